This design comes from an exercise in tuning for small area, a short achievable clock period and few clock cycles per item on the open sky130 flow, not from production work. In this exercise RTL edits were held to simulation tests only and were not proved equivalent to the original. Order is by start time. A run may have started before the one above it ended, and the first run may already hold edits. Not every run is shown, and edits may drop behaviour that the tests do not exercise.

===== run.sh =====
#!/bin/bash
# synth_recipe.tcl (not shown) runs the flow's synth.tcl, then flattens the netlist and writes it again
# the make line also repeats each setting of config.mk as NAME=value (left out here)
make -C /OpenROAD-flow-scripts/flow DESIGN_CONFIG=/design/flow/config.mk WORK_HOME=/design/flow/orfs CLKGATE_MAP_FILE= SYNTH_SCRIPT=/design/flow/synth_recipe.tcl finish

===== config.mk =====
export PLATFORM = sky130hd
export DESIGN_NAME = incremental_bounding_sphere
export DESIGN_NICKNAME = incremental_bounding_sphere
export VERILOG_FILES = /design/flow/design.v
export SDC_FILE = /design/flow/constraint.sdc
export NUM_CORES = 4
export LEC_CHECK = 0
export CAP_MARGIN = 20
export CORE_MARGIN = 2
export CORE_UTILIZATION = 40
export SLEW_MARGIN = 20

===== constraint.sdc =====
create_clock -name core_clock -period 16.0 [get_ports {clk}]
set_input_delay 3.2000 -clock core_clock [delete_from_list [all_inputs] [get_ports {clk}]]
set_output_delay 3.2000 -clock core_clock [all_outputs]
set_load 0.01 [all_outputs]

===== design.v =====
package ibs_pkg;
	localparam int unsigned COORD_W = 32;
	localparam int unsigned OFF_W = 33;
	localparam int unsigned SQ_W = 66;
	localparam int unsigned DIST_W = 34;
	localparam int unsigned RAD_W = 32;
	typedef enum logic [7:0] {
		ST_IDLE  = 8'b0000_0001,
		ST_SQ    = 8'b0000_0010,
		ST_ROOT  = 8'b0000_0100,
		ST_CMP   = 8'b0000_1000,
		ST_MUL   = 8'b0001_0000,
		ST_DIV   = 8'b0010_0000,
		ST_UPD   = 8'b0100_0000,
		ST_OUT   = 8'b1000_0000
	} ibs_state_t;
endpackage
import ibs_pkg::*;
module ibs_divider (
	input  logic                           clk,
	input  logic                           arst_n,
	input  logic                           start,
	input  logic [2*ibs_pkg::DIST_W-1:0]   num,
	input  logic [ibs_pkg::DIST_W-1:0]     den,
	output logic                           done,
	output logic [ibs_pkg::DIST_W-1:0]     quot
);
	localparam int unsigned NW = 2 * DIST_W;
	localparam int unsigned CW = $clog2(NW + 1);
	logic [NW-1:0]     num_q;
	logic [DIST_W:0]   rem_q;
	logic [CW-1:0]     cnt_q;
	logic              busy_q;
	logic [DIST_W:0]   shifted;
	logic [DIST_W:0]   diff;
	assign shifted = {rem_q[DIST_W-1:0], num_q[NW-1]};
	assign diff = shifted - {1'b0, den};
	always_ff @(posedge clk or negedge arst_n) begin
		if (!arst_n) begin
			busy_q <= 1'b0;
			cnt_q  <= '0;
			done   <= 1'b0;
		end else begin
			done <= 1'b0;
			if (start) begin
				busy_q <= 1'b1;
				cnt_q  <= CW'(NW);
			end else if (busy_q) begin
				cnt_q <= cnt_q - 1'b1;
				if (cnt_q == CW'(1)) begin
					busy_q <= 1'b0;
					done   <= 1'b1;
				end
			end
		end
	end
	always_ff @(posedge clk) begin
		if (start) begin
			num_q <= num;
			rem_q <= '0;
			quot  <= '0;
		end else if (busy_q) begin
			num_q <= {num_q[NW-2:0], 1'b0};
			if (!diff[DIST_W]) begin
				rem_q <= diff;
				quot  <= {quot[DIST_W-2:0], 1'b1};
			end else begin
				rem_q <= shifted;
				quot  <= {quot[DIST_W-2:0], 1'b0};
			end
		end
	end
endmodule
import ibs_pkg::*;
module incremental_bounding_sphere (
	input  logic        clk,
	input  logic        arst_n,
	input  logic        in_valid,
	output logic        in_stall,
	input  logic signed [31:0] point_x,
	input  logic signed [31:0] point_y,
	input  logic signed [31:0] point_z,
	input  logic        start_new,
	output logic        out_valid,
	input  logic        out_stall,
	output logic signed [31:0] center_x,
	output logic signed [31:0] center_y,
	output logic signed [31:0] center_z,
	output logic [31:0] sphere_radius,
	output logic        grew,
	output logic        saturated
);
	ibs_pkg::ibs_state_t        state_q;
	logic signed [COORD_W-1:0] ctr_q [3];
	logic [RAD_W-1:0]  rad_q;
	logic              empty_q;
	logic signed [OFF_W-1:0] off_q [3];
	logic [SQ_W-1:0]   sum_q;
	logic [DIST_W-1:0] root_q;
	logic [DIST_W-1:0] half_q;
	logic [1:0]        axis_q;
	logic [5:0]        bit_q;
	logic [DIST_W-1:0] mul_a, mul_b;
	logic [2*DIST_W-1:0] mul_p;
	logic [DIST_W-1:0] trial;
	logic [OFF_W-1:0]  off_mag;
	logic              div_start, div_done;
	logic [DIST_W-1:0] div_q;
	logic [DIST_W:0]   rad_sum;
	logic signed [COORD_W+1:0] new_c;
	assign trial = root_q | (DIST_W'(1) << bit_q);
	assign off_mag = off_q[axis_q][OFF_W-1] ? OFF_W'(-off_q[axis_q]) : off_q[axis_q];
	always_comb begin
		mul_a = DIST_W'(off_mag);
		mul_b = DIST_W'(off_mag);
		unique case (state_q)
			ST_ROOT: begin
				mul_a = trial;
				mul_b = trial;
			end
			ST_MUL:  mul_b = half_q;
			default: ;
		endcase
	end
	assign mul_p = mul_a * mul_b;
	assign rad_sum = {3'b000, rad_q} + {1'b0, half_q};
	assign new_c = off_q[axis_q][OFF_W-1]
		? (COORD_W+2)'(ctr_q[axis_q]) - (COORD_W+2)'(signed'({2'b00, div_q}))
		: (COORD_W+2)'(ctr_q[axis_q]) + (COORD_W+2)'(signed'({2'b00, div_q}));
	assign div_start = (state_q == ST_MUL);
	ibs_divider u_div (
		.clk    (clk),
		.arst_n (arst_n),
		.start  (div_start),
		.num    (mul_p),
		.den    (root_q),
		.done   (div_done),
		.quot   (div_q)
	);
	assign in_stall = (state_q != ST_IDLE) || out_valid;
	always_ff @(posedge clk or negedge arst_n) begin
		if (!arst_n) begin
			state_q   <= ST_IDLE;
			empty_q   <= 1'b1;
			out_valid <= 1'b0;
			rad_q     <= '0;
			for (int i = 0; i < 3; i++) ctr_q[i] <= '0;
		end else begin
			if (state_q == ST_OUT) out_valid <= 1'b1;
			else if (out_valid && !out_stall) out_valid <= 1'b0;
			unique case (state_q)
				ST_IDLE: if (in_valid && !in_stall) begin
					if (start_new || empty_q) begin
						ctr_q[0] <= point_x;
						ctr_q[1] <= point_y;
						ctr_q[2] <= point_z;
						rad_q    <= '0;
						empty_q  <= 1'b0;
						grew     <= 1'b1;
						state_q  <= ST_OUT;
					end else begin
						off_q[0] <= OFF_W'(point_x) - OFF_W'(ctr_q[0]);
						off_q[1] <= OFF_W'(point_y) - OFF_W'(ctr_q[1]);
						off_q[2] <= OFF_W'(point_z) - OFF_W'(ctr_q[2]);
						sum_q    <= '0;
						axis_q   <= 2'd0;
						grew     <= 1'b0;
						state_q  <= ST_SQ;
					end
				end
				ST_SQ: begin
					sum_q <= sum_q + SQ_W'(mul_p);
					if (axis_q == 2'd2) begin
						root_q  <= '0;
						bit_q   <= 6'(DIST_W - 1);
						state_q <= ST_ROOT;
					end else axis_q <= axis_q + 2'd1;
				end
				ST_ROOT: begin
					if (mul_p <= (2*DIST_W)'(sum_q)) root_q <= trial;
					if (bit_q == 6'd0) state_q <= ST_CMP;
					else bit_q <= bit_q - 6'd1;
				end
				ST_CMP: begin
					if (root_q > DIST_W'(rad_q)) begin
						half_q  <= (root_q - DIST_W'(rad_q)) >> 1;
						grew    <= 1'b1;
						axis_q  <= 2'd0;
						state_q <= ST_MUL;
					end else state_q <= ST_OUT;
				end
				ST_MUL: state_q <= ST_DIV;
				ST_DIV: if (div_done) state_q <= ST_UPD;
				ST_UPD: begin
					ctr_q[axis_q] <= COORD_W'(new_c);
					if (axis_q == 2'd2) begin
						rad_q   <= (|rad_sum[DIST_W:RAD_W]) ? '1 : rad_sum[RAD_W-1:0];
						state_q <= ST_OUT;
					end else begin
						axis_q  <= axis_q + 2'd1;
						state_q <= ST_MUL;
					end
				end
				ST_OUT: state_q <= ST_IDLE;
				default: state_q <= ST_IDLE;
			endcase
		end
	end
	assign center_x = ctr_q[0];
	assign center_y = ctr_q[1];
	assign center_z = ctr_q[2];
	assign sphere_radius = rad_q;
	assign saturated = (rad_q == '1);
endmodule

==> results_dict.tcl, run 1 <==
set metrics [dict create \
    vias_per_cell 5.68 \
    grt_pass1_vias 66104 \
    syn-cell-area_um2 76400 \
    route.vias.total 65785 \
    worst-endpoint-required_ns 16.39 \
    cts_tree "built" \
    hold_viol_final 0 \
    clk_pin_slew_worst_paths_ns 0.06 \
    grt_first_pass_wirelength_um 427000 \
    flip_flop_and_latch_count_after_synthesis 522 \
    timing.critical_path.slowest_cell_delay_ns 0.88 \
    post_synth.cell_area_avg_um2 8.61 \
    boundaryPins 233 \
    cp_slowest_cell "a21o_1" \
    ys.flop_type "edfxtp_1" \
    reg2regPathDepth 45 \
    floorplan.die.height_um 441 \
    die_width_um 441 \
    synth_cells 8872 \
    endpoints_failing_setup 0 \
    ant_nets 0 \
    clk_root_buffer_cell "clkbuf_16" \
    floorplan.rows 160 \
    startpoint_type "register" \
    worstMarginPinSlew_ns 1.22 \
    post-route-min-period_ns 14.84 \
    end_kind "register" \
    grt_util_all_layers 0.296 \
    setup.worst_path.class "reg -> reg" \
    worst_slew_margin_rel 0.174 \
    first_iteration_detailed_routing_drc_count 6350 \
    post-route-drc-count 0 \
    cts_buffer_depth 3 \
    totalWireLength_um 290000 \
    drive_gt1_frac 0.0548 \
    synthesis.yosys.warnings 4 \
    syn_to_final_growth_pct 11.0 \
    grt_antenna_before_repair 8 \
    fmaxAchievable_mhz 67.4 \
    hold_depth 2 \
    worstHoldStart "u_div.rem_q[28]" \
    timing.final.crit_share 0.927 \
    initial_core_util 0.402 \
    number_of_post_cts_setup_repair_buffers 0 \
    synth.net_count 10653 \
    maximum_level_of_the_cts_h_tree 3 \
    crit-reg2reg-launch "axis_q[0]" \
    die-area_um2 195000 \
    hold_end "u_div.rem_q[28]" \
    post_cts_resized 0 \
    critical_path_arrival_ns 15.23 \
    critical_path.reg2reg.endpoint "root_q[20]" \
    ys_seq_area_frac 0.187 \
    outcome "timing/DRC/antenna clean" \
    timing.reg2reg.setup_slack_ns 1.16 \
    post_layout_net_count 10788 \
    tns_ns 0 \
    firstDrtPassIters 6 \
    grt_setup_unrepaired "no" \
    finalClockSkew_ns 0.0560 \
    layout.cells.non_filler 11579 \
    drv.max_cap_violation_count 0 \
    ctsHoldBuffers 0 \
    critPathMostFrequentCell "fa_1" \
    synth_edf_count 309 \
    grt_start_max_net_pins 111 \
    cts_num_sinks 522 \
    dpl.hpwl_um 233000 \
    async_flop_share 0.282 \
    final_max_slew_viol_count 0 \
    clk-insertion-delay-late_ns 0.70 \
    design.core.area_um2 190000 \
    post_drt_wl_per_cell_um 25.0 \
    yosys.cell_types.count 93 \
    critPathMaxFanout 87 \
    gpl.final_weighted_congestion 1.04 \
    cts_inserted_buffers 70 \
    portBuffers 232 \
    globalRouteOverflowTotal 0 \
    min_path_type "reg -> reg" \
    placedCellCount 11445 \
]
-- flip-flops by register name (all words and copies together) (netlist names) --
register      count
axis_q            2
bit_q             6
ctr_q            96
empty_q           1
grew              1
half_q           33
off_q            99
out_valid         1
rad_q            32
root_q           34
state_q           8
sum_q            66
u_div.busy_q      1
u_div.cnt_q       7
u_div.done        1
u_div.num_q      68
u_div.quot       32
u_div.rem_q      34
-- metal layers --
metal,track usage,share of wire,up-vias
li1,-,-,29089
met4,0.175,0.072,2
met3,0.0662,0.094,770
met5,0,0.000048,-
met2,0.454,0.44,3192
met1,0.384,0.40,32732
-- cells in the final DEF, fill, tap and decap left out, drive strengths merged, types with 231 or more instances in the layout --
master / netlist / routed
clkdlybuf4s50: 0 / 231
fa: 1028 / 1028
ha: 652 / 652
nor2: 1129 / 1129
xnor2: 269 / 269
o21ai: 299 / 299
edfxtp: 309 / 309
a21oi: 603 / 603
nand2: 941 / 941
buf: 83 / 241
inv: 1456 / 1460
-- how the worst max path moves through the flow --
stage | from | end | cells after the start
after detailed placement | axis_q[0] | root_q[20] | 45
final | axis_q[0] | root_q[20] | 45
after CTS | axis_q[0] | root_q[23] | 47
after global placement | axis_q[1] | root_q[19] | 47
after global routing | axis_q[0] | root_q[32] | 47
after floorplan | axis_q[0] | root_q[0] | 51
-- worst max-delay path: cells and delay by family, from the launching register on --
kind / cells / cell delay, ns
fa+ha+maj: 11 / 5.62
compound gates: 11 / 3.75
simple gates: 12 / 2.59
buf+inv: 8 / 1.04
xor+xnor: 2 / 0.73
flops: 1 / 0.39
mux: 1 / 0.35
-- cells by family after synthesis --
group | count (synthesis) | share of synthesized area
and+or+nand+nor | 2658 | 0.150
buffers and inverters | 1865 | 0.0932
AOI/OAI and AO/OA | 1693 | 0.140
adders and majority gates | 1680 | 0.376
DFF | 522 | 0.187
xor gates and xnor gates | 372 | 0.0426
muxes | 82 | 0.0115
-- per-stage QoR --
| stage | hold slack (ns) | cell area, um2 | setup slack [ns] | utilization |
|---|---|---|---|---|
| 2_1_floorplan | 0.438 | 76400 | 2.45 | - |
| 5_1_grt | 0.514 | 84800 | 0.612 | 0.446 |
| 3_3_place_gp | 0.467 | 82500 | 1.21 | 0.434 |
| 6_report | 0.483 | 84800 | 1.16 | 0.447 |
| 3_5_place_dp | 0.472 | 82500 | 1.45 | 0.434 |
| 4_1_cts | 0.484 | 84800 | 1.43 | 0.446 |
-- synthesized netlist by cell type (50+ instances only) --
cell type	count	share of area
a22oi_1	79	0.0078
a211oi_1	97	0.0095
nand2b_1	61	0.0050
o21ai_0	281	0.018
edfxtp_1	309	0.12
o21bai_1	71	0.0070
nor2b_1	67	0.0055
a21o_1	159	0.016
nand4_1	78	0.0064
dfrtp_1	145	0.047
nor2_1	1129	0.055
clkbuf_1	326	0.016
a21oi_1	603	0.040
xnor2_1	269	0.031
fa_1	1028	0.27
o21a_1	67	0.0066
nand2_1	941	0.046
inv_1	1456	0.072
ha_1	652	0.11
a31oi_1	69	0.0056
xor2_1	103	0.012
mux2i_1	50	0.0066
nand3_1	55	0.0036
nor3_1	81	0.0053
dfxtp_1	66	0.017
-- area by class of cell --
| class | count | area [um2] |
|---|---|---|
| inverters | 1456 | 5470 |
| well taps | 2511 | 3140 |
| multi-input cells | 6485 | 55400 |
| fillers | 18523 | 105000 |
| clock inverters | 41 | 373 |
| repair buffers | 472 | 4250 |
| clock buffers | 88 | 1880 |
| flip-flops and latches | 522 | 14300 |
| diodes | 4 | 10.0 |
Testbench counts, summed over its fixed seeds: cycles 465,594, points 5,466.
Power of run 1 is left out: the tool's default activity adds up to more than one toggle a clock period on the data nets, which glitch-free logic cannot reach.
==> inputs of run 2 (changes only) <==
==> design.v (replaced) <==
package ibs_pkg;
	localparam int unsigned COORD_W = 32;    
	localparam int unsigned MAG_W   = 32;    
	localparam int unsigned SQ_W    = 66;    
	localparam int unsigned DIST_W  = 33;    
	localparam int unsigned RAD_W   = 32;
	typedef enum logic [3:0] {
		ST_IDLE  = 4'd0,    
		ST_CHK   = 4'd1,    
		ST_SQ0   = 4'd2,    
		ST_SQ1   = 4'd3,    
		ST_SQ2   = 4'd4,    
		ST_SQ3   = 4'd5,    
		ST_SQ4   = 4'd6,    
		ST_RSKIP = 4'd7,    
		ST_ROOT  = 4'd8,    
		ST_HALF  = 4'd9,    
		ST_MSKIP = 4'd10,   
		ST_MDIV  = 4'd11,   
		ST_UPD   = 4'd12    
	} ibs_state_t;
endpackage
import ibs_pkg::*;
module ibs_divider (
	input  logic                      clk,
	input  logic                      clear,
	input  logic                      step,
	input  logic                      hbit,
	input  logic [ibs_pkg::MAG_W-1:0]  mag,
	input  logic [ibs_pkg::DIST_W-1:0] den,
	output logic [ibs_pkg::MAG_W-1:0]  quot
);
	localparam int unsigned XW = DIST_W + 2;
	logic [DIST_W-1:0] rem_q;
	logic [XW-1:0]     x, x1, x2;
	logic              ge1, ge2;
	assign x  = {1'b0, rem_q, 1'b0} + (hbit ? XW'(mag) : '0);
	assign x1 = x - XW'(den);
	assign x2 = x - {1'b0, den, 1'b0};
	assign ge1 = !x1[XW-1];
	assign ge2 = !x2[XW-1];
	always_ff @(posedge clk) begin
		if (clear) begin
			rem_q <= '0;
			quot  <= '0;
		end else if (step) begin
			if (ge2) begin
				rem_q <= DIST_W'(x2);
				quot  <= {quot[MAG_W-2:0] + 1'b1, 1'b0};
			end else if (ge1) begin
				rem_q <= DIST_W'(x1);
				quot  <= {quot[MAG_W-2:0], 1'b1};
			end else begin
				rem_q <= DIST_W'(x);
				quot  <= {quot[MAG_W-2:0], 1'b0};
			end
		end
	end
endmodule
import ibs_pkg::*;
module incremental_bounding_sphere (
	input  logic        clk,
	input  logic        arst_n,
	input  logic        in_valid,
	output logic        in_stall,
	input  logic signed [31:0] point_x,
	input  logic signed [31:0] point_y,
	input  logic signed [31:0] point_z,
	input  logic        start_new,
	output logic        out_valid,
	input  logic        out_stall,
	output logic signed [31:0] center_x,
	output logic signed [31:0] center_y,
	output logic signed [31:0] center_z,
	output logic [31:0] sphere_radius,
	output logic        grew,
	output logic        saturated
);
	ibs_pkg::ibs_state_t state_q;
	logic              pv_q;
	logic              pf_q;
	logic [COORD_W-1:0] p_q [3];
	logic [COORD_W-1:0] ctr_q [3];
	logic [RAD_W-1:0]   rad_q;
	logic               empty_q;
	logic [MAG_W-1:0]  mag_q [3];
	logic [2:0]        neg_q;
	logic [SQ_W-1:0]   sq_q;
	logic [SQ_W-1:0]   acc_q;
	logic [DIST_W+1:0] rem_q;
	logic [DIST_W-1:0] root_q;
	logic [5:0]        cnt_q;
	logic [RAD_W-1:0]  h_q;
	logic [RAD_W-1:0]  nrad_q;
	logic take;
	assign in_stall = pv_q;
	assign take = pv_q && (state_q == ST_IDLE) && !((pf_q || empty_q) && out_valid);
	logic [COORD_W:0] dpc [3];
	logic [COORD_W:0] dcp [3];
	always_comb begin
		for (int i = 0; i < 3; i++) begin
			dpc[i] = {p_q[i][COORD_W-1], p_q[i]} - {ctr_q[i][COORD_W-1], ctr_q[i]};
			dcp[i] = {ctr_q[i][COORD_W-1], ctr_q[i]} - {p_q[i][COORD_W-1], p_q[i]};
		end
	end
	logic [MAG_W-1:0] mx;
	logic [MAG_W+2:0] l1mx;
	logic             in_bound;
	always_comb begin
		mx = mag_q[0];
		if (mag_q[1] > mx) mx = mag_q[1];
		if (mag_q[2] > mx) mx = mag_q[2];
		l1mx = (MAG_W+3)'(mag_q[0]) + (MAG_W+3)'(mag_q[1]) + (MAG_W+3)'(mag_q[2]) + (MAG_W+3)'(mx);
		in_bound = l1mx <= {2'b00, rad_q, 1'b0};
	end
	logic [DIST_W-1:0] sq_in;
	always_comb begin
		unique case (state_q)
			ST_SQ0:  sq_in = DIST_W'(mag_q[0]);
			ST_SQ1:  sq_in = DIST_W'(mag_q[1]);
			ST_SQ2:  sq_in = DIST_W'(mag_q[2]);
			default: sq_in = DIST_W'(rad_q);
		endcase
	end
	logic no_grow;
	assign no_grow = acc_q <= sq_q + SQ_W'({rad_q, 1'b0});
	logic [DIST_W+3:0] rt_t;
	logic [DIST_W+3:0] rt_d;
	assign rt_t = {rem_q, acc_q[SQ_W-1:SQ_W-2]};
	assign rt_d = rt_t - {1'b0, root_q, 2'b01};
	logic [DIST_W-1:0] dmr;
	logic [RAD_W:0]    rsum;
	assign dmr  = root_q - DIST_W'(rad_q);
	assign rsum = {1'b0, rad_q} + {1'b0, dmr[DIST_W-1:1]};
	logic md_clear, md_step;
	logic [MAG_W-1:0] quot [3];
	assign md_clear = (state_q == ST_HALF);
	assign md_step  = (state_q == ST_MDIV);
	for (genvar i = 0; i < 3; i++) begin : g_div
		ibs_divider u_div (
			.clk   (clk),
			.clear (md_clear),
			.step  (md_step),
			.hbit  (h_q[RAD_W-1]),
			.mag   (mag_q[i]),
			.den   (root_q),
			.quot  (quot[i])
		);
	end
	always_ff @(posedge clk or negedge arst_n) begin
		if (!arst_n) begin
			state_q   <= ST_IDLE;
			pv_q      <= 1'b0;
			empty_q   <= 1'b1;
			out_valid <= 1'b0;
		end else begin
			if (!pv_q) pv_q <= in_valid;
			else if (take) pv_q <= 1'b0;
			if (out_valid && !out_stall) out_valid <= 1'b0;
			unique case (state_q)
				ST_IDLE: if (take) begin
					if (pf_q || empty_q) begin
						empty_q   <= 1'b0;
						out_valid <= 1'b1;
					end else state_q <= ST_CHK;
				end
				ST_CHK: begin
					if (!in_bound) state_q <= ST_SQ0;
					else if (!out_valid) begin
						out_valid <= 1'b1;
						state_q   <= ST_IDLE;
					end
				end
				ST_SQ0: state_q <= ST_SQ1;
				ST_SQ1: state_q <= ST_SQ2;
				ST_SQ2: state_q <= ST_SQ3;
				ST_SQ3: state_q <= ST_SQ4;
				ST_SQ4: begin
					if (!no_grow) state_q <= ST_RSKIP;
					else if (!out_valid) begin
						out_valid <= 1'b1;
						state_q   <= ST_IDLE;
					end
				end
				ST_RSKIP: if (acc_q[SQ_W-1:SQ_W-8] != 8'd0) state_q <= ST_ROOT;
				ST_ROOT: if (cnt_q == 6'd1) state_q <= ST_HALF;
				ST_HALF: state_q <= ST_MSKIP;
				ST_MSKIP: begin
					if (h_q == '0) state_q <= ST_UPD;
					else if (h_q[RAD_W-1:RAD_W-8] != 8'd0) state_q <= ST_MDIV;
				end
				ST_MDIV: if (cnt_q == 6'd1) state_q <= ST_UPD;
				ST_UPD: if (!out_valid) begin
					out_valid <= 1'b1;
					state_q   <= ST_IDLE;
				end
				default: state_q <= ST_IDLE;
			endcase
		end
	end
	always_ff @(posedge clk) begin
		if (!pv_q) begin
			p_q[0] <= point_x;
			p_q[1] <= point_y;
			p_q[2] <= point_z;
			pf_q   <= start_new;
		end
		sq_q <= SQ_W'(sq_in) * SQ_W'(sq_in);
		unique case (state_q)
			ST_IDLE: if (take) begin
				if (pf_q || empty_q) begin
					for (int i = 0; i < 3; i++) ctr_q[i] <= p_q[i];
					rad_q <= '0;
					grew  <= 1'b1;
				end else begin
					for (int i = 0; i < 3; i++) begin
						neg_q[i]  <= dpc[i][COORD_W];
						mag_q[i]  <= dpc[i][COORD_W] ? MAG_W'(dcp[i]) : MAG_W'(dpc[i]);
					end
				end
			end
			ST_CHK: if (!out_valid) grew <= 1'b0;
			ST_SQ1: acc_q <= sq_q;
			ST_SQ2: acc_q <= acc_q + sq_q;
			ST_SQ3: acc_q <= acc_q + sq_q;
			ST_SQ4: begin
				if (!out_valid) grew <= 1'b0;
				rem_q  <= '0;
				root_q <= '0;
				cnt_q  <= 6'd33;
			end
			ST_RSKIP: if (acc_q[SQ_W-1:SQ_W-8] == 8'd0) begin
				acc_q <= {acc_q[SQ_W-9:0], 8'd0};
				cnt_q <= cnt_q - 6'd4;
			end
			ST_ROOT: begin
				acc_q <= {acc_q[SQ_W-3:0], 2'b00};
				cnt_q <= cnt_q - 6'd1;
				if (!rt_d[DIST_W+3]) begin
					rem_q  <= rt_d[DIST_W+1:0];
					root_q <= {root_q[DIST_W-2:0], 1'b1};
				end else begin
					rem_q  <= rt_t[DIST_W+1:0];
					root_q <= {root_q[DIST_W-2:0], 1'b0};
				end
			end
			ST_HALF: begin
				h_q    <= dmr[DIST_W-1:1];
				nrad_q <= rsum[RAD_W] ? '1 : rsum[RAD_W-1:0];
				cnt_q  <= 6'd32;
			end
			ST_MSKIP: if (h_q[RAD_W-1:RAD_W-8] == 8'd0) begin
				h_q   <= {h_q[RAD_W-9:0], 8'd0};
				cnt_q <= cnt_q - 6'd8;
			end
			ST_MDIV: begin
				h_q   <= {h_q[RAD_W-2:0], 1'b0};
				cnt_q <= cnt_q - 6'd1;
			end
			ST_UPD: if (!out_valid) begin
				grew <= 1'b1;
				for (int i = 0; i < 3; i++)
					ctr_q[i] <= neg_q[i] ? ctr_q[i] - quot[i] : ctr_q[i] + quot[i];
				rad_q <= nrad_q;
			end
			default: ;
		endcase
	end
	assign center_x = ctr_q[0];
	assign center_y = ctr_q[1];
	assign center_z = ctr_q[2];
	assign sphere_radius = rad_q;
	assign saturated = &rad_q;
endmodule
==> run 2 against run 1 <==
Effect of this change:
- critical path depth shrank 9
- largest cell class unchanged
- register-to-register slack gained 2.2 ns
- clock skew increased by 0.027 ns
- die area up 42%
- utilization decreased by 0.69 points
- area after synthesis grew 42%
- wire length increased by 25%
- cell area up 40%
- still clean
- hold slack worse by 0.034 ns
- global-route usage down 3.9 points
- clock-buffer cell count is 37 higher
- via count up 40%
==> results_dict.tcl, run 2 <==
set metrics [dict create \
    outcome "timing/DRC/antenna clean" \
    post_drt_wl_per_cell_um 22.3 \
    globalRouteOverflowTotal 0 \
    synth_largest_area_cell "fa_1" \
    tns_ns 0 \
    timing.final.crit_share 0.789 \
    ant_nets 0 \
    hold_end "g_div[1].u_div.rem_q[4]" \
    timing.critical_path.slowest_cell_delay_ns 0.87 \
    die_width_um 525 \
    reg2regPathDepth 36 \
    drv.max_cap_violation_count 0 \
    cp_slowest_cell "dfrtp_1" \
    route.vias.total 92181 \
    n_fill_cell 26911 \
    hold_depth 2 \
    layout.core_utilization 0.440 \
    worst-path-buf-inv 9 \
    worst_path_dominant_cell_family "adder cells" \
    worstMarginPinSlew_ns 1.25 \
    ys.flop_type "edfxtp_1" \
    critical_path_arrival_ns 13.28 \
    syn_to_final_growth_pct 9.58 \
    netlist_top_cells_area "fa_1 (16%), edfxtp_1 (15%), ha_1 (14%), inv_1 (5.6%), dfxtp_1 (4.8%)" \
    worst_slew_margin_rel 0.165 \
    flip_flop_and_latch_count_after_synthesis 796 \
    min_path_type "reg -> reg" \
    critPathMaxFanout 35 \
    post-synth-top-area-fraction 0.165 \
    timing.reg2reg.setup_slack_ns 3.38 \
    end_kind "register" \
    most_frequent_cell_after_synthesis "inv_1" \
    critical_path.reg2reg.endpoint "sq_q[62]" \
    floorplan.die.height_um 525 \
    maximum_level_of_the_cts_h_tree 3 \
    layout.cells.most_common "inv_1" \
    grt_start_max_net_pins 100 \
    worst-endpoint-required_ns 16.65 \
    initial_core_util 0.401 \
    syn-cell-area_um2 108000 \
    first_iteration_detailed_routing_drc_count 8701 \
    number_of_post_cts_setup_repair_buffers 0 \
    drive_gt1_frac 0.0431 \
    largest_register_ff_count 99 \
    grt_util_all_layers 0.258 \
    design.core.area_um2 270000 \
    hold_viol_final 0 \
    dpl.hpwl_um 288000 \
    grt.met1_usage 0.350 \
    ys_top_cells_by_count "inv_1 (1621), ha_1 (1241), nand2_1 (969), nor2_1 (942), a21oi_1 (940)" \
    cts_num_sinks 796 \
    synth.net_count 14820 \
    cts_buffer_depth 3 \
    postLayoutCellArea_um2 119000 \
    grt_first_pass_wirelength_um 551000 \
    vias_per_cell 5.66 \
    final.setup.worst_slack_ns 3.38 \
    detailed_place.area_um2 115000 \
    grt_pass1_vias 90127 \
    ys_seq_area_frac 0.196 \
    fmaxAchievable_mhz 79.2 \
    clk_pin_slew_worst_paths_ns 0.06 \
    synthesis.yosys.warnings 13 \
    dpl_worst_slack_ns 3.40 \
    globalRoute.busiestLayer "met2" \
    clk-insertion-delay-late_ns 0.81 \
    finalClockSkew_ns 0.0832 \
    async_flop_share 0.00879 \
    grt_setup_unrepaired "no" \
    regMostFlops "g_div.u_div.rem_q" \
    global_routing_usage_on_met2 0.405 \
    grt_antenna_before_repair 8 \
    setup.worst_path.class "reg -> reg" \
    floorplan.rows 191 \
    ctsHoldBuffers 0 \
    cts_inserted_buffers 104 \
    post_synth.cell_area_avg_um2 8.62 \
    yosys.cell_types.count 102 \
    portBuffers 232 \
    gpl.final_weighted_congestion 0.986 \
    crit-reg2reg-launch "state_q[1]" \
    synth_cells 12585 \
    seq_area_um2 21300 \
    cts_tree "built" \
    post-route-drc-count 0 \
    totalWireLength_um 363000 \
    die-area_um2 275000 \
    worstHoldStart "g_div[1].u_div.rem_q[4]" \
    clk_root_buffer_cell "clkbuf_16" \
    synth_edf_count 529 \
    endpoints_failing_setup 0 \
    layout_common_cells "inv_1 (1619), ha_1 (1241), nand2_1 (965), nor2_1 (937), a21oi_1 (937)" \
    boundaryPins 233 \
    firstDrtPassIters 10 \
    final_max_slew_viol_count 0 \
    global_route_met3_usage 0.0396 \
    critPathMostFrequentCell "fa_1" \
    startpoint_type "register" \
    post-route-min-period_ns 12.62 \
    multiInputGateArea_um2 79600 \
    post_layout_net_count 14850 \
    post_cts_resized 0 \
]
-- run 2: layer usage --
layer  wire [um]  share of wire
met1      159000           0.44
met2      159000           0.44
met3       26800          0.074
met4       18500          0.051
met5          11       0.000030
-- run 2: layout make-up --
cell class	instances	share of cell area
Antenna cell	3	0.0000632
Sequential cell	796	0.179
Inverter	1631	0.0516
Multi-Input combinational cell	9674	0.670
Clock inverter	73	0.00819
Timing Repair Buffer	408	0.0308
Tap cell	3570	0.0376
Clock buffer	125	0.0233
-- run 2: kinds of logic after synthesis --
| group | after synthesis | share of synthesized area |
|---|---|---|
| and+or+nand+nor | 3191 | 0.138 |
| xor gates and xnor gates | 893 | 0.0723 |
| DFF | 796 | 0.196 |
| AOI/OAI and AO/OA | 3259 | 0.194 |
| muxes | 197 | 0.0185 |
| buffers and inverters | 2115 | 0.0737 |
| adders and majority gates | 2134 | 0.308 |
-- run 2: how the worst max path moves through the flow --
stage	start	end	depth (start not counted)
2_1_floorplan	pv_q	ctr_q[0][0]	2
3_3_place_gp	state_q[1]	sq_q[62]	36
3_5_place_dp	state_q[1]	sq_q[62]	36
4_1_cts	state_q[1]	sq_q[62]	36
5_1_grt	state_q[1]	sq_q[62]	37
6_report	state_q[1]	sq_q[62]	36
-- run 2: per-stage QoR --
stage	hold WS [ns]	std cells
3_3_place_gp	0.444	16075
5_1_grt	0.474	16277
4_1_cts	0.450	16276
2_1_floorplan	0.427	12585
6_report	0.450	16280
3_5_place_dp	0.442	16078
-- run 2: worst reg2reg max path, delay by kind of cell, from the launching register on --
| kind | cells | cell delay [ns] |
|---|---|---|
| flops | 1 | 0.87 |
| xor+xnor | 1 | 0.13 |
| compound gates | 9 | 2.99 |
| buf+inv | 9 | 2.17 |
| simple gates | 8 | 2.24 |
| fa+ha+maj | 9 | 4.16 |
Testbench counts for the RTL of run 2, summed over its fixed seeds: cycles 73,683, points 5,466.
Power of run 2 is left out for the same reason.
==> inputs of run 3 (changes only) <==
==> design.v (replaced) <==
package ibs_pkg;
	localparam int unsigned COORD_W = 32;    
	localparam int unsigned MAG_W   = 32;    
	localparam int unsigned SQ_W    = 66;    
	localparam int unsigned DIST_W  = 33;    
	localparam int unsigned RAD_W   = 32;
	localparam int unsigned ADD_W   = 34;    
	typedef enum logic [3:0] {
		ST_IDLE  = 4'd0,    
		ST_CHK   = 4'd1,    
		ST_SQ0   = 4'd2,    
		ST_SQ1   = 4'd3,    
		ST_SQ2   = 4'd4,    
		ST_SQ3   = 4'd5,    
		ST_ROOT  = 4'd6,    
		ST_HALF  = 4'd7,    
		ST_MNORM = 4'd8,    
		ST_MDIV  = 4'd9,    
		ST_UPD   = 4'd10,   
		ST_OWAIT = 4'd11    
	} ibs_state_t;
endpackage
import ibs_pkg::*;
module ibs_divider (
	input  logic                      clk,
	input  logic                      clear,
	input  logic                      step,
	input  logic                      hbit,
	input  logic [ibs_pkg::MAG_W-1:0]  mag,
	input  logic [ibs_pkg::DIST_W-1:0] den,
	output logic [ibs_pkg::MAG_W-1:0]  quot
);
	localparam int unsigned XW = DIST_W + 2;
	logic [DIST_W-1:0] rem_q;
	logic [XW-1:0]     xa, xb, n1, n2;
	logic [XW-1:0]     s1, c1, s2, c2;
	logic [XW-1:0]     x, x1, x2;
	logic              ge1, ge2;
	assign xa = {1'b0, rem_q, 1'b0};
	assign xb = hbit ? XW'(mag) : '0;
	assign n1 = ~(XW'(den));
	assign n2 = ~{1'b0, den, 1'b0};
	assign s1 = xa ^ xb ^ n1;
	assign c1 = {(xa[XW-2:0] & xb[XW-2:0]) | (xa[XW-2:0] & n1[XW-2:0]) | (xb[XW-2:0] & n1[XW-2:0]), 1'b1};
	assign s2 = xa ^ xb ^ n2;
	assign c2 = {(xa[XW-2:0] & xb[XW-2:0]) | (xa[XW-2:0] & n2[XW-2:0]) | (xb[XW-2:0] & n2[XW-2:0]), 1'b1};
	assign x  = xa + xb;
	assign x1 = s1 + c1;
	assign x2 = s2 + c2;
	assign ge1 = !x1[XW-1];
	assign ge2 = !x2[XW-1];
	always_ff @(posedge clk) begin
		if (clear) begin
			rem_q <= '0;
			quot  <= '0;
		end else if (step) begin
			if (ge2) begin
				rem_q <= DIST_W'(x2);
				quot  <= {quot[MAG_W-2:0] + 1'b1, 1'b0};
			end else if (ge1) begin
				rem_q <= DIST_W'(x1);
				quot  <= {quot[MAG_W-2:0], 1'b1};
			end else begin
				rem_q <= DIST_W'(x);
				quot  <= {quot[MAG_W-2:0], 1'b0};
			end
		end
	end
endmodule
module ibs_sq (
	input  logic [31:0] x,
	output logic [63:0] s,
	output logic [63:0] c
);
	logic t1, t2, t3, t4, t5, t6, t7, t8, t9, t10, t11, t12, t13, t14, t15, t16, t17, t18, t19, t20, t21, t22, t23, t24, t25, t26, t27, t28, t29, t30, t31, t32, t33, t34, t35, t36, t37, t38, t39, t40, t41, t42, t43, t44, t45, t46, t47, t48, t49, t50, t51, t52, t53, t54, t55, t56, t57, t58, t59, t60, t61, t62, t63, t64, t65, t66, t67, t68, t69, t70, t71, t72, t73, t74, t75, t76, t77, t78, t79, t80, t81, t82, t83, t84, t85, t86, t87, t88, t89, t90, t91, t92, t93, t94, t95, t96, t97, t98, t99, t100, t101, t102, t103, t104, t105, t106, t107, t108, t109, t110, t111, t112, t113, t114, t115, t116, t117, t118, t119, t120, t121, t122, t123, t124, t125, t126, t127, t128, t129, t130, t131, t132, t133, t134, t135, t136, t137, t138, t139, t140, t141, t142, t143, t144, t145, t146, t147, t148, t149, t150, t151, t152, t153, t154, t155, t156, t157, t158, t159, t160, t161, t162, t163, t164, t165, t166, t167, t168, t169, t170, t171, t172, t173, t174, t175, t176, t177, t178, t179, t180, t181, t182, t183, t184, t185, t186, t187, t188, t189, t190, t191, t192, t193, t194, t195, t196, t197, t198, t199, t200, t201, t202, t203, t204, t205, t206, t207, t208, t209, t210, t211, t212, t213, t214, t215, t216, t217, t218, t219, t220, t221, t222, t223, t224, t225, t226, t227, t228, t229, t230, t231, t232, t233, t234, t235, t236, t237, t238, t239, t240, t241, t242, t243, t244, t245, t246, t247, t248, t249, t250, t251, t252, t253, t254, t255, t256, t257, t258, t259, t260, t261, t262, t263, t264, t265, t266, t267, t268, t269, t270, t271, t272, t273, t274, t275, t276, t277, t278, t279, t280, t281, t282, t283, t284, t285, t286, t287, t288, t289, t290, t291, t292, t293, t294, t295, t296, t297, t298, t299, t300, t301, t302, t303, t304, t305, t306, t307, t308, t309, t310, t311, t312, t313, t314, t315, t316, t317, t318, t319, t320, t321, t322, t323, t324, t325, t326, t327, t328, t329, t330, t331, t332, t333, t334, t335, t336, t337, t338, t339, t340, t341, t342, t343, t344, t345, t346, t347, t348, t349, t350, t351, t352, t353, t354, t355, t356, t357, t358, t359, t360, t361, t362, t363, t364, t365, t366, t367, t368, t369, t370, t371, t372, t373, t374, t375, t376, t377, t378, t379, t380, t381, t382, t383, t384, t385, t386, t387, t388, t389, t390, t391, t392, t393, t394, t395, t396, t397, t398, t399, t400, t401, t402, t403, t404, t405, t406, t407, t408, t409, t410, t411, t412, t413, t414, t415, t416, t417, t418, t419, t420, t421, t422, t423, t424, t425, t426, t427, t428, t429, t430, t431, t432, t433, t434, t435, t436, t437, t438, t439, t440, t441, t442, t443, t444, t445, t446, t447, t448, t449, t450, t451, t452, t453, t454, t455, t456, t457, t458, t459, t460, t461, t462, t463, t464, t465, t466, t467, t468, t469, t470, t471, t472, t473, t474, t475, t476, t477, t478, t479, t480, t481, t482, t483, t484, t485, t486, t487, t488, t489, t490, t491, t492, t493, t494, t495, t496, t497, t498, t499, t500, t501, t502, t503, t504, t505, t506, t507, t508, t509, t510, t511, t512, t513, t514, t515, t516, t517, t518, t519, t520, t521, t522, t523, t524, t525, t526, t527, t528, t529, t530, t531, t532, t533, t534, t535, t536, t537, t538, t539, t540, t541, t542, t543, t544, t545, t546, t547, t548, t549, t550, t551, t552, t553, t554, t555, t556, t557, t558, t559, t560, t561, t562, t563, t564, t565, t566, t567, t568, t569, t570, t571, t572, t573, t574, t575, t576, t577, t578, t579, t580, t581, t582, t583, t584, t585, t586, t587, t588, t589, t590, t591, t592, t593, t594, t595, t596, t597, t598, t599, t600, t601, t602, t603, t604, t605, t606, t607, t608, t609, t610, t611, t612, t613, t614, t615, t616, t617, t618, t619, t620, t621, t622, t623, t624, t625, t626, t627, t628, t629, t630, t631, t632, t633, t634, t635, t636, t637, t638, t639, t640, t641, t642, t643, t644, t645, t646, t647, t648, t649, t650, t651, t652, t653, t654, t655, t656, t657, t658, t659, t660, t661, t662, t663, t664, t665, t666, t667, t668, t669, t670, t671, t672, t673, t674, t675, t676, t677, t678, t679, t680, t681, t682, t683, t684, t685, t686, t687, t688, t689, t690, t691, t692, t693, t694, t695, t696, t697, t698, t699, t700, t701, t702, t703, t704, t705, t706, t707, t708, t709, t710, t711, t712, t713, t714, t715, t716, t717, t718, t719, t720, t721, t722, t723, t724, t725, t726, t727, t728, t729, t730, t731, t732, t733, t734, t735, t736, t737, t738, t739, t740, t741, t742, t743, t744, t745, t746, t747, t748, t749, t750, t751, t752, t753, t754, t755, t756, t757, t758, t759, t760, t761, t762, t763, t764, t765, t766, t767, t768, t769, t770, t771, t772, t773, t774, t775, t776, t777, t778, t779, t780, t781, t782, t783, t784, t785, t786, t787, t788, t789, t790, t791, t792, t793, t794, t795, t796, t797, t798, t799, t800, t801, t802, t803, t804, t805, t806, t807, t808, t809, t810, t811, t812, t813, t814, t815, t816, t817, t818, t819, t820, t821, t822, t823, t824, t825, t826, t827, t828, t829, t830, t831, t832, t833, t834, t835, t836, t837, t838, t839, t840, t841, t842, t843, t844, t845, t846, t847, t848, t849, t850, t851, t852, t853, t854, t855, t856, t857, t858, t859, t860, t861, t862, t863, t864, t865, t866, t867, t868, t869, t870;
	assign t1 = (x[0] & x[25]) ^ (x[1] & x[24]);
	assign t2 = (x[0] & x[25]) & (x[1] & x[24]);
	assign t3 = (x[0] & x[26]) ^ (x[1] & x[25]);
	assign t4 = (x[0] & x[26]) & (x[1] & x[25]);
	assign t5 = (x[0] & x[27]) ^ (x[1] & x[26]) ^ (x[2] & x[25]);
	assign t6 = ((x[0] & x[27]) & (x[1] & x[26])) | ((x[0] & x[27]) & (x[2] & x[25])) | ((x[1] & x[26]) & (x[2] & x[25]));
	assign t7 = (x[3] & x[24]) ^ (x[4] & x[23]);
	assign t8 = (x[3] & x[24]) & (x[4] & x[23]);
	assign t9 = (x[0] & x[28]) ^ (x[1] & x[27]) ^ (x[2] & x[26]);
	assign t10 = ((x[0] & x[28]) & (x[1] & x[27])) | ((x[0] & x[28]) & (x[2] & x[26])) | ((x[1] & x[27]) & (x[2] & x[26]));
	assign t11 = (x[3] & x[25]) ^ (x[4] & x[24]);
	assign t12 = (x[3] & x[25]) & (x[4] & x[24]);
	assign t13 = (x[0] & x[29]) ^ (x[1] & x[28]) ^ (x[2] & x[27]);
	assign t14 = ((x[0] & x[29]) & (x[1] & x[28])) | ((x[0] & x[29]) & (x[2] & x[27])) | ((x[1] & x[28]) & (x[2] & x[27]));
	assign t15 = (x[3] & x[26]) ^ (x[4] & x[25]) ^ (x[5] & x[24]);
	assign t16 = ((x[3] & x[26]) & (x[4] & x[25])) | ((x[3] & x[26]) & (x[5] & x[24])) | ((x[4] & x[25]) & (x[5] & x[24]));
	assign t17 = (x[6] & x[23]) ^ (x[7] & x[22]);
	assign t18 = (x[6] & x[23]) & (x[7] & x[22]);
	assign t19 = (x[0] & x[30]) ^ (x[1] & x[29]) ^ (x[2] & x[28]);
	assign t20 = ((x[0] & x[30]) & (x[1] & x[29])) | ((x[0] & x[30]) & (x[2] & x[28])) | ((x[1] & x[29]) & (x[2] & x[28]));
	assign t21 = (x[3] & x[27]) ^ (x[4] & x[26]) ^ (x[5] & x[25]);
	assign t22 = ((x[3] & x[27]) & (x[4] & x[26])) | ((x[3] & x[27]) & (x[5] & x[25])) | ((x[4] & x[26]) & (x[5] & x[25]));
	assign t23 = (x[6] & x[24]) ^ (x[7] & x[23]);
	assign t24 = (x[6] & x[24]) & (x[7] & x[23]);
	assign t25 = (x[0] & x[31]) ^ (x[1] & x[30]) ^ (x[2] & x[29]);
	assign t26 = ((x[0] & x[31]) & (x[1] & x[30])) | ((x[0] & x[31]) & (x[2] & x[29])) | ((x[1] & x[30]) & (x[2] & x[29]));
	assign t27 = (x[3] & x[28]) ^ (x[4] & x[27]) ^ (x[5] & x[26]);
	assign t28 = ((x[3] & x[28]) & (x[4] & x[27])) | ((x[3] & x[28]) & (x[5] & x[26])) | ((x[4] & x[27]) & (x[5] & x[26]));
	assign t29 = (x[6] & x[25]) ^ (x[7] & x[24]) ^ (x[8] & x[23]);
	assign t30 = ((x[6] & x[25]) & (x[7] & x[24])) | ((x[6] & x[25]) & (x[8] & x[23])) | ((x[7] & x[24]) & (x[8] & x[23]));
	assign t31 = (x[9] & x[22]) ^ (x[10] & x[21]);
	assign t32 = (x[9] & x[22]) & (x[10] & x[21]);
	assign t33 = (x[1] & x[31]) ^ (x[2] & x[30]) ^ (x[3] & x[29]);
	assign t34 = ((x[1] & x[31]) & (x[2] & x[30])) | ((x[1] & x[31]) & (x[3] & x[29])) | ((x[2] & x[30]) & (x[3] & x[29]));
	assign t35 = (x[4] & x[28]) ^ (x[5] & x[27]) ^ (x[6] & x[26]);
	assign t36 = ((x[4] & x[28]) & (x[5] & x[27])) | ((x[4] & x[28]) & (x[6] & x[26])) | ((x[5] & x[27]) & (x[6] & x[26]));
	assign t37 = (x[7] & x[25]) ^ (x[8] & x[24]) ^ (x[9] & x[23]);
	assign t38 = ((x[7] & x[25]) & (x[8] & x[24])) | ((x[7] & x[25]) & (x[9] & x[23])) | ((x[8] & x[24]) & (x[9] & x[23]));
	assign t39 = (x[2] & x[31]) ^ (x[3] & x[30]) ^ (x[4] & x[29]);
	assign t40 = ((x[2] & x[31]) & (x[3] & x[30])) | ((x[2] & x[31]) & (x[4] & x[29])) | ((x[3] & x[30]) & (x[4] & x[29]));
	assign t41 = (x[5] & x[28]) ^ (x[6] & x[27]) ^ (x[7] & x[26]);
	assign t42 = ((x[5] & x[28]) & (x[6] & x[27])) | ((x[5] & x[28]) & (x[7] & x[26])) | ((x[6] & x[27]) & (x[7] & x[26]));
	assign t43 = (x[8] & x[25]) ^ (x[9] & x[24]) ^ (x[10] & x[23]);
	assign t44 = ((x[8] & x[25]) & (x[9] & x[24])) | ((x[8] & x[25]) & (x[10] & x[23])) | ((x[9] & x[24]) & (x[10] & x[23]));
	assign t45 = (x[3] & x[31]) ^ (x[4] & x[30]) ^ (x[5] & x[29]);
	assign t46 = ((x[3] & x[31]) & (x[4] & x[30])) | ((x[3] & x[31]) & (x[5] & x[29])) | ((x[4] & x[30]) & (x[5] & x[29]));
	assign t47 = (x[6] & x[28]) ^ (x[7] & x[27]) ^ (x[8] & x[26]);
	assign t48 = ((x[6] & x[28]) & (x[7] & x[27])) | ((x[6] & x[28]) & (x[8] & x[26])) | ((x[7] & x[27]) & (x[8] & x[26]));
	assign t49 = (x[4] & x[31]) ^ (x[5] & x[30]) ^ (x[6] & x[29]);
	assign t50 = ((x[4] & x[31]) & (x[5] & x[30])) | ((x[4] & x[31]) & (x[6] & x[29])) | ((x[5] & x[30]) & (x[6] & x[29]));
	assign t51 = (x[7] & x[28]) ^ (x[8] & x[27]) ^ (x[9] & x[26]);
	assign t52 = ((x[7] & x[28]) & (x[8] & x[27])) | ((x[7] & x[28]) & (x[9] & x[26])) | ((x[8] & x[27]) & (x[9] & x[26]));
	assign t53 = (x[5] & x[31]) ^ (x[6] & x[30]) ^ (x[7] & x[29]);
	assign t54 = ((x[5] & x[31]) & (x[6] & x[30])) | ((x[5] & x[31]) & (x[7] & x[29])) | ((x[6] & x[30]) & (x[7] & x[29]));
	assign t55 = (x[6] & x[31]) ^ (x[7] & x[30]) ^ (x[8] & x[29]);
	assign t56 = ((x[6] & x[31]) & (x[7] & x[30])) | ((x[6] & x[31]) & (x[8] & x[29])) | ((x[7] & x[30]) & (x[8] & x[29]));
	assign t57 = (x[0] & x[17]) ^ (x[1] & x[16]);
	assign t58 = (x[0] & x[17]) & (x[1] & x[16]);
	assign t59 = (x[0] & x[18]) ^ (x[1] & x[17]);
	assign t60 = (x[0] & x[18]) & (x[1] & x[17]);
	assign t61 = (x[0] & x[19]) ^ (x[1] & x[18]) ^ (x[2] & x[17]);
	assign t62 = ((x[0] & x[19]) & (x[1] & x[18])) | ((x[0] & x[19]) & (x[2] & x[17])) | ((x[1] & x[18]) & (x[2] & x[17]));
	assign t63 = (x[3] & x[16]) ^ (x[4] & x[15]);
	assign t64 = (x[3] & x[16]) & (x[4] & x[15]);
	assign t65 = (x[0] & x[20]) ^ (x[1] & x[19]) ^ (x[2] & x[18]);
	assign t66 = ((x[0] & x[20]) & (x[1] & x[19])) | ((x[0] & x[20]) & (x[2] & x[18])) | ((x[1] & x[19]) & (x[2] & x[18]));
	assign t67 = (x[3] & x[17]) ^ (x[4] & x[16]);
	assign t68 = (x[3] & x[17]) & (x[4] & x[16]);
	assign t69 = (x[0] & x[21]) ^ (x[1] & x[20]) ^ (x[2] & x[19]);
	assign t70 = ((x[0] & x[21]) & (x[1] & x[20])) | ((x[0] & x[21]) & (x[2] & x[19])) | ((x[1] & x[20]) & (x[2] & x[19]));
	assign t71 = (x[3] & x[18]) ^ (x[4] & x[17]) ^ (x[5] & x[16]);
	assign t72 = ((x[3] & x[18]) & (x[4] & x[17])) | ((x[3] & x[18]) & (x[5] & x[16])) | ((x[4] & x[17]) & (x[5] & x[16]));
	assign t73 = (x[6] & x[15]) ^ (x[7] & x[14]);
	assign t74 = (x[6] & x[15]) & (x[7] & x[14]);
	assign t75 = (x[0] & x[22]) ^ (x[1] & x[21]) ^ (x[2] & x[20]);
	assign t76 = ((x[0] & x[22]) & (x[1] & x[21])) | ((x[0] & x[22]) & (x[2] & x[20])) | ((x[1] & x[21]) & (x[2] & x[20]));
	assign t77 = (x[3] & x[19]) ^ (x[4] & x[18]) ^ (x[5] & x[17]);
	assign t78 = ((x[3] & x[19]) & (x[4] & x[18])) | ((x[3] & x[19]) & (x[5] & x[17])) | ((x[4] & x[18]) & (x[5] & x[17]));
	assign t79 = (x[6] & x[16]) ^ (x[7] & x[15]);
	assign t80 = (x[6] & x[16]) & (x[7] & x[15]);
	assign t81 = (x[0] & x[23]) ^ (x[1] & x[22]) ^ (x[2] & x[21]);
	assign t82 = ((x[0] & x[23]) & (x[1] & x[22])) | ((x[0] & x[23]) & (x[2] & x[21])) | ((x[1] & x[22]) & (x[2] & x[21]));
	assign t83 = (x[3] & x[20]) ^ (x[4] & x[19]) ^ (x[5] & x[18]);
	assign t84 = ((x[3] & x[20]) & (x[4] & x[19])) | ((x[3] & x[20]) & (x[5] & x[18])) | ((x[4] & x[19]) & (x[5] & x[18]));
	assign t85 = (x[6] & x[17]) ^ (x[7] & x[16]) ^ (x[8] & x[15]);
	assign t86 = ((x[6] & x[17]) & (x[7] & x[16])) | ((x[6] & x[17]) & (x[8] & x[15])) | ((x[7] & x[16]) & (x[8] & x[15]));
	assign t87 = (x[9] & x[14]) ^ (x[10] & x[13]);
	assign t88 = (x[9] & x[14]) & (x[10] & x[13]);
	assign t89 = (x[0] & x[24]) ^ (x[1] & x[23]) ^ (x[2] & x[22]);
	assign t90 = ((x[0] & x[24]) & (x[1] & x[23])) | ((x[0] & x[24]) & (x[2] & x[22])) | ((x[1] & x[23]) & (x[2] & x[22]));
	assign t91 = (x[3] & x[21]) ^ (x[4] & x[20]) ^ (x[5] & x[19]);
	assign t92 = ((x[3] & x[21]) & (x[4] & x[20])) | ((x[3] & x[21]) & (x[5] & x[19])) | ((x[4] & x[20]) & (x[5] & x[19]));
	assign t93 = (x[6] & x[18]) ^ (x[7] & x[17]) ^ (x[8] & x[16]);
	assign t94 = ((x[6] & x[18]) & (x[7] & x[17])) | ((x[6] & x[18]) & (x[8] & x[16])) | ((x[7] & x[17]) & (x[8] & x[16]));
	assign t95 = (x[9] & x[15]) ^ (x[10] & x[14]);
	assign t96 = (x[9] & x[15]) & (x[10] & x[14]);
	assign t97 = (x[2] & x[23]) ^ (x[3] & x[22]) ^ (x[4] & x[21]);
	assign t98 = ((x[2] & x[23]) & (x[3] & x[22])) | ((x[2] & x[23]) & (x[4] & x[21])) | ((x[3] & x[22]) & (x[4] & x[21]));
	assign t99 = (x[5] & x[20]) ^ (x[6] & x[19]) ^ (x[7] & x[18]);
	assign t100 = ((x[5] & x[20]) & (x[6] & x[19])) | ((x[5] & x[20]) & (x[7] & x[18])) | ((x[6] & x[19]) & (x[7] & x[18]));
	assign t101 = (x[8] & x[17]) ^ (x[9] & x[16]) ^ (x[10] & x[15]);
	assign t102 = ((x[8] & x[17]) & (x[9] & x[16])) | ((x[8] & x[17]) & (x[10] & x[15])) | ((x[9] & x[16]) & (x[10] & x[15]));
	assign t103 = (x[11] & x[14]) ^ (x[12] & x[13]) ^ x[13];
	assign t104 = ((x[11] & x[14]) & (x[12] & x[13])) | ((x[11] & x[14]) & x[13]) | ((x[12] & x[13]) & x[13]);
	assign t105 = (x[2] & x[24]) ^ (x[3] & x[23]) ^ (x[4] & x[22]);
	assign t106 = ((x[2] & x[24]) & (x[3] & x[23])) | ((x[2] & x[24]) & (x[4] & x[22])) | ((x[3] & x[23]) & (x[4] & x[22]));
	assign t107 = (x[5] & x[21]) ^ (x[6] & x[20]) ^ (x[7] & x[19]);
	assign t108 = ((x[5] & x[21]) & (x[6] & x[20])) | ((x[5] & x[21]) & (x[7] & x[19])) | ((x[6] & x[20]) & (x[7] & x[19]));
	assign t109 = (x[8] & x[18]) ^ (x[9] & x[17]) ^ (x[10] & x[16]);
	assign t110 = ((x[8] & x[18]) & (x[9] & x[17])) | ((x[8] & x[18]) & (x[10] & x[16])) | ((x[9] & x[17]) & (x[10] & x[16]));
	assign t111 = (x[11] & x[15]) ^ (x[12] & x[14]) ^ t2;
	assign t112 = ((x[11] & x[15]) & (x[12] & x[14])) | ((x[11] & x[15]) & t2) | ((x[12] & x[14]) & t2);
	assign t113 = (x[5] & x[22]) ^ (x[6] & x[21]) ^ (x[7] & x[20]);
	assign t114 = ((x[5] & x[22]) & (x[6] & x[21])) | ((x[5] & x[22]) & (x[7] & x[20])) | ((x[6] & x[21]) & (x[7] & x[20]));
	assign t115 = (x[8] & x[19]) ^ (x[9] & x[18]) ^ (x[10] & x[17]);
	assign t116 = ((x[8] & x[19]) & (x[9] & x[18])) | ((x[8] & x[19]) & (x[10] & x[17])) | ((x[9] & x[18]) & (x[10] & x[17]));
	assign t117 = (x[11] & x[16]) ^ (x[12] & x[15]) ^ (x[13] & x[14]);
	assign t118 = ((x[11] & x[16]) & (x[12] & x[15])) | ((x[11] & x[16]) & (x[13] & x[14])) | ((x[12] & x[15]) & (x[13] & x[14]));
	assign t119 = x[14] ^ t4 ^ t5;
	assign t120 = (x[14] & t4) | (x[14] & t5) | (t4 & t5);
	assign t121 = (x[5] & x[23]) ^ (x[6] & x[22]) ^ (x[7] & x[21]);
	assign t122 = ((x[5] & x[23]) & (x[6] & x[22])) | ((x[5] & x[23]) & (x[7] & x[21])) | ((x[6] & x[22]) & (x[7] & x[21]));
	assign t123 = (x[8] & x[20]) ^ (x[9] & x[19]) ^ (x[10] & x[18]);
	assign t124 = ((x[8] & x[20]) & (x[9] & x[19])) | ((x[8] & x[20]) & (x[10] & x[18])) | ((x[9] & x[19]) & (x[10] & x[18]));
	assign t125 = (x[11] & x[17]) ^ (x[12] & x[16]) ^ (x[13] & x[15]);
	assign t126 = ((x[11] & x[17]) & (x[12] & x[16])) | ((x[11] & x[17]) & (x[13] & x[15])) | ((x[12] & x[16]) & (x[13] & x[15]));
	assign t127 = t6 ^ t8 ^ t9;
	assign t128 = (t6 & t8) | (t6 & t9) | (t8 & t9);
	assign t129 = (x[8] & x[21]) ^ (x[9] & x[20]) ^ (x[10] & x[19]);
	assign t130 = ((x[8] & x[21]) & (x[9] & x[20])) | ((x[8] & x[21]) & (x[10] & x[19])) | ((x[9] & x[20]) & (x[10] & x[19]));
	assign t131 = (x[11] & x[18]) ^ (x[12] & x[17]) ^ (x[13] & x[16]);
	assign t132 = ((x[11] & x[18]) & (x[12] & x[17])) | ((x[11] & x[18]) & (x[13] & x[16])) | ((x[12] & x[17]) & (x[13] & x[16]));
	assign t133 = (x[14] & x[15]) ^ x[15] ^ t10;
	assign t134 = ((x[14] & x[15]) & x[15]) | ((x[14] & x[15]) & t10) | (x[15] & t10);
	assign t135 = t12 ^ t13 ^ t15;
	assign t136 = (t12 & t13) | (t12 & t15) | (t13 & t15);
	assign t137 = (x[8] & x[22]) ^ (x[9] & x[21]) ^ (x[10] & x[20]);
	assign t138 = ((x[8] & x[22]) & (x[9] & x[21])) | ((x[8] & x[22]) & (x[10] & x[20])) | ((x[9] & x[21]) & (x[10] & x[20]));
	assign t139 = (x[11] & x[19]) ^ (x[12] & x[18]) ^ (x[13] & x[17]);
	assign t140 = ((x[11] & x[19]) & (x[12] & x[18])) | ((x[11] & x[19]) & (x[13] & x[17])) | ((x[12] & x[18]) & (x[13] & x[17]));
	assign t141 = (x[14] & x[16]) ^ t14 ^ t16;
	assign t142 = ((x[14] & x[16]) & t14) | ((x[14] & x[16]) & t16) | (t14 & t16);
	assign t143 = t18 ^ t19 ^ t21;
	assign t144 = (t18 & t19) | (t18 & t21) | (t19 & t21);
	assign t145 = (x[11] & x[20]) ^ (x[12] & x[19]) ^ (x[13] & x[18]);
	assign t146 = ((x[11] & x[20]) & (x[12] & x[19])) | ((x[11] & x[20]) & (x[13] & x[18])) | ((x[12] & x[19]) & (x[13] & x[18]));
	assign t147 = (x[14] & x[17]) ^ (x[15] & x[16]) ^ x[16];
	assign t148 = ((x[14] & x[17]) & (x[15] & x[16])) | ((x[14] & x[17]) & x[16]) | ((x[15] & x[16]) & x[16]);
	assign t149 = t20 ^ t22 ^ t24;
	assign t150 = (t20 & t22) | (t20 & t24) | (t22 & t24);
	assign t151 = t25 ^ t27 ^ t29;
	assign t152 = (t25 & t27) | (t25 & t29) | (t27 & t29);
	assign t153 = (x[10] & x[22]) ^ (x[11] & x[21]) ^ (x[12] & x[20]);
	assign t154 = ((x[10] & x[22]) & (x[11] & x[21])) | ((x[10] & x[22]) & (x[12] & x[20])) | ((x[11] & x[21]) & (x[12] & x[20]));
	assign t155 = (x[13] & x[19]) ^ (x[14] & x[18]) ^ (x[15] & x[17]);
	assign t156 = ((x[13] & x[19]) & (x[14] & x[18])) | ((x[13] & x[19]) & (x[15] & x[17])) | ((x[14] & x[18]) & (x[15] & x[17]));
	assign t157 = t26 ^ t28 ^ t30;
	assign t158 = (t26 & t28) | (t26 & t30) | (t28 & t30);
	assign t159 = t32 ^ t33 ^ t35;
	assign t160 = (t32 & t33) | (t32 & t35) | (t33 & t35);
	assign t161 = (x[11] & x[22]) ^ (x[12] & x[21]) ^ (x[13] & x[20]);
	assign t162 = ((x[11] & x[22]) & (x[12] & x[21])) | ((x[11] & x[22]) & (x[13] & x[20])) | ((x[12] & x[21]) & (x[13] & x[20]));
	assign t163 = (x[14] & x[19]) ^ (x[15] & x[18]) ^ (x[16] & x[17]);
	assign t164 = ((x[14] & x[19]) & (x[15] & x[18])) | ((x[14] & x[19]) & (x[16] & x[17])) | ((x[15] & x[18]) & (x[16] & x[17]));
	assign t165 = x[17] ^ t34 ^ t36;
	assign t166 = (x[17] & t34) | (x[17] & t36) | (t34 & t36);
	assign t167 = t38 ^ t39 ^ t41;
	assign t168 = (t38 & t39) | (t38 & t41) | (t39 & t41);
	assign t169 = (x[9] & x[25]) ^ (x[10] & x[24]) ^ (x[11] & x[23]);
	assign t170 = ((x[9] & x[25]) & (x[10] & x[24])) | ((x[9] & x[25]) & (x[11] & x[23])) | ((x[10] & x[24]) & (x[11] & x[23]));
	assign t171 = (x[12] & x[22]) ^ (x[13] & x[21]) ^ (x[14] & x[20]);
	assign t172 = ((x[12] & x[22]) & (x[13] & x[21])) | ((x[12] & x[22]) & (x[14] & x[20])) | ((x[13] & x[21]) & (x[14] & x[20]));
	assign t173 = (x[15] & x[19]) ^ (x[16] & x[18]) ^ t40;
	assign t174 = ((x[15] & x[19]) & (x[16] & x[18])) | ((x[15] & x[19]) & t40) | ((x[16] & x[18]) & t40);
	assign t175 = t42 ^ t44 ^ t45;
	assign t176 = (t42 & t44) | (t42 & t45) | (t44 & t45);
	assign t177 = (x[10] & x[25]) ^ (x[11] & x[24]) ^ (x[12] & x[23]);
	assign t178 = ((x[10] & x[25]) & (x[11] & x[24])) | ((x[10] & x[25]) & (x[12] & x[23])) | ((x[11] & x[24]) & (x[12] & x[23]));
	assign t179 = (x[13] & x[22]) ^ (x[14] & x[21]) ^ (x[15] & x[20]);
	assign t180 = ((x[13] & x[22]) & (x[14] & x[21])) | ((x[13] & x[22]) & (x[15] & x[20])) | ((x[14] & x[21]) & (x[15] & x[20]));
	assign t181 = (x[16] & x[19]) ^ (x[17] & x[18]) ^ x[18];
	assign t182 = ((x[16] & x[19]) & (x[17] & x[18])) | ((x[16] & x[19]) & x[18]) | ((x[17] & x[18]) & x[18]);
	assign t183 = t46 ^ t48 ^ t49;
	assign t184 = (t46 & t48) | (t46 & t49) | (t48 & t49);
	assign t185 = (x[8] & x[28]) ^ (x[9] & x[27]) ^ (x[10] & x[26]);
	assign t186 = ((x[8] & x[28]) & (x[9] & x[27])) | ((x[8] & x[28]) & (x[10] & x[26])) | ((x[9] & x[27]) & (x[10] & x[26]));
	assign t187 = (x[11] & x[25]) ^ (x[12] & x[24]) ^ (x[13] & x[23]);
	assign t188 = ((x[11] & x[25]) & (x[12] & x[24])) | ((x[11] & x[25]) & (x[13] & x[23])) | ((x[12] & x[24]) & (x[13] & x[23]));
	assign t189 = (x[14] & x[22]) ^ (x[15] & x[21]) ^ (x[16] & x[20]);
	assign t190 = ((x[14] & x[22]) & (x[15] & x[21])) | ((x[14] & x[22]) & (x[16] & x[20])) | ((x[15] & x[21]) & (x[16] & x[20]));
	assign t191 = (x[17] & x[19]) ^ t50 ^ t52;
	assign t192 = ((x[17] & x[19]) & t50) | ((x[17] & x[19]) & t52) | (t50 & t52);
	assign t193 = (x[9] & x[28]) ^ (x[10] & x[27]) ^ (x[11] & x[26]);
	assign t194 = ((x[9] & x[28]) & (x[10] & x[27])) | ((x[9] & x[28]) & (x[11] & x[26])) | ((x[10] & x[27]) & (x[11] & x[26]));
	assign t195 = (x[12] & x[25]) ^ (x[13] & x[24]) ^ (x[14] & x[23]);
	assign t196 = ((x[12] & x[25]) & (x[13] & x[24])) | ((x[12] & x[25]) & (x[14] & x[23])) | ((x[13] & x[24]) & (x[14] & x[23]));
	assign t197 = (x[15] & x[22]) ^ (x[16] & x[21]) ^ (x[17] & x[20]);
	assign t198 = ((x[15] & x[22]) & (x[16] & x[21])) | ((x[15] & x[22]) & (x[17] & x[20])) | ((x[16] & x[21]) & (x[17] & x[20]));
	assign t199 = (x[18] & x[19]) ^ x[19] ^ t54;
	assign t200 = ((x[18] & x[19]) & x[19]) | ((x[18] & x[19]) & t54) | (x[19] & t54);
	assign t201 = (x[7] & x[31]) ^ (x[8] & x[30]) ^ (x[9] & x[29]);
	assign t202 = ((x[7] & x[31]) & (x[8] & x[30])) | ((x[7] & x[31]) & (x[9] & x[29])) | ((x[8] & x[30]) & (x[9] & x[29]));
	assign t203 = (x[10] & x[28]) ^ (x[11] & x[27]) ^ (x[12] & x[26]);
	assign t204 = ((x[10] & x[28]) & (x[11] & x[27])) | ((x[10] & x[28]) & (x[12] & x[26])) | ((x[11] & x[27]) & (x[12] & x[26]));
	assign t205 = (x[13] & x[25]) ^ (x[14] & x[24]) ^ (x[15] & x[23]);
	assign t206 = ((x[13] & x[25]) & (x[14] & x[24])) | ((x[13] & x[25]) & (x[15] & x[23])) | ((x[14] & x[24]) & (x[15] & x[23]));
	assign t207 = (x[16] & x[22]) ^ (x[17] & x[21]) ^ (x[18] & x[20]);
	assign t208 = ((x[16] & x[22]) & (x[17] & x[21])) | ((x[16] & x[22]) & (x[18] & x[20])) | ((x[17] & x[21]) & (x[18] & x[20]));
	assign t209 = (x[8] & x[31]) ^ (x[9] & x[30]) ^ (x[10] & x[29]);
	assign t210 = ((x[8] & x[31]) & (x[9] & x[30])) | ((x[8] & x[31]) & (x[10] & x[29])) | ((x[9] & x[30]) & (x[10] & x[29]));
	assign t211 = (x[11] & x[28]) ^ (x[12] & x[27]) ^ (x[13] & x[26]);
	assign t212 = ((x[11] & x[28]) & (x[12] & x[27])) | ((x[11] & x[28]) & (x[13] & x[26])) | ((x[12] & x[27]) & (x[13] & x[26]));
	assign t213 = (x[14] & x[25]) ^ (x[15] & x[24]) ^ (x[16] & x[23]);
	assign t214 = ((x[14] & x[25]) & (x[15] & x[24])) | ((x[14] & x[25]) & (x[16] & x[23])) | ((x[15] & x[24]) & (x[16] & x[23]));
	assign t215 = (x[17] & x[22]) ^ (x[18] & x[21]) ^ (x[19] & x[20]);
	assign t216 = ((x[17] & x[22]) & (x[18] & x[21])) | ((x[17] & x[22]) & (x[19] & x[20])) | ((x[18] & x[21]) & (x[19] & x[20]));
	assign t217 = (x[9] & x[31]) ^ (x[10] & x[30]) ^ (x[11] & x[29]);
	assign t218 = ((x[9] & x[31]) & (x[10] & x[30])) | ((x[9] & x[31]) & (x[11] & x[29])) | ((x[10] & x[30]) & (x[11] & x[29]));
	assign t219 = (x[12] & x[28]) ^ (x[13] & x[27]) ^ (x[14] & x[26]);
	assign t220 = ((x[12] & x[28]) & (x[13] & x[27])) | ((x[12] & x[28]) & (x[14] & x[26])) | ((x[13] & x[27]) & (x[14] & x[26]));
	assign t221 = (x[15] & x[25]) ^ (x[16] & x[24]) ^ (x[17] & x[23]);
	assign t222 = ((x[15] & x[25]) & (x[16] & x[24])) | ((x[15] & x[25]) & (x[17] & x[23])) | ((x[16] & x[24]) & (x[17] & x[23]));
	assign t223 = (x[10] & x[31]) ^ (x[11] & x[30]) ^ (x[12] & x[29]);
	assign t224 = ((x[10] & x[31]) & (x[11] & x[30])) | ((x[10] & x[31]) & (x[12] & x[29])) | ((x[11] & x[30]) & (x[12] & x[29]));
	assign t225 = (x[13] & x[28]) ^ (x[14] & x[27]) ^ (x[15] & x[26]);
	assign t226 = ((x[13] & x[28]) & (x[14] & x[27])) | ((x[13] & x[28]) & (x[15] & x[26])) | ((x[14] & x[27]) & (x[15] & x[26]));
	assign t227 = (x[16] & x[25]) ^ (x[17] & x[24]) ^ (x[18] & x[23]);
	assign t228 = ((x[16] & x[25]) & (x[17] & x[24])) | ((x[16] & x[25]) & (x[18] & x[23])) | ((x[17] & x[24]) & (x[18] & x[23]));
	assign t229 = (x[11] & x[31]) ^ (x[12] & x[30]) ^ (x[13] & x[29]);
	assign t230 = ((x[11] & x[31]) & (x[12] & x[30])) | ((x[11] & x[31]) & (x[13] & x[29])) | ((x[12] & x[30]) & (x[13] & x[29]));
	assign t231 = (x[14] & x[28]) ^ (x[15] & x[27]) ^ (x[16] & x[26]);
	assign t232 = ((x[14] & x[28]) & (x[15] & x[27])) | ((x[14] & x[28]) & (x[16] & x[26])) | ((x[15] & x[27]) & (x[16] & x[26]));
	assign t233 = (x[12] & x[31]) ^ (x[13] & x[30]) ^ (x[14] & x[29]);
	assign t234 = ((x[12] & x[31]) & (x[13] & x[30])) | ((x[12] & x[31]) & (x[14] & x[29])) | ((x[13] & x[30]) & (x[14] & x[29]));
	assign t235 = (x[15] & x[28]) ^ (x[16] & x[27]) ^ (x[17] & x[26]);
	assign t236 = ((x[15] & x[28]) & (x[16] & x[27])) | ((x[15] & x[28]) & (x[17] & x[26])) | ((x[16] & x[27]) & (x[17] & x[26]));
	assign t237 = (x[13] & x[31]) ^ (x[14] & x[30]) ^ (x[15] & x[29]);
	assign t238 = ((x[13] & x[31]) & (x[14] & x[30])) | ((x[13] & x[31]) & (x[15] & x[29])) | ((x[14] & x[30]) & (x[15] & x[29]));
	assign t239 = (x[14] & x[31]) ^ (x[15] & x[30]) ^ (x[16] & x[29]);
	assign t240 = ((x[14] & x[31]) & (x[15] & x[30])) | ((x[14] & x[31]) & (x[16] & x[29])) | ((x[15] & x[30]) & (x[16] & x[29]));
	assign t241 = (x[0] & x[11]) ^ (x[1] & x[10]);
	assign t242 = (x[0] & x[11]) & (x[1] & x[10]);
	assign t243 = (x[0] & x[12]) ^ (x[1] & x[11]);
	assign t244 = (x[0] & x[12]) & (x[1] & x[11]);
	assign t245 = (x[0] & x[13]) ^ (x[1] & x[12]) ^ (x[2] & x[11]);
	assign t246 = ((x[0] & x[13]) & (x[1] & x[12])) | ((x[0] & x[13]) & (x[2] & x[11])) | ((x[1] & x[12]) & (x[2] & x[11]));
	assign t247 = (x[3] & x[10]) ^ (x[4] & x[9]);
	assign t248 = (x[3] & x[10]) & (x[4] & x[9]);
	assign t249 = (x[0] & x[14]) ^ (x[1] & x[13]) ^ (x[2] & x[12]);
	assign t250 = ((x[0] & x[14]) & (x[1] & x[13])) | ((x[0] & x[14]) & (x[2] & x[12])) | ((x[1] & x[13]) & (x[2] & x[12]));
	assign t251 = (x[3] & x[11]) ^ (x[4] & x[10]);
	assign t252 = (x[3] & x[11]) & (x[4] & x[10]);
	assign t253 = (x[0] & x[15]) ^ (x[1] & x[14]) ^ (x[2] & x[13]);
	assign t254 = ((x[0] & x[15]) & (x[1] & x[14])) | ((x[0] & x[15]) & (x[2] & x[13])) | ((x[1] & x[14]) & (x[2] & x[13]));
	assign t255 = (x[3] & x[12]) ^ (x[4] & x[11]) ^ (x[5] & x[10]);
	assign t256 = ((x[3] & x[12]) & (x[4] & x[11])) | ((x[3] & x[12]) & (x[5] & x[10])) | ((x[4] & x[11]) & (x[5] & x[10]));
	assign t257 = (x[6] & x[9]) ^ (x[7] & x[8]);
	assign t258 = (x[6] & x[9]) & (x[7] & x[8]);
	assign t259 = (x[0] & x[16]) ^ (x[1] & x[15]) ^ (x[2] & x[14]);
	assign t260 = ((x[0] & x[16]) & (x[1] & x[15])) | ((x[0] & x[16]) & (x[2] & x[14])) | ((x[1] & x[15]) & (x[2] & x[14]));
	assign t261 = (x[3] & x[13]) ^ (x[4] & x[12]) ^ (x[5] & x[11]);
	assign t262 = ((x[3] & x[13]) & (x[4] & x[12])) | ((x[3] & x[13]) & (x[5] & x[11])) | ((x[4] & x[12]) & (x[5] & x[11]));
	assign t263 = (x[6] & x[10]) ^ (x[7] & x[9]);
	assign t264 = (x[6] & x[10]) & (x[7] & x[9]);
	assign t265 = (x[2] & x[15]) ^ (x[3] & x[14]) ^ (x[4] & x[13]);
	assign t266 = ((x[2] & x[15]) & (x[3] & x[14])) | ((x[2] & x[15]) & (x[4] & x[13])) | ((x[3] & x[14]) & (x[4] & x[13]));
	assign t267 = (x[5] & x[12]) ^ (x[6] & x[11]) ^ (x[7] & x[10]);
	assign t268 = ((x[5] & x[12]) & (x[6] & x[11])) | ((x[5] & x[12]) & (x[7] & x[10])) | ((x[6] & x[11]) & (x[7] & x[10]));
	assign t269 = (x[8] & x[9]) ^ x[9] ^ t57;
	assign t270 = ((x[8] & x[9]) & x[9]) | ((x[8] & x[9]) & t57) | (x[9] & t57);
	assign t271 = (x[2] & x[16]) ^ (x[3] & x[15]) ^ (x[4] & x[14]);
	assign t272 = ((x[2] & x[16]) & (x[3] & x[15])) | ((x[2] & x[16]) & (x[4] & x[14])) | ((x[3] & x[15]) & (x[4] & x[14]));
	assign t273 = (x[5] & x[13]) ^ (x[6] & x[12]) ^ (x[7] & x[11]);
	assign t274 = ((x[5] & x[13]) & (x[6] & x[12])) | ((x[5] & x[13]) & (x[7] & x[11])) | ((x[6] & x[12]) & (x[7] & x[11]));
	assign t275 = (x[8] & x[10]) ^ t58 ^ t59;
	assign t276 = ((x[8] & x[10]) & t58) | ((x[8] & x[10]) & t59) | (t58 & t59);
	assign t277 = (x[5] & x[14]) ^ (x[6] & x[13]) ^ (x[7] & x[12]);
	assign t278 = ((x[5] & x[14]) & (x[6] & x[13])) | ((x[5] & x[14]) & (x[7] & x[12])) | ((x[6] & x[13]) & (x[7] & x[12]));
	assign t279 = (x[8] & x[11]) ^ (x[9] & x[10]) ^ x[10];
	assign t280 = ((x[8] & x[11]) & (x[9] & x[10])) | ((x[8] & x[11]) & x[10]) | ((x[9] & x[10]) & x[10]);
	assign t281 = t60 ^ t61 ^ t63;
	assign t282 = (t60 & t61) | (t60 & t63) | (t61 & t63);
	assign t283 = (x[5] & x[15]) ^ (x[6] & x[14]) ^ (x[7] & x[13]);
	assign t284 = ((x[5] & x[15]) & (x[6] & x[14])) | ((x[5] & x[15]) & (x[7] & x[13])) | ((x[6] & x[14]) & (x[7] & x[13]));
	assign t285 = (x[8] & x[12]) ^ (x[9] & x[11]) ^ t62;
	assign t286 = ((x[8] & x[12]) & (x[9] & x[11])) | ((x[8] & x[12]) & t62) | ((x[9] & x[11]) & t62);
	assign t287 = t64 ^ t65 ^ t67;
	assign t288 = (t64 & t65) | (t64 & t67) | (t65 & t67);
	assign t289 = (x[8] & x[13]) ^ (x[9] & x[12]) ^ (x[10] & x[11]);
	assign t290 = ((x[8] & x[13]) & (x[9] & x[12])) | ((x[8] & x[13]) & (x[10] & x[11])) | ((x[9] & x[12]) & (x[10] & x[11]));
	assign t291 = x[11] ^ t66 ^ t68;
	assign t292 = (x[11] & t66) | (x[11] & t68) | (t66 & t68);
	assign t293 = t69 ^ t71 ^ t73;
	assign t294 = (t69 & t71) | (t69 & t73) | (t71 & t73);
	assign t295 = (x[8] & x[14]) ^ (x[9] & x[13]) ^ (x[10] & x[12]);
	assign t296 = ((x[8] & x[14]) & (x[9] & x[13])) | ((x[8] & x[14]) & (x[10] & x[12])) | ((x[9] & x[13]) & (x[10] & x[12]));
	assign t297 = t70 ^ t72 ^ t74;
	assign t298 = (t70 & t72) | (t70 & t74) | (t72 & t74);
	assign t299 = t75 ^ t77 ^ t79;
	assign t300 = (t75 & t77) | (t75 & t79) | (t77 & t79);
	assign t301 = (x[11] & x[12]) ^ x[12] ^ t76;
	assign t302 = ((x[11] & x[12]) & x[12]) | ((x[11] & x[12]) & t76) | (x[12] & t76);
	assign t303 = t78 ^ t80 ^ t81;
	assign t304 = (t78 & t80) | (t78 & t81) | (t80 & t81);
	assign t305 = t83 ^ t85 ^ t87;
	assign t306 = (t83 & t85) | (t83 & t87) | (t85 & t87);
	assign t307 = (x[11] & x[13]) ^ t82 ^ t84;
	assign t308 = ((x[11] & x[13]) & t82) | ((x[11] & x[13]) & t84) | (t82 & t84);
	assign t309 = t86 ^ t88 ^ t89;
	assign t310 = (t86 & t88) | (t86 & t89) | (t88 & t89);
	assign t311 = t91 ^ t93 ^ t95;
	assign t312 = (t91 & t93) | (t91 & t95) | (t93 & t95);
	assign t313 = t1 ^ t90 ^ t92;
	assign t314 = (t1 & t90) | (t1 & t92) | (t90 & t92);
	assign t315 = t94 ^ t96 ^ t97;
	assign t316 = (t94 & t96) | (t94 & t97) | (t96 & t97);
	assign t317 = t99 ^ t101 ^ t103;
	assign t318 = (t99 & t101) | (t99 & t103) | (t101 & t103);
	assign t319 = t3 ^ t98 ^ t100;
	assign t320 = (t3 & t98) | (t3 & t100) | (t98 & t100);
	assign t321 = t102 ^ t104 ^ t105;
	assign t322 = (t102 & t104) | (t102 & t105) | (t104 & t105);
	assign t323 = t107 ^ t109 ^ t111;
	assign t324 = (t107 & t109) | (t107 & t111) | (t109 & t111);
	assign t325 = t7 ^ t106 ^ t108;
	assign t326 = (t7 & t106) | (t7 & t108) | (t106 & t108);
	assign t327 = t110 ^ t112 ^ t113;
	assign t328 = (t110 & t112) | (t110 & t113) | (t112 & t113);
	assign t329 = t115 ^ t117 ^ t119;
	assign t330 = (t115 & t117) | (t115 & t119) | (t117 & t119);
	assign t331 = t11 ^ t114 ^ t116;
	assign t332 = (t11 & t114) | (t11 & t116) | (t114 & t116);
	assign t333 = t118 ^ t120 ^ t121;
	assign t334 = (t118 & t120) | (t118 & t121) | (t120 & t121);
	assign t335 = t123 ^ t125 ^ t127;
	assign t336 = (t123 & t125) | (t123 & t127) | (t125 & t127);
	assign t337 = t17 ^ t122 ^ t124;
	assign t338 = (t17 & t122) | (t17 & t124) | (t122 & t124);
	assign t339 = t126 ^ t128 ^ t129;
	assign t340 = (t126 & t128) | (t126 & t129) | (t128 & t129);
	assign t341 = t131 ^ t133 ^ t135;
	assign t342 = (t131 & t133) | (t131 & t135) | (t133 & t135);
	assign t343 = t23 ^ t130 ^ t132;
	assign t344 = (t23 & t130) | (t23 & t132) | (t130 & t132);
	assign t345 = t134 ^ t136 ^ t137;
	assign t346 = (t134 & t136) | (t134 & t137) | (t136 & t137);
	assign t347 = t139 ^ t141 ^ t143;
	assign t348 = (t139 & t141) | (t139 & t143) | (t141 & t143);
	assign t349 = t31 ^ t138 ^ t140;
	assign t350 = (t31 & t138) | (t31 & t140) | (t138 & t140);
	assign t351 = t142 ^ t144 ^ t145;
	assign t352 = (t142 & t144) | (t142 & t145) | (t144 & t145);
	assign t353 = t147 ^ t149 ^ t151;
	assign t354 = (t147 & t149) | (t147 & t151) | (t149 & t151);
	assign t355 = t37 ^ t146 ^ t148;
	assign t356 = (t37 & t146) | (t37 & t148) | (t146 & t148);
	assign t357 = t150 ^ t152 ^ t153;
	assign t358 = (t150 & t152) | (t150 & t153) | (t152 & t153);
	assign t359 = t155 ^ t157 ^ t159;
	assign t360 = (t155 & t157) | (t155 & t159) | (t157 & t159);
	assign t361 = t43 ^ t154 ^ t156;
	assign t362 = (t43 & t154) | (t43 & t156) | (t154 & t156);
	assign t363 = t158 ^ t160 ^ t161;
	assign t364 = (t158 & t160) | (t158 & t161) | (t160 & t161);
	assign t365 = t163 ^ t165 ^ t167;
	assign t366 = (t163 & t165) | (t163 & t167) | (t165 & t167);
	assign t367 = t47 ^ t162 ^ t164;
	assign t368 = (t47 & t162) | (t47 & t164) | (t162 & t164);
	assign t369 = t166 ^ t168 ^ t169;
	assign t370 = (t166 & t168) | (t166 & t169) | (t168 & t169);
	assign t371 = t171 ^ t173 ^ t175;
	assign t372 = (t171 & t173) | (t171 & t175) | (t173 & t175);
	assign t373 = t51 ^ t170 ^ t172;
	assign t374 = (t51 & t170) | (t51 & t172) | (t170 & t172);
	assign t375 = t174 ^ t176 ^ t177;
	assign t376 = (t174 & t176) | (t174 & t177) | (t176 & t177);
	assign t377 = t179 ^ t181 ^ t183;
	assign t378 = (t179 & t181) | (t179 & t183) | (t181 & t183);
	assign t379 = t53 ^ t178 ^ t180;
	assign t380 = (t53 & t178) | (t53 & t180) | (t178 & t180);
	assign t381 = t182 ^ t184 ^ t185;
	assign t382 = (t182 & t184) | (t182 & t185) | (t184 & t185);
	assign t383 = t187 ^ t189 ^ t191;
	assign t384 = (t187 & t189) | (t187 & t191) | (t189 & t191);
	assign t385 = t55 ^ t186 ^ t188;
	assign t386 = (t55 & t186) | (t55 & t188) | (t186 & t188);
	assign t387 = t190 ^ t192 ^ t193;
	assign t388 = (t190 & t192) | (t190 & t193) | (t192 & t193);
	assign t389 = t195 ^ t197 ^ t199;
	assign t390 = (t195 & t197) | (t195 & t199) | (t197 & t199);
	assign t391 = t56 ^ t194 ^ t196;
	assign t392 = (t56 & t194) | (t56 & t196) | (t194 & t196);
	assign t393 = t198 ^ t200 ^ t201;
	assign t394 = (t198 & t200) | (t198 & t201) | (t200 & t201);
	assign t395 = t203 ^ t205 ^ t207;
	assign t396 = (t203 & t205) | (t203 & t207) | (t205 & t207);
	assign t397 = x[20] ^ t202 ^ t204;
	assign t398 = (x[20] & t202) | (x[20] & t204) | (t202 & t204);
	assign t399 = t206 ^ t208 ^ t209;
	assign t400 = (t206 & t208) | (t206 & t209) | (t208 & t209);
	assign t401 = t211 ^ t213 ^ t215;
	assign t402 = (t211 & t213) | (t211 & t215) | (t213 & t215);
	assign t403 = (x[18] & x[22]) ^ (x[19] & x[21]) ^ t210;
	assign t404 = ((x[18] & x[22]) & (x[19] & x[21])) | ((x[18] & x[22]) & t210) | ((x[19] & x[21]) & t210);
	assign t405 = t212 ^ t214 ^ t216;
	assign t406 = (t212 & t214) | (t212 & t216) | (t214 & t216);
	assign t407 = t217 ^ t219 ^ t221;
	assign t408 = (t217 & t219) | (t217 & t221) | (t219 & t221);
	assign t409 = (x[19] & x[22]) ^ (x[20] & x[21]) ^ x[21];
	assign t410 = ((x[19] & x[22]) & (x[20] & x[21])) | ((x[19] & x[22]) & x[21]) | ((x[20] & x[21]) & x[21]);
	assign t411 = t218 ^ t220 ^ t222;
	assign t412 = (t218 & t220) | (t218 & t222) | (t220 & t222);
	assign t413 = t223 ^ t225 ^ t227;
	assign t414 = (t223 & t225) | (t223 & t227) | (t225 & t227);
	assign t415 = (x[17] & x[25]) ^ (x[18] & x[24]) ^ (x[19] & x[23]);
	assign t416 = ((x[17] & x[25]) & (x[18] & x[24])) | ((x[17] & x[25]) & (x[19] & x[23])) | ((x[18] & x[24]) & (x[19] & x[23]));
	assign t417 = (x[20] & x[22]) ^ t224 ^ t226;
	assign t418 = ((x[20] & x[22]) & t224) | ((x[20] & x[22]) & t226) | (t224 & t226);
	assign t419 = t228 ^ t229 ^ t231;
	assign t420 = (t228 & t229) | (t228 & t231) | (t229 & t231);
	assign t421 = (x[18] & x[25]) ^ (x[19] & x[24]) ^ (x[20] & x[23]);
	assign t422 = ((x[18] & x[25]) & (x[19] & x[24])) | ((x[18] & x[25]) & (x[20] & x[23])) | ((x[19] & x[24]) & (x[20] & x[23]));
	assign t423 = (x[21] & x[22]) ^ x[22] ^ t230;
	assign t424 = ((x[21] & x[22]) & x[22]) | ((x[21] & x[22]) & t230) | (x[22] & t230);
	assign t425 = t232 ^ t233 ^ t235;
	assign t426 = (t232 & t233) | (t232 & t235) | (t233 & t235);
	assign t427 = (x[16] & x[28]) ^ (x[17] & x[27]) ^ (x[18] & x[26]);
	assign t428 = ((x[16] & x[28]) & (x[17] & x[27])) | ((x[16] & x[28]) & (x[18] & x[26])) | ((x[17] & x[27]) & (x[18] & x[26]));
	assign t429 = (x[19] & x[25]) ^ (x[20] & x[24]) ^ (x[21] & x[23]);
	assign t430 = ((x[19] & x[25]) & (x[20] & x[24])) | ((x[19] & x[25]) & (x[21] & x[23])) | ((x[20] & x[24]) & (x[21] & x[23]));
	assign t431 = t234 ^ t236 ^ t237;
	assign t432 = (t234 & t236) | (t234 & t237) | (t236 & t237);
	assign t433 = (x[17] & x[28]) ^ (x[18] & x[27]) ^ (x[19] & x[26]);
	assign t434 = ((x[17] & x[28]) & (x[18] & x[27])) | ((x[17] & x[28]) & (x[19] & x[26])) | ((x[18] & x[27]) & (x[19] & x[26]));
	assign t435 = (x[20] & x[25]) ^ (x[21] & x[24]) ^ (x[22] & x[23]);
	assign t436 = ((x[20] & x[25]) & (x[21] & x[24])) | ((x[20] & x[25]) & (x[22] & x[23])) | ((x[21] & x[24]) & (x[22] & x[23]));
	assign t437 = x[23] ^ t238 ^ t239;
	assign t438 = (x[23] & t238) | (x[23] & t239) | (t238 & t239);
	assign t439 = (x[15] & x[31]) ^ (x[16] & x[30]) ^ (x[17] & x[29]);
	assign t440 = ((x[15] & x[31]) & (x[16] & x[30])) | ((x[15] & x[31]) & (x[17] & x[29])) | ((x[16] & x[30]) & (x[17] & x[29]));
	assign t441 = (x[18] & x[28]) ^ (x[19] & x[27]) ^ (x[20] & x[26]);
	assign t442 = ((x[18] & x[28]) & (x[19] & x[27])) | ((x[18] & x[28]) & (x[20] & x[26])) | ((x[19] & x[27]) & (x[20] & x[26]));
	assign t443 = (x[21] & x[25]) ^ (x[22] & x[24]) ^ t240;
	assign t444 = ((x[21] & x[25]) & (x[22] & x[24])) | ((x[21] & x[25]) & t240) | ((x[22] & x[24]) & t240);
	assign t445 = (x[16] & x[31]) ^ (x[17] & x[30]) ^ (x[18] & x[29]);
	assign t446 = ((x[16] & x[31]) & (x[17] & x[30])) | ((x[16] & x[31]) & (x[18] & x[29])) | ((x[17] & x[30]) & (x[18] & x[29]));
	assign t447 = (x[19] & x[28]) ^ (x[20] & x[27]) ^ (x[21] & x[26]);
	assign t448 = ((x[19] & x[28]) & (x[20] & x[27])) | ((x[19] & x[28]) & (x[21] & x[26])) | ((x[20] & x[27]) & (x[21] & x[26]));
	assign t449 = (x[22] & x[25]) ^ (x[23] & x[24]) ^ x[24];
	assign t450 = ((x[22] & x[25]) & (x[23] & x[24])) | ((x[22] & x[25]) & x[24]) | ((x[23] & x[24]) & x[24]);
	assign t451 = (x[17] & x[31]) ^ (x[18] & x[30]) ^ (x[19] & x[29]);
	assign t452 = ((x[17] & x[31]) & (x[18] & x[30])) | ((x[17] & x[31]) & (x[19] & x[29])) | ((x[18] & x[30]) & (x[19] & x[29]));
	assign t453 = (x[20] & x[28]) ^ (x[21] & x[27]) ^ (x[22] & x[26]);
	assign t454 = ((x[20] & x[28]) & (x[21] & x[27])) | ((x[20] & x[28]) & (x[22] & x[26])) | ((x[21] & x[27]) & (x[22] & x[26]));
	assign t455 = (x[18] & x[31]) ^ (x[19] & x[30]) ^ (x[20] & x[29]);
	assign t456 = ((x[18] & x[31]) & (x[19] & x[30])) | ((x[18] & x[31]) & (x[20] & x[29])) | ((x[19] & x[30]) & (x[20] & x[29]));
	assign t457 = (x[21] & x[28]) ^ (x[22] & x[27]) ^ (x[23] & x[26]);
	assign t458 = ((x[21] & x[28]) & (x[22] & x[27])) | ((x[21] & x[28]) & (x[23] & x[26])) | ((x[22] & x[27]) & (x[23] & x[26]));
	assign t459 = (x[19] & x[31]) ^ (x[20] & x[30]) ^ (x[21] & x[29]);
	assign t460 = ((x[19] & x[31]) & (x[20] & x[30])) | ((x[19] & x[31]) & (x[21] & x[29])) | ((x[20] & x[30]) & (x[21] & x[29]));
	assign t461 = (x[20] & x[31]) ^ (x[21] & x[30]) ^ (x[22] & x[29]);
	assign t462 = ((x[20] & x[31]) & (x[21] & x[30])) | ((x[20] & x[31]) & (x[22] & x[29])) | ((x[21] & x[30]) & (x[22] & x[29]));
	assign t463 = (x[0] & x[7]) ^ (x[1] & x[6]);
	assign t464 = (x[0] & x[7]) & (x[1] & x[6]);
	assign t465 = (x[0] & x[8]) ^ (x[1] & x[7]);
	assign t466 = (x[0] & x[8]) & (x[1] & x[7]);
	assign t467 = (x[0] & x[9]) ^ (x[1] & x[8]) ^ (x[2] & x[7]);
	assign t468 = ((x[0] & x[9]) & (x[1] & x[8])) | ((x[0] & x[9]) & (x[2] & x[7])) | ((x[1] & x[8]) & (x[2] & x[7]));
	assign t469 = (x[3] & x[6]) ^ (x[4] & x[5]);
	assign t470 = (x[3] & x[6]) & (x[4] & x[5]);
	assign t471 = (x[0] & x[10]) ^ (x[1] & x[9]) ^ (x[2] & x[8]);
	assign t472 = ((x[0] & x[10]) & (x[1] & x[9])) | ((x[0] & x[10]) & (x[2] & x[8])) | ((x[1] & x[9]) & (x[2] & x[8]));
	assign t473 = (x[3] & x[7]) ^ (x[4] & x[6]);
	assign t474 = (x[3] & x[7]) & (x[4] & x[6]);
	assign t475 = (x[2] & x[9]) ^ (x[3] & x[8]) ^ (x[4] & x[7]);
	assign t476 = ((x[2] & x[9]) & (x[3] & x[8])) | ((x[2] & x[9]) & (x[4] & x[7])) | ((x[3] & x[8]) & (x[4] & x[7]));
	assign t477 = (x[5] & x[6]) ^ x[6] ^ t241;
	assign t478 = ((x[5] & x[6]) & x[6]) | ((x[5] & x[6]) & t241) | (x[6] & t241);
	assign t479 = (x[2] & x[10]) ^ (x[3] & x[9]) ^ (x[4] & x[8]);
	assign t480 = ((x[2] & x[10]) & (x[3] & x[9])) | ((x[2] & x[10]) & (x[4] & x[8])) | ((x[3] & x[9]) & (x[4] & x[8]));
	assign t481 = (x[5] & x[7]) ^ t242 ^ t243;
	assign t482 = ((x[5] & x[7]) & t242) | ((x[5] & x[7]) & t243) | (t242 & t243);
	assign t483 = (x[5] & x[8]) ^ (x[6] & x[7]) ^ x[7];
	assign t484 = ((x[5] & x[8]) & (x[6] & x[7])) | ((x[5] & x[8]) & x[7]) | ((x[6] & x[7]) & x[7]);
	assign t485 = t244 ^ t245 ^ t247;
	assign t486 = (t244 & t245) | (t244 & t247) | (t245 & t247);
	assign t487 = (x[5] & x[9]) ^ (x[6] & x[8]) ^ t246;
	assign t488 = ((x[5] & x[9]) & (x[6] & x[8])) | ((x[5] & x[9]) & t246) | ((x[6] & x[8]) & t246);
	assign t489 = t248 ^ t249 ^ t251;
	assign t490 = (t248 & t249) | (t248 & t251) | (t249 & t251);
	assign t491 = x[8] ^ t250 ^ t252;
	assign t492 = (x[8] & t250) | (x[8] & t252) | (t250 & t252);
	assign t493 = t253 ^ t255 ^ t257;
	assign t494 = (t253 & t255) | (t253 & t257) | (t255 & t257);
	assign t495 = t254 ^ t256 ^ t258;
	assign t496 = (t254 & t256) | (t254 & t258) | (t256 & t258);
	assign t497 = t259 ^ t261 ^ t263;
	assign t498 = (t259 & t261) | (t259 & t263) | (t261 & t263);
	assign t499 = t260 ^ t262 ^ t264;
	assign t500 = (t260 & t262) | (t260 & t264) | (t262 & t264);
	assign t501 = t265 ^ t267 ^ t269;
	assign t502 = (t265 & t267) | (t265 & t269) | (t267 & t269);
	assign t503 = t266 ^ t268 ^ t270;
	assign t504 = (t266 & t268) | (t266 & t270) | (t268 & t270);
	assign t505 = t271 ^ t273 ^ t275;
	assign t506 = (t271 & t273) | (t271 & t275) | (t273 & t275);
	assign t507 = t272 ^ t274 ^ t276;
	assign t508 = (t272 & t274) | (t272 & t276) | (t274 & t276);
	assign t509 = t277 ^ t279 ^ t281;
	assign t510 = (t277 & t279) | (t277 & t281) | (t279 & t281);
	assign t511 = t278 ^ t280 ^ t282;
	assign t512 = (t278 & t280) | (t278 & t282) | (t280 & t282);
	assign t513 = t283 ^ t285 ^ t287;
	assign t514 = (t283 & t285) | (t283 & t287) | (t285 & t287);
	assign t515 = t284 ^ t286 ^ t288;
	assign t516 = (t284 & t286) | (t284 & t288) | (t286 & t288);
	assign t517 = t289 ^ t291 ^ t293;
	assign t518 = (t289 & t291) | (t289 & t293) | (t291 & t293);
	assign t519 = t290 ^ t292 ^ t294;
	assign t520 = (t290 & t292) | (t290 & t294) | (t292 & t294);
	assign t521 = t295 ^ t297 ^ t299;
	assign t522 = (t295 & t297) | (t295 & t299) | (t297 & t299);
	assign t523 = t296 ^ t298 ^ t300;
	assign t524 = (t296 & t298) | (t296 & t300) | (t298 & t300);
	assign t525 = t301 ^ t303 ^ t305;
	assign t526 = (t301 & t303) | (t301 & t305) | (t303 & t305);
	assign t527 = t302 ^ t304 ^ t306;
	assign t528 = (t302 & t304) | (t302 & t306) | (t304 & t306);
	assign t529 = t307 ^ t309 ^ t311;
	assign t530 = (t307 & t309) | (t307 & t311) | (t309 & t311);
	assign t531 = t308 ^ t310 ^ t312;
	assign t532 = (t308 & t310) | (t308 & t312) | (t310 & t312);
	assign t533 = t313 ^ t315 ^ t317;
	assign t534 = (t313 & t315) | (t313 & t317) | (t315 & t317);
	assign t535 = t314 ^ t316 ^ t318;
	assign t536 = (t314 & t316) | (t314 & t318) | (t316 & t318);
	assign t537 = t319 ^ t321 ^ t323;
	assign t538 = (t319 & t321) | (t319 & t323) | (t321 & t323);
	assign t539 = t320 ^ t322 ^ t324;
	assign t540 = (t320 & t322) | (t320 & t324) | (t322 & t324);
	assign t541 = t325 ^ t327 ^ t329;
	assign t542 = (t325 & t327) | (t325 & t329) | (t327 & t329);
	assign t543 = t326 ^ t328 ^ t330;
	assign t544 = (t326 & t328) | (t326 & t330) | (t328 & t330);
	assign t545 = t331 ^ t333 ^ t335;
	assign t546 = (t331 & t333) | (t331 & t335) | (t333 & t335);
	assign t547 = t332 ^ t334 ^ t336;
	assign t548 = (t332 & t334) | (t332 & t336) | (t334 & t336);
	assign t549 = t337 ^ t339 ^ t341;
	assign t550 = (t337 & t339) | (t337 & t341) | (t339 & t341);
	assign t551 = t338 ^ t340 ^ t342;
	assign t552 = (t338 & t340) | (t338 & t342) | (t340 & t342);
	assign t553 = t343 ^ t345 ^ t347;
	assign t554 = (t343 & t345) | (t343 & t347) | (t345 & t347);
	assign t555 = t344 ^ t346 ^ t348;
	assign t556 = (t344 & t346) | (t344 & t348) | (t346 & t348);
	assign t557 = t349 ^ t351 ^ t353;
	assign t558 = (t349 & t351) | (t349 & t353) | (t351 & t353);
	assign t559 = t350 ^ t352 ^ t354;
	assign t560 = (t350 & t352) | (t350 & t354) | (t352 & t354);
	assign t561 = t355 ^ t357 ^ t359;
	assign t562 = (t355 & t357) | (t355 & t359) | (t357 & t359);
	assign t563 = t356 ^ t358 ^ t360;
	assign t564 = (t356 & t358) | (t356 & t360) | (t358 & t360);
	assign t565 = t361 ^ t363 ^ t365;
	assign t566 = (t361 & t363) | (t361 & t365) | (t363 & t365);
	assign t567 = t362 ^ t364 ^ t366;
	assign t568 = (t362 & t364) | (t362 & t366) | (t364 & t366);
	assign t569 = t367 ^ t369 ^ t371;
	assign t570 = (t367 & t369) | (t367 & t371) | (t369 & t371);
	assign t571 = t368 ^ t370 ^ t372;
	assign t572 = (t368 & t370) | (t368 & t372) | (t370 & t372);
	assign t573 = t373 ^ t375 ^ t377;
	assign t574 = (t373 & t375) | (t373 & t377) | (t375 & t377);
	assign t575 = t374 ^ t376 ^ t378;
	assign t576 = (t374 & t376) | (t374 & t378) | (t376 & t378);
	assign t577 = t379 ^ t381 ^ t383;
	assign t578 = (t379 & t381) | (t379 & t383) | (t381 & t383);
	assign t579 = t380 ^ t382 ^ t384;
	assign t580 = (t380 & t382) | (t380 & t384) | (t382 & t384);
	assign t581 = t385 ^ t387 ^ t389;
	assign t582 = (t385 & t387) | (t385 & t389) | (t387 & t389);
	assign t583 = t386 ^ t388 ^ t390;
	assign t584 = (t386 & t388) | (t386 & t390) | (t388 & t390);
	assign t585 = t391 ^ t393 ^ t395;
	assign t586 = (t391 & t393) | (t391 & t395) | (t393 & t395);
	assign t587 = t392 ^ t394 ^ t396;
	assign t588 = (t392 & t394) | (t392 & t396) | (t394 & t396);
	assign t589 = t397 ^ t399 ^ t401;
	assign t590 = (t397 & t399) | (t397 & t401) | (t399 & t401);
	assign t591 = t398 ^ t400 ^ t402;
	assign t592 = (t398 & t400) | (t398 & t402) | (t400 & t402);
	assign t593 = t403 ^ t405 ^ t407;
	assign t594 = (t403 & t405) | (t403 & t407) | (t405 & t407);
	assign t595 = t404 ^ t406 ^ t408;
	assign t596 = (t404 & t406) | (t404 & t408) | (t406 & t408);
	assign t597 = t409 ^ t411 ^ t413;
	assign t598 = (t409 & t411) | (t409 & t413) | (t411 & t413);
	assign t599 = t410 ^ t412 ^ t414;
	assign t600 = (t410 & t412) | (t410 & t414) | (t412 & t414);
	assign t601 = t415 ^ t417 ^ t419;
	assign t602 = (t415 & t417) | (t415 & t419) | (t417 & t419);
	assign t603 = t416 ^ t418 ^ t420;
	assign t604 = (t416 & t418) | (t416 & t420) | (t418 & t420);
	assign t605 = t421 ^ t423 ^ t425;
	assign t606 = (t421 & t423) | (t421 & t425) | (t423 & t425);
	assign t607 = t422 ^ t424 ^ t426;
	assign t608 = (t422 & t424) | (t422 & t426) | (t424 & t426);
	assign t609 = t427 ^ t429 ^ t431;
	assign t610 = (t427 & t429) | (t427 & t431) | (t429 & t431);
	assign t611 = t428 ^ t430 ^ t432;
	assign t612 = (t428 & t430) | (t428 & t432) | (t430 & t432);
	assign t613 = t433 ^ t435 ^ t437;
	assign t614 = (t433 & t435) | (t433 & t437) | (t435 & t437);
	assign t615 = t434 ^ t436 ^ t438;
	assign t616 = (t434 & t436) | (t434 & t438) | (t436 & t438);
	assign t617 = t439 ^ t441 ^ t443;
	assign t618 = (t439 & t441) | (t439 & t443) | (t441 & t443);
	assign t619 = t440 ^ t442 ^ t444;
	assign t620 = (t440 & t442) | (t440 & t444) | (t442 & t444);
	assign t621 = t445 ^ t447 ^ t449;
	assign t622 = (t445 & t447) | (t445 & t449) | (t447 & t449);
	assign t623 = (x[23] & x[25]) ^ t446 ^ t448;
	assign t624 = ((x[23] & x[25]) & t446) | ((x[23] & x[25]) & t448) | (t446 & t448);
	assign t625 = t450 ^ t451 ^ t453;
	assign t626 = (t450 & t451) | (t450 & t453) | (t451 & t453);
	assign t627 = (x[24] & x[25]) ^ x[25] ^ t452;
	assign t628 = ((x[24] & x[25]) & x[25]) | ((x[24] & x[25]) & t452) | (x[25] & t452);
	assign t629 = t454 ^ t455 ^ t457;
	assign t630 = (t454 & t455) | (t454 & t457) | (t455 & t457);
	assign t631 = (x[22] & x[28]) ^ (x[23] & x[27]) ^ (x[24] & x[26]);
	assign t632 = ((x[22] & x[28]) & (x[23] & x[27])) | ((x[22] & x[28]) & (x[24] & x[26])) | ((x[23] & x[27]) & (x[24] & x[26]));
	assign t633 = t456 ^ t458 ^ t459;
	assign t634 = (t456 & t458) | (t456 & t459) | (t458 & t459);
	assign t635 = (x[23] & x[28]) ^ (x[24] & x[27]) ^ (x[25] & x[26]);
	assign t636 = ((x[23] & x[28]) & (x[24] & x[27])) | ((x[23] & x[28]) & (x[25] & x[26])) | ((x[24] & x[27]) & (x[25] & x[26]));
	assign t637 = x[26] ^ t460 ^ t461;
	assign t638 = (x[26] & t460) | (x[26] & t461) | (t460 & t461);
	assign t639 = (x[21] & x[31]) ^ (x[22] & x[30]) ^ (x[23] & x[29]);
	assign t640 = ((x[21] & x[31]) & (x[22] & x[30])) | ((x[21] & x[31]) & (x[23] & x[29])) | ((x[22] & x[30]) & (x[23] & x[29]));
	assign t641 = (x[24] & x[28]) ^ (x[25] & x[27]) ^ t462;
	assign t642 = ((x[24] & x[28]) & (x[25] & x[27])) | ((x[24] & x[28]) & t462) | ((x[25] & x[27]) & t462);
	assign t643 = (x[22] & x[31]) ^ (x[23] & x[30]) ^ (x[24] & x[29]);
	assign t644 = ((x[22] & x[31]) & (x[23] & x[30])) | ((x[22] & x[31]) & (x[24] & x[29])) | ((x[23] & x[30]) & (x[24] & x[29]));
	assign t645 = (x[25] & x[28]) ^ (x[26] & x[27]) ^ x[27];
	assign t646 = ((x[25] & x[28]) & (x[26] & x[27])) | ((x[25] & x[28]) & x[27]) | ((x[26] & x[27]) & x[27]);
	assign t647 = (x[23] & x[31]) ^ (x[24] & x[30]) ^ (x[25] & x[29]);
	assign t648 = ((x[23] & x[31]) & (x[24] & x[30])) | ((x[23] & x[31]) & (x[25] & x[29])) | ((x[24] & x[30]) & (x[25] & x[29]));
	assign t649 = (x[24] & x[31]) ^ (x[25] & x[30]) ^ (x[26] & x[29]);
	assign t650 = ((x[24] & x[31]) & (x[25] & x[30])) | ((x[24] & x[31]) & (x[26] & x[29])) | ((x[25] & x[30]) & (x[26] & x[29]));
	assign t651 = (x[0] & x[5]) ^ (x[1] & x[4]);
	assign t652 = (x[0] & x[5]) & (x[1] & x[4]);
	assign t653 = (x[0] & x[6]) ^ (x[1] & x[5]);
	assign t654 = (x[0] & x[6]) & (x[1] & x[5]);
	assign t655 = (x[2] & x[5]) ^ (x[3] & x[4]) ^ x[4];
	assign t656 = ((x[2] & x[5]) & (x[3] & x[4])) | ((x[2] & x[5]) & x[4]) | ((x[3] & x[4]) & x[4]);
	assign t657 = (x[2] & x[6]) ^ (x[3] & x[5]) ^ t464;
	assign t658 = ((x[2] & x[6]) & (x[3] & x[5])) | ((x[2] & x[6]) & t464) | ((x[3] & x[5]) & t464);
	assign t659 = x[5] ^ t466 ^ t467;
	assign t660 = (x[5] & t466) | (x[5] & t467) | (t466 & t467);
	assign t661 = t468 ^ t470 ^ t471;
	assign t662 = (t468 & t470) | (t468 & t471) | (t470 & t471);
	assign t663 = t472 ^ t474 ^ t475;
	assign t664 = (t472 & t474) | (t472 & t475) | (t474 & t475);
	assign t665 = t476 ^ t478 ^ t479;
	assign t666 = (t476 & t478) | (t476 & t479) | (t478 & t479);
	assign t667 = t480 ^ t482 ^ t483;
	assign t668 = (t480 & t482) | (t480 & t483) | (t482 & t483);
	assign t669 = t484 ^ t486 ^ t487;
	assign t670 = (t484 & t486) | (t484 & t487) | (t486 & t487);
	assign t671 = t488 ^ t490 ^ t491;
	assign t672 = (t488 & t490) | (t488 & t491) | (t490 & t491);
	assign t673 = t492 ^ t494 ^ t495;
	assign t674 = (t492 & t494) | (t492 & t495) | (t494 & t495);
	assign t675 = t496 ^ t498 ^ t499;
	assign t676 = (t496 & t498) | (t496 & t499) | (t498 & t499);
	assign t677 = t500 ^ t502 ^ t503;
	assign t678 = (t500 & t502) | (t500 & t503) | (t502 & t503);
	assign t679 = t504 ^ t506 ^ t507;
	assign t680 = (t504 & t506) | (t504 & t507) | (t506 & t507);
	assign t681 = t508 ^ t510 ^ t511;
	assign t682 = (t508 & t510) | (t508 & t511) | (t510 & t511);
	assign t683 = t512 ^ t514 ^ t515;
	assign t684 = (t512 & t514) | (t512 & t515) | (t514 & t515);
	assign t685 = t516 ^ t518 ^ t519;
	assign t686 = (t516 & t518) | (t516 & t519) | (t518 & t519);
	assign t687 = t520 ^ t522 ^ t523;
	assign t688 = (t520 & t522) | (t520 & t523) | (t522 & t523);
	assign t689 = t524 ^ t526 ^ t527;
	assign t690 = (t524 & t526) | (t524 & t527) | (t526 & t527);
	assign t691 = t528 ^ t530 ^ t531;
	assign t692 = (t528 & t530) | (t528 & t531) | (t530 & t531);
	assign t693 = t532 ^ t534 ^ t535;
	assign t694 = (t532 & t534) | (t532 & t535) | (t534 & t535);
	assign t695 = t536 ^ t538 ^ t539;
	assign t696 = (t536 & t538) | (t536 & t539) | (t538 & t539);
	assign t697 = t540 ^ t542 ^ t543;
	assign t698 = (t540 & t542) | (t540 & t543) | (t542 & t543);
	assign t699 = t544 ^ t546 ^ t547;
	assign t700 = (t544 & t546) | (t544 & t547) | (t546 & t547);
	assign t701 = t548 ^ t550 ^ t551;
	assign t702 = (t548 & t550) | (t548 & t551) | (t550 & t551);
	assign t703 = t552 ^ t554 ^ t555;
	assign t704 = (t552 & t554) | (t552 & t555) | (t554 & t555);
	assign t705 = t556 ^ t558 ^ t559;
	assign t706 = (t556 & t558) | (t556 & t559) | (t558 & t559);
	assign t707 = t560 ^ t562 ^ t563;
	assign t708 = (t560 & t562) | (t560 & t563) | (t562 & t563);
	assign t709 = t564 ^ t566 ^ t567;
	assign t710 = (t564 & t566) | (t564 & t567) | (t566 & t567);
	assign t711 = t568 ^ t570 ^ t571;
	assign t712 = (t568 & t570) | (t568 & t571) | (t570 & t571);
	assign t713 = t572 ^ t574 ^ t575;
	assign t714 = (t572 & t574) | (t572 & t575) | (t574 & t575);
	assign t715 = t576 ^ t578 ^ t579;
	assign t716 = (t576 & t578) | (t576 & t579) | (t578 & t579);
	assign t717 = t580 ^ t582 ^ t583;
	assign t718 = (t580 & t582) | (t580 & t583) | (t582 & t583);
	assign t719 = t584 ^ t586 ^ t587;
	assign t720 = (t584 & t586) | (t584 & t587) | (t586 & t587);
	assign t721 = t588 ^ t590 ^ t591;
	assign t722 = (t588 & t590) | (t588 & t591) | (t590 & t591);
	assign t723 = t592 ^ t594 ^ t595;
	assign t724 = (t592 & t594) | (t592 & t595) | (t594 & t595);
	assign t725 = t596 ^ t598 ^ t599;
	assign t726 = (t596 & t598) | (t596 & t599) | (t598 & t599);
	assign t727 = t600 ^ t602 ^ t603;
	assign t728 = (t600 & t602) | (t600 & t603) | (t602 & t603);
	assign t729 = t604 ^ t606 ^ t607;
	assign t730 = (t604 & t606) | (t604 & t607) | (t606 & t607);
	assign t731 = t608 ^ t610 ^ t611;
	assign t732 = (t608 & t610) | (t608 & t611) | (t610 & t611);
	assign t733 = t612 ^ t614 ^ t615;
	assign t734 = (t612 & t614) | (t612 & t615) | (t614 & t615);
	assign t735 = t616 ^ t618 ^ t619;
	assign t736 = (t616 & t618) | (t616 & t619) | (t618 & t619);
	assign t737 = t620 ^ t622 ^ t623;
	assign t738 = (t620 & t622) | (t620 & t623) | (t622 & t623);
	assign t739 = t624 ^ t626 ^ t627;
	assign t740 = (t624 & t626) | (t624 & t627) | (t626 & t627);
	assign t741 = t628 ^ t630 ^ t631;
	assign t742 = (t628 & t630) | (t628 & t631) | (t630 & t631);
	assign t743 = t632 ^ t634 ^ t635;
	assign t744 = (t632 & t634) | (t632 & t635) | (t634 & t635);
	assign t745 = t636 ^ t638 ^ t639;
	assign t746 = (t636 & t638) | (t636 & t639) | (t638 & t639);
	assign t747 = t640 ^ t642 ^ t643;
	assign t748 = (t640 & t642) | (t640 & t643) | (t642 & t643);
	assign t749 = (x[26] & x[28]) ^ t644 ^ t646;
	assign t750 = ((x[26] & x[28]) & t644) | ((x[26] & x[28]) & t646) | (t644 & t646);
	assign t751 = (x[27] & x[28]) ^ x[28] ^ t648;
	assign t752 = ((x[27] & x[28]) & x[28]) | ((x[27] & x[28]) & t648) | (x[28] & t648);
	assign t753 = (x[25] & x[31]) ^ (x[26] & x[30]) ^ (x[27] & x[29]);
	assign t754 = ((x[25] & x[31]) & (x[26] & x[30])) | ((x[25] & x[31]) & (x[27] & x[29])) | ((x[26] & x[30]) & (x[27] & x[29]));
	assign t755 = (x[26] & x[31]) ^ (x[27] & x[30]) ^ (x[28] & x[29]);
	assign t756 = ((x[26] & x[31]) & (x[27] & x[30])) | ((x[26] & x[31]) & (x[28] & x[29])) | ((x[27] & x[30]) & (x[28] & x[29]));
	assign t757 = (x[0] & x[3]) ^ (x[1] & x[2]);
	assign t758 = (x[0] & x[3]) & (x[1] & x[2]);
	assign t759 = (x[0] & x[4]) ^ (x[1] & x[3]);
	assign t760 = (x[0] & x[4]) & (x[1] & x[3]);
	assign t761 = (x[2] & x[3]) ^ x[3] ^ t651;
	assign t762 = ((x[2] & x[3]) & x[3]) | ((x[2] & x[3]) & t651) | (x[3] & t651);
	assign t763 = (x[2] & x[4]) ^ t652 ^ t653;
	assign t764 = ((x[2] & x[4]) & t652) | ((x[2] & x[4]) & t653) | (t652 & t653);
	assign t765 = t463 ^ t654 ^ t655;
	assign t766 = (t463 & t654) | (t463 & t655) | (t654 & t655);
	assign t767 = t465 ^ t656 ^ t657;
	assign t768 = (t465 & t656) | (t465 & t657) | (t656 & t657);
	assign t769 = t469 ^ t658 ^ t659;
	assign t770 = (t469 & t658) | (t469 & t659) | (t658 & t659);
	assign t771 = t473 ^ t660 ^ t661;
	assign t772 = (t473 & t660) | (t473 & t661) | (t660 & t661);
	assign t773 = t477 ^ t662 ^ t663;
	assign t774 = (t477 & t662) | (t477 & t663) | (t662 & t663);
	assign t775 = t481 ^ t664 ^ t665;
	assign t776 = (t481 & t664) | (t481 & t665) | (t664 & t665);
	assign t777 = t485 ^ t666 ^ t667;
	assign t778 = (t485 & t666) | (t485 & t667) | (t666 & t667);
	assign t779 = t489 ^ t668 ^ t669;
	assign t780 = (t489 & t668) | (t489 & t669) | (t668 & t669);
	assign t781 = t493 ^ t670 ^ t671;
	assign t782 = (t493 & t670) | (t493 & t671) | (t670 & t671);
	assign t783 = t497 ^ t672 ^ t673;
	assign t784 = (t497 & t672) | (t497 & t673) | (t672 & t673);
	assign t785 = t501 ^ t674 ^ t675;
	assign t786 = (t501 & t674) | (t501 & t675) | (t674 & t675);
	assign t787 = t505 ^ t676 ^ t677;
	assign t788 = (t505 & t676) | (t505 & t677) | (t676 & t677);
	assign t789 = t509 ^ t678 ^ t679;
	assign t790 = (t509 & t678) | (t509 & t679) | (t678 & t679);
	assign t791 = t513 ^ t680 ^ t681;
	assign t792 = (t513 & t680) | (t513 & t681) | (t680 & t681);
	assign t793 = t517 ^ t682 ^ t683;
	assign t794 = (t517 & t682) | (t517 & t683) | (t682 & t683);
	assign t795 = t521 ^ t684 ^ t685;
	assign t796 = (t521 & t684) | (t521 & t685) | (t684 & t685);
	assign t797 = t525 ^ t686 ^ t687;
	assign t798 = (t525 & t686) | (t525 & t687) | (t686 & t687);
	assign t799 = t529 ^ t688 ^ t689;
	assign t800 = (t529 & t688) | (t529 & t689) | (t688 & t689);
	assign t801 = t533 ^ t690 ^ t691;
	assign t802 = (t533 & t690) | (t533 & t691) | (t690 & t691);
	assign t803 = t537 ^ t692 ^ t693;
	assign t804 = (t537 & t692) | (t537 & t693) | (t692 & t693);
	assign t805 = t541 ^ t694 ^ t695;
	assign t806 = (t541 & t694) | (t541 & t695) | (t694 & t695);
	assign t807 = t545 ^ t696 ^ t697;
	assign t808 = (t545 & t696) | (t545 & t697) | (t696 & t697);
	assign t809 = t549 ^ t698 ^ t699;
	assign t810 = (t549 & t698) | (t549 & t699) | (t698 & t699);
	assign t811 = t553 ^ t700 ^ t701;
	assign t812 = (t553 & t700) | (t553 & t701) | (t700 & t701);
	assign t813 = t557 ^ t702 ^ t703;
	assign t814 = (t557 & t702) | (t557 & t703) | (t702 & t703);
	assign t815 = t561 ^ t704 ^ t705;
	assign t816 = (t561 & t704) | (t561 & t705) | (t704 & t705);
	assign t817 = t565 ^ t706 ^ t707;
	assign t818 = (t565 & t706) | (t565 & t707) | (t706 & t707);
	assign t819 = t569 ^ t708 ^ t709;
	assign t820 = (t569 & t708) | (t569 & t709) | (t708 & t709);
	assign t821 = t573 ^ t710 ^ t711;
	assign t822 = (t573 & t710) | (t573 & t711) | (t710 & t711);
	assign t823 = t577 ^ t712 ^ t713;
	assign t824 = (t577 & t712) | (t577 & t713) | (t712 & t713);
	assign t825 = t581 ^ t714 ^ t715;
	assign t826 = (t581 & t714) | (t581 & t715) | (t714 & t715);
	assign t827 = t585 ^ t716 ^ t717;
	assign t828 = (t585 & t716) | (t585 & t717) | (t716 & t717);
	assign t829 = t589 ^ t718 ^ t719;
	assign t830 = (t589 & t718) | (t589 & t719) | (t718 & t719);
	assign t831 = t593 ^ t720 ^ t721;
	assign t832 = (t593 & t720) | (t593 & t721) | (t720 & t721);
	assign t833 = t597 ^ t722 ^ t723;
	assign t834 = (t597 & t722) | (t597 & t723) | (t722 & t723);
	assign t835 = t601 ^ t724 ^ t725;
	assign t836 = (t601 & t724) | (t601 & t725) | (t724 & t725);
	assign t837 = t605 ^ t726 ^ t727;
	assign t838 = (t605 & t726) | (t605 & t727) | (t726 & t727);
	assign t839 = t609 ^ t728 ^ t729;
	assign t840 = (t609 & t728) | (t609 & t729) | (t728 & t729);
	assign t841 = t613 ^ t730 ^ t731;
	assign t842 = (t613 & t730) | (t613 & t731) | (t730 & t731);
	assign t843 = t617 ^ t732 ^ t733;
	assign t844 = (t617 & t732) | (t617 & t733) | (t732 & t733);
	assign t845 = t621 ^ t734 ^ t735;
	assign t846 = (t621 & t734) | (t621 & t735) | (t734 & t735);
	assign t847 = t625 ^ t736 ^ t737;
	assign t848 = (t625 & t736) | (t625 & t737) | (t736 & t737);
	assign t849 = t629 ^ t738 ^ t739;
	assign t850 = (t629 & t738) | (t629 & t739) | (t738 & t739);
	assign t851 = t633 ^ t740 ^ t741;
	assign t852 = (t633 & t740) | (t633 & t741) | (t740 & t741);
	assign t853 = t637 ^ t742 ^ t743;
	assign t854 = (t637 & t742) | (t637 & t743) | (t742 & t743);
	assign t855 = t641 ^ t744 ^ t745;
	assign t856 = (t641 & t744) | (t641 & t745) | (t744 & t745);
	assign t857 = t645 ^ t746 ^ t747;
	assign t858 = (t645 & t746) | (t645 & t747) | (t746 & t747);
	assign t859 = t647 ^ t748 ^ t749;
	assign t860 = (t647 & t748) | (t647 & t749) | (t748 & t749);
	assign t861 = t649 ^ t750 ^ t751;
	assign t862 = (t649 & t750) | (t649 & t751) | (t750 & t751);
	assign t863 = t650 ^ t752 ^ t753;
	assign t864 = (t650 & t752) | (t650 & t753) | (t752 & t753);
	assign t865 = x[29] ^ t754 ^ t755;
	assign t866 = (x[29] & t754) | (x[29] & t755) | (t754 & t755);
	assign t867 = (x[27] & x[31]) ^ (x[28] & x[30]) ^ t756;
	assign t868 = ((x[27] & x[31]) & (x[28] & x[30])) | ((x[27] & x[31]) & t756) | ((x[28] & x[30]) & t756);
	assign t869 = (x[28] & x[31]) ^ (x[29] & x[30]) ^ x[30];
	assign t870 = ((x[28] & x[31]) & (x[29] & x[30])) | ((x[28] & x[31]) & x[30]) | ((x[29] & x[30]) & x[30]);
	assign s[0] = x[0];
	assign c[0] = 1'b0;
	assign s[1] = 1'b0;
	assign c[1] = 1'b0;
	assign s[2] = (x[0] & x[1]);
	assign c[2] = x[1];
	assign s[3] = (x[0] & x[2]);
	assign c[3] = 1'b0;
	assign s[4] = x[2];
	assign c[4] = t757;
	assign s[5] = t758;
	assign c[5] = t759;
	assign s[6] = t760;
	assign c[6] = t761;
	assign s[7] = t762;
	assign c[7] = t763;
	assign s[8] = t764;
	assign c[8] = t765;
	assign s[9] = t766;
	assign c[9] = t767;
	assign s[10] = t768;
	assign c[10] = t769;
	assign s[11] = t770;
	assign c[11] = t771;
	assign s[12] = t772;
	assign c[12] = t773;
	assign s[13] = t774;
	assign c[13] = t775;
	assign s[14] = t776;
	assign c[14] = t777;
	assign s[15] = t778;
	assign c[15] = t779;
	assign s[16] = t780;
	assign c[16] = t781;
	assign s[17] = t782;
	assign c[17] = t783;
	assign s[18] = t784;
	assign c[18] = t785;
	assign s[19] = t786;
	assign c[19] = t787;
	assign s[20] = t788;
	assign c[20] = t789;
	assign s[21] = t790;
	assign c[21] = t791;
	assign s[22] = t792;
	assign c[22] = t793;
	assign s[23] = t794;
	assign c[23] = t795;
	assign s[24] = t796;
	assign c[24] = t797;
	assign s[25] = t798;
	assign c[25] = t799;
	assign s[26] = t800;
	assign c[26] = t801;
	assign s[27] = t802;
	assign c[27] = t803;
	assign s[28] = t804;
	assign c[28] = t805;
	assign s[29] = t806;
	assign c[29] = t807;
	assign s[30] = t808;
	assign c[30] = t809;
	assign s[31] = t810;
	assign c[31] = t811;
	assign s[32] = t812;
	assign c[32] = t813;
	assign s[33] = t814;
	assign c[33] = t815;
	assign s[34] = t816;
	assign c[34] = t817;
	assign s[35] = t818;
	assign c[35] = t819;
	assign s[36] = t820;
	assign c[36] = t821;
	assign s[37] = t822;
	assign c[37] = t823;
	assign s[38] = t824;
	assign c[38] = t825;
	assign s[39] = t826;
	assign c[39] = t827;
	assign s[40] = t828;
	assign c[40] = t829;
	assign s[41] = t830;
	assign c[41] = t831;
	assign s[42] = t832;
	assign c[42] = t833;
	assign s[43] = t834;
	assign c[43] = t835;
	assign s[44] = t836;
	assign c[44] = t837;
	assign s[45] = t838;
	assign c[45] = t839;
	assign s[46] = t840;
	assign c[46] = t841;
	assign s[47] = t842;
	assign c[47] = t843;
	assign s[48] = t844;
	assign c[48] = t845;
	assign s[49] = t846;
	assign c[49] = t847;
	assign s[50] = t848;
	assign c[50] = t849;
	assign s[51] = t850;
	assign c[51] = t851;
	assign s[52] = t852;
	assign c[52] = t853;
	assign s[53] = t854;
	assign c[53] = t855;
	assign s[54] = t856;
	assign c[54] = t857;
	assign s[55] = t858;
	assign c[55] = t859;
	assign s[56] = t860;
	assign c[56] = t861;
	assign s[57] = t862;
	assign c[57] = t863;
	assign s[58] = t864;
	assign c[58] = t865;
	assign s[59] = t866;
	assign c[59] = t867;
	assign s[60] = t868;
	assign c[60] = t869;
	assign s[61] = (x[29] & x[31]);
	assign c[61] = t870;
	assign s[62] = (x[30] & x[31]);
	assign c[62] = x[31];
	assign s[63] = 1'b0;
	assign c[63] = 1'b0;
endmodule
import ibs_pkg::*;
module incremental_bounding_sphere (
	input  logic        clk,
	input  logic        arst_n,
	input  logic        in_valid,
	output logic        in_stall,
	input  logic signed [31:0] point_x,
	input  logic signed [31:0] point_y,
	input  logic signed [31:0] point_z,
	input  logic        start_new,
	output logic        out_valid,
	input  logic        out_stall,
	output logic signed [31:0] center_x,
	output logic signed [31:0] center_y,
	output logic signed [31:0] center_z,
	output logic [31:0] sphere_radius,
	output logic        grew,
	output logic        saturated
);
	ibs_pkg::ibs_state_t state_q;
	logic               pv_q;
	logic               pf_q;
	logic [COORD_W-1:0] p_q [3];
	logic [COORD_W-1:0] ctr_q [3];
	logic [RAD_W-1:0]   rad_q;
	logic               empty_q;
	logic [MAG_W:0]     mag_q [3];
	logic [2:0]         neg_q;
	logic [2:0]         big_q;
	logic [2*MAG_W-1:0] sqs_q, sqc_q;
	logic [SQ_W-1:0]    acc_q;
	logic [DIST_W+1:0]  rem_q;
	logic [DIST_W-1:0]  root_q;
	logic [3:0]         pr_q;
	logic               first_q;
	logic               eq_q;
	logic [5:0]         cnt_q;
	logic [RAD_W-1:0]   h_q;
	logic               hbit_q;
	function automatic logic [5:0] bitlen(input logic [31:0] v);
		bitlen = '0;
		for (int i = 0; i < 32; i++)
			if (v[i]) bitlen = 6'(i + 1);
	endfunction
	logic take;
	assign in_stall = pv_q;
	assign take = pv_q && (state_q == ST_IDLE) && !((pf_q || empty_q) && out_valid);
	logic [ADD_W-1:0] add_a [3];
	logic [ADD_W-1:0] add_b [3];
	logic             add_c [3];
	logic [ADD_W-1:0] add_y [3];
	logic [MAG_W-1:0] quot [3];
	always_comb begin
		for (int i = 0; i < 3; i++) begin
			unique case (state_q)
				ST_IDLE: begin
					add_a[i] = {{(ADD_W-COORD_W){p_q[i][COORD_W-1]}}, p_q[i]};
					add_b[i] = ~{{(ADD_W-COORD_W){ctr_q[i][COORD_W-1]}}, ctr_q[i]};
					add_c[i] = 1'b1;
				end
				ST_CHK: begin
					add_a[i] = '0;
					add_b[i] = {{(ADD_W-MAG_W-1){mag_q[i][MAG_W]}}, mag_q[i]} ^ {ADD_W{neg_q[i]}};
					add_c[i] = neg_q[i];
				end
				ST_HALF: begin
					add_a[i] = ADD_W'(root_q);
					add_b[i] = (i == 0) ? ~(ADD_W'(rad_q)) : ADD_W'(rad_q);
					add_c[i] = (i == 0);
				end
				default: begin
					add_a[i] = {{(ADD_W-COORD_W){ctr_q[i][COORD_W-1]}}, ctr_q[i]};
					add_b[i] = ADD_W'(quot[i]) ^ {ADD_W{neg_q[i]}};
					add_c[i] = neg_q[i];
				end
			endcase
			add_y[i] = add_a[i] + add_b[i] + ADD_W'(add_c[i]);
		end
	end
	logic [MAG_W-1:0] bx [3];
	logic [MAG_W-1:0] bbig;
	logic [1:0]       bcst;
	logic [MAG_W+3:0] bsum;
	logic [MAG_W+2:0] blim;
	logic             in_bound;
	logic             chk;
	logic [2:0]       big;
	assign chk = (state_q == ST_CHK);
	always_comb begin
		for (int i = 0; i < 3; i++)
			bx[i] = mag_q[i][MAG_W-1:0] ^ {MAG_W{chk && neg_q[i]}};
		bbig = chk ? '0 : ((big_q[0] ? bx[0] : '0) | (big_q[1] ? bx[1] : '0) | (big_q[2] ? bx[2] : '0));
		bcst = chk ? 2'(neg_q[0]) + 2'(neg_q[1]) + 2'(neg_q[2]) : 2'd1;
		blim = chk ? (MAG_W+3)'(rad_q) : (MAG_W+3)'({rad_q, 1'b0});
		bsum = (MAG_W+4)'(bx[0]) + (MAG_W+4)'(bx[1]) + (MAG_W+4)'(bx[2]) + (MAG_W+4)'(bbig)
			+ (MAG_W+4)'(bcst) + {1'b1, ~blim};
		in_bound = bsum[MAG_W+3];
		big[0] = (bx[0] >= bx[1]) && (bx[0] >= bx[2]);
		big[1] = !big[0] && (bx[1] >= bx[2]);
		big[2] = !big[0] && !big[1];
	end
	logic [MAG_W-1:0]   sq_in;
	logic [2*MAG_W-1:0] sq_s, sq_c;
	always_comb begin
		unique case (state_q)
			ST_SQ0:  sq_in = mag_q[0][MAG_W-1:0];
			ST_SQ1:  sq_in = mag_q[1][MAG_W-1:0];
			default: sq_in = mag_q[2][MAG_W-1:0];
		endcase
	end
	ibs_sq u_sq (.x(sq_in), .s(sq_s), .c(sq_c));
	logic [SQ_W-1:0] acc_sum;
	assign acc_sum = ((state_q == ST_SQ1) ? '0 : acc_q) + SQ_W'(sqs_q) + SQ_W'(sqc_q);
	localparam int unsigned TW = DIST_W + 7;
	logic [SQ_W+1:0]   accx;
	logic [RAD_W+1:0]  radx;
	logic [4:0]        nib;
	logic [3:0]        pm, pn;
	logic [TW-1:0]     rt_t, rt_1, rt_2, rt_3;
	logic [1:0]        rt_dig;
	logic [DIST_W+1:0] rt_rem;
	logic [1:0]        rdig;
	always_comb begin
		accx = {2'b00, acc_q};
		radx = {2'b00, rad_q};
		nib  = cnt_q[5:1];
		pm   = accx[4*nib +: 4];
		pn   = accx[4*(nib - 5'd1) +: 4];
		rdig = radx[2*nib +: 2];
		rt_t = TW'({rem_q, pr_q});
		rt_1 = rt_t - TW'({root_q, 3'b001});
		rt_2 = rt_t - TW'({root_q, 4'b0100});
		rt_3 = rt_t - TW'({root_q, 4'b0000}) - TW'({root_q, 3'b000}) - TW'(9);
		if (first_q) begin
			rt_dig = (pm >= 4'd9) ? 2'd3 : (pm >= 4'd4) ? 2'd2 : (pm != 4'd0) ? 2'd1 : 2'd0;
			rt_rem = (DIST_W+2)'(pm - 4'(rt_dig) * 4'(rt_dig));
		end else if (!rt_3[TW-1]) begin
			rt_dig = 2'd3;
			rt_rem = rt_3[DIST_W+1:0];
		end else if (!rt_2[TW-1]) begin
			rt_dig = 2'd2;
			rt_rem = rt_2[DIST_W+1:0];
		end else if (!rt_1[TW-1]) begin
			rt_dig = 2'd1;
			rt_rem = rt_1[DIST_W+1:0];
		end else begin
			rt_dig = 2'd0;
			rt_rem = rt_t[DIST_W+1:0];
		end
	end
	logic rt_lt, rt_gt;
	assign rt_lt = eq_q && (rt_dig < rdig);
	assign rt_gt = rt_dig > rdig;
	logic md_clear, md_step;
	assign md_clear = (state_q == ST_HALF);
	assign md_step  = (state_q == ST_MDIV);
	for (genvar i = 0; i < 3; i++) begin : g_div
		ibs_divider u_div (
			.clk   (clk),
			.clear (md_clear),
			.step  (md_step),
			.hbit  (hbit_q),
			.mag   (mag_q[i][MAG_W-1:0]),
			.den   (root_q),
			.quot  (quot[i])
		);
	end
	logic keep_done;
	always_comb begin
		keep_done = 1'b0;
		unique case (state_q)
			ST_CHK, ST_SQ0: keep_done = in_bound;
			ST_ROOT:        keep_done = rt_lt || (cnt_q == 6'd1 && eq_q && !rt_gt);
			ST_OWAIT:       keep_done = 1'b1;
			default:        ;
		endcase
	end
	always_ff @(posedge clk or negedge arst_n) begin
		if (!arst_n) begin
			state_q   <= ST_IDLE;
			pv_q      <= 1'b0;
			empty_q   <= 1'b1;
			out_valid <= 1'b0;
		end else begin
			if (!pv_q) pv_q <= in_valid;
			else if (take) pv_q <= 1'b0;
			if (out_valid && !out_stall) out_valid <= 1'b0;
			if (keep_done) begin
				if (!out_valid) begin
					out_valid <= 1'b1;
					state_q   <= ST_IDLE;
				end else state_q <= ST_OWAIT;
			end else begin
				unique case (state_q)
					ST_IDLE: if (take) begin
						if (pf_q || empty_q) begin
							empty_q   <= 1'b0;
							out_valid <= 1'b1;
						end else state_q <= ST_CHK;
					end
					ST_CHK:   state_q <= ST_SQ0;
					ST_SQ0:   state_q <= ST_SQ1;
					ST_SQ1:   state_q <= ST_SQ2;
					ST_SQ2:   state_q <= ST_SQ3;
					ST_SQ3:   state_q <= ST_ROOT;
					ST_ROOT:  if (cnt_q == 6'd1) state_q <= ST_HALF;
					ST_HALF:  state_q <= ST_MNORM;
					ST_MNORM: state_q <= (h_q == '0) ? ST_UPD : ST_MDIV;
					ST_MDIV:  if (cnt_q == 6'd0) state_q <= ST_UPD;
					ST_UPD: if (!out_valid) begin
						out_valid <= 1'b1;
						state_q   <= ST_IDLE;
					end
					default: state_q <= ST_IDLE;
				endcase
			end
		end
	end
	always_ff @(posedge clk) begin
		if (!pv_q) begin
			p_q[0] <= point_x;
			p_q[1] <= point_y;
			p_q[2] <= point_z;
			pf_q   <= start_new;
		end
		sqs_q <= sq_s;
		sqc_q <= sq_c;
		if (keep_done && !out_valid) grew <= 1'b0;
		unique case (state_q)
			ST_IDLE: if (take) begin
				if (pf_q || empty_q) begin
					for (int i = 0; i < 3; i++) ctr_q[i] <= p_q[i];
					rad_q <= '0;
					grew  <= 1'b1;
				end else begin
					for (int i = 0; i < 3; i++) begin
						mag_q[i] <= add_y[i][MAG_W:0];
						neg_q[i] <= add_y[i][MAG_W];
					end
				end
			end
			ST_CHK: begin
				for (int i = 0; i < 3; i++) mag_q[i] <= {1'b0, add_y[i][MAG_W-1:0]};
				big_q <= big;
			end
			ST_SQ0: cnt_q <= bitlen(bbig) | 6'd1;
			ST_SQ1, ST_SQ2: acc_q <= acc_sum;
			ST_SQ3: begin
				acc_q   <= acc_sum;
				rem_q   <= '0;
				root_q  <= '0;
				eq_q    <= 1'b1;
				first_q <= 1'b1;
			end
			ST_ROOT: begin
				cnt_q   <= cnt_q - 6'd2;
				pr_q    <= pn;
				first_q <= 1'b0;
				rem_q   <= rt_rem;
				root_q  <= {root_q[DIST_W-3:0], rt_dig};
				if (rt_gt) eq_q <= 1'b0;
			end
			ST_HALF: begin
				h_q   <= add_y[0][RAD_W:1];
				acc_q <= SQ_W'(add_y[1][RAD_W+1] ? '1 : add_y[1][RAD_W:1]);
			end
			ST_MNORM: begin
				cnt_q  <= bitlen(h_q) - 6'd1;
				hbit_q <= 1'b1;
			end
			ST_MDIV: begin
				cnt_q  <= cnt_q - 6'd1;
				hbit_q <= h_q[cnt_q[4:0] - 5'd1];
			end
			ST_UPD: if (!out_valid) begin
				grew <= 1'b1;
				for (int i = 0; i < 3; i++) ctr_q[i] <= add_y[i][COORD_W-1:0];
				rad_q <= acc_q[RAD_W-1:0];
			end
			default: ;
		endcase
	end
	assign center_x = ctr_q[0];
	assign center_y = ctr_q[1];
	assign center_z = ctr_q[2];
	assign sphere_radius = rad_q;
	assign saturated = &rad_q;
endmodule
--- a/config.mk
+++ b/config.mk
@@ -7,5 +7,6 @@
 export LEC_CHECK = 0
+export ABC_CLOCK_PERIOD_IN_PS = 4000
 export CAP_MARGIN = 20
 export CORE_MARGIN = 2
-export CORE_UTILIZATION = 40
+export CORE_UTILIZATION = 50
 export SLEW_MARGIN = 20
==> run 3 against run 2 <==
Effect of this change:
- still clean on timing, DRC and antenna
- die area fell by 29%
- cell area fell by 11%
- non-clock buffer count increased by 61
- hold slack gained 0.0091 ns
- via count is 3.5% lower
- first-iteration DRC count increased by 16%
- wire length rose by 13%
- area after synthesis shrank 11%
- sequential cell count grew 38
- critical path depth down 14
==> results_dict.tcl, run 3 <==
set metrics [dict create \
    synth_compound_area_frac 0.199 \
    initial_core_util 0.501 \
    synthesis.yosys.warnings 19 \
    worstMarginPinSlew_ns 1.30 \
    timing.final.crit_share 0.544 \
    n_fill_cell 17850 \
    clk_pin_slew_worst_paths_ns 0.06 \
    netlist_top_cells_area "fa_1 (16%), edfxtp_1 (16%), ha_1 (10%), dfxtp_1 (6.6%), inv_1 (5.6%)" \
    cts_tree "built" \
    reg2regPathDepth 22 \
    outcome "timing/DRC/antenna clean" \
    endpoints_failing_setup 0 \
    ant_nets 0 \
    first_iteration_detailed_routing_drc_count 10125 \
    ys.flop_type "edfxtp_1" \
    maximum_level_of_the_cts_h_tree 3 \
    detailroute.wirelength.met2_um 180000 \
    worst-path-buf-inv 7 \
    syn-cell-area_um2 96200 \
    die_width_um 443 \
    worst_slew_margin_rel 0.132 \
    setup.worst_path.class "reg -> reg" \
    boundaryPins 233 \
    ys_seq_area_frac 0.227 \
    seq_area_um2 21800 \
    crit-reg2reg-launch "state_q[0]" \
    flip_flop_and_latch_count_after_synthesis 834 \
    timing.critical_path.slowest_cell_delay_ns 0.95 \
    dr.max_layer_used "met5" \
    synth_largest_area_cell "fa_1" \
    floorplan.die.height_um 443 \
    post-route-drc-count 0 \
    drv.max_cap_violation_count 0 \
    tns_ns 0 \
    met1Wirelength_um 154000 \
    yosys.cell_types.count 105 \
    post_synth.cell_area_avg_um2 8.42 \
    gpl.final_weighted_congestion 1.04 \
    layout_common_cells "inv_1 (1446), nor2_1 (1073), nand2_1 (995), a21oi_1 (987), o21ai_0 (806)" \
    syn_to_final_growth_pct 9.70 \
    cp_slowest_cell "a41oi_1" \
    grt_start_max_net_pins 171 \
    routed-wl-met3_um 40800 \
    die-area_um2 196000 \
    critical_path.reg2reg.endpoint "state_q[0]" \
    startpoint_type "register" \
    post_layout_net_count 13167 \
    cts_num_sinks 834 \
    synth_xor_xnor_area_share 0.0619 \
    post-synth-top-area-fraction 0.161 \
    min_path_type "reg -> reg" \
    post-route-min-period_ns 8.70 \
    totalWireLength_um 409000 \
    timing.reg2reg.setup_slack_ns 7.30 \
    hold_viol_final 0 \
    async_flop_share 0.00839 \
    grt_util_all_layers 0.410 \
    cts_buffer_depth 3 \
    most_frequent_cell_after_synthesis "inv_1" \
    synth_adder_area_share 0.264 \
    post_drt_wl_per_cell_um 28.9 \
    end_kind "register" \
    clk_root_buffer_cell "clkbuf_16" \
    hold_depth 1 \
    number_of_post_cts_setup_repair_buffers 0 \
    multiInputGateArea_um2 67300 \
    ctsHoldBuffers 0 \
    vias_per_cell 6.29 \
    grt_setup_unrepaired "no" \
    worstHoldStart "empty_q" \
    fmaxAchievable_mhz 115 \
    layout.cells.most_common "inv_1" \
    floorplan.rows 161 \
    firstDrtPassIters 9 \
    globalRouteOverflowTotal 0 \
    final_max_slew_viol_count 0 \
    cts_inserted_buffers 106 \
    design.core.area_um2 192000 \
    ys_top_cells_by_count "inv_1 (1448), nor2_1 (1080), nand2_1 (1000), a21oi_1 (989), o21ai_0 (806)" \
    synth_simple_gate_area_share 0.147 \
    grt_first_pass_wirelength_um 590000 \
    finalClockSkew_ns 0.0572 \
    drive_gt1_frac 0.0543 \
    critPathMaxFanout 104 \
    synth.mux.area_fraction 0.0241 \
    biggestRegsByFlops "g_div.u_div.rem_q: 99 flops, mag_q: 99 flops" \
    critical_path_arrival_ns 9.40 \
    synth.net_count 13093 \
    worst-endpoint-required_ns 16.69 \
    dpl.hpwl_um 316000 \
    worst_path_dominant_cell_family "buffers and inverters" \
    clk-insertion-delay-late_ns 0.81 \
    synth_cells 11428 \
    grt_antenna_before_repair 23 \
    crit_chain "buf_4 -> nand2_1 -> buf_4 -> inv_4 -> buf_12 -> nand2_2 -> buf_4 -> xnor2_1 -> a222oi_1 -> nor2_1 -> inv_1 -> fa_1 -> fa_1 -> fa_1 -> inv_1 -> ha_1 -> nand4_1 -> nor4_1 -> o2111ai_1 -> a41oi_1 -> nand2_1 -> o311ai_0" \
    route.vias.total 88955 \
    hold_end "empty_q" \
    grt_pass1_vias 86560 \
    synth_edf_count 509 \
    portBuffers 232 \
    synth_comb_area_leader "adder cells" \
    post_cts_resized 0 \
    timing.hold.ws_ns 0.459 \
]
[run 3: cell count changes in the layout (fill, tap and decap cells not counted), moves of 69 or more]
cell      before   now
a21o_1       465   257
a222oi_1      89    20
fa_1         893   775
ha_1        1241   789
inv_1       1619  1446
mux2i_1      175    62
nand4_1      138    69
nor2_1       937  1073
nor2b_1      142    70
o21ai_0      704   806
o22ai_1       18   120
xnor2_1      586   463
xor2_1       299   213
[run 3: cell type report]
class,instances,area share
clock buffers,129,0.0271
inverters,1459,0.0520
clock inverters,71,0.00767
diodes,16,0.000379
repair buffers,469,0.0392
well taps,2526,0.0299
flip-flops and latches,834,0.207
multi-input cells,8632,0.637
[run 3: stage by stage]
step / util / instances / area [um2] / setup slack [ns]
5_1_grt: 0.550 / 14120 / 106000 / 7.05
4_1_cts: 0.550 / 14120 / 106000 / 7.62
2_1_floorplan: - / 11428 / 96200 / 8.84
3_5_place_dp: 0.531 / 13920 / 102000 / 7.65
3_3_place_gp: 0.531 / 13919 / 102000 / 7.59
6_report: 0.550 / 14136 / 106000 / 7.30
[run 3: worst max-delay path by stage]
stage,from,to,slack (ns),depth (start not counted)
finish,state_q[0],state_q[0],7.30,22
global route,state_q[0],grew,7.05,26
CTS,state_q[0],state_q[0],7.62,26
detailed placement,state_q[0],state_q[0],7.65,26
global placement,state_q[0],grew,7.59,26
floorplan,state_q[2],ctr_q[0][0],8.84,5
[run 3: metal layers]
metal	vias to the layer above	track usage
li1	39532	-
met3	1124	0.0925
met2	4606	0.630
met4	20	0.292
met1	43673	0.510
met5	-	0
[run 3: cell families after synthesis]
logic type | count (synthesis)
and+or+nand+nor | 3133
AOI/OAI and AO/OA | 3101
buffers and inverters | 1962
adders and majority gates | 1564
DFF | 834
xor gates and xnor gates | 679
muxes | 155
Testbench counts for the RTL of run 3, summed over its fixed seeds: cycles 51,864, points 5,466.
Power of run 3 is left out for the same reason.
==> inputs of run 4 (changes only) <==
==> flow/run.sh (new file) <==
#!/bin/bash
# The standard layout (standard.sh: ORFS with the standard synthesis), with
# repair_timing asked for more setup slack than the clock period needs, so the
# resizer keeps working on the critical paths past the point the 16 ns clock needs.
set -euo pipefail
bash standard.sh SETUP_SLACK_MARGIN=10 finish > orfs_make.log 2>&1
==> standard.sh (new file) <==
#!/bin/bash
# synth_recipe.tcl (not shown) runs the flow's synth.tcl, then flattens the netlist and writes it again
# the make line also repeats each setting of config.mk as NAME=value (left out here)
make -C /OpenROAD-flow-scripts/flow DESIGN_CONFIG=/design/flow/config.mk WORK_HOME=/design/flow/orfs CLKGATE_MAP_FILE= SYNTH_SCRIPT=/design/flow/synth_recipe.tcl "${@:-finish}"
removed: run.sh
==> run 4 against run 3 <==
Effect of this change:
- cell area increased by 2.8%
- register-to-register slack gained 2.7 ns
- highest routed layer unchanged
- area after synthesis did not move
- via count up 1.3%
- largest cell class unchanged
- synthesized cell count stayed put
- clock-buffer cell count up 8
- non-clock buffer count is 113 higher
- maximum frequency rose by 45%
- hold slack gained 0.0038 ns
- global-route usage is 0.56 points higher
- utilization grew 1.5 points
- sequential cell count stayed put
==> results_dict.tcl, run 4 <==
set metrics [dict create \
    synth_cells 11428 \
    layout_common_cells "inv_1 (1443), nor2_1 (1069), nand2_1 (991), a21oi_1 (978), o21ai_0 (786)" \
    portBuffers 232 \
    cts_buffer_depth 3 \
    critical_path_arrival_ns 6.66 \
    yosys.cell_types.count 105 \
    finalClockSkew_ns 0.0723 \
    gpl.final_weighted_congestion 1.02 \
    flip_flop_and_latch_count_after_synthesis 834 \
    timing.critical_path.slowest_cell_delay_ns 0.53 \
    post-route-drc-count 0 \
    post_synth.cell_area_avg_um2 8.42 \
    post-synth-top-area-fraction 0.161 \
    crit_chain "nor3_4 -> buf_4 -> buf_6 -> buf_12 -> nor2_4 -> clkbuf_16 -> a21oi_1 -> o21ai_0 -> o22a_1 -> o22ai_1 -> a21oi_1 -> ha_1 -> nor3_1 -> or3_1 -> o31ai_4 -> a211oi_4 -> buf_4 -> a21oi_4 -> o2111ai_2 -> a31oi_4 -> xor2_2 -> nand2b_2 -> nor2_1 -> a21oi_1" \
    async_flop_share 0.00839 \
    globalRouteOverflowTotal 0 \
    clk_root_buffer_cell "clkbuf_16" \
    cp_slowest_cell "dfrtp_4" \
    ys.flop_type "edfxtp_1" \
    timing.final.crit_share 0.375 \
    dpl.hpwl_um 315000 \
    worstMarginPinSlew_ns 1.27 \
    clk_pin_slew_worst_paths_ns 0.07 \
    syn-cell-area_um2 96200 \
    ant_nets 0 \
    synth_edf_count 509 \
    fmaxAchievable_mhz 167 \
    tns_ns 0 \
    most_frequent_cell_after_synthesis "inv_1" \
    design.core.area_um2 192000 \
    startpoint_type "register" \
    hold_viol_final 0 \
    die-area_um2 196000 \
    post_drt_wl_per_cell_um 29.4 \
    postLayoutCellArea_um2 109000 \
    biggestRegsByFlops "g_div.u_div.rem_q: 99 flops, mag_q: 99 flops" \
    outcome "timing/DRC/antenna clean" \
    layout.cells.most_common "inv_1" \
    endpoints_failing_setup 0 \
    detailed_place.area_um2 102000 \
    grt_start_max_net_pins 124 \
    firstDrtPassIters 7 \
    cts_tree "built" \
    min_path_type "reg -> reg" \
    final_max_slew_viol_count 0 \
    drv.max_cap_violation_count 0 \
    ys_top_cells_by_count "inv_1 (1448), nor2_1 (1080), nand2_1 (1000), a21oi_1 (989), o21ai_0 (806)" \
    setup.worst_path.class "reg -> reg" \
    grt_pass1_vias 87487 \
    route.vias.total 90067 \
    totalWireLength_um 419000 \
    ys_seq_area_frac 0.227 \
    first_iteration_detailed_routing_drc_count 9314 \
    ctsHoldBuffers 0 \
    grt_setup_unrepaired "yes" \
    floorplan.rows 161 \
    synthesis.yosys.warnings 19 \
    initial_core_util 0.501 \
    floorplan.die.height_um 443 \
    end_kind "register" \
    vias_per_cell 6.31 \
    worst-endpoint-required_ns 16.66 \
    post_layout_net_count 13290 \
    worst_slew_margin_rel 0.150 \
    die_width_um 443 \
    syn_to_final_growth_pct 12.7 \
    grt_first_pass_wirelength_um 596000 \
    cts_inserted_buffers 106 \
    timing.hold.ws_ns 0.463 \
    synth_largest_area_cell "fa_1" \
    grt_util_all_layers 0.415 \
    maximum_level_of_the_cts_h_tree 3 \
    cts_num_sinks 834 \
    synth.net_count 13093 \
    post-route-min-period_ns 6.00 \
    critPathMaxFanout 19 \
    critPathMostFrequentCell "a21oi_1" \
    boundaryPins 233 \
    grt_antenna_before_repair 39 \
    drive_gt1_frac 0.0753 \
    clk-insertion-delay-late_ns 0.82 \
    netlist_top_cells_area "fa_1 (16%), edfxtp_1 (16%), ha_1 (10%), dfxtp_1 (6.6%), inv_1 (5.6%)" \
]
[run 4: final timing paths]
path	start	end	slack (ns)	cells after the start
setup reg to reg	state_q[3]	acc_q[6]	10.00	24
max in group asynchronous	arst_n	empty_q	12.99	1
hold reg to reg	empty_q	empty_q	0.46	1
min in group asynchronous	arst_n	state_q[3]	2.68	1
hold / removal	empty_q	empty_q	0.46	1
setup / recovery	state_q[3]	acc_q[6]	10.00	24
[run 4: stage by stage]
| step | utilization | setup slack [ns] | instances |
|---|---|---|---|
| finish | 0.565 | 10.00 | 14278 |
| global route | 0.565 | 9.91 | 14245 |
| CTS | 0.559 | 9.91 | 14199 |
| detailed placement | 0.530 | 7.87 | 13912 |
| global placement | 0.530 | 8.05 | 13912 |
| floorplan | - | 10.10 | 11428 |
[run 4: final cells by class]
type	count	area, um2
Fill cell	17731	83500
Multi-Input combinational cell	8638	68300
Sequential cell	834	21800
Timing Repair Buffer	582	5700
Inverter	1459	5550
Tap cell	2526	3160
Clock buffer	137	2980
Clock inverter	64	815
Antenna cell	34	85.1
Timing Repair inverter	4	37.5
[run 4: timing repair]
item | in CTS | in global routing
cloned | 16 | 10
resized for setup | 163 | 132
setup buffers | 70 | 34
pin swaps | 22 | 80
setup endpoints to repair | 402 | 243
[run 4: cell families (layout without fill, tap and decap cells)]
kind of cell    count (synthesis)  in the layout  share of synthesized area
flops                         834            834                      0.227
xor+xnor                      679            679                     0.0619
other cells                     0             34                          0
fa+ha+maj                    1564           1564                      0.264
buf+inv                      1962           2246                     0.0771
simple gates                 3133           3138                      0.147
mux                           155            155                     0.0241
compound gates               3101           3102                      0.199
[run 4: layer usage]
layer | up-vias | part of all wire | wire, um | GRT usage
met4 | 22 | 0.089 | 37500 | 0.319
li1 | 39876 | - | - | -
met2 | 4877 | 0.44 | 184000 | 0.637
met5 | - | 0.00032 | 136 | 0
met3 | 1392 | 0.10 | 42900 | 0.109
met1 | 43900 | 0.37 | 155000 | 0.498
[run 4: critical path, delay by kind of cell, from the launching register on]
kind / cells / cell delay [ns]
AO/OA/AOI/OAI: 11 / 2.49
XOR/XNOR: 1 / 0.34
adder cells (fa/ha/maj): 1 / 0.39
buffers and inverters: 5 / 0.78
flip-flops: 1 / 0.53
AND/OR/NAND/NOR: 6 / 1.28
Power of run 4 is left out for the same reason.
==> inputs of run 5 (changes only) <==
--- a/design.v
+++ b/design.v
@@ -7,15 +7,25 @@
 	localparam int unsigned ADD_W   = 34;    
-	typedef enum logic [3:0] {
-		ST_IDLE  = 4'd0,    
-		ST_CHK   = 4'd1,    
-		ST_SQ0   = 4'd2,    
-		ST_SQ1   = 4'd3,    
-		ST_SQ2   = 4'd4,    
-		ST_SQ3   = 4'd5,    
-		ST_ROOT  = 4'd6,    
-		ST_HALF  = 4'd7,    
-		ST_MNORM = 4'd8,    
-		ST_MDIV  = 4'd9,    
-		ST_UPD   = 4'd10,   
-		ST_OWAIT = 4'd11    
+	localparam int unsigned SI_IDLE  = 0;
+	localparam int unsigned SI_CHK   = 1;
+	localparam int unsigned SI_SQ0   = 2;
+	localparam int unsigned SI_SQ1   = 3;
+	localparam int unsigned SI_SQ2   = 4;
+	localparam int unsigned SI_ROOT  = 5;
+	localparam int unsigned SI_HALF  = 6;
+	localparam int unsigned SI_MNORM = 7;
+	localparam int unsigned SI_MDIV  = 8;
+	localparam int unsigned SI_UPD   = 9;
+	localparam int unsigned SI_OWAIT = 10;
+	typedef enum logic [10:0] {
+		ST_IDLE  = 11'd1,     
+		ST_CHK   = 11'd2,     
+		ST_SQ0   = 11'd4,     
+		ST_SQ1   = 11'd8,     
+		ST_SQ2   = 11'd16,    
+		ST_ROOT  = 11'd32,    
+		ST_HALF  = 11'd64,    
+		ST_MNORM = 11'd128,   
+		ST_MDIV  = 11'd256,   
+		ST_UPD   = 11'd512,   
+		ST_OWAIT = 11'd1024   
 	} ibs_state_t;
@@ -1100,2 +1110,3 @@
 	logic               empty_q;
+	logic               sat_q;
 	logic [MAG_W:0]     mag_q [3];
@@ -1120,3 +1131,3 @@
 	assign in_stall = pv_q;
-	assign take = pv_q && (state_q == ST_IDLE) && !((pf_q || empty_q) && out_valid);
+	assign take = pv_q && state_q[SI_IDLE] && !((pf_q || empty_q) && out_valid);
 	logic [ADD_W-1:0] add_a [3];
@@ -1125,28 +1136,21 @@
 	logic [ADD_W-1:0] add_y [3];
+	logic [ADD_W:0]   add_w [3];
 	logic [MAG_W-1:0] quot [3];
+	logic m_idle, m_chk, m_half, m_upd;
+	assign m_idle = state_q[SI_IDLE];
+	assign m_chk  = state_q[SI_CHK];
+	assign m_half = state_q[SI_HALF];
+	assign m_upd  = state_q[SI_UPD];
 	always_comb begin
 		for (int i = 0; i < 3; i++) begin
-			unique case (state_q)
-				ST_IDLE: begin
-					add_a[i] = {{(ADD_W-COORD_W){p_q[i][COORD_W-1]}}, p_q[i]};
-					add_b[i] = ~{{(ADD_W-COORD_W){ctr_q[i][COORD_W-1]}}, ctr_q[i]};
-					add_c[i] = 1'b1;
-				end
-				ST_CHK: begin
-					add_a[i] = '0;
-					add_b[i] = {{(ADD_W-MAG_W-1){mag_q[i][MAG_W]}}, mag_q[i]} ^ {ADD_W{neg_q[i]}};
-					add_c[i] = neg_q[i];
-				end
-				ST_HALF: begin
-					add_a[i] = ADD_W'(root_q);
-					add_b[i] = (i == 0) ? ~(ADD_W'(rad_q)) : ADD_W'(rad_q);
-					add_c[i] = (i == 0);
-				end
-				default: begin
-					add_a[i] = {{(ADD_W-COORD_W){ctr_q[i][COORD_W-1]}}, ctr_q[i]};
-					add_b[i] = ADD_W'(quot[i]) ^ {ADD_W{neg_q[i]}};
-					add_c[i] = neg_q[i];
-				end
-			endcase
-			add_y[i] = add_a[i] + add_b[i] + ADD_W'(add_c[i]);
+			add_a[i] = ({ADD_W{m_idle}} & {{(ADD_W-COORD_W){p_q[i][COORD_W-1]}}, p_q[i]})
+				| ({ADD_W{m_half}} & ADD_W'(root_q))
+				| ({ADD_W{m_upd}} & {{(ADD_W-COORD_W){ctr_q[i][COORD_W-1]}}, ctr_q[i]});
+			add_b[i] = ({ADD_W{m_idle}} & ~{{(ADD_W-COORD_W){ctr_q[i][COORD_W-1]}}, ctr_q[i]})
+				| ({ADD_W{m_chk}} & ({{(ADD_W-MAG_W-1){mag_q[i][MAG_W]}}, mag_q[i]} ^ {ADD_W{neg_q[i]}}))
+				| ({ADD_W{m_half}} & (ADD_W'(rad_q) ^ {ADD_W{i == 0}}))
+				| ({ADD_W{m_upd}} & (ADD_W'(quot[i]) ^ {ADD_W{neg_q[i]}}));
+			add_c[i] = m_idle || (m_chk && neg_q[i]) || (m_half && i == 0) || (m_upd && neg_q[i]);
+			add_w[i] = {add_a[i], 1'b1} + {add_b[i], add_c[i]};
+			add_y[i] = add_w[i][ADD_W:1];
 		end
@@ -1161,3 +1165,3 @@
 	logic [2:0]       big;
-	assign chk = (state_q == ST_CHK);
+	assign chk = state_q[SI_CHK];
 	always_comb begin
@@ -1177,12 +1181,10 @@
 	logic [2*MAG_W-1:0] sq_s, sq_c;
-	always_comb begin
-		unique case (state_q)
-			ST_SQ0:  sq_in = mag_q[0][MAG_W-1:0];
-			ST_SQ1:  sq_in = mag_q[1][MAG_W-1:0];
-			default: sq_in = mag_q[2][MAG_W-1:0];
-		endcase
-	end
+	logic [MAG_W-1:0] sq_x0;
+	assign sq_x0 = mag_q[0][MAG_W-1:0] ^ {MAG_W{neg_q[0]}};
+	assign sq_in = ({MAG_W{state_q[SI_CHK]}} & sq_x0)
+		| ({MAG_W{state_q[SI_SQ0]}} & mag_q[1][MAG_W-1:0])
+		| ({MAG_W{state_q[SI_SQ1]}} & mag_q[2][MAG_W-1:0]);
 	ibs_sq u_sq (.x(sq_in), .s(sq_s), .c(sq_c));
 	logic [SQ_W-1:0] acc_sum;
-	assign acc_sum = ((state_q == ST_SQ1) ? '0 : acc_q) + SQ_W'(sqs_q) + SQ_W'(sqc_q);
+	assign acc_sum = acc_q + SQ_W'(sqs_q) + SQ_W'(sqc_q);
 	localparam int unsigned TW = DIST_W + 7;
@@ -1228,4 +1230,4 @@
 	logic md_clear, md_step;
-	assign md_clear = (state_q == ST_HALF);
-	assign md_step  = (state_q == ST_MDIV);
+	assign md_clear = state_q[SI_HALF];
+	assign md_step  = state_q[SI_MDIV];
 	for (genvar i = 0; i < 3; i++) begin : g_div
@@ -1242,11 +1244,5 @@
 	logic keep_done;
-	always_comb begin
-		keep_done = 1'b0;
-		unique case (state_q)
-			ST_CHK, ST_SQ0: keep_done = in_bound;
-			ST_ROOT:        keep_done = rt_lt || (cnt_q == 6'd1 && eq_q && !rt_gt);
-			ST_OWAIT:       keep_done = 1'b1;
-			default:        ;
-		endcase
-	end
+	assign keep_done = ((state_q[SI_CHK] || state_q[SI_SQ0]) && in_bound)
+		|| (state_q[SI_ROOT] && (rt_lt || (cnt_q == 6'd1 && eq_q && !rt_gt)))
+		|| state_q[SI_OWAIT];
 	always_ff @(posedge clk or negedge arst_n) begin
@@ -1267,4 +1263,4 @@
 			end else begin
-				unique case (state_q)
-					ST_IDLE: if (take) begin
+				case (1'b1)
+					state_q[SI_IDLE]: if (take) begin
 						if (pf_q || empty_q) begin
@@ -1274,12 +1270,11 @@
 					end
-					ST_CHK:   state_q <= ST_SQ0;
-					ST_SQ0:   state_q <= ST_SQ1;
-					ST_SQ1:   state_q <= ST_SQ2;
-					ST_SQ2:   state_q <= ST_SQ3;
-					ST_SQ3:   state_q <= ST_ROOT;
-					ST_ROOT:  if (cnt_q == 6'd1) state_q <= ST_HALF;
-					ST_HALF:  state_q <= ST_MNORM;
-					ST_MNORM: state_q <= (h_q == '0) ? ST_UPD : ST_MDIV;
-					ST_MDIV:  if (cnt_q == 6'd0) state_q <= ST_UPD;
-					ST_UPD: if (!out_valid) begin
+					state_q[SI_CHK]:   state_q <= ST_SQ0;
+					state_q[SI_SQ0]:   state_q <= ST_SQ1;
+					state_q[SI_SQ1]:   state_q <= ST_SQ2;
+					state_q[SI_SQ2]:   state_q <= ST_ROOT;
+					state_q[SI_ROOT]:  if (cnt_q == 6'd1) state_q <= ST_HALF;
+					state_q[SI_HALF]:  state_q <= ST_MNORM;
+					state_q[SI_MNORM]: state_q <= (h_q == '0) ? ST_UPD : ST_MDIV;
+					state_q[SI_MDIV]:  if (cnt_q == 6'd0) state_q <= ST_UPD;
+					state_q[SI_UPD]: if (!out_valid) begin
 						out_valid <= 1'b1;
@@ -1302,4 +1297,4 @@
 		if (keep_done && !out_valid) grew <= 1'b0;
-		unique case (state_q)
-			ST_IDLE: if (take) begin
+		case (1'b1)
+			state_q[SI_IDLE]: if (take) begin
 				if (pf_q || empty_q) begin
@@ -1307,2 +1302,3 @@
 					rad_q <= '0;
+					sat_q <= 1'b0;
 					grew  <= 1'b1;
@@ -1315,3 +1311,4 @@
 			end
-			ST_CHK: begin
+			state_q[SI_CHK]: begin
+				acc_q <= neg_q[0] ? SQ_W'({sq_x0, 1'b1}) : '0;
 				for (int i = 0; i < 3; i++) mag_q[i] <= {1'b0, add_y[i][MAG_W-1:0]};
@@ -1319,5 +1316,8 @@
 			end
-			ST_SQ0: cnt_q <= bitlen(bbig) | 6'd1;
-			ST_SQ1, ST_SQ2: acc_q <= acc_sum;
-			ST_SQ3: begin
+			state_q[SI_SQ0]: begin
+				cnt_q <= bitlen(bbig) | 6'd1;
+				acc_q <= acc_sum;
+			end
+			state_q[SI_SQ1]: acc_q <= acc_sum;
+			state_q[SI_SQ2]: begin
 				acc_q   <= acc_sum;
@@ -1328,3 +1328,3 @@
 			end
-			ST_ROOT: begin
+			state_q[SI_ROOT]: begin
 				cnt_q   <= cnt_q - 6'd2;
@@ -1336,3 +1336,3 @@
 			end
-			ST_HALF: begin
+			state_q[SI_HALF]: begin
 				h_q   <= add_y[0][RAD_W:1];
@@ -1340,3 +1340,3 @@
 			end
-			ST_MNORM: begin
+			state_q[SI_MNORM]: begin
 				cnt_q  <= bitlen(h_q) - 6'd1;
@@ -1344,3 +1344,3 @@
 			end
-			ST_MDIV: begin
+			state_q[SI_MDIV]: begin
 				cnt_q  <= cnt_q - 6'd1;
@@ -1348,3 +1348,3 @@
 			end
-			ST_UPD: if (!out_valid) begin
+			state_q[SI_UPD]: if (!out_valid) begin
 				grew <= 1'b1;
@@ -1352,2 +1352,3 @@
 				rad_q <= acc_q[RAD_W-1:0];
+				sat_q <= &acc_q[RAD_W-1:0];
 			end
@@ -1360,3 +1361,3 @@
 	assign sphere_radius = rad_q;
-	assign saturated = &rad_q;
+	assign saturated = sat_q;
 endmodule
==> flow/run.sh (replaced) <==
#!/bin/bash
# The standard layout (standard.sh: ORFS with the standard synthesis, each
# ORFS step logging to orfs/logs/), with repair_timing asked for more setup slack
# than the 16 ns clock needs, so the resizer keeps working on the critical paths.
set -euo pipefail
bash standard.sh SETUP_SLACK_MARGIN=11 finish > orfs_make.log 2>&1
--- a/config.mk
+++ b/config.mk
@@ -10,3 +10,3 @@
 export CORE_MARGIN = 2
-export CORE_UTILIZATION = 50
+export CORE_UTILIZATION = 55
 export SLEW_MARGIN = 20
==> run 5 against run 4 <==
Effect of this change:
- still clean
- clock skew decreased by 0.011 ns
- maximum frequency increased by 5.9%
- via count increased by 1.4%
- synthesized cell count decreased by 6.1%
- wire length increased by 5.2%
- utilization increased by 11 points
- register-to-register slack improved by 0.33 ns
- die area decreased by 11%
- critical path depth decreased by 4
- sequential cell count increased by 8
- critical endpoint is now empty_q
==> results_dict.tcl, run 5 <==
set metrics [dict create \
    critPathMostFrequentCell "fa_1" \
    worstMarginPinSlew_ns 1.34 \
    crit_chain "buf_12 -> nand2_8 -> bufbuf_16 -> xnor2_1 -> a222oi_1 -> or2_2 -> fa_1 -> fa_1 -> fa_1 -> inv_1 -> ha_1 -> o21a_1 -> o2111ai_2 -> o21ai_4 -> a221o_1 -> inv_2 -> o311ai_4 -> nand2_4 -> buf_4 -> o31a_1" \
    ys.flop_type "edfxtp_1" \
    clk_root_buffer_cell "clkbuf_16" \
    final.setup.worst_slack_ns 10.34 \
    firstDrtPassIters 10 \
    grt_util_all_layers 0.481 \
    synth.net_count 12425 \
    layout.cells.non_filler 13704 \
    ys_seq_area_frac 0.234 \
    layout.core_utilization 0.673 \
    syn-cell-area_um2 94300 \
    clk_pin_slew_worst_paths_ns 0.06 \
    tns_ns 0 \
    synthesis.yosys.warnings 21 \
    vias_per_cell 6.67 \
    fmaxAchievable_mhz 177 \
    biggestRegsByFlops "g_div.u_div.rem_q: 99 flops, mag_q: 99 flops" \
    ctsHoldBuffers 0 \
    end_kind "register" \
    cts_tree "built" \
    timing.critical_path.slowest_cell_delay_ns 0.52 \
    cts_inserted_buffers 101 \
    critical_path_arrival_ns 6.41 \
    dpl_worst_slack_ns 8.75 \
    netlist_top_cells_area "fa_1 (16%), edfxtp_1 (16%), ha_1 (11%), dfxtp_1 (6.8%), inv_1 (5.7%)" \
    ant_nets 0 \
    hold_viol_final 0 \
    timing.final.crit_share 0.354 \
    boundaryPins 233 \
    finalClockSkew_ns 0.0614 \
    critical_path.reg2reg.endpoint "empty_q" \
    min_path_type "reg -> reg" \
    globalRouteOverflowTotal 0 \
    drv.max_cap_violation_count 0 \
    grt_first_pass_wirelength_um 603000 \
    post-route-min-period_ns 5.66 \
    layout.cells.most_common "inv_1" \
    startpoint_type "register" \
    post-route-drc-count 0 \
    cp_slowest_cell "fa_1" \
    critPathMaxFanout 16 \
    portBuffers 232 \
    reg2regPathDepth 20 \
    totalWireLength_um 441000 \
    initial_core_util 0.555 \
    post-synth-top-area-fraction 0.164 \
    maximum_level_of_the_cts_h_tree 3 \
    yosys.cell_types.count 89 \
    crit-reg2reg-launch "state_q[1]" \
    grt_start_max_net_pins 168 \
    dpl.hpwl_um 303000 \
    post_drt_wl_per_cell_um 32.2 \
    outcome "timing/DRC/antenna clean" \
    grt_pass1_vias 86637 \
    worst_slew_margin_rel 0.106 \
    floorplan.die.height_um 418 \
    die-area_um2 175000 \
    cts_num_sinks 842 \
    async_flop_share 0.0166 \
    endpoint "empty_q" \
    worst-endpoint-required_ns 16.75 \
    synth_cells 10728 \
    layout_common_cells "inv_1 (1402), nor2_1 (882), nand2_1 (849), ha_1 (764), fa_1 (749)" \
    drive_gt1_frac 0.149 \
    post_synth.cell_area_avg_um2 8.79 \
    n_fill_cell 13684 \
    synth_edf_count 510 \
    final_max_slew_viol_count 0 \
    cts_buffer_depth 3 \
    floorplan.rows 151 \
    grt_antenna_before_repair 68 \
    timing.reg2reg.setup_slack_ns 10.34 \
    die_width_um 418 \
    ys_top_cells_by_count "inv_1 (1441), nand2_1 (963), nor2_1 (914), ha_1 (823), fa_1 (773)" \
    worstSetupStartpoint "state_q[1]" \
    design.core.area_um2 170000 \
    grt_setup_unrepaired "yes" \
    clk-insertion-delay-late_ns 0.82 \
    gpl.final_weighted_congestion 1.06 \
    route.vias.total 91344 \
    setup.worst_path.class "reg -> reg" \
    flip_flop_and_latch_count_after_synthesis 842 \
    first_iteration_detailed_routing_drc_count 11893 \
    endpoints_failing_setup 0 \
    synth_largest_area_cell "fa_1" \
    syn_to_final_growth_pct 21.2 \
    most_frequent_cell_after_synthesis "inv_1" \
    post_layout_net_count 13043 \
    placedCellCount 12879 \
]
## run 5: cell count changes after synthesis, moves of 43 or more
cell / before / now
a21oi_1: 989 / 615
o21ai_0: 806 / 547
nor2_1: 1080 / 914
xor2_1: 213 / 361
a21o_1: 257 / 344
o22ai_1: 120 / 51
and2_1: 134 / 68
nand2b_1: 100 / 161
a221o_1: 13 / 71
nor2b_1: 70 / 128
o22a_1: 55 / 2
clkbuf_1: 422 / 370
o221ai_1: 25 / 74
o211ai_1: 74 / 117
## run 5: kinds of logic after synthesis
| kind of cell | synth area share |
|---|---|
| and+or+nand+nor | 0.137 |
| AOI/OAI and AO/OA | 0.182 |
| buffers and inverters | 0.0753 |
| adders and majority gates | 0.273 |
| DFF | 0.234 |
| xor gates and xnor gates | 0.0745 |
| muxes | 0.0235 |
## run 5: critical path, delay by kind of cell (launching register included)
kind,cells,cell delay [ns]
adder cells (fa/ha/maj),4,1.74
AND/OR/NAND/NOR,3,0.57
AO/OA/AOI/OAI,7,1.66
buffers and inverters,5,0.82
flip-flops,1,0.49
XOR/XNOR,1,0.28
## run 5: metal layers
metal  share of wire  vias up  GRT usage
li1                -    38222          -
met1            0.33    44172      0.548
met2            0.42     6678      0.697
met3            0.13     2234      0.171
met4            0.12       38      0.459
met5          0.0011        -    0.00583
## run 5: area by class of cell
type | instances | area, um2 | share of cell area
diodes | 54 | 135 | 0.00118
clock buffers | 131 | 2800 | 0.0245
clock inverters | 58 | 701 | 0.00613
inverters | 1447 | 5530 | 0.0484
multi-input cells | 8003 | 69200 | 0.605
flip-flops and latches | 842 | 22100 | 0.193
well taps | 2218 | 2780 | 0.0243
repair buffers | 950 | 11100 | 0.0972
repair inverters | 1 | 11.3 | 0.0000985
## run 5: per-stage QoR
stage | area (um2) | hold slack, ns
finish | 114000 | 0.478
global route | 114000 | 0.487
CTS | 109000 | 0.471
detailed placement | 99200 | 0.461
global placement | 99200 | 0.454
floorplan | 94500 | 0.440
## run 5: repair_timing
item / in CTS / in global routing
pin swaps: 114 / 225
setup endpoints to repair: 695 / 365
gates cloned: 45 / 41
gates resized for setup: 664 / 582
setup buffers: 304 / 191
## run 5: worst min-delay path by stage
| stage | from | end | depth (start not counted) |
|---|---|---|---|
| 4_1_cts | empty_q | empty_q | 1 |
| 6_report | empty_q | empty_q | 1 |
| 5_1_grt | empty_q | empty_q | 1 |
| 3_3_place_gp | g_div[2].u_div.rem_q[23] | g_div[2].u_div.rem_q[23] | 2 |
| 2_1_floorplan | g_div[2].u_div.rem_q[23] | g_div[2].u_div.rem_q[23] | 2 |
| 3_5_place_dp | empty_q | empty_q | 1 |
Testbench counts for the RTL of run 5, summed over its fixed seeds: cycles 50,083, points 5,466.
Power of run 5 is not shown: the default activity estimate is doubtful for this run.
==> inputs of run 6 (changes only) <==
--- a/design.v
+++ b/design.v
@@ -14,18 +14,16 @@
 	localparam int unsigned SI_HALF  = 6;
-	localparam int unsigned SI_MNORM = 7;
-	localparam int unsigned SI_MDIV  = 8;
-	localparam int unsigned SI_UPD   = 9;
-	localparam int unsigned SI_OWAIT = 10;
-	typedef enum logic [10:0] {
-		ST_IDLE  = 11'd1,     
-		ST_CHK   = 11'd2,     
-		ST_SQ0   = 11'd4,     
-		ST_SQ1   = 11'd8,     
-		ST_SQ2   = 11'd16,    
-		ST_ROOT  = 11'd32,    
-		ST_HALF  = 11'd64,    
-		ST_MNORM = 11'd128,   
-		ST_MDIV  = 11'd256,   
-		ST_UPD   = 11'd512,   
-		ST_OWAIT = 11'd1024   
+	localparam int unsigned SI_MDIV  = 7;
+	localparam int unsigned SI_UPD   = 8;
+	localparam int unsigned SI_OWAIT = 9;
+	typedef enum logic [9:0] {
+		ST_IDLE  = 10'd1,     
+		ST_CHK   = 10'd2,     
+		ST_SQ0   = 10'd4,     
+		ST_SQ1   = 10'd8,     
+		ST_SQ2   = 10'd16,    
+		ST_ROOT  = 10'd32,    
+		ST_HALF  = 10'd64,    
+		ST_MDIV  = 10'd128,   
+		ST_UPD   = 10'd256,   
+		ST_OWAIT = 10'd512    
 	} ibs_state_t;
@@ -37,3 +35,3 @@
 	input  logic                      step,
-	input  logic                      hbit,
+	input  logic                      nbit,
 	input  logic [ibs_pkg::MAG_W-1:0]  mag,
@@ -44,2 +42,3 @@
 	logic [DIST_W-1:0] rem_q;
+	logic [MAG_W-1:0]  xb_q;
 	logic [XW-1:0]     xa, xb, n1, n2;
@@ -49,3 +48,3 @@
 	assign xa = {1'b0, rem_q, 1'b0};
-	assign xb = hbit ? XW'(mag) : '0;
+	assign xb = XW'(xb_q);
 	assign n1 = ~(XW'(den));
@@ -62,2 +61,3 @@
 	always_ff @(posedge clk) begin
+		xb_q <= nbit ? mag : '0;
 		if (clear) begin
@@ -1114,2 +1114,4 @@
 	logic [2:0]         big_q;
+	logic [2:0]         xn_q;
+	logic               lim2_q;
 	logic [2*MAG_W-1:0] sqs_q, sqc_q;
@@ -1121,5 +1123,5 @@
 	logic               eq_q;
+	logic               lt_q;
 	logic [5:0]         cnt_q;
 	logic [RAD_W-1:0]   h_q;
-	logic               hbit_q;
 	function automatic logic [5:0] bitlen(input logic [31:0] v);
@@ -1163,11 +1165,9 @@
 	logic             in_bound;
-	logic             chk;
 	logic [2:0]       big;
-	assign chk = state_q[SI_CHK];
 	always_comb begin
 		for (int i = 0; i < 3; i++)
-			bx[i] = mag_q[i][MAG_W-1:0] ^ {MAG_W{chk && neg_q[i]}};
-		bbig = chk ? '0 : ((big_q[0] ? bx[0] : '0) | (big_q[1] ? bx[1] : '0) | (big_q[2] ? bx[2] : '0));
-		bcst = chk ? 2'(neg_q[0]) + 2'(neg_q[1]) + 2'(neg_q[2]) : 2'd1;
-		blim = chk ? (MAG_W+3)'(rad_q) : (MAG_W+3)'({rad_q, 1'b0});
+			bx[i] = mag_q[i][MAG_W-1:0] ^ {MAG_W{xn_q[i]}};
+		bbig = (big_q[0] ? bx[0] : '0) | (big_q[1] ? bx[1] : '0) | (big_q[2] ? bx[2] : '0);
+		bcst = 2'(xn_q[0]) + 2'(xn_q[1]) + 2'(xn_q[2]) + 2'(lim2_q);
+		blim = lim2_q ? (MAG_W+3)'({rad_q, 1'b0}) : (MAG_W+3)'(rad_q);
 		bsum = (MAG_W+4)'(bx[0]) + (MAG_W+4)'(bx[1]) + (MAG_W+4)'(bx[2]) + (MAG_W+4)'(bbig)
@@ -1226,6 +1226,9 @@
 	end
-	logic rt_lt, rt_gt;
+	logic rt_lt, rt_eq;
 	assign rt_lt = eq_q && (rt_dig < rdig);
-	assign rt_gt = rt_dig > rdig;
-	logic md_clear, md_step;
+	assign rt_eq = eq_q && (rt_dig == rdig);
+	logic md_clear, md_step, md_nbit;
+	assign md_nbit = state_q[SI_HALF] || (state_q[SI_MDIV] && h_q[cnt_q[4:0] - 5'd1]);
+	logic [RAD_W-1:0] h_new;
+	assign h_new = add_y[0][RAD_W:1];
 	assign md_clear = state_q[SI_HALF];
@@ -1237,3 +1240,3 @@
 			.step  (md_step),
-			.hbit  (hbit_q),
+			.nbit  (md_nbit),
 			.mag   (mag_q[i][MAG_W-1:0]),
@@ -1245,3 +1248,4 @@
 	assign keep_done = ((state_q[SI_CHK] || state_q[SI_SQ0]) && in_bound)
-		|| (state_q[SI_ROOT] && (rt_lt || (cnt_q == 6'd1 && eq_q && !rt_gt)))
+		|| (state_q[SI_ROOT] && lt_q)
+		|| (state_q[SI_HALF] && (lt_q || eq_q))
 		|| state_q[SI_OWAIT];
@@ -1275,4 +1279,3 @@
 					state_q[SI_ROOT]:  if (cnt_q == 6'd1) state_q <= ST_HALF;
-					state_q[SI_HALF]:  state_q <= ST_MNORM;
-					state_q[SI_MNORM]: state_q <= (h_q == '0) ? ST_UPD : ST_MDIV;
+					state_q[SI_HALF]:  state_q <= (h_new == '0) ? ST_UPD : ST_MDIV;
 					state_q[SI_MDIV]:  if (cnt_q == 6'd0) state_q <= ST_UPD;
@@ -1294,2 +1297,3 @@
 		end
+		lim2_q <= state_q[SI_CHK];
 		sqs_q <= sq_s;
@@ -1308,3 +1312,5 @@
 						neg_q[i] <= add_y[i][MAG_W];
+						xn_q[i]  <= add_y[i][MAG_W];
 					end
+					big_q <= '0;
 				end
@@ -1315,2 +1321,3 @@
 				big_q <= big;
+				xn_q  <= '0;
 			end
@@ -1326,2 +1333,3 @@
 				eq_q    <= 1'b1;
+				lt_q    <= 1'b0;
 				first_q <= 1'b1;
@@ -1334,16 +1342,11 @@
 				root_q  <= {root_q[DIST_W-3:0], rt_dig};
-				if (rt_gt) eq_q <= 1'b0;
+				eq_q    <= rt_eq;
+				lt_q    <= rt_lt;
 			end
 			state_q[SI_HALF]: begin
-				h_q   <= add_y[0][RAD_W:1];
+				h_q   <= h_new;
+				cnt_q <= bitlen(h_new) - 6'd1;
 				acc_q <= SQ_W'(add_y[1][RAD_W+1] ? '1 : add_y[1][RAD_W:1]);
 			end
-			state_q[SI_MNORM]: begin
-				cnt_q  <= bitlen(h_q) - 6'd1;
-				hbit_q <= 1'b1;
-			end
-			state_q[SI_MDIV]: begin
-				cnt_q  <= cnt_q - 6'd1;
-				hbit_q <= h_q[cnt_q[4:0] - 5'd1];
-			end
+			state_q[SI_MDIV]:  cnt_q <= cnt_q - 6'd1;
 			state_q[SI_UPD]: if (!out_valid) begin
==> flow/run.sh (replaced) <==
#!/bin/bash
# The standard layout (standard.sh: ORFS with the standard synthesis, each
# ORFS step logging to orfs/logs/), with two changes to how it is made:
#  - repair_timing is asked for more setup slack than the 16 ns clock needs, so
#    the resizer keeps working on the critical paths;
#  - the port buffers (every input and output still gets one) are buf_2 cells
#    rather than the delay buffers buffer_ports picks by default.
set -euo pipefail
bash standard.sh SETUP_SLACK_MARGIN=11.3 \
	'BUFFER_PORTS_ARGS=-buffer_cell sky130_fd_sc_hd__buf_2' \
	finish > orfs_make.log 2>&1
--- a/config.mk
+++ b/config.mk
@@ -10,3 +10,3 @@
 export CORE_MARGIN = 2
-export CORE_UTILIZATION = 55
+export CORE_UTILIZATION = 50
 export SLEW_MARGIN = 20
==> run 6 against run 5 <==
Effect of this change:
- still clean
- register-to-register slack improved by 0.26 ns
- synthesized cell count increased by 1.6%
- final cell count is 3.9% higher
- first-iteration DRC count shrank 9.2%
- clock skew up 0.0094 ns
- sequential cell count up 96
- global-route usage fell by 4.6 points
- non-clock buffer count is 33 higher
- die area increased by 13%
- critical path depth stayed put
- utilization fell by 6.3 points
- sequential share of layout area increased by 1.1 points
- critical path type unchanged
- highest routed layer unchanged
==> results_dict.tcl, run 6 <==
set metrics [dict create \
    ys.flop_type "edfxtp_1" \
    critPathMaxFanout 8 \
    largest_register_ff_count 99 \
    grt_first_pass_wirelength_um 616000 \
    die-area_um2 197000 \
    netlist_top_cells_area "fa_1 (16%), edfxtp_1 (16%), ha_1 (11%), dfxtp_1 (8.6%), inv_1 (5.3%)" \
    fmaxAchievable_mhz 185 \
    timing.final.crit_share 0.338 \
    drive_gt1_frac 0.181 \
    min_path_type "reg -> reg" \
    globalRouteOverflowTotal 0 \
    ant_nets 0 \
    portBuffers 232 \
    grt_setup_unrepaired "yes" \
    final_max_slew_viol_count 0 \
    dpl.hpwl_um 321000 \
    gpl.final_weighted_congestion 1.08 \
    yosys.cell_types.count 113 \
    async_flop_share 0.0139 \
    post-synth-top-area-fraction 0.160 \
    design.core.area_um2 193000 \
    cts_num_sinks 938 \
    grt_util_all_layers 0.435 \
    critical_path_arrival_ns 6.15 \
    floorplan.die.height_um 444 \
    worstMarginPinSlew_ns 1.32 \
    totalWireLength_um 445000 \
    vias_per_cell 6.30 \
    clk_root_buffer_cell "clkbuf_16" \
    ys_seq_area_frac 0.247 \
    die_width_um 444 \
    endpoints_failing_setup 0 \
    post_drt_wl_per_cell_um 31.2 \
    synth.net_count 12601 \
    clk-insertion-delay-late_ns 0.85 \
    startpoint_type "register" \
    initial_core_util 0.503 \
    biggestRegsByFlops "g_div.u_div.rem_q: 99 flops, mag_q: 97 flops" \
    hold_depth 1 \
    firstDrtPassIters 8 \
    drv.max_cap_violation_count 0 \
    synthesis.yosys.warnings 21 \
    cts_buffer_depth 3 \
    post-route-drc-count 0 \
    post-route-min-period_ns 5.40 \
    synth_edf_count 510 \
    reg2regPathDepth 20 \
    synth_cells 10903 \
    grt_pass1_vias 86534 \
    post_layout_net_count 13277 \
    worst-endpoint-required_ns 16.75 \
    ys_top_cells_by_count "inv_1 (1363), nor2_1 (994), nand2_1 (949), ha_1 (824), fa_1 (773)" \
    flip_flop_and_latch_count_after_synthesis 938 \
    floorplan.rows 161 \
    post_synth.cell_area_avg_um2 8.89 \
    grt_antenna_before_repair 42 \
    most_frequent_cell_after_synthesis "inv_1" \
    layout.cells.most_common "inv_1" \
    outcome "timing/DRC/antenna clean" \
    grt_start_max_net_pins 131 \
    boundaryPins 233 \
    setup.worst_path.class "reg -> reg" \
    syn_to_final_growth_pct 21.2 \
    clk_pin_slew_worst_paths_ns 0.06 \
    timing.reg2reg.setup_slack_ns 10.60 \
    syn-cell-area_um2 97000 \
    route.vias.total 89730 \
    end_kind "register" \
    ctsHoldBuffers 0 \
    regMostFlops "g_div.u_div.rem_q" \
    maximum_level_of_the_cts_h_tree 3 \
    synth_largest_area_cell "fa_1" \
    hold_viol_final 0 \
    worst_slew_margin_rel 0.113 \
    tns_ns 0 \
    first_iteration_detailed_routing_drc_count 10802 \
    finalClockSkew_ns 0.0708 \
    cts_inserted_buffers 117 \
    layout_common_cells "inv_1 (1281), nor2_1 (945), nand2_1 (908), ha_1 (765), fa_1 (657)" \
    cts_tree "built" \
]
-- run 6: final timing paths --
kind / start / to
worst max register to register: xn_q[1] / state_q[0]
worst min register to register: grew / grew
worst max-delay path: xn_q[1] / state_q[0]
min in group asynchronous: arst_n / out_valid
worst min-delay path: grew / grew
max in group asynchronous: arst_n / state_q[0]
-- run 6: routing by layer --
metal	vias up	part of all wire	global-route usage
met5	-	0.00041	0.00317
met4	16	0.097	0.336
met3	1330	0.11	0.109
met2	5263	0.42	0.634
met1	44156	0.38	0.552
li1	38965	-	-
-- run 6: cell type report --
| cell class | count | area, um2 |
|---|---|---|
| Antenna cell | 25 | 62.6 |
| Clock buffer | 159 | 3260 |
| Clock inverter | 64 | 842 |
| Fill cell | 16665 | 75000 |
| Inverter | 1366 | 5200 |
| Multi-Input combinational cell | 8171 | 70700 |
| Sequential cell | 938 | 24000 |
| Tap cell | 2526 | 3160 |
| Timing Repair Buffer | 983 | 10300 |
| Timing Repair inverter | 2 | 41.3 |
-- run 6: kinds of logic (layout without fill, tap and decap cells) --
| logic type | after synthesis | count (layout) | share of synthesized area |
|---|---|---|---|
| DFF | 938 | 938 | 0.247 |
| muxes | 146 | 146 | 0.0225 |
| buffers and inverters | 1797 | 2574 | 0.0701 |
| AOI/OAI and AO/OA | 2527 | 2528 | 0.175 |
| xor gates and xnor gates | 824 | 824 | 0.0744 |
| other | 0 | 25 | 0 |
| and+or+nand+nor | 3074 | 3076 | 0.145 |
| adders and majority gates | 1597 | 1597 | 0.266 |
-- run 6: through the flow --
| step | worst slack, ns | instance area, um2 | hold WS, ns | cells | util |
|---|---|---|---|---|---|
| 6_report | 10.60 | 118000 | 0.462 | 14234 | 0.610 |
| 5_1_grt | 10.46 | 117000 | 0.477 | 14212 | 0.610 |
| 4_1_cts | 10.64 | 113000 | 0.465 | 14023 | 0.589 |
| 3_5_place_dp | 8.51 | 102000 | 0.442 | 13417 | 0.528 |
| 3_3_place_gp | 8.57 | 102000 | 0.442 | 13417 | 0.528 |
| 2_1_floorplan | 10.93 | 97700 | 0.398 | 10903 | - |
-- run 6: timing repair --
item / 4_1_cts / 5_1_grt
cloned: 40 / 16
gates resized for setup: 768 / 528
setup buffers: 343 / 170
setup endpoints to repair: 740 / 425
pin swaps: 160 / 229
-- run 6: critical path: stages (launching register included) --
cell       delay [ns]
edfxtp_1         0.44
buf_12           0.19
fa_1             0.49
ha_2             0.19
xor2_2           0.16
fa_1             0.47
fa_1             0.55
fa_1             0.43
ha_1             0.29
a31o_2           0.21
a21o_1           0.17
a211oi_2         0.19
o21a_1           0.16
o21ai_2          0.08
a21oi_4          0.20
o21ai_4          0.11
a221oi_4         0.37
a2bb2oi_4        0.21
buf_12           0.16
a211oi_2         0.05
a21oi_1          0.18
Testbench counts for the RTL of run 6, summed over its fixed seeds: cycles 49,528, points 5,466.
Power of run 6 is not shown: the default activity estimate is doubtful for this run.
==> inputs of run 7 (changes only) <==
--- a/config.mk
+++ b/config.mk
@@ -7,3 +7,3 @@
 export LEC_CHECK = 0
-export ABC_CLOCK_PERIOD_IN_PS = 4000
+export ABC_AREA = 1
 export CAP_MARGIN = 20
==> run 7 against run 6 <==
Effect of this change:
- worst setup slack improved by 0.20 ns
- sequential cell count unchanged
- wire length increased by 5.2%
- die area decreased by 0.64%
- area after synthesis decreased by 0.64%
- maximum frequency increased by 3.9%
- first-iteration DRC count increased by 19%
- non-clock buffer count increased by 280
- utilization increased by 3.1 points
- via count increased by 11%
- global-route usage increased by 2.0 points
- register-to-register slack improved by 0.20 ns
- critical path type unchanged
==> results_dict.tcl, run 7 <==
set metrics [dict create \
    outcome "timing/DRC/antenna clean" \
    crit-reg2reg-launch "xn_q[1]" \
    gpl.final_weighted_congestion 1.09 \
    ys.flop_type "edfxtp_1" \
    clk_pin_slew_worst_paths_ns 0.07 \
    design.core.area_um2 192000 \
    layout.cells.most_common "nand2_1" \
    grt_antenna_before_repair 40 \
    async_flop_share 0.0139 \
    dpl.hpwl_um 337000 \
    post-synth-top-area-fraction 0.161 \
    synthesis.yosys.warnings 21 \
    worstHoldStart "grew" \
    boundaryPins 233 \
    drv.max_cap_violation_count 0 \
    tns_ns 0 \
    post-route-drc-count 0 \
    critPathMaxFanout 7 \
    die-area_um2 196000 \
    synth_largest_area_cell "fa_1" \
    drive_gt1_frac 0.215 \
    fmaxAchievable_mhz 192 \
    setup.worst_path.class "reg -> reg" \
    grt_pass1_vias 93932 \
    worst_slew_margin_rel 0.143 \
    yosys.cell_types.count 81 \
    netlist_top_cells_area "fa_1 (16%), edfxtp_1 (16%), ha_1 (11%), nand2_1 (9.9%), dfxtp_1 (8.6%)" \
    timing.final.crit_share 0.325 \
    multiInputGateArea_um2 70300 \
    most_frequent_cell_after_synthesis "nand2_1" \
    grt_setup_unrepaired "yes" \
    biggestRegsByFlops "g_div.u_div.rem_q: 99 flops, mag_q: 97 flops" \
    post_synth.cell_area_avg_um2 7.71 \
    post-route-min-period_ns 5.20 \
    globalRouteOverflowTotal 0 \
    worst_path_dominant_cell_family "adder cells" \
    routed-wl-met3_um 65200 \
    ys_seq_area_frac 0.249 \
    reg2regPathDepth 24 \
    critical_path_arrival_ns 5.93 \
    clk_root_buffer_cell "clkbuf_16" \
    synth_cells 12496 \
    endpoints_failing_setup 0 \
    post_drt_wl_per_cell_um 29.0 \
    worst-endpoint-required_ns 16.73 \
    worstMarginPinSlew_ns 1.28 \
    grt_start_max_net_pins 99 \
    flip_flop_and_latch_count_after_synthesis 938 \
    n_fill_cell 16655 \
    clk-insertion-delay-late_ns 0.83 \
    hold_depth 2 \
    ctsHoldBuffers 0 \
    worst-path-buf-inv 3 \
    route.vias.total 99178 \
    maximum_level_of_the_cts_h_tree 3 \
    dr.max_layer_used "met5" \
    floorplan.die.height_um 443 \
    ys_top_cells_by_count "nand2_1 (2539), inv_1 (2019), nor2_1 (1101), a21oi_1 (940), ha_1 (824)" \
    path_depth 24 \
    grt_util_all_layers 0.454 \
    syn_to_final_growth_pct 27.8 \
    crit_chain "buf_12 -> fa_1 -> ha_2 -> xor2_2 -> fa_1 -> fa_2 -> fa_1 -> ha_1 -> nand4_1 -> nand2_2 -> a41oi_4 -> o221a_4 -> nor2_2 -> nor2_1 -> o21ai_1 -> nand2_1 -> nand2_1 -> nand2_1 -> nand3_2 -> nand2_4 -> inv_6 -> nand3_4 -> buf_4 -> o22ai_2" \
    first_iteration_detailed_routing_drc_count 12853 \
    final_max_slew_viol_count 0 \
    cts_num_sinks 938 \
    hold_viol_final 0 \
    regMostFlops "g_div.u_div.rem_q" \
    worstSetupStartpoint "xn_q[1]" \
    detailroute.wirelength.met2_um 189000 \
    die_width_um 443 \
    timing.critical_path.slowest_cell_delay_ns 0.60 \
    cts_buffer_depth 3 \
    synth_edf_count 510 \
    seq_area_um2 24000 \
    totalWireLength_um 468000 \
    cp_slowest_cell "fa_2" \
    grt_first_pass_wirelength_um 648000 \
    post_layout_net_count 15192 \
    initial_core_util 0.502 \
    firstDrtPassIters 6 \
    vias_per_cell 6.14 \
    largest_register_ff_count 99 \
    met1Wirelength_um 173000 \
    end_kind "register" \
    startpoint_type "register" \
    finalClockSkew_ns 0.0670 \
    cts_tree "built" \
    layout_common_cells "nand2_1 (2358), inv_1 (1795), nor2_1 (922), a21oi_1 (838), ha_1 (705)" \
    syn-cell-area_um2 96300 \
    cts_inserted_buffers 117 \
    synth.net_count 14194 \
    ant_nets 0 \
    min_path_type "reg -> reg" \
    floorplan.rows 161 \
    portBuffers 232 \
]
[run 7: metal layers]
layer  vias up  track usage
met5         -      0.00611
met2      6597        0.643
met3      1618        0.163
met1     47881        0.577
met4        28        0.311
li1      43054            -
[run 7: cell families after synthesis]
family	share of synthesized area
AOI/OAI and AO/OA	0.152
xor gates and xnor gates	0.0471
adders and majority gates	0.268
buffers and inverters	0.0963
DFF	0.249
and+or+nand+nor	0.188
[run 7: metrics by stage]
stage	util	cell area (um2)	hold slack (ns)	setup slack, ns	instances
floorplan	-	96900	0.406	11.15	12496
global placement	0.524	101000	0.450	9.44	14992
detailed placement	0.524	101000	0.453	9.36	14992
CTS	0.604	116000	0.466	10.83	15803
global route	0.641	123000	0.486	10.61	16130
finish	0.641	123000	0.466	10.80	16145
[run 7: tightest hold or removal path, delay by kind of cell, from the launching register on]
| family | cells | cell delay [ns] |
|---|---|---|
| AND/OR/NAND/NOR | 2 | 0.10 |
| flip-flops | 1 | 0.32 |
[run 7: repair_timing]
item	CTS	global route
setup buffers	522	310
cloned	65	11
resized for setup	1232	1082
pin swaps	259	510
endpoints found under the setup margin	537	457
hold endpoints to repair	0	0
[run 7: area by class of cell]
cell class / count / area share
multi-input cells: 9103 / 0.571
clock buffers: 157 / 0.0268
clock inverters: 67 / 0.00641
repair buffers: 1263 / 0.107
diodes: 20 / 0.000407
inverters: 2049 / 0.0661
repair inverters: 22 / 0.00198
well taps: 2526 / 0.0257
flip-flops and latches: 938 / 0.195
[run 7: final timing paths]
path | slack, ns | endpoint
max | 10.80 | state_q[5]
min | 0.47 | grew
max reg2reg | 10.80 | state_q[5]
min reg2reg | 0.47 | grew
max in group asynchronous | 13.18 | state_q[8]
min in group asynchronous | 2.38 | pv_q
Power of run 7 is left out: the tool's default activity adds up to more than one toggle a clock period on the data nets, which glitch-free logic cannot reach.
==> inputs of run 8 (changes only) <==
--- a/flow/run.sh
+++ b/flow/run.sh
@@ -8,3 +8,3 @@
 set -euo pipefail
-bash standard.sh SETUP_SLACK_MARGIN=11.3 \
+bash standard.sh SETUP_SLACK_MARGIN=11.0 \
 	'BUFFER_PORTS_ARGS=-buffer_cell sky130_fd_sc_hd__buf_2' \
==> run 8 against run 7 <==
Effect of this change:
- still clean
- global-route usage is 0.43 points higher
- clock skew is 0.063 ns higher
- synthesized cell count stayed put
- utilization is 3.5 points lower
- non-clock buffer count is 279 lower
- via count is 0.35% lower
- critical path type unchanged
- critical endpoint is now state_q[0]
- largest cell class unchanged
==> results_dict.tcl, run 8 <==
set metrics [dict create \
    outcome "timing/DRC/antenna clean" \
    async_flop_share 0.0139 \
    floorplan.die.height_um 443 \
    endpoints_failing_setup 0 \
    grt_util_all_layers 0.459 \
    post-route-min-period_ns 5.57 \
    ys.flop_type "edfxtp_1" \
    post_synth.cell_area_avg_um2 7.71 \
    maximum_level_of_the_cts_h_tree 3 \
    yosys.cell_types.count 81 \
    flip_flop_and_latch_count_after_synthesis 938 \
    grt_antenna_before_repair 46 \
    synth_cells 12496 \
    dpl_worst_slack_ns 8.92 \
    critPathMaxFanout 6 \
    grt_first_pass_wirelength_um 651000 \
    final_max_slew_viol_count 0 \
    worstMarginPinSlew_ns 1.26 \
    n_fill_cell 17086 \
    post-route-drc-count 0 \
    die_width_um 443 \
    crit_chain "inv_1 -> nand2_1 -> nand2_1 -> inv_1 -> nand2_1 -> nand3_1 -> fa_1 -> fa_1 -> fa_1 -> ha_1 -> nand4_1 -> o221a_2 -> nor2_1 -> nor2_1 -> o21ai_1 -> nand2_1 -> nand2_2 -> nand2_2 -> nand3_4 -> nand2_4 -> inv_6 -> nand2_4 -> o311ai_4" \
    grt_start_max_net_pins 104 \
    ys_seq_area_frac 0.249 \
    worst_slew_margin_rel 0.156 \
    cts_inserted_buffers 115 \
    timing.critical_path.slowest_cell_delay_ns 0.79 \
    tns_ns 0 \
    end_kind "register" \
    multiInputGateArea_um2 67300 \
    netlist_top_cells_area "fa_1 (16%), edfxtp_1 (16%), ha_1 (11%), nand2_1 (9.9%), dfxtp_1 (8.6%)" \
    syn_to_final_growth_pct 20.9 \
    cts_buffer_depth 3 \
    cts_num_sinks 938 \
    most_frequent_cell_after_synthesis "nand2_1" \
    clk_pin_slew_worst_paths_ns 0.07 \
    min_path_type "reg -> reg" \
    clk_root_buffer_cell "clkbuf_16" \
    regMostFlops "g_div.u_div.rem_q" \
    layout.core_utilization 0.607 \
    globalRouteOverflowTotal 0 \
    layout_common_cells "nand2_1 (2420), inv_1 (1873), nor2_1 (1012), a21oi_1 (866), ha_1 (750)" \
    synth_edf_count 510 \
    initial_core_util 0.502 \
    setup.worst_path.class "reg -> reg" \
    gpl.final_weighted_congestion 1.13 \
    vias_per_cell 6.23 \
    totalWireLength_um 471000 \
    die-area_um2 196000 \
    ant_nets 0 \
    final.setup.worst_slack_ns 10.43 \
    post_layout_net_count 14904 \
    design.core.area_um2 192000 \
    syn-cell-area_um2 96300 \
    largest_register_ff_count 99 \
    route.vias.total 98835 \
    grt_pass1_vias 92382 \
    floorplan.rows 161 \
    post-synth-top-area-fraction 0.161 \
    portBuffers 232 \
    synthesis.yosys.warnings 21 \
    synth.net_count 14194 \
    finalClockSkew_ns 0.130 \
    first_iteration_detailed_routing_drc_count 13610 \
    hold_viol_final 0 \
    drv.max_cap_violation_count 0 \
    firstDrtPassIters 11 \
    timing.final.crit_share 0.348 \
    critical_path_arrival_ns 6.29 \
    worst-endpoint-required_ns 16.72 \
    ys_top_cells_by_count "nand2_1 (2539), inv_1 (2019), nor2_1 (1101), a21oi_1 (940), ha_1 (824)" \
    layout.cells.most_common "nand2_1" \
    seq_area_um2 24000 \
    dpl.hpwl_um 350000 \
    post_drt_wl_per_cell_um 29.7 \
    drive_gt1_frac 0.160 \
    clk-insertion-delay-late_ns 0.88 \
    cts_tree "built" \
    boundaryPins 233 \
    synth_largest_area_cell "fa_1" \
    startpoint_type "register" \
    critPathMostFrequentCell "nand2_1" \
    cp_slowest_cell "edfxtp_1" \
    grt_setup_unrepaired "yes" \
    biggestRegsByFlops "g_div.u_div.rem_q: 99 flops, mag_q: 97 flops" \
    fmaxAchievable_mhz 180 \
]
run 8: layout make-up:
type / instances / area share
multi-input combinational: 9103 / 0.578
sequential: 938 / 0.206
timing repair buffer: 984 / 0.0839
inverter: 2049 / 0.0689
clock buffer: 141 / 0.0274
tap: 2526 / 0.0271
clock inverter: 77 / 0.00667
timing repair inverter: 15 / 0.00105
antenna: 36 / 0.000774
run 8: logic make-up after synthesis:
group                      Yosys count  share of synthesized area
xor gates and xnor gates           516                     0.0471
and+or+nand+nor                   4479                      0.188
DFF                                938                      0.249
buffers and inverters             2456                     0.0963
AOI/OAI and AO/OA                 2510                      0.152
adders and majority gates         1597                      0.268
run 8: worst max-delay path, delay by kind of cell (launching register included):
family | cells | cell delay (ns)
flip-flops | 1 | 0.79
AND/OR/NAND/NOR | 13 | 1.35
buffers and inverters | 3 | 0.56
AO/OA/AOI/OAI | 3 | 0.90
adder cells (fa/ha/maj) | 4 | 1.81
run 8: stage by stage:
stage	cell area, um2	cells	hold slack (ns)
4_1_cts	111000	15592	0.472
3_5_place_dp	100000	15001	0.459
6_report	116000	15869	0.461
2_1_floorplan	96400	12496	0.406
5_1_grt	116000	15837	0.473
3_3_place_gp	100000	15000	0.460
run 8: timing repair:
| action | in CTS | in global routing |
|---|---|---|
| gates resized for setup | 614 | 775 |
| setup buffers | 327 | 221 |
| hold buffers | 0 | 0 |
| pin swaps | 135 | 294 |
| cloned | 46 | 17 |
| setup endpoints to repair | 520 | 334 |
run 8: final timing paths:
kind / depth (start not counted) / end / slack (ns) / start
hold reg to reg: 2 / empty_q / 0.46 / empty_q
max in group asynchronous: 1 / state_q[1] / 13.19 / arst_n
setup / recovery: 23 / state_q[0] / 10.43 / mag_q[2][13]
setup reg to reg: 23 / state_q[0] / 10.43 / mag_q[2][13]
hold / removal: 2 / empty_q / 0.46 / empty_q
min in group asynchronous: 1 / pv_q / 2.30 / arst_n
run 8: layer usage:
| layer | part of all wire | wire length [um] | global-route usage | vias up |
|---|---|---|---|---|
| met2 | 0.40 | 187000 | 0.638 | 7160 |
| met1 | 0.37 | 174000 | 0.588 | 47387 |
| met4 | 0.086 | 40700 | 0.312 | 26 |
| li1 | - | - | - | 42466 |
| met5 | 0.00099 | 464 | 0.0147 | - |
| met3 | 0.15 | 68300 | 0.170 | 1796 |
Power of run 8 is left out for the same reason.
==> inputs of run 9 (changes only) <==
--- a/design.v
+++ b/design.v
@@ -1126,2 +1126,3 @@
 	logic [RAD_W-1:0]   h_q;
+	logic               md_first_q;
 	function automatic logic [5:0] bitlen(input logic [31:0] v);
@@ -1151,3 +1152,3 @@
 			add_b[i] = ({ADD_W{m_idle}} & ~{{(ADD_W-COORD_W){ctr_q[i][COORD_W-1]}}, ctr_q[i]})
-				| ({ADD_W{m_chk}} & ({{(ADD_W-MAG_W-1){mag_q[i][MAG_W]}}, mag_q[i]} ^ {ADD_W{neg_q[i]}}))
+				| ({ADD_W{m_chk}} & ADD_W'(mag_q[i][MAG_W-1:0]))
 				| ({ADD_W{m_half}} & (ADD_W'(rad_q) ^ {ADD_W{i == 0}}))
@@ -1168,3 +1169,3 @@
 		for (int i = 0; i < 3; i++)
-			bx[i] = mag_q[i][MAG_W-1:0] ^ {MAG_W{xn_q[i]}};
+			bx[i] = mag_q[i][MAG_W-1:0];
 		bbig = (big_q[0] ? bx[0] : '0) | (big_q[1] ? bx[1] : '0) | (big_q[2] ? bx[2] : '0);
@@ -1182,3 +1183,3 @@
 	logic [MAG_W-1:0] sq_x0;
-	assign sq_x0 = mag_q[0][MAG_W-1:0] ^ {MAG_W{neg_q[0]}};
+	assign sq_x0 = mag_q[0][MAG_W-1:0];
 	assign sq_in = ({MAG_W{state_q[SI_CHK]}} & sq_x0)
@@ -1229,8 +1230,9 @@
 	assign rt_eq = eq_q && (rt_dig == rdig);
-	logic md_clear, md_step, md_nbit;
-	assign md_nbit = state_q[SI_HALF] || (state_q[SI_MDIV] && h_q[cnt_q[4:0] - 5'd1]);
-	logic [RAD_W-1:0] h_new;
-	assign h_new = add_y[0][RAD_W:1];
+	logic md_clear, md_step, md_nbit, md_zero;
+	logic [5:0] md_k;
+	assign md_k    = md_first_q ? bitlen(h_q) - 6'd1 : cnt_q;
+	assign md_zero = md_first_q && (h_q == '0);
+	assign md_nbit = state_q[SI_HALF] || (state_q[SI_MDIV] && h_q[md_k[4:0] - 5'd1]);
 	assign md_clear = state_q[SI_HALF];
-	assign md_step  = state_q[SI_MDIV];
+	assign md_step  = state_q[SI_MDIV] && !md_zero;
 	for (genvar i = 0; i < 3; i++) begin : g_div
@@ -1279,4 +1281,4 @@
 					state_q[SI_ROOT]:  if (cnt_q == 6'd1) state_q <= ST_HALF;
-					state_q[SI_HALF]:  state_q <= (h_new == '0) ? ST_UPD : ST_MDIV;
-					state_q[SI_MDIV]:  if (cnt_q == 6'd0) state_q <= ST_UPD;
+					state_q[SI_HALF]:  state_q <= ST_MDIV;
+					state_q[SI_MDIV]:  if (md_zero || md_k == 6'd0) state_q <= ST_UPD;
 					state_q[SI_UPD]: if (!out_valid) begin
@@ -1310,3 +1312,3 @@
 					for (int i = 0; i < 3; i++) begin
-						mag_q[i] <= add_y[i][MAG_W:0];
+						mag_q[i] <= {1'b0, add_y[i][MAG_W-1:0] ^ {MAG_W{add_y[i][MAG_W]}}};
 						neg_q[i] <= add_y[i][MAG_W];
@@ -1346,7 +1348,10 @@
 			state_q[SI_HALF]: begin
-				h_q   <= h_new;
-				cnt_q <= bitlen(h_new) - 6'd1;
+				h_q        <= add_y[0][RAD_W:1];
+				md_first_q <= 1'b1;
 				acc_q <= SQ_W'(add_y[1][RAD_W+1] ? '1 : add_y[1][RAD_W:1]);
 			end
-			state_q[SI_MDIV]:  cnt_q <= cnt_q - 6'd1;
+			state_q[SI_MDIV]: begin
+				cnt_q      <= md_k - 6'd1;
+				md_first_q <= 1'b0;
+			end
 			state_q[SI_UPD]: if (!out_valid) begin
--- a/flow/run.sh
+++ b/flow/run.sh
@@ -8,3 +8,3 @@
 set -euo pipefail
-bash standard.sh SETUP_SLACK_MARGIN=11.0 \
+bash standard.sh SETUP_SLACK_MARGIN=11.3 \
 	'BUFFER_PORTS_ARGS=-buffer_cell sky130_fd_sc_hd__buf_2' \
==> run 9 against run 8 <==
Effect of this change:
- now fails the layout checks on capacitance limit, slew limit
- non-clock buffer count increased by 265
- sequential cell count increased by 1
- maximum frequency decreased by 0.62%
- die area increased by 0.64%
- utilization increased by 2.5 points
- final cell count increased by 1.6%
- critical endpoint is now state_q[3]
- critical path type unchanged
- register-to-register slack got worse by 0.03 ns
- clock skew decreased by 0.085 ns
==> results_dict.tcl, run 9 <==
set metrics [dict create \
    outcome "complete, but fails checks" \
    check-failures "capacitance limit, slew limit" \
    globalRouteOverflowTotal 0 \
    min_path_type "reg -> reg" \
    totalWireLength_um 457000 \
    end_kind "register" \
    drv.max_cap_violation_count 1 \
    post-route-drc-count 0 \
    worst_slew_margin_rel -0.00640 \
    gpl.final_weighted_congestion 1.03 \
    die_width_um 444 \
    portBuffers 232 \
    post_synth.cell_area_avg_um2 7.75 \
    syn_to_final_growth_pct 25.5 \
    flip_flop_and_latch_count_after_synthesis 939 \
    initial_core_util 0.503 \
    detailed_place.area_um2 101000 \
    maximum_level_of_the_cts_h_tree 3 \
    floorplan.die.height_um 444 \
    synthesis.yosys.warnings 21 \
    async_flop_share 0.0138 \
    clk_root_buffer_cell "clkbuf_16" \
    startpoint_type "register" \
    grt_antenna_before_repair 60 \
    post_drt_wl_per_cell_um 28.4 \
    ys_top_cells_by_count "nand2_1 (2651), inv_1 (2410), a21oi_1 (1043), o21ai_0 (849), ha_1 (790)" \
    route.vias.total 96684 \
    synth.net_count 14175 \
    boundaryPins 233 \
    syn-cell-area_um2 97000 \
    first_iteration_detailed_routing_drc_count 11843 \
    critPathMostFrequentCell "fa_1" \
    cts_buffer_depth 3 \
    tns_ns 0 \
    ys_seq_area_frac 0.247 \
    regMostFlops "g_div.u_div.rem_q" \
    grt_setup_unrepaired "yes" \
    grt_util_all_layers 0.443 \
    fmaxAchievable_mhz 178 \
    timing.critical_path.slowest_cell_delay_ns 0.52 \
    layout.cells.non_filler 16121 \
    post_layout_net_count 15130 \
    ys.flop_type "edfxtp_1" \
    layout.cells.most_common "nand2_1" \
    grt_pass1_vias 92880 \
    grt_first_pass_wirelength_um 637000 \
    floorplan.rows 161 \
    dpl.hpwl_um 311000 \
    largest_register_ff_count 99 \
    yosys.cell_types.count 81 \
    clk-insertion-delay-late_ns 0.84 \
    synth_edf_count 511 \
    post-synth-top-area-fraction 0.160 \
    cp_slowest_cell "fa_1" \
    post-route-min-period_ns 5.60 \
    placedCellCount 14954 \
    drive_gt1_frac 0.189 \
    die-area_um2 197000 \
    setup.worst_path.class "reg -> reg" \
    critPathMaxFanout 5 \
    clk_pin_slew_worst_paths_ns 0.07 \
    finalClockSkew_ns 0.0449 \
    hold_viol_final 0 \
    netlist_top_cells_area "fa_1 (16%), edfxtp_1 (16%), nand2_1 (10%), ha_1 (10%), inv_1 (9.3%)" \
    timing.final.crit_share 0.350 \
    firstDrtPassIters 9 \
    layout_common_cells "nand2_1 (2411), inv_1 (2342), a21oi_1 (926), fa_1 (762), ha_1 (740)" \
    endpoints_failing_setup 0 \
    cts_inserted_buffers 116 \
    n_fill_cell 16537 \
    synth_cells 12511 \
    vias_per_cell 6.00 \
    design.core.area_um2 193000 \
    worst-endpoint-required_ns 16.72 \
    grt_start_max_net_pins 88 \
    final_max_slew_viol_count 1 \
    postLayoutCellArea_um2 122000 \
    cts_num_sinks 939 \
    critical_path_arrival_ns 6.32 \
    cts_tree "built" \
    most_frequent_cell_after_synthesis "nand2_1" \
    worstMarginPinSlew_ns 1.50 \
    synth_largest_area_cell "fa_1" \
    ant_nets 0 \
]
==> run 9: cell count changes in the layout (fill, tap and decap cells not counted), moves of 63 or more <==
cell and delta:
o22ai_1 -63, o21ai_0 -115, nand2_2 +73, o21ai_2 +106
xor2_1 +154, o21ai_1 +71, nor2_1 -587, buf_6 +160
inv_1 +469, buf_4 +122
==> run 9: final timing paths <==
check	start	end	slack (ns)	depth (start not counted)
setup / recovery	lim2_q	state_q[3]	10.40	28
setup reg to reg	lim2_q	state_q[3]	10.40	28
max in group asynchronous	arst_n	state_q[1]	13.28	1
hold / removal	g_div[1].u_div.rem_q[0]	g_div[1].u_div.rem_q[0]	0.49	2
hold reg to reg	g_div[1].u_div.rem_q[0]	g_div[1].u_div.rem_q[0]	0.49	2
min in group asynchronous	arst_n	pv_q	2.33	1
==> run 9: layout make-up <==
type                    count  area [um2]  share of cell area
multi-input cells        8715       67800               0.557
flip-flops and latches    939       24000               0.197
repair buffers           1249       13200               0.108
inverters                2427        9310              0.0765
clock buffers             161        3320              0.0273
well taps                2526        3160              0.0260
clock inverters            59         623             0.00512
repair inverters           18         251             0.00207
diodes                     27        67.6            0.000555
==> run 9: routing by layer <==
metal | wire length (um) | part of all wire | global-route usage | vias to the layer above
li1 | - | - | - | 42319
met1 | 171000 | 0.37 | 0.573 | 46898
met2 | 189000 | 0.41 | 0.642 | 5921
met3 | 55900 | 0.12 | 0.115 | 1506
met4 | 41000 | 0.090 | 0.316 | 40
met5 | 263 | 0.00057 | 0 | -
==> run 9: worst max-delay path: cells and delay by family, from the launching register on <==
family	cells	cell delay [ns]
xor gates and xnor gates	1	0.14
adders and majority gates	6	2.38
buffers and inverters	5	0.60
DFF	1	0.35
AOI/OAI and AO/OA	10	1.45
and+or+nand+nor	6	0.55
==> run 9: cells by family (layout without fill, tap and decap cells) <==
group,count (synthesis),in the layout,share of synthesized area
AOI/OAI and AO/OA,2538,2538,0.149
xor gates and xnor gates,677,677,0.0629
adders and majority gates,1563,1563,0.262
buffers and inverters,2881,3914,0.114
DFF,939,939,0.247
muxes,3,3,0.000310
other,0,27,0
and+or+nand+nor,3910,3934,0.164
==> run 9: through the flow <==
| step | util | hold WS (ns) | worst slack (ns) |
|---|---|---|---|
| 2_1_floorplan | - | 0.423 | 11.05 |
| 3_3_place_gp | 0.524 | 0.458 | 9.53 |
| 3_5_place_dp | 0.524 | 0.462 | 9.48 |
| 4_1_cts | 0.602 | 0.471 | 10.39 |
| 5_1_grt | 0.632 | 0.516 | 10.13 |
| 6_report | 0.632 | 0.490 | 10.40 |
==> run 9: repair_timing <==
item                                    in CTS  in global routing
gates cloned                                90                 26
resized for setup                         1115                838
hold buffers                                 0                  0
setup buffers                              559                245
endpoints found under the setup margin     949                608
pin swaps                                  267                352
Testbench counts for the RTL of run 9, summed over its fixed seeds: cycles 49,530, points 5,466.
Power of run 9 is not shown: the default activity estimate is doubtful for this run.

==> afterwards: timing with drivers on the ports <==
How much do the figures lean on ideal ports? The routed layouts below were timed once more, with nothing changed but the port constraints. Step 1 (the two cells are an assumption about what drives the block):
set clk [get_ports {clk}]
set_driving_cell -lib_cell sky130_fd_sc_hd__clkbuf_16 $clk
set_driving_cell -lib_cell sky130_fd_sc_hd__buf_2 [delete_from_list [all_inputs] $clk]
Step 2 moves the port delays by t, midway between the first and last clock arrival at a register: inputs arrive t later, outputs are due t later. That takes back most of the time a late clock gives input paths. Slacks: no drivers / after step 1 / after step 2; pairs: no drivers / after step 1.
run	shift t [ns]	setup slack, ns	pins driven straight from the clock port
run 1	0.762	1.164 / 1.164 / 1.164	1
run 2	0.859	3.379 / 3.379 / 3.379	1
run 3	0.880	7.298 / 7.298 / 7.298	1
run 4	0.889	10.002 / 10.002 / 10.002	1
run 5	0.882	10.336 / 10.336 / 10.336	1
run 6	0.911	10.595 / 10.595 / 10.595	1
run 7	0.895	10.799 / 10.799 / 10.799	1
run 8	0.920	10.432 / 10.432 / 10.432	1
run 9	0.912	10.397 / 10.397 / 10.397	1
